Source: an optimization exercise on an open RTL-to-GDS flow (aim: small area). Production flows keep margins and buffers that such runs may drop. RTL that was checked went through simulation tests only; none was proved equivalent to the original. The runs stand in the order in which they began. Some may have run side by side, so a run need not build on the results above it, and the first need not be the original design. The series may have gaps, and a smaller design here may also do less where the tests do not look. Function not checked in run 1: the RTL went through the layout flow alone. Power and IR drop assume default switching activity.

### flow/design.v
`timescale 1ns/1ps
package pixel_pkg;
	localparam int PIXEL_WIDTH = 8;
	typedef logic [PIXEL_WIDTH-1:0] pixel_t;
	localparam pixel_t PIXEL_MIN = '0;    
	localparam pixel_t PIXEL_MAX = '1;    
	localparam int NARROW_WIDTH = PIXEL_WIDTH + 2;
	localparam int WIDE_WIDTH = PIXEL_WIDTH + 3;
	localparam int NARROW_SAMPLE_MIN = -(2 ** (NARROW_WIDTH - 1));
	localparam int NARROW_SAMPLE_MAX = (2 ** (NARROW_WIDTH - 1)) - 1;
	localparam int WIDE_SAMPLE_MIN = -(2 ** (WIDE_WIDTH - 1));
	localparam int WIDE_SAMPLE_MAX = (2 ** (WIDE_WIDTH - 1)) - 1;
endpackage
`timescale 1ns/1ps
package diag_buffer_pkg;
	localparam int NARROW_LANES = 18;    
	localparam int WIDE_LANES = 9;
	localparam int LANES = NARROW_LANES + WIDE_LANES;
	localparam int WIDE_FIRST_LANE = NARROW_LANES / 2;
	localparam int NARROW_HIGH_FIRST_LANE = WIDE_FIRST_LANE + WIDE_LANES;
	localparam int DELAY_DEPTH = 9;
	localparam int LATENCY = DELAY_DEPTH + 1;
endpackage
`timescale 1ns/1ps
module pixel_saturate #(
	parameter int SAMPLE_WIDTH = pixel_pkg::NARROW_WIDTH,
	parameter int PIXEL_WIDTH = pixel_pkg::PIXEL_WIDTH,
	parameter int GROUP_LANES = diag_buffer_pkg::WIDE_LANES
) (
	input logic clock,
	input logic rst,
	input logic signed [GROUP_LANES-1:0][SAMPLE_WIDTH-1:0] samples,
	output logic [GROUP_LANES-1:0][PIXEL_WIDTH-1:0] pixels
);
	localparam int SIGN_BIT = SAMPLE_WIDTH - 1;
	if (SAMPLE_WIDTH < PIXEL_WIDTH + 2) begin : g_width_check
		$error("pixel_saturate: SAMPLE_WIDTH %0d too narrow for PIXEL_WIDTH %0d",
			SAMPLE_WIDTH, PIXEL_WIDTH);
	end
	logic [GROUP_LANES-1:0] negative;
	logic [GROUP_LANES-1:0] overflow;
	logic [GROUP_LANES-1:0][PIXEL_WIDTH-1:0] clamped;
	always_comb begin
		for (int lane = 0; lane < GROUP_LANES; lane++) begin
			negative[lane] = samples[lane][SIGN_BIT];
			overflow[lane] = |samples[lane][SIGN_BIT-1:PIXEL_WIDTH];
		end
	end
	always_comb begin
		for (int lane = 0; lane < GROUP_LANES; lane++) begin
			if (negative[lane]) begin
				clamped[lane] = '0;
			end else if (overflow[lane]) begin
				clamped[lane] = '1;    
			end else begin
				clamped[lane] = samples[lane][PIXEL_WIDTH-1:0];
			end
		end
	end
	always_ff @(posedge clock) begin
		if (rst) begin
			pixels <= '0;
		end else begin
			pixels <= clamped;
		end
	end
endmodule
`timescale 1ns/1ps
module diagonal_delay_line #(
	parameter int LANES = diag_buffer_pkg::LANES,
	parameter int DEPTH = diag_buffer_pkg::DELAY_DEPTH,
	parameter int PIXEL_WIDTH = pixel_pkg::PIXEL_WIDTH
) (
	input logic clock,
	input logic rst,
	input logic enable,
	input logic [LANES-1:0][PIXEL_WIDTH-1:0] pixel_in,
	output logic [LANES-1:0][PIXEL_WIDTH-1:0] pixel_out
);
	if (DEPTH < 1) begin : g_depth_check
		$error("diagonal_delay_line: DEPTH must be at least 1, got %0d", DEPTH);
	end
	if (LANES < 1) begin : g_lane_check
		$error("diagonal_delay_line: LANES must be at least 1, got %0d", LANES);
	end
	logic [DEPTH-1:0][LANES-1:0][PIXEL_WIDTH-1:0] stage;
	always_ff @(posedge clock) begin
		if (rst) begin
			stage <= '0;
		end else if (enable) begin
			stage[0] <= pixel_in;
			for (int s = 1; s < DEPTH; s++) begin
				stage[s] <= stage[s-1];
			end
		end
	end
	assign pixel_out = stage[DEPTH-1];
endmodule
`timescale 1ns/1ps
module diagonal_buffer #(
	parameter int PIXEL_WIDTH = pixel_pkg::PIXEL_WIDTH,
	parameter int NARROW_WIDTH = pixel_pkg::NARROW_WIDTH,
	parameter int WIDE_WIDTH = pixel_pkg::WIDE_WIDTH,
	parameter int NARROW_LANES = diag_buffer_pkg::NARROW_LANES,
	parameter int WIDE_LANES = diag_buffer_pkg::WIDE_LANES,
	parameter int DEPTH = diag_buffer_pkg::DELAY_DEPTH
) (
	input logic clock,
	input logic rst,
	input logic enable,
	input logic signed [NARROW_LANES-1:0][NARROW_WIDTH-1:0] narrow_samples,
	input logic signed [WIDE_LANES-1:0][WIDE_WIDTH-1:0] wide_samples,
	output logic [NARROW_LANES+WIDE_LANES-1:0][PIXEL_WIDTH-1:0] pixels
);
	localparam int LANES = NARROW_LANES + WIDE_LANES;
	localparam int SPLIT = NARROW_LANES / 2;
	logic [NARROW_LANES-1:0][PIXEL_WIDTH-1:0] narrow_pix;
	logic [WIDE_LANES-1:0][PIXEL_WIDTH-1:0] wide_pix;
	logic [LANES-1:0][PIXEL_WIDTH-1:0] ordered;
	pixel_saturate #(
		.SAMPLE_WIDTH(NARROW_WIDTH),
		.PIXEL_WIDTH(PIXEL_WIDTH),
		.GROUP_LANES(NARROW_LANES)
	) narrow_sat (
		.clock(clock),
		.rst(rst),
		.samples(narrow_samples),
		.pixels(narrow_pix)
	);
	pixel_saturate #(
		.SAMPLE_WIDTH(WIDE_WIDTH),
		.PIXEL_WIDTH(PIXEL_WIDTH),
		.GROUP_LANES(WIDE_LANES)
	) wide_sat (
		.clock(clock),
		.rst(rst),
		.samples(wide_samples),
		.pixels(wide_pix)
	);
	for (genvar lane = 0; lane < LANES; lane++) begin : g_order
		if (lane < SPLIT) begin : g_narrow_low
			assign ordered[lane] = narrow_pix[lane];
		end else if (lane < SPLIT + WIDE_LANES) begin : g_wide
			assign ordered[lane] = wide_pix[lane - SPLIT];
		end else begin : g_narrow_high
			assign ordered[lane] = narrow_pix[lane - WIDE_LANES];    
		end
	end
	diagonal_delay_line #(
		.LANES(LANES),
		.DEPTH(DEPTH),
		.PIXEL_WIDTH(PIXEL_WIDTH)
	) delay (
		.clock(clock),
		.rst(rst),
		.enable(enable),
		.pixel_in(ordered),
		.pixel_out(pixels)
	);
endmodule
### flow/run.sh
#!/bin/bash
# synth_recipe.tcl (not shown) runs the flow's synth.tcl, then flattens the netlist and writes it again
# the make line also repeats each setting of config.mk as NAME=value (left out here)
make -C /OpenROAD-flow-scripts/flow DESIGN_CONFIG=/design/flow/config.mk WORK_HOME=/design/flow/orfs CLKGATE_MAP_FILE= SYNTH_SCRIPT=/design/flow/synth_recipe.tcl finish
### flow/config.mk
export PLATFORM = sky130hd
export DESIGN_NAME = diagonal_buffer
export DESIGN_NICKNAME = diagonal_buffer
export VERILOG_FILES = /design/flow/design.v
export SDC_FILE = /design/flow/constraint.sdc
export NUM_CORES = 4
export LEC_CHECK = 0
export CAP_MARGIN = 20
export CORE_MARGIN = 2
export CORE_UTILIZATION = 40
export SLEW_MARGIN = 20
### flow/constraint.sdc
create_clock -name core_clock -period 4.0 [get_ports {clock}]
set_input_delay 0.8000 -clock core_clock [delete_from_list [all_inputs] [get_ports {clock}]]
set_output_delay 0.8000 -clock core_clock [all_outputs]
set_load 0.01 [all_outputs]
==> impl_metrics.yaml, run 1 <==
global_route:
  grt_pass1_wl_um: 235000
  grt_start_max_net_pins: 170
  grt_remaining_overflow: 0
  grt_use_total: 0.148
  antenna_found_initial: 10
  grt_pass1_vias: 42200
power_and_ir_drop:
  p_leak_uw: 0.0383
  power.total_uw: 44300
  peakVddDrop_mv: 0.393
  power.density_nw_per_um2: 500
clocking:
  numCtsBuffers: 220
  cts_setup_buffers: 0
  cts.clk_slew.worst_paths_ns: 0.06
  clock_sinks: 2160
  max-clock-path-buffers: 3
  clk_latency_ns: 0.86
  cts_hold_buf: 0
  cts_tree: "done"
  htreeDepth: 4
  clockRootBuffer: "clkbuf_16"
  post_cts_resized: 0
setup_path:
  arrival_ns: 1.97
  crit_family: "buffers and inverters"
  cp_num_buf_inv: 1
  cp-start-kind: "flip-flop"
  cp_data_required_time_ns: 3.20
  cp_max_fo: 2
  cpPeakStageDelay_ns: 0.72
  crit_chain: "clkdlybuf4s50_1"
  critPathKind: "reg2out"
  end_kind: "output port"
  crit_path_top_delay_cell: "clkdlybuf4s50_1"
sta:
  fin_crit_sh: 0.692
  rsz0062_at_grt: "false"
  fin_crit_ns: 2.77
  slew_headroom: 0.436
  finalClockSkew_ns: 0.0444
  final.setup.tns_ns: 0
  fmax_ghz: 0.361
  finalHoldViolCount: 0
  finalSetupViolCount: 0
  worst_slew_pin_slew_ns: 0.846
  drv_slew: 0
detailed_routing:
  wl_per_cell_um: 15.1
  vias: 45000
  final_antenna_net_count: 0
  drtIter0Drc: 2138
  drc: 0
  wl_um: 148000
  firstDrtPassIters: 4
  avgViaCountPerCell: 4.59
floorplan:
  start_util: 0.402
  fp.dieW_um: 441
  fp.dieH_um: 441
  num_rows: 160
  pin_count: 498
  core_um2: 190000
  die_area_um2: 194000
placed_design:
  io_buffers: 497
  dp_hpwl_um: 96600
  place.gp.congestion: 0.800
cells_and_area:
  nets: 7392
  syn_to_final_growth_pct: 16.1
  seq_area_um2: 43200
  layout-drive-gt1-share: 0.0608
  multi_input_area_um2: 28500
  fin_util: 0.467
  fillers: 17400
job:
  cap_violations: 0
yosys:
  ys_ff_latch: 2160
  yosysWarnings: 3
  netlist_area_um2: 76300
  synth_nets: 7260
  avgSynthCellArea_um2: 10.9
  syn_inst: 6978
  seq_area_frac_synth: 0.567
  synth.distinct_cells: 11
outcome:
  outcome: "timing/DRC/antenna clean"
worst_hold_path:
  hold_class: "in2reg"
-- path summary, 6_finish.rpt --
kind / to / slack (ns) / start / cells past startpoint
setup / recovery: pixels[152] / 1.23 / delay.stage[1880] / 1
setup reg to reg: delay.stage[36] / 3.25 / narrow_sat.pixels[36] / 2
hold / removal: delay.stage[1736] / 0.41 / rst / 2
hold reg to reg: delay.stage[928] / 0.45 / delay.stage[712] / 2
-- final cells by class --
type | instances | area share
timing repair buffer | 588 | 0.0708
clock inverter | 65 | 0.0100
multi-input combinational | 4140 | 0.322
antenna | 2 | 0.0000565
clock buffer | 334 | 0.0734
sequential | 2160 | 0.488
tap | 2511 | 0.0355
-- kinds of logic (layout without fill, tap and decap cells) --
logic type,Yosys count,after routing,synth area share
flops,2160,2160,0.567
buf+inv,678,987,0.0595
mux,1944,1944,0.255
other cells,0,2,0
simple gates,1980,1980,0.0977
compound gates,216,216,0.0212
-- power by group --
group / total, uW / switching, uW / leakage, uW / internal (uW)
logic: 1990 / 1080 / 0.0172 / 913
clock network: 20400 / 8460 / 0.00362 / 11900
registers: 21900 / 133 / 0.0175 / 21800
total: 44300 / 9670 / 0.0383 / 34600
-- synth_stat cells, drive strengths merged --
| library cell | n | area share |
|---|---|---|
| o21a | 216 | 0.021 |
| buf | 542 | 0.053 |
| dfxtp | 2160 | 0.57 |
| or2 | 9 | 0.00074 |
| mux2i | 1944 | 0.25 |
| clkbuf | 136 | 0.0067 |
| nor2 | 1971 | 0.097 |
-- state kept, by name, summed over array words and instances, names as in the netlist --
register           count
narrow_sat.pixels    144
delay.stage         1944
wide_sat.pixels       72
-- per-layer routing --
layer / global-route usage / part of all wire
met1: 0.202 / 0.49
met2: 0.234 / 0.45
met3: 0.0285 / 0.031
met4: 0.0465 / 0.024
met5: 0 / 0.00028
-- cell usage in the layout (no fill, tap or decap), types with 5 or more instances in the layout --
cell type	netlist	final
o21a_1	216	216
bufinv_16	0	11
clkbuf_8	0	55
clkinvlp_4	0	5
buf_12	0	46
buf_4	259	45
clkinv_2	0	33
dfxtp_1	2160	2160
nor2_1	1971	1971
clkbuf_1	136	58
or2_2	9	9
mux2i_1	1944	1944
clkbuf_16	0	221
clkinv_16	0	8
clkdlybuf4s50_1	0	495
-- stage by stage --
| stage | hold WS [ns] | instances | instance area, um^2 | worst slack [ns] |
|---|---|---|---|---|
| detailed placement | 0.455 | 9399 | 81200 | 1.46 |
| finish | 0.412 | 9800 | 88600 | 1.23 |
| CTS | 0.387 | 9798 | 88600 | 1.13 |
| floorplan | 0.440 | 6978 | 76300 | 2.21 |
| global route | 0.421 | 9800 | 88600 | 1.14 |
| global placement | 0.446 | 9399 | 81200 | 1.47 |
==> inputs of run 2 (changes only) <==
--- a/flow/design.v
+++ b/flow/design.v
@@ -72,8 +72,8 @@
 	parameter int PIXEL_WIDTH = pixel_pkg::PIXEL_WIDTH
 ) (
 	input logic clock,
-	input logic rst,
-	input logic enable,
+	input logic load,    
+	input logic keep,    
 	input logic [LANES-1:0][PIXEL_WIDTH-1:0] pixel_in,
 	output logic [LANES-1:0][PIXEL_WIDTH-1:0] pixel_out
 );
@@ -84,14 +84,11 @@
 		$error("diagonal_delay_line: LANES must be at least 1, got %0d", LANES);
 	end
 	logic [DEPTH-1:0][LANES-1:0][PIXEL_WIDTH-1:0] stage;
+	localparam int W = LANES * PIXEL_WIDTH;
 	always_ff @(posedge clock) begin
-		if (rst) begin
-			stage <= '0;
-		end else if (enable) begin
-			stage[0] <= pixel_in;
-			for (int s = 1; s < DEPTH; s++) begin
-				stage[s] <= stage[s-1];
-			end
+		stage[0] <= ({W{load}} & pixel_in) | ({W{keep}} & stage[0]);
+		for (int s = 1; s < DEPTH; s++) begin
+			stage[s] <= ({W{load}} & stage[s-1]) | ({W{keep}} & stage[s]);
 		end
 	end
 	assign pixel_out = stage[DEPTH-1];
@@ -146,14 +143,18 @@
 			assign ordered[lane] = narrow_pix[lane - WIDE_LANES];    
 		end
 	end
+	logic load;
+	logic keep;
+	assign load = enable & ~rst;
+	assign keep = ~(enable | rst);
 	diagonal_delay_line #(
 		.LANES(LANES),
 		.DEPTH(DEPTH),
 		.PIXEL_WIDTH(PIXEL_WIDTH)
 	) delay (
 		.clock(clock),
-		.rst(rst),
-		.enable(enable),
+		.load(load),
+		.keep(keep),
 		.pixel_in(ordered),
 		.pixel_out(pixels)
 	);
--- a/flow/config.mk
+++ b/flow/config.mk
@@ -9,3 +9,4 @@
 export CORE_MARGIN = 2
 export CORE_UTILIZATION = 40
 export SLEW_MARGIN = 20
+export SYNTH_HIERARCHICAL = 1
==> run 2 against run 1 <==
  * Still clean on timing, DRC and antenna
  * Design area down 12%
  * Setup slack improved by 0.023 ns
  * Non-clock buffer count is 26 lower
  * Synthesized cell count fell by 28%
  * Register-to-register slack improved by 0.02 ns
  * Via count fell by 16%
  * Synthesized area decreased by 11%
  * Worst hold slack is essentially flat
  * Flip-flop and latch count unchanged
  * Sequential share of layout area rose by 6.4 points
  * Fmax rose by 0.84%
==> impl_metrics.yaml, run 2 <==
clocking:
  clock_sinks: 2160
  htreeDepth: 4
  cts_hold_buf: 0
  cts_tree: "done"
  numCtsBuffers: 211
  cts.clk_slew.worst_paths_ns: 0.06
  clockRootBuffer: "clkbuf_16"
  max-clock-path-buffers: 3
  clk_latency_ns: 0.83
  post_cts_resized: 0
  cts_setup_buffers: 0
placed_design:
  place.gp.congestion: 0.814
  dp_hpwl_um: 83400
  io_buffers: 497
floorplan:
  fp.dieW_um: 416
  core_um2: 169000
  pin_count: 498
  fp.dieH_um: 416
  start_util: 0.401
  num_rows: 151
  die_area_um2: 173000
detailed_routing:
  wl_um: 130000
  wl_per_cell_um: 17.3
  final_antenna_net_count: 0
  wl_met3_um: 4220
  top_layer_used: "met4"
  firstDrtPassIters: 6
  avgViaCountPerCell: 5.00
  route.met2.wl_um: 57000
  vias: 37700
  wl_met1_um: 65700
  drc: 0
  drtIter0Drc: 2845
yosys:
  synth_nets: 5318
  yosys.area.top_type: "dfxtp_1"
  seq_area_frac_synth: 0.638
  synth.top_cells.by_area: "dfxtp_1, a22o_1, buf_6"
  synth_flop_cell: "dfxtp_1"
  synth_top_cell_area_share: 0.638
  netlist_area_um2: 67800
  synth_most_common_cell: "dfxtp_1"
  yosysWarnings: 9
  async_flop_share: 0
  syn_inst: 5036
  synth-edff-count: 0
  synth.distinct_cells: 14
  ys_top_cells_by_count: "dfxtp_1, a22o_1, buf_6"
  avgSynthCellArea_um2: 13.5
  ys_ff_latch: 2160
sta:
  worst_slew_pin_slew_ns: 0.898
  fin_crit_ns: 2.74
  timing.hold.ws_ns: 0.412
  rsz0062_at_grt: "false"
  fin_crit_sh: 0.686
  slew_headroom: 0.401
  finalHoldViolCount: 0
  final.setup.tns_ns: 0
  finalSetupViolCount: 0
  drv_slew: 0
  finalClockSkew_ns: 0.0358
  fmax_ghz: 0.364
power_and_ir_drop:
  power.density_nw_per_um2: 555
  peakVddDrop_mv: 0.411
  p_leak_uw: 0.0302
cells_and_area:
  layout-drive-gt1-share: 0.0833
  reg_top3: "delay.stage (1944), narrow_sat.pixels (144), wide_sat.pixels (72)"
  syn_to_final_growth_pct: 15.5
  final_cell_mix: "dfxtp_1, a22o_1, clkdlybuf4s50_1, o21a_1, clkbuf_16"
  nets: 5415
  fin_util: 0.463
  fillers: 15000
  top_register: "delay.stage"
  largest_reg_flops: 1944
  layout_commonest_cell: "dfxtp_1"
setup_path:
  cp-start-kind: "flip-flop"
  crit_family: "buffers and inverters"
  cp_max_fo: 2
  cp_num_buf_inv: 1
  cp_data_required_time_ns: 3.20
  end_kind: "output port"
  crit_path_top_delay_cell: "clkdlybuf4s50_1"
  arrival_ns: 1.94
  critPathKind: "reg2out"
  crit_chain: "clkdlybuf4s50_1"
  cpPeakStageDelay_ns: 0.62
worst_hold_path:
  hold_class: "reg2reg"
global_route:
  grt_remaining_overflow: 0
  grt_pass1_wl_um: 207000
  antenna_found_initial: 7
  grt_use_total: 0.146
  grt_start_max_net_pins: 191
  grt_pass1_vias: 35300
outcome:
  outcome: "timing/DRC/antenna clean"
job:
  cap_violations: 0
[run 2: cell count changes in the layout (fill, tap and decap cells not counted), sizes merged, moves of 4 or more]
cell / delta
clkinvlp: +4
clkbuf: -34
bufinv: +7
inv: +4
nor2: -1943
mux2i: -1944
buf: -27
a22o: +1944
clkinv: +17
[run 2: layer usage]
layer / up-vias / track usage
li1: 19300 / -
met1: 17600 / 0.213
met2: 557 / 0.216
met3: 191 / 0.0261
met4: 0 / 0.0504
met5: - / 0
[run 2: area by class of cell]
type	count	area, um^2	share of cell area
Sequential cell	2160	43200	0.552
Multi-Input combinational cell	2198	19100	0.244
Timing Repair Buffer	562	5810	0.0743
Clock buffer	300	6140	0.0784
Clock inverter	97	1160	0.0149
Tap cell	2218	2780	0.0355
Antenna cell	1	2.50	0.0000320
[run 2: stage by stage]
| stage | area [um^2] | total power [uW] | std cells | setup slack, ns |
|---|---|---|---|---|
| global route | 78300 | 45000 | 7535 | 1.18 |
| detailed placement | 71000 | 23800 | 7138 | 1.04 |
| finish | 78300 | 43400 | 7536 | 1.26 |
| floorplan | 67800 | 23400 | 5036 | 2.22 |
| CTS | 78300 | 44000 | 7535 | 1.15 |
| global placement | 71000 | 23700 | 7138 | 1.06 |
[run 2: worst paths after layout]
| path | startpoint | endpoint | slack [ns] | cells after the start |
|---|---|---|---|---|
| min | narrow_sat.pixels[23] | delay.stage[23] | 0.41 | 1 |
| max reg2reg | delay.stage[1853] | delay.stage[1853] | 3.27 | 1 |
| min reg2reg | narrow_sat.pixels[23] | delay.stage[23] | 0.41 | 1 |
| max | delay.stage[1853] | pixels[125] | 1.26 | 1 |
[run 2: logic make-up (layout without fill, tap and decap cells)]
kind of cell / count (synthesis) / in the layout / synth area share
AO/OA/AOI/OAI: 2160 / 2160 / 0.275
flip-flops: 2160 / 2160 / 0.638
buffers and inverters: 678 / 959 / 0.0798
AND/OR/NAND/NOR: 38 / 38 / 0.00702
other: 0 / 1 / 0
[run 2: where the power goes]
group | internal, uW | switching (uW) | leakage [uW]
Combinational | 530 | 839 | 0.00913
Sequential | 21800 | 120 | 0.0175
Clock | 11900 | 8260 | 0.00360
Total | 34200 | 9220 | 0.0302
==> inputs of run 3 (changes only) <==
--- a/flow/config.mk
+++ b/flow/config.mk
@@ -8,5 +8,6 @@
 export CAP_MARGIN = 20
 export CORE_MARGIN = 2
 export CORE_UTILIZATION = 40
+export CTS_BUF_LIST = sky130_fd_sc_hd__clkbuf_4
 export SLEW_MARGIN = 20
 export SYNTH_HIERARCHICAL = 1
==> run 3 against run 2 <==
  * Global-route usage increased by 0.59 points
  * Flip-flop and latch count unchanged
  * Via count increased by 6.8%
  * Critical path depth unchanged
  * First-iteration DRC count decreased by 0.14%
  * Synthesized cell count unchanged
  * Setup slack got worse by 0.43 ns
  * Design area increased by 1.4%
  * Critical path type unchanged
  * Largest cell class unchanged
==> impl_metrics.yaml, run 3 <==
power_and_ir_drop:
  p_sw_frac: 0.220
  p_leak_uw: 0.0313
  power.share.combinational: 0.037
  p_sw_uw: 9040
  peakVddDrop_mv: 0.274
  clockPowerShare: 0.431
  p_seq_frac: 0.532
  power.density_nw_per_um2: 519
  p_int_uw: 32100
cells_and_area:
  seq_area_um2: 43200
  fillers: 15200
  layout_commonest_cell: "dfxtp_1"
  syn_to_final_growth_pct: 17.1
  fin_cells: 8197
  largest_reg_flops: 1944
  layout-drive-gt1-share: 0.154
  top_register: "delay.stage"
  multi_input_area_um2: 19100
  nets: 5950
  final_cell_mix: "dfxtp_1, a22o_1, clkbuf_4, clkdlybuf4s50_1, o21a_1"
  fin_util: 0.470
  reg_top3: "delay.stage (1944), narrow_sat.pixels (144), wide_sat.pixels (72)"
yosys:
  synth.top_cells.by_area: "dfxtp_1, a22o_1, buf_6"
  synth_flop_cell: "dfxtp_1"
  seq_area_frac_synth: 0.638
  syn_inst: 5036
  synth_most_common_cell: "dfxtp_1"
  async_flop_share: 0
  ys_ff_latch: 2160
  synth.distinct_cells: 14
  netlist_area_um2: 67800
  avgSynthCellArea_um2: 13.5
  yosys.area.top_type: "dfxtp_1"
  synth_nets: 5318
  ys_top_cells_by_count: "dfxtp_1, a22o_1, buf_6"
  synth-edff-count: 0
  yosysWarnings: 9
  synth_top_cell_area_share: 0.638
floorplan:
  fp.dieW_um: 416
  fp.dieH_um: 416
  die_area_um2: 173000
  pin_count: 498
  start_util: 0.401
  core_um2: 169000
  num_rows: 151
placed_design:
  dp_hpwl_um: 83400
  dp_cells: 7138
  place.gp.congestion: 0.814
  dp_slack_ns: 1.04
  io_buffers: 497
clocking:
  cts_hold_buf: 182
  cts_setup_buffers: 0
  clockRootBuffer: "clkbuf_4"
  htreeDepth: 6
  post_cts_resized: 0
  clk_latency_ns: 1.29
  cts_tree: "done"
  max-clock-path-buffers: 4
  cts.clk_slew.worst_paths_ns: 0.06
  numCtsBuffers: 564
  clock_sinks: 2160
global_route:
  grt_start_max_net_pins: 191
  antenna_found_initial: 10
  grt_pass1_wl_um: 216000
  grt_pass1_vias: 38900
  grt_use_total: 0.152
  grt_remaining_overflow: 0
detailed_routing:
  vias: 40300
  wl_met3_um: 5650
  wl_met1_um: 65400
  avgViaCountPerCell: 4.91
  top_layer_used: "met4"
  firstDrtPassIters: 7
  final_antenna_net_count: 0
  drtIter0Drc: 2841
  route.met2.wl_um: 59800
  wl_per_cell_um: 16.4
  drc: 0
  wl_um: 134000
setup_path:
  critPathKind: "reg2out"
  cp-start-kind: "flip-flop"
  crit_path_top_delay_cell: "clkdlybuf4s50_1"
  cp_max_fo: 2
  arrival_ns: 2.38
  crit_chain: "clkdlybuf4s50_1"
  cp_data_required_time_ns: 3.20
  end_kind: "output port"
  crit_family: "buffers and inverters"
  cp_num_buf_inv: 1
  cpPeakStageDelay_ns: 0.76
sta:
  fin_crit_sh: 0.794
  slew_headroom: 0.422
  finalSetupViolCount: 0
  final.setup.tns_ns: 0
  drv_slew: 0
  fmax_ghz: 0.315
  setup_ws_ns: 0.824
  rsz0062_at_grt: "false"
  fin_crit_ns: 3.18
  worst_slew_pin_slew_ns: 0.867
  finalClockSkew_ns: 0.0639
  finalHoldViolCount: 0
job:
  cap_violations: 0
worst_hold_path:
  hold_class: "in2reg"
outcome:
  outcome: "timing/DRC/antenna clean"
run 3: cell count changes in the layout (fill, tap and decap cells not counted), sizes merged:
| cell | change |
|---|---|
| dlygate4sd3 | +182 |
| bufinv | -9 |
| clkinv | -11 |
| inv | +2 |
| clkinvlp | -8 |
| clkbuf | +505 |
run 3: path summary, 6_finish.rpt:
kind / startpoint / end / slack (ns) / depth (start not counted)
worst max-delay path: delay.stage[1868] / pixels[140] / 0.82 / 1
worst min-delay path: narrow_samples[75] / narrow_sat.pixels[61] / 0.25 / 2
worst max register to register: delay.stage[1853] / delay.stage[1853] / 3.27 / 1
worst min register to register: narrow_sat.pixels[23] / delay.stage[23] / 0.39 / 1
run 3: layout make-up:
type,count,share of cell area
well taps,2218,0.0350
diodes,1,0.0000315
clock buffers,805,0.0762
multi-input cells,2198,0.241
repair buffers,744,0.0962
clock inverters,71,0.00653
flip-flops and latches,2160,0.545
run 3: power groups by stage:
stage,combinational [uW],sequential (uW),clock (uW)
floorplan,1050,22300,0
global placement,1370,22400,0
detailed placement,1380,22400,0
CTS,1530,21900,18500
global route,1650,21900,19700
finish,1510,21900,17700
run 3: kinds of logic (layout without fill, tap and decap cells):
kind of cell    after synthesis  count (layout)  share of synthesized area
compound gates             2160            2160                      0.275
buf+inv                     678            1620                     0.0798
flops                      2160            2160                      0.638
other cells                   0               1                          0
simple gates                 38              38                    0.00702
run 3: metrics by stage:
step | hold WS [ns] | power, uW | area, um^2
after floorplan | 0.416 | 23400 | 67800
after global placement | 0.420 | 23700 | 71000
after detailed placement | 0.421 | 23800 | 71000
after CTS | 0.00347 | 42000 | 79300
after global routing | 0.0441 | 43300 | 79300
final | 0.249 | 41100 | 79300
run 3: layer usage:
layer / GRT usage / up-vias
li1: - / 20700
met1: 0.208 / 18600
met2: 0.225 / 788
met3: 0.0396 / 218
met4: 0.0682 / 0
met5: 0 / -
==> inputs of run 4 (changes only) <==
==> flow/flow/run.sh (new file) <==
#!/bin/bash
# Standard layout, with the port buffers made from the smallest buffer cell.
set -euo pipefail
bash standard.sh \
  BUFFER_PORTS_ARGS="-buffer_cell sky130_fd_sc_hd__buf_1" \
  finish > standard_flow.log 2>&1
==> flow/standard.sh (new file) <==
#!/bin/bash
# synth_recipe.tcl (not shown) runs the flow's synth.tcl, then flattens the netlist and writes it again
# the make line also repeats each setting of config.mk as NAME=value (left out here)
make -C /OpenROAD-flow-scripts/flow DESIGN_CONFIG=/design/flow/config.mk WORK_HOME=/design/flow/orfs CLKGATE_MAP_FILE= SYNTH_SCRIPT=/design/flow/synth_recipe.tcl "${@:-finish}"
--- a/flow/config.mk
+++ b/flow/config.mk
@@ -8,6 +8,5 @@
 export CAP_MARGIN = 20
 export CORE_MARGIN = 2
 export CORE_UTILIZATION = 40
-export CTS_BUF_LIST = sky130_fd_sc_hd__clkbuf_4
 export SLEW_MARGIN = 20
 export SYNTH_HIERARCHICAL = 1
removed: flow/run.sh
==> run 4 against run 3 <==
  * Synthesized area unchanged
  * Clock-buffer cell count down 499
  * Sequential power about the same
  * Design area down 6.1%
  * Flip-flop and latch count unchanged
  * Die area unchanged
  * Worst hold slack worse by 0.093 ns
  * Via count down 6.7%
  * First-iteration DRC count up 1.8%
  * Core utilization down 2.9 points
  * Global-route usage down 0.73 points
  * Combinational power down 22%
  * Largest power group unchanged
==> impl_metrics.yaml, run 4 <==
clocking:
  clock_sinks: 2160
  clk_latency_ns: 0.83
  max-clock-path-buffers: 3
  cts_tree: "done"
  cts.clk_slew.worst_paths_ns: 0.06
  clockRootBuffer: "clkbuf_16"
  numCtsBuffers: 207
  cts_hold_buf: 0
  htreeDepth: 4
  post_cts_resized: 0
  cts_setup_buffers: 0
power_and_ir_drop:
  peakVddDrop_mv: 0.430
  p_seq_frac: 0.519
  power.share.combinational: 0.028
  p_leak_uw: 0.0286
  p_sw_uw: 9060
  clockPowerShare: 0.453
  p_int_uw: 33100
  p_sw_frac: 0.215
  power.density_nw_per_um2: 566
yosys:
  synth_top_cell_area_share: 0.638
  yosysWarnings: 9
  ys_top_cells_by_count: "dfxtp_1, a22o_1, buf_6"
  synth_nets: 5318
  seq_area_frac_synth: 0.638
  synth.distinct_cells: 14
  syn_inst: 5036
  yosys.area.top_type: "dfxtp_1"
  avgSynthCellArea_um2: 13.5
  ys_ff_latch: 2160
  synth-edff-count: 0
  async_flop_share: 0
  synth_flop_cell: "dfxtp_1"
  synth.top_cells.by_area: "dfxtp_1, a22o_1, buf_6"
  synth_most_common_cell: "dfxtp_1"
  netlist_area_um2: 67800
outcome:
  outcome: "timing/DRC/antenna clean"
setup_path:
  crit_family: "buffers and inverters"
  cp-start-kind: "flip-flop"
  cpPeakStageDelay_ns: 0.43
  crit_chain: "buf_1"
  crit_path_top_delay_cell: "buf_1"
  end_kind: "output port"
  cp_data_required_time_ns: 3.20
  arrival_ns: 1.60
  worstRegToRegCells: 1
  critPathKind: "reg2out"
  cp_num_cells: 1
  cp_num_buf_inv: 1
  cp_max_fo: 2
floorplan:
  fp.dieH_um: 416
  die_area_um2: 173000
  num_rows: 151
  core_um2: 169000
  pin_count: 498
  fp.dieW_um: 416
  start_util: 0.401
cells_and_area:
  final_cell_mix: "dfxtp_1, a22o_1, buf_1, o21a_1, clkbuf_16"
  layout-drive-gt1-share: 0.0724
  top_register: "delay.stage"
  fin_cells: 7486
  layout_commonest_cell: "dfxtp_1"
  final_cell_area_um2: 74500
  fillers: 15300
  nets: 5387
  syn_to_final_growth_pct: 9.93
  reg_top3: "delay.stage (1944), narrow_sat.pixels (144), wide_sat.pixels (72)"
  largest_reg_flops: 1944
job:
  cap_violations: 0
detailed_routing:
  avgViaCountPerCell: 5.01
  drtIter0Drc: 2892
  wl_um: 130000
  drc: 0
  firstDrtPassIters: 5
  final_antenna_net_count: 0
  wl_per_cell_um: 17.3
  vias: 37500
global_route:
  grt_use_total: 0.145
  grt_pass1_wl_um: 205000
  grt_pass1_vias: 34800
  grt_start_max_net_pins: 241
  antenna_found_initial: 6
  grt_remaining_overflow: 0
sta:
  worst_slew_pin_slew_ns: 1.04
  finalSetupViolCount: 0
  fin_crit_ns: 2.40
  fin_crit_sh: 0.600
  fmax_ghz: 0.416
  finalHoldViolCount: 0
  finalClockSkew_ns: 0.0309
  final.setup.tns_ns: 0
  slew_headroom: 0.305
  drv_slew: 0
  rsz0062_at_grt: "false"
placed_design:
  dp_hpwl_um: 80800
  place.gp.congestion: 0.854
  dpl-instance-area_um2: 67700
  io_buffers: 497
  dp_cells: 7114
worst_hold_path:
  hold_class: "in2reg"
  worstHoldPathCells: 2
==> run 4: area by class of cell <==
| cell class | instances | area, um^2 | area share |
|---|---|---|---|
| Antenna cell | 2 | 5.00 | 0.0000672 |
| Timing Repair Buffer | 538 | 2580 | 0.0346 |
| Clock buffer | 306 | 6020 | 0.0808 |
| Tap cell | 2218 | 2780 | 0.0372 |
| Sequential cell | 2160 | 43200 | 0.580 |
| Multi-Input combinational cell | 2198 | 19100 | 0.257 |
| Clock inverter | 64 | 752 | 0.0101 |
==> run 4: power by group through the flow <==
stage	Clock (uW)	Sequential (uW)	Combinational, uW
6_report	19100	21900	1180
5_1_grt	20600	21900	1300
4_1_cts	19700	21900	1200
3_5_place_dp	0	22400	1200
3_3_place_gp	0	22400	1180
2_1_floorplan	0	22300	1050
==> run 4: kinds of logic after synthesis <==
group	share of synthesized area
compound gates	0.275
simple gates	0.00702
buf+inv	0.0798
flops	0.638
==> run 4: through the flow <==
| stage | util | total power [uW] | hold WS, ns | worst slack, ns |
|---|---|---|---|---|
| 2_1_floorplan | - | 23400 | 0.416 | 2.22 |
| 3_3_place_gp | 0.401 | 23600 | 0.420 | 1.18 |
| 3_5_place_dp | 0.401 | 23600 | 0.421 | 1.15 |
| 4_1_cts | 0.441 | 42800 | 0.0618 | 1.46 |
| 5_1_grt | 0.441 | 43800 | 0.102 | 1.48 |
| 6_report | 0.441 | 42200 | 0.156 | 1.60 |
==> run 4: worst paths after layout <==
kind                            slack [ns]             startpoint                endpoint
worst max-delay path                  1.60      delay.stage[1868]             pixels[140]
worst min-delay path                  0.16    narrow_samples[153]  narrow_sat.pixels[123]
worst min register to register        0.41  narrow_sat.pixels[21]         delay.stage[21]
worst max register to register        3.25      delay.stage[1853]       delay.stage[1853]
==> run 4: metal layers <==
metal,global-route usage,vias to the layer above,part of all wire
met5,0,-,0.00010
met4,0.0547,2,0.031
met3,0.0299,233,0.036
met2,0.207,598,0.42
met1,0.212,17400,0.51
li1,-,19300,-
==> inputs of run 5 (changes only) <==
==> flow/flow/run.sh (replaced) <==
#!/bin/bash
# Standard layout, with the port buffers made from the smallest buffer cell
# and larger clock sink clusters.
set -euo pipefail
bash standard.sh \
  BUFFER_PORTS_ARGS="-buffer_cell sky130_fd_sc_hd__buf_1" \
  CTS_ARGS="-sink_clustering_enable -repair_clock_nets -sink_clustering_size 30 -sink_clustering_max_diameter 60" \
  finish > standard_flow.log 2>&1
==> run 5 against run 4 <==
  * Sequential share of layout area up 1.7 points
  * Die area stayed put
  * Routed wire length decreased by 1.9%
  * Flip-flop and latch count did not move
  * Largest cell class unchanged
==> impl_metrics.yaml, run 5 <==
detailed_routing:
  avgViaCountPerCell: 5.03
  wl_um: 127000
  drtIter0Drc: 2896
  firstDrtPassIters: 5
  vias: 36900
  drc: 0
  wl_per_cell_um: 17.3
  final_antenna_net_count: 0
yosys:
  yosys.area.top_type: "dfxtp_1"
  synth.distinct_cells: 14
  synth_comb_area_leader: "compound AO/OA/AOI/OAI gates"
  synth_most_common_cell: "dfxtp_1"
  avgSynthCellArea_um2: 13.5
  ys_ff_latch: 2160
  ys_top_cells_by_count: "dfxtp_1, a22o_1, buf_6"
  async_flop_share: 0
  syn_inst: 5036
  synth.mux.area_fraction: 0
  seq_area_frac_synth: 0.638
  synth_flop_cell: "dfxtp_1"
  synth-simple-area-share: 0.00702
  synth-edff-count: 0
  synth_nets: 5318
  synth.top_cells.by_area: "dfxtp_1, a22o_1, buf_6"
  synth_adder_area_share: 0
  synth_compound_area_frac: 0.275
  synth_xor_area_frac: 0
  netlist_area_um2: 67800
  synth_top_cell_area_share: 0.638
  yosysWarnings: 9
placed_design:
  dpl-instance-area_um2: 67700
  dp_hpwl_um: 80800
  place.gp.congestion: 0.854
  io_buffers: 497
power_and_ir_drop:
  p_sw_uw: 9050
  power.share.combinational: 0.031
  p_leak_uw: 0.0275
  power.density_nw_per_um2: 524
  peakVddDrop_mv: 0.376
  clockPowerShare: 0.392
  p_sw_frac: 0.239
  p_int_uw: 28900
  p_seq_frac: 0.577
setup_path:
  crit_path_top_delay_cell: "buf_1"
  crit_family: "buffers and inverters"
  cp_max_fo: 2
  cpPeakStageDelay_ns: 0.42
  cp_data_required_time_ns: 3.20
  r2r-end: "delay.stage[1853]"
  arrival_ns: 1.52
  r2r_setup_slack_ns: 3.25
  cp_num_cells: 1
  cp_num_buf_inv: 1
  critPathKind: "reg2out"
  cp-start-kind: "flip-flop"
  end_kind: "output port"
  r2r_start: "delay.stage[1853]"
  worstRegToRegCells: 1
  crit_chain: "buf_1"
sta:
  finalSetupViolCount: 0
  fmax_ghz: 0.432
  rsz0062_at_grt: "false"
  worst_slew_pin_slew_ns: 1.02
  fin_crit_ns: 2.32
  drv_slew: 0
  finalClockSkew_ns: 0.0865
  final.setup.tns_ns: 0
  fin_crit_sh: 0.579
  finalHoldViolCount: 0
  slew_headroom: 0.323
clocking:
  post_cts_resized: 0
  htreeDepth: 3
  cts_tree: "done"
  cts_setup_buffers: 0
  max-clock-path-buffers: 3
  cts.clk_slew.worst_paths_ns: 0.11
  cts_hold_buf: 0
  clk_latency_ns: 0.77
  clock_sinks: 2160
  numCtsBuffers: 120
  clockRootBuffer: "clkbuf_16"
global_route:
  grt_remaining_overflow: 0
  grt_pass1_wl_um: 200000
  antenna_found_initial: 9
  grt_use_total: 0.140
  grt_pass1_vias: 33600
  grt_start_max_net_pins: 241
cells_and_area:
  final_cell_mix: "dfxtp_1, a22o_1, buf_1, o21a_1, clkbuf_16"
  reg_top3: "delay.stage (1944), narrow_sat.pixels (144), wide_sat.pixels (72)"
  final_cell_area_um2: 72400
  syn_to_final_growth_pct: 6.85
  layout-drive-gt1-share: 0.0560
  largest_reg_flops: 1944
  top_register: "delay.stage"
  nets: 5300
  fillers: 15400
  layout_commonest_cell: "dfxtp_1"
worst_hold_path:
  worstHoldPathCells: 2
  hold_class: "in2reg"
  hold-path-endpoint: "narrow_sat.pixels[128]"
  hold_start: "narrow_samples[160]"
floorplan:
  fp.dieW_um: 416
  fp.dieH_um: 416
  num_rows: 151
  start_util: 0.401
  core_um2: 169000
  die_area_um2: 173000
  pin_count: 498
outcome:
  outcome: "timing/DRC/antenna clean"
job:
  cap_violations: 0
-- run 5: stage by stage --
stage	instances	hold WS, ns	utilization	setup WS (ns)	total power [uW]
global route	7341	0.142	0.429	1.56	39400
detailed placement	7114	0.421	0.401	1.15	23600
floorplan	5036	0.416	-	2.22	23400
finish	7343	0.199	0.429	1.68	37900
global placement	7114	0.420	0.401	1.18	23600
CTS	7341	0.105	0.429	1.54	38400
-- run 5: cells by family (layout without fill, tap and decap cells) --
family	after synthesis	count (layout)
AOI/OAI and AO/OA	2160	2160
DFF	2160	2160
buffers and inverters	678	765
other	0	2
and+or+nand+nor	38	38
-- run 5: cell type report --
cell class,instances,area (um^2),area share
clock buffer,131,3120,0.0431
sequential,2160,43200,0.597
timing repair buffer,538,2580,0.0356
clock inverter,96,1560,0.0215
multi-input combinational,2198,19100,0.264
antenna,2,5.00,0.0000691
tap,2218,2780,0.0383
-- run 5: how the worst max path moves through the flow --
stage	start	endpoint	slack (ns)
6_report	delay.stage[1868]	pixels[140]	1.68
5_1_grt	delay.stage[1884]	pixels[156]	1.56
4_1_cts	delay.stage[1884]	pixels[156]	1.54
3_5_place_dp	rst	delay.stage[638]	1.15
2_1_floorplan	enable	delay.stage[1465]	2.22
3_3_place_gp	rst	delay.stage[201]	1.18
-- run 5: metal layers --
metal,routed length [um],global-route usage
met5,7,0
met4,3350,0.0454
met3,4080,0.0202
met2,53900,0.203
met1,66000,0.212
-- run 5: power by group through the flow --
stage | registers [uW] | clock network (uW) | logic, uW
finish | 21900 | 14900 | 1180
global route | 21900 | 16200 | 1300
CTS | 21900 | 15400 | 1200
detailed placement | 22400 | 0 | 1200
global placement | 22400 | 0 | 1180
floorplan | 22300 | 0 | 1050
==> inputs of run 6 (changes only) <==
==> flow/flow/run.sh (replaced) <==
#!/bin/bash
# Standard layout, with the port buffers made from the smallest buffer cell
# and larger clock sink clusters.
set -euo pipefail
bash standard.sh \
  BUFFER_PORTS_ARGS="-buffer_cell sky130_fd_sc_hd__buf_1" \
  CTS_ARGS="-sink_clustering_enable -repair_clock_nets -sink_clustering_size 30 -sink_clustering_max_diameter 60 -dont_use_dummy_load" \
  finish > standard_flow.log 2>&1
==> run 6 against run 5 <==
  * Setup slack better by 0.040 ns
  * Flip-flop and latch count stayed put
  * Sequential share of layout area is 1.4 points higher
  * Die area stayed put
  * Critical path depth stayed put
  * Routed wire length is 0.51% lower
  * Clock skew is 0.030 ns higher
  * Fmax is 1.8% higher
  * Clock-buffer cell count is 11 lower
  * First-iteration DRC count is 2.9% lower
  * Critical endpoint is now pixels[137]
  * Largest cell class unchanged
  * Largest power group unchanged
  * Highest routed layer unchanged
==> impl_metrics.yaml, run 6 <==
outcome:
  outcome: "timing/DRC/antenna clean"
setup_path:
  crit_chain: "buf_1"
  arrival_ns: 1.48
  end_kind: "output port"
  crit_family: "buffers and inverters"
  cp_max_fo: 2
  critPathKind: "reg2out"
  cp_data_required_time_ns: 3.20
  cp_num_buf_inv: 1
  cp-start-kind: "flip-flop"
  crit_path_top_delay_cell: "buf_1"
  cpPeakStageDelay_ns: 0.37
cells_and_area:
  layout-drive-gt1-share: 0.0365
  layout_commonest_cell: "dfxtp_1"
  largest_reg_flops: 1944
  fin_cells: 7236
  reg_top3: "delay.stage (1944), narrow_sat.pixels (144), wide_sat.pixels (72)"
  fillers: 15600
  nets: 5300
  final_cell_mix: "dfxtp_1, a22o_1, buf_1, o21a_1, clkbuf_16"
  final_cell_area_um2: 70700
  top_register: "delay.stage"
  syn_to_final_growth_pct: 4.37
  multi_input_area_um2: 19100
  seq_area_um2: 43200
job:
  cap_violations: 0
global_route:
  grt_pass1_wl_um: 199000
  grt_remaining_overflow: 0
  grt_use_total: 0.139
  grt_start_max_net_pins: 241
  grt_pass1_vias: 33500
  antenna_found_initial: 10
clocking:
  post_cts_resized: 0
  max-clock-path-buffers: 3
  cts_hold_buf: 0
  numCtsBuffers: 120
  cts_tree: "done"
  cts.clk_slew.worst_paths_ns: 0.11
  clock_sinks: 2160
  clk_latency_ns: 0.74
  htreeDepth: 3
  cts_setup_buffers: 0
  clockRootBuffer: "clkbuf_16"
yosys:
  seq_area_frac_synth: 0.638
  synth.distinct_cells: 14
  synth-edff-count: 0
  synth_flop_cell: "dfxtp_1"
  yosysWarnings: 9
  syn_inst: 5036
  ys_top_cells_by_count: "dfxtp_1, a22o_1, buf_6"
  synth_top_cell_area_share: 0.638
  yosys.area.top_type: "dfxtp_1"
  synth_most_common_cell: "dfxtp_1"
  ys_ff_latch: 2160
  synth.top_cells.by_area: "dfxtp_1, a22o_1, buf_6"
  synth_nets: 5318
  avgSynthCellArea_um2: 13.5
  netlist_area_um2: 67800
  async_flop_share: 0
placed_design:
  place.gp.congestion: 0.854
  io_buffers: 497
  dp_hpwl_um: 80800
  dpl-instance-area_um2: 67700
  dp_cells: 7114
detailed_routing:
  final_antenna_net_count: 0
  avgViaCountPerCell: 5.06
  drc: 0
  top_layer_used: "met5"
  wl_met1_um: 66000
  vias: 36600
  wl_um: 127000
  route.met2.wl_um: 53100
  wl_per_cell_um: 17.5
  wl_met3_um: 4110
  firstDrtPassIters: 4
  drtIter0Drc: 2812
sta:
  finalSetupViolCount: 0
  drv_slew: 0
  fin_crit_ns: 2.28
  finalHoldViolCount: 0
  final.setup.tns_ns: 0
  fin_crit_sh: 0.569
  worst_slew_pin_slew_ns: 1.01
  rsz0062_at_grt: "false"
  fmax_ghz: 0.439
  slew_headroom: 0.325
  finalClockSkew_ns: 0.117
power_and_ir_drop:
  peakVddDrop_mv: 0.383
  power.total_uw: 34700
  power.density_nw_per_um2: 491
  p_leak_uw: 0.0267
floorplan:
  fp.dieW_um: 416
  die_area_um2: 173000
  core_um2: 169000
  start_util: 0.401
  pin_count: 498
  fp.dieH_um: 416
  num_rows: 151
worst_hold_path:
  hold_class: "in2reg"
-- run 6: cell counts after synthesis --
Identical to the previous run, type by type.
-- run 6: metal layers --
| metal | GRT usage | vias up |
|---|---|---|
| met5 | 0 | - |
| met4 | 0.0455 | 2 |
| met3 | 0.0199 | 166 |
| met2 | 0.202 | 486 |
| met1 | 0.211 | 17000 |
| li1 | - | 18900 |
-- run 6: final cells by class --
| cell class | count | area share |
|---|---|---|
| Tap cell | 2218 | 0.0392 |
| Timing Repair Buffer | 538 | 0.0364 |
| Multi-Input combinational cell | 2198 | 0.270 |
| Antenna cell | 2 | 0.0000708 |
| Clock buffer | 120 | 0.0425 |
| Sequential cell | 2160 | 0.611 |
-- run 6: cells by family after synthesis --
logic type / share of synthesized area
flip-flops: 0.638
AND/OR/NAND/NOR: 0.00702
AO/OA/AOI/OAI: 0.275
buffers and inverters: 0.0798
-- run 6: report_power, final --
part	internal (uW)	leakage, uW	switching, uW
logic	343	0.00777	840
clock network	5280	0.00148	6400
registers	21800	0.0175	125
-- run 6: final timing paths --
check | from | cells past startpoint | slack, ns | end
setup / recovery | delay.stage[1865] | 1 | 1.72 | pixels[137]
hold / removal | narrow_samples[160] | 2 | 0.20 | narrow_sat.pixels[128]
setup reg to reg | delay.stage[1540] | 1 | 3.23 | delay.stage[1756]
hold reg to reg | wide_sat.pixels[0] | 1 | 0.36 | delay.stage[72]
-- run 6: metrics by stage --
step / util / hold slack [ns] / worst slack, ns
6_report: 0.419 / 0.201 / 1.72
5_1_grt: 0.419 / 0.148 / 1.59
4_1_cts: 0.419 / 0.113 / 1.58
3_5_place_dp: 0.401 / 0.421 / 1.15
3_3_place_gp: 0.401 / 0.420 / 1.18
2_1_floorplan: - / 0.416 / 2.22
==> inputs of run 7 (changes only) <==
==> flow/flow/run.sh (replaced) <==
#!/bin/bash
# Standard layout, with the port buffers made from the smallest buffer cell
# and larger clock sink clusters.
set -euo pipefail
bash standard.sh \
  BUFFER_PORTS_ARGS="-buffer_cell sky130_fd_sc_hd__buf_1" \
  CTS_ARGS="-sink_clustering_enable -repair_clock_nets -sink_clustering_size 40 -sink_clustering_max_diameter 50 -dont_use_dummy_load" \
  finish > standard_flow.log 2>&1
--- a/flow/config.mk
+++ b/flow/config.mk
@@ -5,8 +5,9 @@
 export SDC_FILE = /design/flow/constraint.sdc
 export NUM_CORES = 4
 export LEC_CHECK = 0
+export ABC_AREA = 1
 export CAP_MARGIN = 20
 export CORE_MARGIN = 2
-export CORE_UTILIZATION = 40
+export CORE_UTILIZATION = 65
 export SLEW_MARGIN = 20
 export SYNTH_HIERARCHICAL = 1
==> run 7 against run 6 <==
  * Still clean
  * Via count increased by 34%
  * Routed wire length down 1.8%
  * Core utilization rose by 27 points
  * Setup slack better by 0.061 ns
  * Critical endpoint is now pixels[52]
==> impl_metrics.yaml, run 7 <==
setup_path:
  crit_chain: "buf_1"
  crit_path_top_delay_cell: "buf_1"
  cp_data_required_time_ns: 3.20
  crit_family: "buffers and inverters"
  cp_num_buf_inv: 1
  cp_num_cells: 1
  cp-start-kind: "flip-flop"
  cpPeakStageDelay_ns: 0.35
  cp_max_fo: 2
  arrival_ns: 1.41
  end_kind: "output port"
  critPathKind: "reg2out"
  worstRegToRegCells: 2
global_route:
  antenna_found_initial: 3
  grt_use_met1: 0.304
  grt_use_total: 0.217
  grtUsageMet3: 0.0404
  grt_pass1_vias: 44100
  grt_remaining_overflow: 0
  grt_util_met2: 0.339
  grt_busiest_layer: "met2"
  grt_start_max_net_pins: 224
  grt_pass1_wl_um: 206000
detailed_routing:
  drtIter0Drc: 3126
  firstDrtPassIters: 5
  vias: 49100
  wl_um: 124000
  final_antenna_net_count: 0
  drc: 0
  wl_per_cell_um: 11.7
  avgViaCountPerCell: 4.61
yosys:
  synth.mux.area_fraction: 0
  synth-edff-count: 0
  synth.distinct_cells: 16
  synth_top_cell_area_share: 0.603
  ys_top_cells_by_count: "nand2_1, dfxtp_1, buf_4"
  synth_most_common_cell: "nand2_1"
  synth_nets: 9441
  async_flop_share: 0
  yosys.area.top_type: "dfxtp_1"
  synth.top_cells.by_area: "dfxtp_1, nand2_1, buf_4"
  synth_adder_area_share: 0
  ys_ff_latch: 2160
  synth_compound_area_frac: 0.00503
  seq_area_frac_synth: 0.603
  synth_xor_area_frac: 0
  synth_flop_cell: "dfxtp_1"
  yosysWarnings: 9
  synth-simple-area-share: 0.327
  netlist_area_um2: 71700
  syn_inst: 9159
  avgSynthCellArea_um2: 7.83
  synth_comb_area_leader: "simple AND/OR/NAND/NOR gates"
sta:
  rsz0062_at_grt: "false"
  finalClockSkew_ns: 0.0572
  fin_crit_ns: 2.21
  worst_slew_pin_slew_ns: 0.945
  finalSetupViolCount: 0
  fmax_ghz: 0.452
  slew_headroom: 0.370
  drv_slew: 0
  final.setup.tns_ns: 0
  fin_crit_sh: 0.553
  finalHoldViolCount: 0
floorplan:
  num_rows: 121
  fp.dieW_um: 336
  die_area_um2: 113000
  pin_count: 498
  fp.dieH_um: 336
  core_um2: 109000
  start_util: 0.657
clocking:
  numCtsBuffers: 146
  cts_tree: "done"
  max-clock-path-buffers: 3
  clk_latency_ns: 0.76
  clockRootBuffer: "clkbuf_16"
  post_cts_resized: 0
  cts.clk_slew.worst_paths_ns: 0.08
  cts_hold_buf: 0
  cts_setup_buffers: 0
  htreeDepth: 4
  clock_sinks: 2160
power_and_ir_drop:
  p_leak_uw: 0.0374
  power.density_nw_per_um2: 476
  power.total_uw: 36000
  peakVddDrop_mv: 0.392
worst_hold_path:
  hold_class: "in2reg"
  worstHoldPathCells: 3
outcome:
  outcome: "timing/DRC/antenna clean"
cells_and_area:
  nets: 9469
  top_register: "delay.stage"
  layout-drive-gt1-share: 0.0309
  largest_reg_flops: 1944
  syn_to_final_growth_pct: 5.40
  layout_commonest_cell: "nand2_1"
  reg_top3: "delay.stage (1944), narrow_sat.pixels (144), wide_sat.pixels (72)"
  final_cell_mix: "nand2_1, dfxtp_1, buf_1, nor2_1, clkbuf_16"
placed_design:
  place.gp.congestion: 0.794
  io_buffers: 497
  dp_hpwl_um: 78600
job:
  cap_violations: 0
[run 7: power by group]
group | internal, uW | switching, uW
Clock | 6450 | 6530
Combinational | 300 | 856
Sequential | 21800 | 117
Total | 28500 | 7510
[run 7: final timing paths]
check	start	end	slack, ns
hold / removal	wide_samples[40]	wide_sat.pixels[31]	0.25
setup / recovery	delay.stage[1780]	pixels[52]	1.79
setup reg to reg	delay.stage[1889]	delay.stage[1889]	3.33
hold reg to reg	delay.stage[495]	delay.stage[711]	0.39
[run 7: layout make-up]
class                      instances  area (um^2)
inverter                         102          385
timing repair buffer             547         2600
fill                            9488        33600
clock buffer                     146         3650
multi-input combinational       6230        23800
sequential                      2160        43200
antenna                            1         2.50
tap                             1476         1850
[run 7: cell families (layout without fill, tap and decap cells)]
kind of cell	Yosys count	after routing
AND/OR/NAND/NOR	6158	6158
other	0	1
AO/OA/AOI/OAI	72	72
buffers and inverters	769	795
flip-flops	2160	2160
[run 7: tightest hold or removal path: stages]
cell     delay [ns]
buf_1          0.07
inv_1          0.04
a21oi_1        0.05
[run 7: stage by stage]
stage / setup WS [ns] / utilization / hold slack, ns / std cells / instance area, um^2
floorplan: 2.32 / - / 0.403 / 9159 / 71700
global placement: 1.27 / 0.659 / 0.407 / 10500 / 71900
detailed placement: 1.25 / 0.659 / 0.409 / 10500 / 71900
CTS: 1.73 / 0.692 / 0.187 / 10700 / 75600
global route: 1.70 / 0.692 / 0.217 / 10700 / 75600
finish: 1.79 / 0.692 / 0.250 / 10700 / 75600
[run 7: routing by layer]
metal,up-vias,part of all wire
met3,206,0.048
met2,706,0.42
met1,21100,0.51
met5,-,0.00020
met4,4,0.027
li1,27100,-
==> inputs of run 8 (changes only) <==
--- a/flow/design.v
+++ b/flow/design.v
@@ -30,7 +30,7 @@
 	input logic clock,
 	input logic rst,
 	input logic signed [GROUP_LANES-1:0][SAMPLE_WIDTH-1:0] samples,
-	output logic [GROUP_LANES-1:0][PIXEL_WIDTH-1:0] pixels
+	output logic [GROUP_LANES-1:0][PIXEL_WIDTH-1:0] pixels_n    
 );
 	localparam int SIGN_BIT = SAMPLE_WIDTH - 1;
 	if (SAMPLE_WIDTH < PIXEL_WIDTH + 2) begin : g_width_check
@@ -59,9 +59,9 @@
 	end
 	always_ff @(posedge clock) begin
 		if (rst) begin
-			pixels <= '0;
+			pixels_n <= '1;
 		end else begin
-			pixels <= clamped;
+			pixels_n <= ~clamped;
 		end
 	end
 endmodule
@@ -72,9 +72,9 @@
 	parameter int PIXEL_WIDTH = pixel_pkg::PIXEL_WIDTH
 ) (
 	input logic clock,
-	input logic load,    
-	input logic keep,    
-	input logic [LANES-1:0][PIXEL_WIDTH-1:0] pixel_in,
+	input logic load_n,    
+	input logic keep_n,    
+	input logic [LANES-1:0][PIXEL_WIDTH-1:0] pixel_in_n,    
 	output logic [LANES-1:0][PIXEL_WIDTH-1:0] pixel_out
 );
 	if (DEPTH < 1) begin : g_depth_check
@@ -83,15 +83,22 @@
 	if (LANES < 1) begin : g_lane_check
 		$error("diagonal_delay_line: LANES must be at least 1, got %0d", LANES);
 	end
-	logic [DEPTH-1:0][LANES-1:0][PIXEL_WIDTH-1:0] stage;
 	localparam int W = LANES * PIXEL_WIDTH;
+	logic [DEPTH-1:0][W-1:0] stage;
+	logic [DEPTH-1:0] pol;
 	always_ff @(posedge clock) begin
-		stage[0] <= ({W{load}} & pixel_in) | ({W{keep}} & stage[0]);
+		stage[0] <= ~((pixel_in_n | {W{load_n}}) & (stage[0] | {W{keep_n}}));
 		for (int s = 1; s < DEPTH; s++) begin
-			stage[s] <= ({W{load}} & stage[s-1]) | ({W{keep}} & stage[s]);
+			stage[s] <= ~((stage[s-1] | {W{load_n}}) & (stage[s] | {W{keep_n}}));
 		end
 	end
-	assign pixel_out = stage[DEPTH-1];
+	always_ff @(posedge clock) begin
+		pol[0] <= ~keep_n & ~pol[0];
+		for (int s = 1; s < DEPTH; s++) begin
+			pol[s] <= (~load_n & ~pol[s-1]) | (~keep_n & ~pol[s]);
+		end
+	end
+	assign pixel_out = stage[DEPTH-1] ^ {W{pol[DEPTH-1]}};
 endmodule
 `timescale 1ns/1ps
 module diagonal_buffer #(
@@ -122,7 +129,7 @@
 		.clock(clock),
 		.rst(rst),
 		.samples(narrow_samples),
-		.pixels(narrow_pix)
+		.pixels_n(narrow_pix)
 	);
 	pixel_saturate #(
 		.SAMPLE_WIDTH(WIDE_WIDTH),
@@ -132,7 +139,7 @@
 		.clock(clock),
 		.rst(rst),
 		.samples(wide_samples),
-		.pixels(wide_pix)
+		.pixels_n(wide_pix)
 	);
 	for (genvar lane = 0; lane < LANES; lane++) begin : g_order
 		if (lane < SPLIT) begin : g_narrow_low
@@ -143,19 +150,19 @@
 			assign ordered[lane] = narrow_pix[lane - WIDE_LANES];    
 		end
 	end
-	logic load;
-	logic keep;
-	assign load = enable & ~rst;
-	assign keep = ~(enable | rst);
+	logic load_n;
+	logic keep_n;
+	assign load_n = ~enable | rst;
+	assign keep_n = enable | rst;
 	diagonal_delay_line #(
 		.LANES(LANES),
 		.DEPTH(DEPTH),
 		.PIXEL_WIDTH(PIXEL_WIDTH)
 	) delay (
 		.clock(clock),
-		.load(load),
-		.keep(keep),
-		.pixel_in(ordered),
+		.load_n(load_n),
+		.keep_n(keep_n),
+		.pixel_in_n(ordered),
 		.pixel_out(pixels)
 	);
 endmodule
==> flow/flow/run.sh (replaced) <==
#!/bin/bash
# Standard layout, with the port buffers made from the smallest buffer cell
# and larger clock sink clusters.
set -euo pipefail
bash standard.sh \
  BUFFER_PORTS_ARGS="-buffer_cell sky130_fd_sc_hd__buf_1" \
  CTS_ARGS="-sink_clustering_enable -repair_clock_nets -sink_clustering_size 30 -sink_clustering_max_diameter 60 -dont_use_dummy_load" \
  finish > standard_flow.log 2>&1
--- a/flow/config.mk
+++ b/flow/config.mk
@@ -5,9 +5,8 @@
 export SDC_FILE = /design/flow/constraint.sdc
 export NUM_CORES = 4
 export LEC_CHECK = 0
-export ABC_AREA = 1
 export CAP_MARGIN = 20
 export CORE_MARGIN = 2
-export CORE_UTILIZATION = 65
+export CORE_UTILIZATION = 40
 export SLEW_MARGIN = 20
 export SYNTH_HIERARCHICAL = 1
==> run 8 against run 7 <==
  * Still clean on timing, DRC and antenna
  * Non-clock buffer count rose by 39
  * Combinational power rose to 2.9 times the previous value
  * Global-route usage fell by 6.9 points
  * Clock skew fell by 0.0025 ns
  * Clock-buffer cell count fell by 25
  * Largest cell class unchanged
  * Largest power group unchanged
==> impl_metrics.yaml, run 8 <==
outcome:
  outcome: "timing/DRC/antenna clean"
cells_and_area:
  fin_util: 0.439
  seq_area_um2: 43400
  nets: 5583
  largest_reg_flops: 1944
  reg_top3: "delay.stage (1944), narrow_sat.pixels_n (144), wide_sat.pixels_n (72)"
  layout_commonest_cell: "dfxtp_1"
  top_register: "delay.stage"
  layout-drive-gt1-share: 0.0442
  fillers: 14500
  final_cell_mix: "dfxtp_1, o22ai_1, buf_1, xor2_1, o21ai_0"
  syn_to_final_growth_pct: 8.80
  multi_input_area_um2: 15600
  final_cell_area_um2: 67600
global_route:
  grt_remaining_overflow: 0
  grtUsageMet3: 0.0305
  grt_pass1_wl_um: 191000
  grt_util_met2: 0.185
  grt_use_met1: 0.244
  grt_use_total: 0.148
  grt_busiest_layer: "met1"
  antenna_found_initial: 17
  grt_pass1_vias: 33800
  grt_start_max_net_pins: 190
job:
  cap_violations: 0
setup_path:
  worstSetupEndpoint: "pixels[138]"
  cp-start-kind: "flip-flop"
  cp_max_fo: 38
  r2r_start: "delay.pol[8]"
  worstRegToRegCells: 2
  r2r-end: "delay.pol[8]"
  end_kind: "output port"
  critPathKind: "reg2out"
  arrival_ns: 2.62
  crit_path_start: "delay.pol[8]"
  cp_data_required_time_ns: 3.20
  r2r_setup_slack_ns: 2.49
floorplan:
  fp.dieH_um: 398
  pin_count: 498
  core_um2: 154000
  start_util: 0.403
  fp.dieW_um: 398
  num_rows: 144
  die_area_um2: 159000
detailed_routing:
  drtIter0Drc: 2629
  firstDrtPassIters: 5
  wl_per_cell_um: 16.7
  drc: 0
  avgViaCountPerCell: 5.16
  final_antenna_net_count: 0
  vias: 37900
  wl_um: 123000
power_and_ir_drop:
  clockPowerShare: 0.293
  p_seq_frac: 0.624
  p_int_uw: 30400
  power.density_nw_per_um2: 590
  p_sw_uw: 9450
  p_sw_frac: 0.237
  power.share.combinational: 0.083
  peakVddDrop_mv: 0.337
  p_leak_uw: 0.0254
sta:
  finalClockSkew_ns: 0.0546
  slew_headroom: 0.447
  finalSetupViolCount: 0
  fin_crit_sh: 0.855
  timing.hold.ws_ns: 0.224
  finalHoldViolCount: 0
  drv_slew: 0
  fin_crit_ns: 3.42
  rsz0062_at_grt: "false"
  worst_slew_pin_slew_ns: 0.829
  fmax_ghz: 0.292
  final.setup.tns_ns: 0
yosys:
  ys_top_cells_by_count: "dfxtp_1, o22ai_1, buf_2"
  syn_inst: 5062
  synth_top_cell_area_share: 0.698
  ys_ff_latch: 2169
  avgSynthCellArea_um2: 12.3
  synth.top_cells.by_area: "dfxtp_1, o22ai_1, xor2_1"
  yosys.area.top_type: "dfxtp_1"
  synth.distinct_cells: 18
  synth_most_common_cell: "dfxtp_1"
  async_flop_share: 0
  synth-edff-count: 0
  seq_area_frac_synth: 0.698
  synth_flop_cell: "dfxtp_1"
  yosysWarnings: 9
  netlist_area_um2: 62200
  synth_nets: 5344
clocking:
  clock_sinks: 2169
  cts.clk_slew.worst_paths_ns: 0.09
  max-clock-path-buffers: 3
  clk_latency_ns: 0.73
  cts_setup_buffers: 0
  clockRootBuffer: "clkbuf_16"
  post_cts_resized: 0
  cts_hold_buf: 0
  numCtsBuffers: 121
  cts_tree: "done"
  htreeDepth: 3
placed_design:
  place.gp.congestion: 0.797
  dpl-instance-area_um2: 64600
  dp_hpwl_um: 81000
  io_buffers: 497
worst_hold_path:
  hold_class: "in2reg"
-- run 8: worst min-delay path by stage --
stage                         from                      end  slack [ns]  cells after the start
2_1_floorplan         delay.pol[0]             delay.pol[0]        0.39                      1
3_3_place_gp          delay.pol[0]             delay.pol[0]        0.40                      1
3_5_place_dp          delay.pol[0]             delay.pol[0]        0.40                      1
4_1_cts          narrow_samples[1]   narrow_sat.pixels_n[1]        0.14                      2
5_1_grt        narrow_samples[120]  narrow_sat.pixels_n[96]        0.18                      2
6_report         narrow_samples[5]   narrow_sat.pixels_n[5]        0.22                      2
-- run 8: final cells by class --
class                           instances  share of cell area
Tap cell                             2044              0.0378
Multi-Input combinational cell       2423               0.231
Timing Repair Buffer                  586              0.0447
Clock buffer                          121              0.0448
Sequential cell                      2169               0.642
Antenna cell                            3            0.000111
-- run 8: power by group through the flow --
stage	sequential, uW	clock [uW]	combinational [uW]
floorplan	25000	0	2500
global placement	25400	0	3230
detailed placement	25400	0	3330
CTS	24900	12200	3340
global route	25200	12900	3660
finish	24900	11700	3310
-- run 8: critical path, cell delays in order (launching register included) --
cell and delay [ns]:
dfxtp_4 0.88, buf_4 0.37, xor2_1 0.41, buf_1 0.20
-- run 8: cells by family (layout without fill, tap and decap cells) --
family / after synthesis / after routing / share of synthesized area
buffers and inverters: 470 / 707 / 0.0509
xor gates and xnor gates: 216 / 216 / 0.0304
AOI/OAI and AO/OA: 2168 / 2168 / 0.214
DFF: 2169 / 2169 / 0.698
and+or+nand+nor: 39 / 39 / 0.00650
other: 0 / 3 / 0
-- run 8: routing by layer --
layer	wire length (um)	vias up
met4	2490	18
met1	68700	17400
met3	6250	177
met5	104	-
met2	45500	577
li1	-	19700
-- run 8: per-stage QoR --
step                      instances  setup WS [ns]  total power (uW)
after floorplan                5062           2.16             27500
after global placement         7222           1.26             28600
after detailed placement       7222           1.21             28800
after CTS                      7343          0.478             40400
after global routing           7343          0.417             41800
final                          7346          0.580             39900
==> inputs of run 9 (changes only) <==
==> flow/flow/run.sh (replaced) <==
#!/bin/bash
# Standard layout, with the port buffers made from the smallest buffer cell
# and larger clock sink clusters.
set -euo pipefail
bash standard.sh \
  BUFFER_PORTS_ARGS="-buffer_cell sky130_fd_sc_hd__buf_1" \
  CTS_ARGS="-sink_clustering_enable -repair_clock_nets -sink_clustering_size 40 -sink_clustering_max_diameter 60 -dont_use_dummy_load" \
  finish > standard_flow.log 2>&1
==> run 9 against run 8 <==
  * Design area about the same
  * Via count increased by 0.21%
  * Power decreased by 0.12%
  * Synthesized area unchanged
  * Cell count about the same
  * Routed wire length about the same
  * Flip-flop and latch count unchanged
  * Fmax decreased by 1.3%
  * Die area unchanged
  * Largest cell class unchanged
==> impl_metrics.yaml, run 9 <==
floorplan:
  pin_count: 498
  die_area_um2: 159000
  start_util: 0.403
  fp.dieW_um: 398
  fp.dieH_um: 398
  num_rows: 144
  core_um2: 154000
clocking:
  clockRootBuffer: "clkbuf_16"
  cts.clk_slew.worst_paths_ns: 0.11
  htreeDepth: 3
  max-clock-path-buffers: 3
  post_cts_resized: 0
  cts_tree: "done"
  cts_setup_buffers: 0
  cts_hold_buf: 0
  numCtsBuffers: 120
  clock_sinks: 2169
  clk_latency_ns: 0.77
power_and_ir_drop:
  p_int_uw: 30400
  power.total_uw: 39900
  p_sw_uw: 9440
  p_seq_frac: 0.625
  peakVddDrop_mv: 0.357
  power.share.combinational: 0.083
  p_leak_uw: 0.0254
  clockPowerShare: 0.292
  p_sw_frac: 0.237
  power.density_nw_per_um2: 589
setup_path:
  worstRegToRegCells: 2
  cp_num_buf_inv: 2
  cpPeakStageDelay_ns: 0.88
  end_kind: "output port"
  r2r_setup_slack_ns: 2.50
  crit_chain: "buf_4 -> xor2_1 -> buf_1"
  arrival_ns: 2.66
  crit_path_top_delay_cell: "dfxtp_4"
  cp_num_cells: 3
  crit_family: "flip-flops"
  cp_data_required_time_ns: 3.20
  critPathKind: "reg2out"
  cp-start-kind: "flip-flop"
  cp_max_fo: 38
yosys:
  avgSynthCellArea_um2: 12.3
  synth_top_cell_area_share: 0.698
  synth_adder_area_share: 0
  synth_nets: 5344
  netlist_area_um2: 62200
  yosys.area.top_type: "dfxtp_1"
  async_flop_share: 0
  synth_compound_area_frac: 0.214
  synth.mux.area_fraction: 0
  synth_comb_area_leader: "compound AO/OA/AOI/OAI gates"
  synth.top_cells.by_area: "dfxtp_1, o22ai_1, xor2_1"
  yosysWarnings: 9
  synth_most_common_cell: "dfxtp_1"
  synth_flop_cell: "dfxtp_1"
  ys_ff_latch: 2169
  seq_area_frac_synth: 0.698
  synth-edff-count: 0
  synth.distinct_cells: 18
  ys_top_cells_by_count: "dfxtp_1, o22ai_1, buf_2"
  synth_xor_area_frac: 0.0304
  syn_inst: 5062
  synth-simple-area-share: 0.00650
worst_hold_path:
  worstHoldPathCells: 2
  hold_class: "in2reg"
sta:
  finalSetupViolCount: 0
  rsz0062_at_grt: "false"
  fmax_ghz: 0.289
  finalHoldViolCount: 0
  fin_crit_ns: 3.46
  finalClockSkew_ns: 0.0916
  slew_headroom: 0.453
  drv_slew: 0
  final.setup.tns_ns: 0
  fin_crit_sh: 0.866
  worst_slew_pin_slew_ns: 0.820
global_route:
  grt_pass1_vias: 33800
  grt_use_total: 0.147
  grt_start_max_net_pins: 190
  grt_remaining_overflow: 0
  grt_pass1_wl_um: 191000
  antenna_found_initial: 17
detailed_routing:
  vias: 38000
  drtIter0Drc: 2604
  wl_um: 123000
  drc: 0
  firstDrtPassIters: 5
  final_antenna_net_count: 0
  avgViaCountPerCell: 5.17
  wl_per_cell_um: 16.7
cells_and_area:
  fin_cells: 7344
  largest_reg_flops: 1944
  nets: 5582
  syn_to_final_growth_pct: 8.75
  reg_top3: "delay.stage (1944), narrow_sat.pixels_n (144), wide_sat.pixels_n (72)"
  final_cell_mix: "dfxtp_1, o22ai_1, buf_1, xor2_1, o21ai_0"
  top_register: "delay.stage"
  layout-drive-gt1-share: 0.0440
  layout_commonest_cell: "dfxtp_1"
placed_design:
  io_buffers: 497
  dp_hpwl_um: 81000
  place.gp.congestion: 0.797
  dp_cells: 7222
job:
  cap_violations: 0
outcome:
  outcome: "timing/DRC/antenna clean"
run 9: cell counts after synthesis:
No cell type changed its count.
run 9: logic make-up (layout without fill, tap and decap cells):
logic type                Yosys count  after routing
DFF                              2169           2169
xor gates and xnor gates          216            216
buffers and inverters             470            706
and+or+nand+nor                    39             39
other                               0              2
AOI/OAI and AO/OA                2168           2168
run 9: area by class of cell:
| type | count | area [um^2] |
|---|---|---|
| fill | 14500 | 86600 |
| sequential | 2169 | 43400 |
| multi-input combinational | 2423 | 15600 |
| timing repair buffer | 586 | 3030 |
| clock buffer | 120 | 3000 |
| tap | 2044 | 2560 |
| antenna | 2 | 5.00 |
run 9: per-stage QoR:
| step | instance area, um^2 | utilization | hold slack (ns) | worst slack, ns |
|---|---|---|---|---|
| floorplan | 62200 | - | 0.385 | 2.16 |
| global placement | 64600 | 0.419 | 0.395 | 1.26 |
| detailed placement | 64600 | 0.419 | 0.397 | 1.21 |
| CTS | 67600 | 0.438 | 0.106 | 0.460 |
| global route | 67600 | 0.438 | 0.142 | 0.408 |
| finish | 67600 | 0.438 | 0.191 | 0.536 |
run 9: worst paths after layout:
path / from / end
max reg2reg: delay.pol[8] / delay.pol[8]
max: delay.pol[8] / pixels[143]
min: narrow_samples[174] / narrow_sat.pixels_n[140]
min reg2reg: delay.stage[1355] / delay.stage[1571]
run 9: metal layers:
layer	vias up	GRT usage	share of wire
li1	19700	-	-
met1	17500	0.244	0.56
met2	596	0.186	0.37
met3	198	0.0322	0.048
met4	18	0.0390	0.024
met5	-	0	0.00085
run 9: power groups by stage:
stage,Clock (uW),Combinational (uW),Sequential (uW)
after detailed placement,0,3330,25400
after global routing,12900,3660,25200
after floorplan,0,2500,25000
after CTS,12100,3340,24900
final,11600,3310,24900
after global placement,0,3230,25400
==> inputs of run 10 (changes only) <==
==> flow/flow/run.sh (replaced) <==
#!/bin/bash
# Standard layout, with the port buffers made from the smallest buffer cell
# and larger clock sink clusters.
set -euo pipefail
bash standard.sh \
  BUFFER_PORTS_ARGS="-buffer_cell sky130_fd_sc_hd__buf_1" \
  CTS_ARGS="-sink_clustering_enable -repair_clock_nets -sink_clustering_size 50 -sink_clustering_max_diameter 60 -dont_use_dummy_load" \
  finish > standard_flow.log 2>&1
--- a/flow/config.mk
+++ b/flow/config.mk
@@ -7,6 +7,6 @@
 export LEC_CHECK = 0
 export CAP_MARGIN = 20
 export CORE_MARGIN = 2
-export CORE_UTILIZATION = 40
+export CORE_UTILIZATION = 55
 export SLEW_MARGIN = 20
 export SYNTH_HIERARCHICAL = 1
==> run 10 against run 9 <==
  * Cell count down 7.1%
  * Core utilization increased by 16 points
  * Largest power group unchanged
  * Synthesized area unchanged
  * Setup slack better by 0.037 ns
  * Design area down 0.14%
  * Still clean on timing, DRC and antenna
  * Combinational power about the same
  * Register-to-register slack improved by 0.34 ns
  * Die area is 27% lower
  * Critical path type unchanged
  * Highest routed layer unchanged
==> impl_metrics.yaml, run 10 <==
outcome:
  outcome: "timing/DRC/antenna clean"
yosys:
  yosys.area.top_type: "dfxtp_1"
  synth_top_cell_area_share: 0.698
  synth.top_cells.by_area: "dfxtp_1, o22ai_1, xor2_1"
  seq_area_frac_synth: 0.698
  synth-edff-count: 0
  syn_inst: 5062
  ys_top_cells_by_count: "dfxtp_1, o22ai_1, buf_2"
  synth_most_common_cell: "dfxtp_1"
  synth_nets: 5344
  synth_flop_cell: "dfxtp_1"
  avgSynthCellArea_um2: 12.3
  async_flop_share: 0
  netlist_area_um2: 62200
  synth.distinct_cells: 18
  yosysWarnings: 9
  ys_ff_latch: 2169
sta:
  fin_crit_ns: 3.43
  finalHoldViolCount: 0
  drv_slew: 0
  slew_headroom: 0.413
  finalClockSkew_ns: 0.0467
  final.setup.tns_ns: 0
  rsz0062_at_grt: "false"
  fmax_ghz: 0.292
  finalSetupViolCount: 0
  worst_slew_pin_slew_ns: 0.871
  fin_crit_sh: 0.857
detailed_routing:
  avgViaCountPerCell: 5.56
  vias: 37900
  wl_per_cell_um: 17.2
  firstDrtPassIters: 5
  drtIter0Drc: 2531
  final_antenna_net_count: 0
  wl_um: 117000
  drc: 0
cells_and_area:
  top_register: "delay.stage"
  layout_commonest_cell: "dfxtp_1"
  multi_input_area_um2: 15600
  nets: 5598
  reg_top3: "delay.stage (1944), narrow_sat.pixels_n (144), wide_sat.pixels_n (72)"
  fin_cells: 6819
  seq_area_um2: 43400
  syn_to_final_growth_pct: 8.60
  layout-drive-gt1-share: 0.0469
  final_cell_mix: "dfxtp_1, o22ai_1, buf_1, xor2_1, o21ai_0"
  fillers: 9440
  largest_reg_flops: 1944
clocking:
  htreeDepth: 4
  clockRootBuffer: "clkbuf_16"
  numCtsBuffers: 137
  cts_tree: "done"
  clock_sinks: 2169
  cts_setup_buffers: 0
  max-clock-path-buffers: 3
  post_cts_resized: 0
  cts.clk_slew.worst_paths_ns: 0.08
  cts_hold_buf: 0
  clk_latency_ns: 0.74
placed_design:
  io_buffers: 497
  dp_hpwl_um: 76000
  dp_cells: 6677
  place.gp.congestion: 0.858
floorplan:
  core_um2: 112000
  pin_count: 498
  num_rows: 123
  die_area_um2: 116000
  fp.dieW_um: 340
  fp.dieH_um: 340
  start_util: 0.553
global_route:
  grt_remaining_overflow: 0
  antenna_found_initial: 14
  grt_pass1_wl_um: 188000
  grt_start_max_net_pins: 164
  grt_pass1_vias: 34500
  grt_use_total: 0.196
power_and_ir_drop:
  p_leak_uw: 0.0257
  power.share.combinational: 0.082
  clockPowerShare: 0.307
  p_int_uw: 31200
  p_sw_frac: 0.233
  p_seq_frac: 0.611
  power.density_nw_per_um2: 603
  p_sw_uw: 9500
  peakVddDrop_mv: 0.422
setup_path:
  arrival_ns: 2.63
  cp_data_required_time_ns: 3.20
  crit_path_top_delay_cell: "dfxtp_4"
  critPathKind: "reg2out"
  crit_chain: "buf_4 -> xor2_1 -> buf_1"
  cp_max_fo: 31
  end_kind: "output port"
  crit_family: "flip-flops"
  cp_num_buf_inv: 2
  cpPeakStageDelay_ns: 0.84
  cp-start-kind: "flip-flop"
worst_hold_path:
  hold_class: "in2reg"
job:
  cap_violations: 0
run 10: final timing paths:
path	start	end	slack (ns)	depth (start not counted)
min	narrow_samples[6]	narrow_sat.pixels_n[6]	0.23	2
max reg2reg	delay.pol[8]	delay.pol[8]	2.84	1
max	delay.pol[8]	pixels[58]	0.57	3
min reg2reg	wide_sat.pixels_n[64]	delay.stage[136]	0.38	1
run 10: area by class of cell:
class                           count  share of cell area
Antenna cell                        5            0.000185
Clock buffer                      137              0.0508
Multi-Input combinational cell   2423               0.231
Sequential cell                  2169               0.643
Tap cell                         1500              0.0278
Timing Repair Buffer              585              0.0471
run 10: metal layers:
metal,vias up,wire length (um),track usage
met5,-,86,0
met4,14,2430,0.0561
met3,153,5550,0.0395
met2,612,45300,0.258
met1,17400,64100,0.319
li1,19800,-,-
run 10: kinds of logic after synthesis:
logic type	after synthesis	share of synthesized area
AOI/OAI and AO/OA	2168	0.214
and+or+nand+nor	39	0.00650
buffers and inverters	470	0.0509
DFF	2169	0.698
xor gates and xnor gates	216	0.0304
run 10: power groups by stage:
stage	sequential (uW)	combinational, uW	clock, uW
6_report	24900	3340	12500
5_1_grt	25100	3670	13700
4_1_cts	24900	3360	12900
3_5_place_dp	25400	3360	0
3_3_place_gp	25300	3270	0
2_1_floorplan	25000	2500	0
run 10: per-stage QoR:
step / util / setup WS (ns) / instance area (um^2) / total power (uW) / hold slack (ns)
3_5_place_dp: 0.570 / 1.26 / 64100 / 28700 / 0.402
4_1_cts: 0.601 / 0.448 / 67500 / 41200 / 0.164
3_3_place_gp: 0.570 / 1.24 / 64100 / 28600 / 0.398
5_1_grt: 0.601 / 0.392 / 67500 / 42500 / 0.173
6_report: 0.601 / 0.573 / 67500 / 40700 / 0.226
2_1_floorplan: - / 2.16 / 62200 / 27500 / 0.385
==> inputs of run 11 (changes only) <==
==> flow/flow/run.sh (replaced) <==
#!/bin/bash
# Standard layout, with the port buffers made from the smallest buffer cell
# and larger clock sink clusters.
set -euo pipefail
bash standard.sh \
  BUFFER_PORTS_ARGS="-buffer_cell sky130_fd_sc_hd__buf_1" \
  CTS_ARGS="-sink_clustering_enable -repair_clock_nets -sink_clustering_size 30 -sink_clustering_max_diameter 60 -dont_use_dummy_load" \
  finish > standard_flow.log 2>&1
--- a/flow/config.mk
+++ b/flow/config.mk
@@ -5,8 +5,8 @@
 export SDC_FILE = /design/flow/constraint.sdc
 export NUM_CORES = 4
 export LEC_CHECK = 0
-export CAP_MARGIN = 20
+export CAP_MARGIN = 0
 export CORE_MARGIN = 2
-export CORE_UTILIZATION = 55
-export SLEW_MARGIN = 20
+export CORE_UTILIZATION = 40
+export SLEW_MARGIN = 0
 export SYNTH_HIERARCHICAL = 1
==> run 11 against run 10 <==
  * Flip-flop and latch count stayed put
  * Setup slack better by 0.0072 ns
  * Fmax is 0.21% higher
  * Design area is 0.18% higher
==> impl_metrics.yaml, run 11 <==
outcome:
  outcome: "timing/DRC/antenna clean"
sta:
  fin_crit_sh: 0.855
  finalHoldViolCount: 0
  slew_headroom: 0.447
  drv_slew: 0
  fmax_ghz: 0.292
  final.setup.tns_ns: 0
  finalSetupViolCount: 0
  finalClockSkew_ns: 0.0546
  worst_slew_pin_slew_ns: 0.829
  timing.hold.ws_ns: 0.224
  rsz0062_at_grt: "false"
  fin_crit_ns: 3.42
power_and_ir_drop:
  clockPowerShare: 0.293
  peakVddDrop_mv: 0.337
  p_seq_frac: 0.624
  p_sw_frac: 0.237
  p_sw_uw: 9450
  p_leak_uw: 0.0254
  power.share.combinational: 0.083
  power.total_uw: 39900
  p_int_uw: 30400
  power.density_nw_per_um2: 590
setup_path:
  crit_chain: "buf_4 -> xor2_1 -> buf_1"
  cp_data_required_time_ns: 3.20
  cpPeakStageDelay_ns: 0.88
  crit_path_top_delay_cell: "dfxtp_4"
  end_kind: "output port"
  critPathKind: "reg2out"
  cp_max_fo: 38
  arrival_ns: 2.62
  r2r_start: "delay.pol[8]"
  r2r_setup_slack_ns: 2.49
  r2r-end: "delay.pol[8]"
  cp-start-kind: "flip-flop"
  worstRegToRegCells: 2
detailed_routing:
  wl_um: 123000
  firstDrtPassIters: 5
  final_antenna_net_count: 0
  drc: 0
  drtIter0Drc: 2629
  wl_per_cell_um: 16.7
  vias: 37900
  avgViaCountPerCell: 5.16
clocking:
  htreeDepth: 3
  clock_sinks: 2169
  cts.clk_slew.worst_paths_ns: 0.09
  clockRootBuffer: "clkbuf_16"
  cts_hold_buf: 0
  numCtsBuffers: 121
  max-clock-path-buffers: 3
  cts_tree: "done"
  post_cts_resized: 0
  cts_setup_buffers: 0
  clk_latency_ns: 0.73
cells_and_area:
  nets: 5583
  reg_top3: "delay.stage (1944), narrow_sat.pixels_n (144), wide_sat.pixels_n (72)"
  fillers: 14500
  layout-drive-gt1-share: 0.0442
  final_cell_mix: "dfxtp_1, o22ai_1, buf_1, xor2_1, o21ai_0"
  top_register: "delay.stage"
  layout_commonest_cell: "dfxtp_1"
  syn_to_final_growth_pct: 8.80
  largest_reg_flops: 1944
floorplan:
  die_area_um2: 159000
  num_rows: 144
  fp.dieH_um: 398
  fp.dieW_um: 398
  core_um2: 154000
  pin_count: 498
  start_util: 0.403
yosys:
  ys_top_cells_by_count: "dfxtp_1, o22ai_1, buf_2"
  seq_area_frac_synth: 0.698
  avgSynthCellArea_um2: 12.3
  synth_top_cell_area_share: 0.698
  yosys.area.top_type: "dfxtp_1"
  synth_most_common_cell: "dfxtp_1"
  netlist_area_um2: 62200
  yosysWarnings: 9
  async_flop_share: 0
  syn_inst: 5062
  ys_ff_latch: 2169
  synth_nets: 5344
  synth-edff-count: 0
  synth.distinct_cells: 18
  synth_flop_cell: "dfxtp_1"
  synth.top_cells.by_area: "dfxtp_1, o22ai_1, xor2_1"
placed_design:
  dp_hpwl_um: 81000
  place.gp.congestion: 0.797
  io_buffers: 497
global_route:
  grt_remaining_overflow: 0
  grt_pass1_wl_um: 191000
  antenna_found_initial: 17
  grt_pass1_vias: 33800
  grt_use_total: 0.148
  grt_start_max_net_pins: 190
worst_hold_path:
  hold-path-endpoint: "narrow_sat.pixels_n[5]"
  hold_class: "in2reg"
  worstHoldPathCells: 2
  hold_start: "narrow_samples[5]"
job:
  cap_violations: 0
==> run 11: area by class of cell <==
cell class,instances,area [um^2],share of cell area
Clock buffer,121,3030,0.0448
Sequential cell,2169,43400,0.642
Tap cell,2044,2560,0.0378
Antenna cell,3,7.51,0.000111
Multi-Input combinational cell,2423,15600,0.231
Timing Repair Buffer,586,3030,0.0447
==> run 11: power by group through the flow <==
stage | Sequential, uW | Clock, uW | Combinational [uW]
floorplan | 25000 | 0 | 2500
global placement | 25400 | 0 | 3230
detailed placement | 25400 | 0 | 3330
CTS | 24900 | 12200 | 3340
global route | 25200 | 12900 | 3660
finish | 24900 | 11700 | 3310
==> run 11: worst max path at each step <==
stage,startpoint,slack (ns),to
final,delay.pol[8],0.58,pixels[138]
after CTS,delay.pol[8],0.48,pixels[138]
after detailed placement,enable,1.21,delay.stage[1622]
after global placement,enable,1.26,delay.stage[1200]
after global routing,delay.pol[8],0.42,pixels[138]
after floorplan,delay.pol[8],2.16,pixels[100]
==> run 11: metrics by stage <==
step | setup WS, ns | cell area [um^2] | utilization | instances
floorplan | 2.16 | 62200 | - | 5062
global placement | 1.26 | 64600 | 0.419 | 7222
detailed placement | 1.21 | 64600 | 0.419 | 7222
CTS | 0.478 | 67600 | 0.439 | 7343
global route | 0.417 | 67600 | 0.439 | 7343
finish | 0.580 | 67600 | 0.439 | 7346
==> run 11: logic make-up (layout without fill, tap and decap cells) <==
family | after synthesis | count (layout) | share of synthesized area
flops | 2169 | 2169 | 0.698
xor+xnor | 216 | 216 | 0.0304
simple gates | 39 | 39 | 0.00650
buf+inv | 470 | 707 | 0.0509
other cells | 0 | 3 | 0
compound gates | 2168 | 2168 | 0.214
==> run 11: per-layer routing <==
metal,global-route usage,wire length [um]
met1,0.244,68700
met2,0.185,45500
met3,0.0305,6250
met4,0.0429,2490
met5,0,104
==> run 11: worst max-delay path: cells and delay by family, from the launching register on <==
family / cells / cell delay (ns)
XOR/XNOR: 1 / 0.41
buffers and inverters: 2 / 0.57
flip-flops: 1 / 0.88
==> inputs of run 12 (changes only) <==
==> flow/flow/run.sh (replaced) <==
#!/bin/bash
# Standard layout, with the port buffers made from the smallest buffer cell
# and larger clock sink clusters.
set -euo pipefail
bash standard.sh \
  BUFFER_PORTS_ARGS="-buffer_cell sky130_fd_sc_hd__buf_1" \
  CTS_ARGS="-sink_clustering_enable -repair_clock_nets -sink_clustering_size 36 -sink_clustering_max_diameter 72 -dont_use_dummy_load" \
  finish > standard_flow.log 2>&1
--- a/flow/config.mk
+++ b/flow/config.mk
@@ -5,8 +5,8 @@
 export SDC_FILE = /design/flow/constraint.sdc
 export NUM_CORES = 4
 export LEC_CHECK = 0
-export CAP_MARGIN = 0
+export CAP_MARGIN = 20
 export CORE_MARGIN = 2
 export CORE_UTILIZATION = 40
-export SLEW_MARGIN = 0
+export SLEW_MARGIN = 20
 export SYNTH_HIERARCHICAL = 1
==> run 12 against run 11 <==
  * Register-to-register slack about the same
  * Design area decreased by 0.81%
  * Sequential power about the same
  * Power decreased by 2.8%
  * Clock-buffer cell count decreased by 22
  * Global-route usage decreased by 0.11 points
  * Largest cell class unchanged
  * Largest power group unchanged
==> impl_metrics.yaml, run 12 <==
job:
  cap_violations: 0
cells_and_area:
  layout-drive-gt1-share: 0.0402
  layout_commonest_cell: "dfxtp_1"
  final_cell_mix: "dfxtp_1, o22ai_1, buf_1, xor2_1, o21ai_0"
  syn_to_final_growth_pct: 7.91
  top_register: "delay.stage"
  reg_top3: "delay.stage (1944), narrow_sat.pixels_n (144), wide_sat.pixels_n (72)"
  largest_reg_flops: 1944
  fin_cells: 7324
  nets: 5561
detailed_routing:
  avgViaCountPerCell: 5.15
  wl_per_cell_um: 16.7
  wl_um: 122000
  final_antenna_net_count: 0
  firstDrtPassIters: 5
  vias: 37700
  drc: 0
  drtIter0Drc: 2535
yosys:
  synth-edff-count: 0
  yosys.area.top_type: "dfxtp_1"
  ys_top_cells_by_count: "dfxtp_1, o22ai_1, buf_2"
  synth.distinct_cells: 18
  synth.top_cells.by_area: "dfxtp_1, o22ai_1, xor2_1"
  async_flop_share: 0
  syn_inst: 5062
  avgSynthCellArea_um2: 12.3
  synth_nets: 5344
  synth_most_common_cell: "dfxtp_1"
  synth_top_cell_area_share: 0.698
  yosysWarnings: 9
  netlist_area_um2: 62200
  ys_ff_latch: 2169
  seq_area_frac_synth: 0.698
  synth_flop_cell: "dfxtp_1"
setup_path:
  critPathKind: "reg2out"
  cp_num_buf_inv: 2
  end_kind: "output port"
  cp_data_required_time_ns: 3.20
  crit_family: "flip-flops"
  arrival_ns: 2.62
  crit_path_top_delay_cell: "dfxtp_4"
  cpPeakStageDelay_ns: 0.90
  cp_max_fo: 38
  cp-start-kind: "flip-flop"
  crit_chain: "buf_4 -> xor2_1 -> buf_1"
sta:
  final.setup.tns_ns: 0
  drv_slew: 0
  finalClockSkew_ns: 0.0590
  finalHoldViolCount: 0
  finalSetupViolCount: 0
  rsz0062_at_grt: "false"
  timing.hold.ws_ns: 0.243
  worst_slew_pin_slew_ns: 0.821
  setup_ws_ns: 0.585
  fin_crit_ns: 3.42
  fmax_ghz: 0.293
  slew_headroom: 0.447
  fin_crit_sh: 0.854
clocking:
  max-clock-path-buffers: 3
  clk_latency_ns: 0.69
  htreeDepth: 3
  cts_setup_buffers: 0
  cts_tree: "done"
  clockRootBuffer: "clkbuf_16"
  cts_hold_buf: 0
  clock_sinks: 2169
  post_cts_resized: 0
  numCtsBuffers: 99
  cts.clk_slew.worst_paths_ns: 0.11
floorplan:
  core_um2: 154000
  fp.dieW_um: 398
  num_rows: 144
  start_util: 0.403
  pin_count: 498
  fp.dieH_um: 398
  die_area_um2: 159000
placed_design:
  place.gp.congestion: 0.797
  dp_cells: 7222
  io_buffers: 497
  dp_slack_ns: 1.21
  dp_hpwl_um: 81000
global_route:
  grt_pass1_vias: 33500
  grt_use_total: 0.146
  grt_start_max_net_pins: 190
  grt_pass1_wl_um: 190000
  antenna_found_initial: 19
  grt_remaining_overflow: 0
worst_hold_path:
  hold_class: "in2reg"
power_and_ir_drop:
  p_leak_uw: 0.0251
  power.density_nw_per_um2: 578
  peakVddDrop_mv: 0.392
outcome:
  outcome: "timing/DRC/antenna clean"
## run 12: cell counts after synthesis
Identical to the previous run, type by type.
## run 12: stage by stage
step,area (um^2),total power [uW],util
final,67100,38800,0.435
after global routing,67100,40600,0.435
after CTS,67100,39300,0.435
after detailed placement,64600,28800,0.419
after global placement,64600,28600,0.419
after floorplan,62200,27500,-
## run 12: power by group
part	total, uW	switching, uW	leakage, uW	internal (uW)
clock	10600	6170	0.00122	4420
combinational	3310	1880	0.00577	1430
sequential	24900	1210	0.0181	23700
total	38800	9260	0.0251	29500
## run 12: area by class of cell
type                       instances  area, um^2
multi-input combinational       2423       15600
antenna                            3        7.51
fill                           14500       87100
clock buffer                      99        2480
sequential                      2169       43400
tap                             2044        2560
timing repair buffer             586        3030
## run 12: kinds of logic (layout without fill, tap and decap cells)
family,after synthesis,count (layout),share of synthesized area
AND/OR/NAND/NOR,39,39,0.00650
flip-flops,2169,2169,0.698
other,0,3,0
AO/OA/AOI/OAI,2168,2168,0.214
XOR/XNOR,216,216,0.0304
buffers and inverters,470,685,0.0509
## run 12: worst reg2reg max path: cells and delay by family, from the launching register on
family / cells / cell delay [ns]
flops: 1 / 0.90
compound gates: 1 / 0.14
buf+inv: 1 / 0.36
## run 12: final timing paths
check,startpoint,end,slack (ns),cells past startpoint
setup / recovery,delay.pol[8],pixels[138],0.58,3
hold / removal,narrow_samples[25],narrow_sat.pixels_n[21],0.24,2
setup reg to reg,delay.pol[8],delay.pol[8],2.49,2
hold reg to reg,wide_sat.pixels_n[38],delay.stage[110],0.37,1
## run 12: routing by layer
metal / track usage / wire length [um]
met1: 0.243 / 68500
met2: 0.184 / 44900
met3: 0.0310 / 6480
met4: 0.0391 / 2410
met5: 0 / 107
==> inputs of run 13 (changes only) <==
==> flow/flow/run.sh (replaced) <==
#!/bin/bash
# Standard layout, with the port buffers made from the smallest buffer cell
# and larger clock sink clusters.
set -euo pipefail
bash standard.sh \
  BUFFER_PORTS_ARGS="-buffer_cell sky130_fd_sc_hd__buf_1" \
  CTS_ARGS="-sink_clustering_enable -repair_clock_nets -sink_clustering_size 20 -sink_clustering_max_diameter 45 -buf_list sky130_fd_sc_hd__clkbuf_8 -root_buf sky130_fd_sc_hd__clkbuf_16 -tree_buf sky130_fd_sc_hd__clkbuf_16 -sink_clustering_buffer sky130_fd_sc_hd__clkbuf_8 -dont_use_dummy_load" \
  finish > standard_flow.log 2>&1
==> run 13 against run 12 <==
  * Register-to-register slack hardly changed
  * Die area unchanged
  * Synthesized area stayed put
  * Worst hold slack worse by 0.080 ns
  * Flip-flop and latch count unchanged
  * Core utilization increased by 0.16 points
  * Critical path type unchanged
  * Largest cell class unchanged
  * Highest routed layer unchanged
==> impl_metrics.yaml, run 13 <==
worst_hold_path:
  hold_class: "in2reg"
  worstHoldPathCells: 2
  hold-path-endpoint: "narrow_sat.pixels_n[110]"
  hold_start: "narrow_samples[136]"
sta:
  finalSetupViolCount: 0
  finalHoldViolCount: 0
  fmax_ghz: 0.290
  rsz0062_at_grt: "false"
  fin_crit_sh: 0.864
  final.setup.tns_ns: 0
  drv_slew: 0
  finalClockSkew_ns: 0.109
  worst_slew_pin_slew_ns: 0.832
  fin_crit_ns: 3.45
  slew_headroom: 0.445
detailed_routing:
  drc: 0
  drtIter0Drc: 2500
  wl_per_cell_um: 16.7
  firstDrtPassIters: 5
  vias: 38300
  wl_um: 124000
  avgViaCountPerCell: 5.16
  final_antenna_net_count: 0
clocking:
  clk_latency_ns: 0.79
  clock_sinks: 2169
  cts_hold_buf: 0
  clockRootBuffer: "clkbuf_16"
  htreeDepth: 4
  cts.clk_slew.worst_paths_ns: 0.11
  max-clock-path-buffers: 3
  cts_tree: "done"
  cts_setup_buffers: 0
  numCtsBuffers: 184
  post_cts_resized: 0
yosys:
  synth.distinct_cells: 18
  ys_top_cells_by_count: "dfxtp_1, o22ai_1, buf_2"
  synth_flop_cell: "dfxtp_1"
  synth.top_cells.by_area: "dfxtp_1, o22ai_1, xor2_1"
  synth_top_cell_area_share: 0.698
  netlist_area_um2: 62200
  ys_ff_latch: 2169
  yosysWarnings: 9
  synth_nets: 5344
  synth-edff-count: 0
  synth_most_common_cell: "dfxtp_1"
  async_flop_share: 0
  avgSynthCellArea_um2: 12.3
  seq_area_frac_synth: 0.698
  syn_inst: 5062
  yosys.area.top_type: "dfxtp_1"
cells_and_area:
  final_cell_mix: "dfxtp_1, o22ai_1, buf_1, xor2_1, o21ai_0"
  top_register: "delay.stage"
  reg_top3: "delay.stage (1944), narrow_sat.pixels_n (144), wide_sat.pixels_n (72)"
  layout_commonest_cell: "dfxtp_1"
  syn_to_final_growth_pct: 8.31
  layout-drive-gt1-share: 0.0554
  nets: 5646
  fillers: 14500
  largest_reg_flops: 1944
global_route:
  grt_pass1_wl_um: 192000
  grt_remaining_overflow: 0
  grt_pass1_vias: 34400
  grt_util_met2: 0.185
  grt_use_met1: 0.242
  grt_busiest_layer: "met1"
  antenna_found_initial: 19
  grtUsageMet3: 0.0401
  grt_start_max_net_pins: 190
  grt_use_total: 0.149
setup_path:
  cp_max_fo: 38
  end_kind: "output port"
  crit_path_start: "delay.pol[8]"
  cp-start-kind: "flip-flop"
  critPathKind: "reg2out"
  r2r_setup_slack_ns: 2.49
  worstRegToRegCells: 2
  r2r_start: "delay.pol[8]"
  arrival_ns: 2.65
  cp_data_required_time_ns: 3.20
  r2r-end: "delay.pol[8]"
placed_design:
  io_buffers: 497
  place.gp.congestion: 0.797
  dp_hpwl_um: 81000
power_and_ir_drop:
  power.density_nw_per_um2: 581
  peakVddDrop_mv: 0.403
  power.total_uw: 39100
  p_leak_uw: 0.0253
job:
  cap_violations: 0
floorplan:
  fp.dieW_um: 398
  die_area_um2: 159000
  pin_count: 498
  start_util: 0.403
  num_rows: 144
  core_um2: 154000
  fp.dieH_um: 398
outcome:
  outcome: "timing/DRC/antenna clean"
==> run 13: cell counts after synthesis <==
Identical to the previous run, type by type.
==> run 13: stage by stage <==
stage	worst slack, ns	hold slack, ns	std cells	cell area (um^2)	utilization
final	0.546	0.163	7411	67300	0.437
after global routing	0.395	0.103	7407	67300	0.437
after CTS	0.451	0.0853	7406	67300	0.437
after detailed placement	1.21	0.397	7222	64600	0.419
after global placement	1.26	0.395	7222	64600	0.419
after floorplan	2.16	0.385	5062	62200	-
==> run 13: critical path, stage by stage (launching register included) <==
cell     delay, ns
dfxtp_4       0.89
buf_4         0.38
xor2_1        0.42
buf_1         0.20
==> run 13: how the worst max path moves through the flow <==
stage                              endpoint  cells after the start  slack [ns]
after floorplan                 pixels[100]                      4        2.16
after global placement    delay.stage[1200]                      4        1.26
after detailed placement  delay.stage[1622]                      4        1.21
after CTS                       pixels[138]                      3        0.45
after global routing            pixels[138]                      3        0.40
final                           pixels[138]                      3        0.55
==> run 13: final cells by class <==
cell class | instances | area, um^2 | area share
Sequential cell | 2169 | 43400 | 0.645
Tap cell | 2044 | 2560 | 0.0380
Multi-Input combinational cell | 2423 | 15600 | 0.232
Antenna cell | 5 | 12.5 | 0.000186
Clock buffer | 184 | 2720 | 0.0404
Timing Repair Buffer | 586 | 3030 | 0.0449
==> run 13: kinds of logic (layout without fill, tap and decap cells) <==
group           Yosys count  after routing  share of synthesized area
compound gates         2168           2168                      0.214
xor+xnor                216            216                     0.0304
buf+inv                 470            770                     0.0509
flops                  2169           2169                      0.698
other cells               0              5                          0
simple gates             39             39                    0.00650
==> run 13: report_power, final <==
part           total [uW]  internal [uW]  switching (uW)
sequential          24900          23700            1210
combinational        3310           1430            1880
clock               10900           4490            6410
==> run 13: metal layers <==
metal  wire (um)  up-vias
li1            -    19800
met1       68600    17500
met2       45100      679
met3        7010      228
met4        2970       18
met5          97        -
==> inputs of run 14 (changes only) <==
==> flow/flow/run.sh (replaced) <==
#!/bin/bash
# Standard layout, with the port buffers made from the smallest buffer cell
# and larger clock sink clusters.
set -euo pipefail
bash standard.sh \
  BUFFER_PORTS_ARGS="-buffer_cell sky130_fd_sc_hd__buf_1" \
  CTS_ARGS="-sink_clustering_enable -repair_clock_nets -sink_clustering_size 36 -sink_clustering_max_diameter 64 -dont_use_dummy_load" \
  finish > standard_flow.log 2>&1
==> run 14 against run 13 <==
  * Clock power grew 4%
  * Flip-flop and latch count did not move
  * Die area did not move
  * Fmax increased by 1.5%
  * Routed wire length decreased by 0.83%
  * Critical path type unchanged
  * Largest power group unchanged
==> impl_metrics.yaml, run 14 <==
outcome:
  outcome: "timing/DRC/antenna clean"
power_and_ir_drop:
  p_leak_uw: 0.0253
  peakVddDrop_mv: 0.354
  power.total_uw: 39600
  power.density_nw_per_um2: 586
clocking:
  cts_tree: "done"
  max-clock-path-buffers: 3
  clk_latency_ns: 0.75
  clock_sinks: 2169
  cts_setup_buffers: 0
  numCtsBuffers: 114
  clockRootBuffer: "clkbuf_16"
  htreeDepth: 3
  cts.clk_slew.worst_paths_ns: 0.09
  cts_hold_buf: 0
  post_cts_resized: 0
yosys:
  avgSynthCellArea_um2: 12.3
  synth_nets: 5344
  synth_flop_cell: "dfxtp_1"
  yosysWarnings: 9
  ys_ff_latch: 2169
  synth.top_cells.by_area: "dfxtp_1, o22ai_1, xor2_1"
  ys_top_cells_by_count: "dfxtp_1, o22ai_1, buf_2"
  syn_inst: 5062
  seq_area_frac_synth: 0.698
  yosys.area.top_type: "dfxtp_1"
  synth_most_common_cell: "dfxtp_1"
  synth-edff-count: 0
  synth.distinct_cells: 18
  async_flop_share: 0
  netlist_area_um2: 62200
  synth_top_cell_area_share: 0.698
global_route:
  antenna_found_initial: 18
  grt_remaining_overflow: 0
  grt_start_max_net_pins: 190
  grt_pass1_vias: 33700
  grt_pass1_wl_um: 190000
  grt_use_total: 0.147
detailed_routing:
  avgViaCountPerCell: 5.16
  route.met2.wl_um: 45400
  drc: 0
  wl_per_cell_um: 16.7
  drtIter0Drc: 2537
  final_antenna_net_count: 0
  vias: 37900
  wl_met1_um: 68300
  top_layer_used: "met5"
  wl_met3_um: 6360
  firstDrtPassIters: 5
  wl_um: 123000
setup_path:
  critPathKind: "reg2out"
  cp-start-kind: "flip-flop"
  cp_max_fo: 38
  cp_data_required_time_ns: 3.20
  end_kind: "output port"
  worstRegToRegCells: 2
  arrival_ns: 2.60
  r2r_setup_slack_ns: 2.50
  r2r_start: "delay.pol[8]"
  r2r-end: "delay.pol[8]"
cells_and_area:
  reg_top3: "delay.stage (1944), narrow_sat.pixels_n (144), wide_sat.pixels_n (72)"
  syn_to_final_growth_pct: 8.52
  largest_reg_flops: 1944
  top_register: "delay.stage"
  final_cell_mix: "dfxtp_1, o22ai_1, buf_1, xor2_1, o21ai_0"
  nets: 5576
  fillers: 14500
  layout-drive-gt1-share: 0.0429
  layout_commonest_cell: "dfxtp_1"
sta:
  setup_ws_ns: 0.598
  rsz0062_at_grt: "false"
  finalHoldViolCount: 0
  fin_crit_sh: 0.851
  worst_slew_pin_slew_ns: 0.818
  fin_crit_ns: 3.40
  fmax_ghz: 0.294
  timing.hold.ws_ns: 0.217
  finalSetupViolCount: 0
  slew_headroom: 0.455
  final.setup.tns_ns: 0
  finalClockSkew_ns: 0.0811
  drv_slew: 0
worst_hold_path:
  worstHoldPathCells: 2
  hold_class: "in2reg"
  hold_start: "narrow_samples[34]"
  hold-path-endpoint: "narrow_sat.pixels_n[28]"
floorplan:
  start_util: 0.403
  core_um2: 154000
  fp.dieH_um: 398
  die_area_um2: 159000
  num_rows: 144
  pin_count: 498
  fp.dieW_um: 398
placed_design:
  place.gp.congestion: 0.797
  io_buffers: 497
  dp_slack_ns: 1.21
  dp_hpwl_um: 81000
job:
  cap_violations: 0
-- run 14: per-layer routing --
metal / vias up / track usage
li1: 19700 / -
met1: 17400 / 0.244
met2: 578 / 0.185
met3: 175 / 0.0322
met4: 18 / 0.0368
met5: - / 0
-- run 14: kinds of logic (layout without fill, tap and decap cells) --
group / after synthesis / in the layout / share of synthesized area
flops: 2169 / 2169 / 0.698
compound gates: 2168 / 2168 / 0.214
buf+inv: 470 / 700 / 0.0509
xor+xnor: 216 / 216 / 0.0304
simple gates: 39 / 39 / 0.00650
other cells: 0 / 4 / 0
-- run 14: layout make-up --
class	count	area (um^2)	share of cell area
clock buffer	114	2850	0.0423
multi-input combinational	2423	15600	0.231
tap	2044	2560	0.0379
antenna	4	10.0	0.000148
sequential	2169	43400	0.644
timing repair buffer	586	3030	0.0448
-- run 14: where the power goes --
group          internal (uW)  switching (uW)  total (uW)
combinational           1430            1880        3310
sequential             23700            1210       24900
clock                   5040            6300       11300
-- run 14: metrics by stage --
| step | instance area, um^2 | instances | util |
|---|---|---|---|
| 6_report | 67500 | 7340 | 0.437 |
| 5_1_grt | 67500 | 7336 | 0.437 |
| 4_1_cts | 67500 | 7336 | 0.437 |
| 3_5_place_dp | 64600 | 7222 | 0.419 |
| 3_3_place_gp | 64600 | 7222 | 0.419 |
| 2_1_floorplan | 62200 | 5062 | - |
-- run 14: how the worst max path moves through the flow --
stage                      start                 to  slack, ns  depth (start not counted)
detailed placement        enable  delay.stage[1622]       1.21                          4
global placement          enable  delay.stage[1200]       1.26                          4
finish              delay.pol[8]        pixels[143]       0.60                          3
global route        delay.pol[8]        pixels[138]       0.45                          3
floorplan           delay.pol[8]        pixels[100]       2.16                          4
CTS                 delay.pol[8]        pixels[138]       0.50                          3
-- run 14: worst max-delay path: stages (launching register included) --
cell,delay (ns)
dfxtp_4,0.88
buf_4,0.37
xor2_1,0.42
buf_1,0.20
==> inputs of run 15 (changes only) <==
==> flow/flow/run.sh (replaced) <==
#!/bin/bash
# Standard layout, with the port buffers made from the smallest buffer cell
# and larger clock sink clusters.
set -euo pipefail
bash standard.sh \
  BUFFER_PORTS_ARGS="-buffer_cell sky130_fd_sc_hd__buf_1" \
  CTS_ARGS="-sink_clustering_enable -repair_clock_nets -sink_clustering_size 12 -sink_clustering_max_diameter 30 -buf_list sky130_fd_sc_hd__clkbuf_4 -root_buf sky130_fd_sc_hd__clkbuf_16 -tree_buf sky130_fd_sc_hd__clkbuf_8 -sink_clustering_buffer sky130_fd_sc_hd__clkbuf_4 -dont_use_dummy_load" \
  finish > standard_flow.log 2>&1
==> run 15 against run 14 <==
  * Design area up 1.1%
  * Non-clock buffer count unchanged
  * Highest routed layer unchanged
  * Synthesized cell count unchanged
  * Critical endpoint is now pixels[138]
  * Synthesized area unchanged
  * Cell count up 3.7%
  * Critical path type unchanged
  * Power up 3.1%
  * Critical path depth unchanged
  * Clock-buffer cell count up 275
  * Clock power up 12%
  * Sequential power about the same
  * Register-to-register slack about the same
==> impl_metrics.yaml, run 15 <==
floorplan:
  pin_count: 498
  fp.dieW_um: 398
  die_area_um2: 159000
  fp.dieH_um: 398
  num_rows: 144
  core_um2: 154000
  start_util: 0.403
detailed_routing:
  wl_um: 125000
  wl_per_cell_um: 16.4
  drtIter0Drc: 2409
  avgViaCountPerCell: 5.16
  final_antenna_net_count: 0
  vias: 39300
  firstDrtPassIters: 5
  drc: 0
clocking:
  clock_sinks: 2169
  htreeDepth: 5
  clk_latency_ns: 0.84
  max-clock-path-buffers: 4
  clockRootBuffer: "clkbuf_16"
  cts.clk_slew.worst_paths_ns: 0.11
  post_cts_resized: 0
  cts_setup_buffers: 0
  numCtsBuffers: 389
  cts_tree: "done"
  cts_hold_buf: 0
cells_and_area:
  fillers: 14600
  final_cell_area_um2: 68200
  fin_cells: 7615
  layout_commonest_cell: "dfxtp_1"
  reg_top3: "delay.stage (1944), narrow_sat.pixels_n (144), wide_sat.pixels_n (72)"
  final_cell_mix: "dfxtp_1, o22ai_1, buf_1, clkbuf_4, xor2_1"
  syn_to_final_growth_pct: 9.72
  largest_reg_flops: 1944
  layout-drive-gt1-share: 0.0902
  nets: 5851
  top_register: "delay.stage"
sta:
  worst_slew_pin_slew_ns: 0.820
  drv_slew: 0
  rsz0062_at_grt: "false"
  finalHoldViolCount: 0
  finalClockSkew_ns: 0.0738
  finalSetupViolCount: 0
  slew_headroom: 0.453
  fmax_ghz: 0.291
  timing.hold.ws_ns: 0.151
  final.setup.tns_ns: 0
  fin_crit_sh: 0.858
  fin_crit_ns: 3.43
yosys:
  synth_most_common_cell: "dfxtp_1"
  synth_top_cell_area_share: 0.698
  syn_inst: 5062
  netlist_area_um2: 62200
  ys_top_cells_by_count: "dfxtp_1, o22ai_1, buf_2"
  ys_ff_latch: 2169
  yosysWarnings: 9
  synth.distinct_cells: 18
  synth_nets: 5344
  yosys.area.top_type: "dfxtp_1"
  synth-edff-count: 0
  synth.top_cells.by_area: "dfxtp_1, o22ai_1, xor2_1"
  seq_area_frac_synth: 0.698
  avgSynthCellArea_um2: 12.3
  async_flop_share: 0
  synth_flop_cell: "dfxtp_1"
setup_path:
  cpPeakStageDelay_ns: 0.87
  cp-start-kind: "flip-flop"
  cp_data_required_time_ns: 3.20
  crit_path_top_delay_cell: "dfxtp_4"
  critPathKind: "reg2out"
  crit_chain: "buf_4 -> xor2_1 -> buf_1"
  cp_max_fo: 38
  end_kind: "output port"
  arrival_ns: 2.63
placed_design:
  dpl-instance-area_um2: 64600
  dp_cells: 7222
  place.gp.congestion: 0.797
  io_buffers: 497
  dp_hpwl_um: 81000
power_and_ir_drop:
  power.density_nw_per_um2: 598
  p_leak_uw: 0.0260
  peakVddDrop_mv: 0.339
  power.total_uw: 40800
global_route:
  grt_pass1_wl_um: 196000
  grt_use_total: 0.152
  grt_start_max_net_pins: 190
  grt_pass1_vias: 36200
  antenna_found_initial: 21
  grt_remaining_overflow: 0
outcome:
  outcome: "timing/DRC/antenna clean"
job:
  cap_violations: 0
worst_hold_path:
  hold_class: "in2reg"
## run 15: report_power, final
part	switching (uW)	internal, uW
Clock	6820	5750
Combinational	1880	1430
Sequential	1210	23700
## run 15: layout make-up
cell class                 count  area [um^2]  area share
clock buffer                 389         3600      0.0527
sequential                  2169        43400       0.637
timing repair buffer         586         3030      0.0443
multi-input combinational   2423        15600       0.229
antenna                        4         10.0    0.000147
tap                         2044         2560      0.0375
## run 15: through the flow
step           utilization  setup WS (ns)
2_1_floorplan            -           2.16
3_3_place_gp         0.419           1.26
3_5_place_dp         0.419           1.21
4_1_cts              0.442          0.431
5_1_grt              0.442          0.370
6_report             0.442          0.569
## run 15: path summary, 6_finish.rpt
check	start	to	slack [ns]	cells past startpoint
min	narrow_samples[2]	narrow_sat.pixels_n[2]	0.15	2
max	delay.pol[8]	pixels[138]	0.57	3
max reg2reg	delay.pol[8]	delay.pol[8]	2.51	2
min reg2reg	narrow_sat.pixels_n[71]	delay.stage[71]	0.37	1
## run 15: kinds of logic (layout without fill, tap and decap cells)
group | count (synthesis) | in the layout | synth area share
AOI/OAI and AO/OA | 2168 | 2168 | 0.214
buffers and inverters | 470 | 975 | 0.0509
DFF | 2169 | 2169 | 0.698
and+or+nand+nor | 39 | 39 | 0.00650
other | 0 | 4 | 0
xor gates and xnor gates | 216 | 216 | 0.0304
## run 15: routing by layer
| layer | part of all wire | vias up | GRT usage |
|---|---|---|---|
| met5 | 0.00097 | - | 0 |
| met4 | 0.020 | 20 | 0.0538 |
| met3 | 0.065 | 218 | 0.0506 |
| met2 | 0.37 | 852 | 0.187 |
| met1 | 0.54 | 17900 | 0.239 |
| li1 | - | 20400 | - |
## run 15: critical path: cells and delay by family (launching register included)
kind / cells / cell delay (ns)
DFF: 1 / 0.87
buffers and inverters: 2 / 0.58
xor gates and xnor gates: 1 / 0.39
==> inputs of run 16 (changes only) <==
==> flow/flow/run.sh (replaced) <==
#!/bin/bash
# Standard layout, with the port buffers made from the smallest buffer cell
# and larger clock sink clusters.
set -euo pipefail
bash standard.sh \
  BUFFER_PORTS_ARGS="-buffer_cell sky130_fd_sc_hd__buf_1" \
  CTS_ARGS="-sink_clustering_enable -repair_clock_nets -sink_clustering_size 22 -sink_clustering_max_diameter 45 -buf_list sky130_fd_sc_hd__clkbuf_8 -root_buf sky130_fd_sc_hd__clkbuf_16 -tree_buf sky130_fd_sc_hd__clkbuf_8 -sink_clustering_buffer sky130_fd_sc_hd__clkbuf_8 -dont_use_dummy_load" \
  finish > standard_flow.log 2>&1
==> run 16 against run 15 <==
  * Setup slack gained 0.028 ns
  * Fmax grew 0.84%
  * Critical path type unchanged
  * Clock skew grew 0.062 ns
  * Cell count shrank 2.7%
  * Critical path depth is the same
  * Largest power group unchanged
  * Via count shrank 2.8%
==> impl_metrics.yaml, run 16 <==
worst_hold_path:
  hold_class: "in2reg"
  hold_start: "narrow_samples[136]"
detailed_routing:
  vias: 38200
  firstDrtPassIters: 5
  avgViaCountPerCell: 5.16
  wl_um: 124000
  wl_per_cell_um: 16.7
  drc: 0
  drtIter0Drc: 2507
  final_antenna_net_count: 0
clocking:
  max-clock-path-buffers: 3
  numCtsBuffers: 183
  clockRootBuffer: "clkbuf_16"
  htreeDepth: 4
  cts_setup_buffers: 0
  cts_hold_buf: 0
  clock_sinks: 2169
  cts.clk_slew.worst_paths_ns: 0.12
  post_cts_resized: 0
  clk_latency_ns: 0.79
  cts_tree: "done"
sta:
  finalSetupViolCount: 0
  drv_slew: 0
  setup_ws_ns: 0.598
  finalClockSkew_ns: 0.136
  rsz0062_at_grt: "false"
  fin_crit_ns: 3.40
  slew_headroom: 0.443
  worst_slew_pin_slew_ns: 0.836
  fin_crit_sh: 0.851
  final.setup.tns_ns: 0
  finalHoldViolCount: 0
  fmax_ghz: 0.294
cells_and_area:
  layout-drive-gt1-share: 0.0552
  fin_cells: 7409
  layout_commonest_cell: "dfxtp_1"
  multi_input_area_um2: 15600
  syn_to_final_growth_pct: 8.00
  nets: 5645
  top_register: "delay.stage"
  seq_area_um2: 43400
  reg_top3: "delay.stage (1944), narrow_sat.pixels_n (144), wide_sat.pixels_n (72)"
  final_cell_mix: "dfxtp_1, o22ai_1, buf_1, xor2_1, o21ai_0"
  largest_reg_flops: 1944
  fillers: 14600
yosys:
  netlist_area_um2: 62200
  async_flop_share: 0
  ys_top_cells_by_count: "dfxtp_1, o22ai_1, buf_2"
  synth_flop_cell: "dfxtp_1"
  yosysWarnings: 9
  synth_nets: 5344
  synth.top_cells.by_area: "dfxtp_1, o22ai_1, xor2_1"
  synth.distinct_cells: 18
  synth_most_common_cell: "dfxtp_1"
  ys_ff_latch: 2169
  yosys.area.top_type: "dfxtp_1"
  syn_inst: 5062
  synth_top_cell_area_share: 0.698
  seq_area_frac_synth: 0.698
  synth-edff-count: 0
  avgSynthCellArea_um2: 12.3
setup_path:
  cp_data_required_time_ns: 3.20
  crit_path_top_delay_cell: "dfxtp_4"
  crit_chain: "buf_4 -> xor2_1 -> buf_1"
  critPathKind: "reg2out"
  cp_max_fo: 38
  crit_path_start: "delay.pol[8]"
  crit_family: "flip-flops"
  end_kind: "output port"
  r2r_start: "delay.pol[8]"
  cp_num_buf_inv: 2
  cpPeakStageDelay_ns: 0.89
  cp-start-kind: "flip-flop"
  arrival_ns: 2.60
floorplan:
  num_rows: 144
  fp.dieW_um: 398
  core_um2: 154000
  die_area_um2: 159000
  start_util: 0.403
  pin_count: 498
  fp.dieH_um: 398
power_and_ir_drop:
  power.total_uw: 38600
  p_seq_frac: 0.644
  clockPowerShare: 0.270
  peakVddDrop_mv: 0.318
  p_sw_frac: 0.244
  p_int_uw: 29200
  power.density_nw_per_um2: 575
  p_sw_uw: 9430
  power.share.combinational: 0.086
  p_leak_uw: 0.0252
placed_design:
  dp_hpwl_um: 81000
  dp_cells: 7222
  dp_slack_ns: 1.21
  place.gp.congestion: 0.797
  io_buffers: 497
global_route:
  antenna_found_initial: 18
  grt_pass1_wl_um: 192000
  grt_pass1_vias: 34300
  grt_start_max_net_pins: 190
  grt_use_total: 0.149
  grt_remaining_overflow: 0
job:
  cap_violations: 0
outcome:
  outcome: "timing/DRC/antenna clean"
==> run 16: worst paths after layout <==
kind	end	slack, ns	depth (start not counted)
worst min register to register	delay.stage[394]	0.31	1
worst min-delay path	narrow_sat.pixels_n[110]	0.16	2
worst max register to register	delay.pol[8]	2.49	2
worst max-delay path	pixels[138]	0.60	3
==> run 16: final cells by class <==
type / instances / area share
Sequential cell: 2169 / 0.647
Clock buffer: 183 / 0.0377
Multi-Input combinational cell: 2423 / 0.232
Antenna cell: 4 / 0.000149
Tap cell: 2044 / 0.0381
Timing Repair Buffer: 586 / 0.0451
==> run 16: power by group through the flow <==
stage               clock [uW]  combinational, uW  sequential (uW)
floorplan                    0               2500            25000
global placement             0               3230            25400
detailed placement           0               3330            25400
CTS                      10900               3340            24900
global route             11700               3660            25200
finish                   10400               3310            24900
==> run 16: logic make-up after synthesis <==
family / count (synthesis) / synth area share
AOI/OAI and AO/OA: 2168 / 0.214
xor gates and xnor gates: 216 / 0.0304
buffers and inverters: 470 / 0.0509
DFF: 2169 / 0.698
and+or+nand+nor: 39 / 0.00650
==> run 16: worst register-to-register path, stage by stage, from the launching register on <==
cell and delay [ns]:
dfxtp_4 0.89, buf_12 0.37, o22ai_1 0.14
==> run 16: metrics by stage <==
| step | cell area (um^2) | util | hold slack, ns |
|---|---|---|---|
| floorplan | 62200 | - | 0.385 |
| global placement | 64600 | 0.419 | 0.395 |
| detailed placement | 64600 | 0.419 | 0.397 |
| CTS | 67100 | 0.435 | 0.0563 |
| global route | 67100 | 0.435 | 0.0930 |
| finish | 67200 | 0.435 | 0.161 |
==> run 16: per-layer routing <==
layer,wire length [um],share of wire,global-route usage,vias to the layer above
li1,-,-,-,19800
met1,68300,0.55,0.243,17500
met2,45200,0.37,0.185,696
met3,7070,0.057,0.0379,229
met4,3010,0.024,0.0475,16
met5,96,0.00078,0,-
==> inputs of run 17 (changes only) <==
==> flow/flow/run.sh (replaced) <==
#!/bin/bash
# Standard layout, with the port buffers made from the smallest buffer cell
# and larger clock sink clusters.
set -euo pipefail
bash standard.sh \
  BUFFER_PORTS_ARGS="-buffer_cell sky130_fd_sc_hd__buf_1" \
  CTS_ARGS="-sink_clustering_enable -repair_clock_nets -sink_clustering_size 36 -sink_clustering_max_diameter 60 -dont_use_dummy_load" \
  finish > standard_flow.log 2>&1
--- a/flow/config.mk
+++ b/flow/config.mk
@@ -7,6 +7,7 @@
 export LEC_CHECK = 0
 export CAP_MARGIN = 20
 export CORE_MARGIN = 2
-export CORE_UTILIZATION = 40
+export CORE_UTILIZATION = 50
+export PLACE_DENSITY = 0.8
 export SLEW_MARGIN = 20
 export SYNTH_HIERARCHICAL = 1
==> run 17 against run 16 <==
  * First-iteration DRC count grew 32%
  * Register-to-register slack gained 0.40 ns
  * Routed wire length shrank 1.6%
  * Critical path type unchanged
  * Critical endpoint is now pixels[32]
==> impl_metrics.yaml, run 17 <==
yosys:
  synth.top_cells.by_area: "dfxtp_1, o22ai_1, xor2_1"
  synth_most_common_cell: "dfxtp_1"
  ys_ff_latch: 2169
  synth-edff-count: 0
  synth_top_cell_area_share: 0.698
  yosys.area.top_type: "dfxtp_1"
  syn_inst: 5062
  synth_compound_area_frac: 0.214
  synth_xor_area_frac: 0.0304
  avgSynthCellArea_um2: 12.3
  netlist_area_um2: 62200
  synth_flop_cell: "dfxtp_1"
  synth.distinct_cells: 18
  seq_area_frac_synth: 0.698
  synth.mux.area_fraction: 0
  synth-simple-area-share: 0.00650
  synth_adder_area_share: 0
  yosysWarnings: 9
  synth_nets: 5344
  ys_top_cells_by_count: "dfxtp_1, o22ai_1, buf_2"
  synth_comb_area_leader: "compound AO/OA/AOI/OAI gates"
  async_flop_share: 0
cells_and_area:
  reg_top3: "delay.stage (1944), narrow_sat.pixels_n (144), wide_sat.pixels_n (72)"
  final_cell_mix: "dfxtp_1, o22ai_1, buf_1, xor2_1, o21ai_0"
  syn_to_final_growth_pct: 7.18
  layout_commonest_cell: "dfxtp_1"
  final_cell_area_um2: 66600
  fin_util: 0.540
  top_register: "delay.stage"
  layout-drive-gt1-share: 0.0382
  nets: 5550
  largest_reg_flops: 1944
setup_path:
  cp_max_fo: 54
  r2r-end: "delay.pol[8]"
  end_kind: "output port"
  cp-start-kind: "flip-flop"
  r2r_start: "delay.pol[8]"
  crit_path_start: "delay.pol[8]"
  critPathKind: "reg2out"
  arrival_ns: 2.35
  r2r_setup_slack_ns: 2.89
  cp_data_required_time_ns: 3.20
  worstRegToRegCells: 2
  worstSetupEndpoint: "pixels[32]"
clocking:
  cts_setup_buffers: 0
  htreeDepth: 3
  max-clock-path-buffers: 3
  clock_sinks: 2169
  cts_tree: "done"
  post_cts_resized: 0
  cts.clk_slew.worst_paths_ns: 0.12
  cts_hold_buf: 0
  numCtsBuffers: 112
  clockRootBuffer: "clkbuf_16"
  clk_latency_ns: 0.71
global_route:
  grt_start_max_net_pins: 205
  grt_pass1_wl_um: 191000
  grt_pass1_vias: 35400
  grt_use_total: 0.182
  grt_remaining_overflow: 0
  antenna_found_initial: 15
detailed_routing:
  drc: 0
  avgViaCountPerCell: 5.66
  drtIter0Drc: 3303
  wl_um: 122000
  final_antenna_net_count: 0
  vias: 39100
  wl_per_cell_um: 17.6
  firstDrtPassIters: 5
placed_design:
  dp_slack_ns: 1.26
  place.gp.congestion: 0.941
  io_buffers: 497
  dp_hpwl_um: 79900
  dpl-instance-area_um2: 63800
sta:
  drv_slew: 0
  rsz0062_at_grt: "false"
  timing.hold.ws_ns: 0.243
  finalClockSkew_ns: 0.0905
  final.setup.tns_ns: 0
  finalSetupViolCount: 0
  finalHoldViolCount: 0
  fmax_ghz: 0.318
  fin_crit_sh: 0.787
  slew_headroom: 0.442
  worst_slew_pin_slew_ns: 0.838
  setup_ws_ns: 0.852
  fin_crit_ns: 3.15
power_and_ir_drop:
  p_leak_uw: 0.0252
  peakVddDrop_mv: 0.399
  power.density_nw_per_um2: 592
floorplan:
  fp.dieH_um: 357
  die_area_um2: 127000
  fp.dieW_um: 357
  start_util: 0.504
  num_rows: 129
  core_um2: 123000
  pin_count: 498
job:
  cap_violations: 0
outcome:
  outcome: "timing/DRC/antenna clean"
worst_hold_path:
  hold_class: "in2reg"
==> run 17: power by group <==
part	leakage, uW	switching, uW	total (uW)	internal, uW
clock	0.00138	6230	11200	4950
combinational	0.00562	1960	3360	1400
sequential	0.0181	1210	24900	23700
total	0.0252	9400	39500	30100
==> run 17: kinds of logic (layout without fill, tap and decap cells) <==
family / Yosys count / in the layout
AND/OR/NAND/NOR: 39 / 39
flip-flops: 2169 / 2169
buffers and inverters: 470 / 674
other: 0 / 1
AO/OA/AOI/OAI: 2168 / 2168
XOR/XNOR: 216 / 216
==> run 17: final cells by class <==
type / count / area (um^2)
clock buffer: 112 / 2800
sequential: 2169 / 43400
timing repair buffer: 562 / 2760
tap: 1637 / 2050
multi-input combinational: 2423 / 15600
fill: 10300 / 56800
antenna: 1 / 2.50
==> run 17: worst min path at each step <==
| stage | end | from | cells past startpoint |
|---|---|---|---|
| 6_report | narrow_sat.pixels_n[50] | narrow_samples[62] | 2 |
| 3_5_place_dp | delay.stage[22] | narrow_sat.pixels_n[22] | 1 |
| 4_1_cts | narrow_sat.pixels_n[50] | narrow_samples[62] | 2 |
| 2_1_floorplan | delay.pol[0] | delay.pol[0] | 1 |
| 3_3_place_gp | delay.pol[0] | delay.pol[0] | 1 |
| 5_1_grt | narrow_sat.pixels_n[83] | narrow_samples[103] | 2 |
==> run 17: through the flow <==
| step | total power, uW | std cells |
|---|---|---|
| 6_report | 39500 | 6904 |
| 5_1_grt | 41100 | 6903 |
| 4_1_cts | 39700 | 6903 |
| 3_5_place_dp | 28800 | 6791 |
| 3_3_place_gp | 28500 | 6791 |
| 2_1_floorplan | 27500 | 5062 |
==> run 17: worst max-delay path: stages (launching register included) <==
cell,delay (ns)
dfxtp_4,0.39
buf_12,0.24
buf_12,0.37
xor2_1,0.34
buf_1,0.21
==> run 17: per-layer routing <==
| layer | up-vias | track usage | part of all wire | routed length [um] |
|---|---|---|---|---|
| met2 | 830 | 0.256 | 0.41 | 50300 |
| met4 | 16 | 0.0581 | 0.027 | 3300 |
| met3 | 207 | 0.0320 | 0.054 | 6520 |
| met1 | 18400 | 0.281 | 0.51 | 61500 |
| li1 | 19600 | - | - | - |
| met5 | - | 0 | 0.00092 | 112 |
==> inputs of run 18 (changes only) <==
==> flow/flow/run.sh (replaced) <==
#!/bin/bash
# Standard layout, with the port buffers made from the smallest buffer cell
# and larger clock sink clusters.
set -euo pipefail
bash standard.sh \
  BUFFER_PORTS_ARGS="-buffer_cell sky130_fd_sc_hd__buf_1" \
  CTS_ARGS="-sink_clustering_enable -repair_clock_nets -sink_clustering_size 36 -sink_clustering_max_diameter 72 -dont_use_dummy_load" \
  finish > standard_flow.log 2>&1
--- a/flow/config.mk
+++ b/flow/config.mk
@@ -8,6 +8,6 @@
 export CAP_MARGIN = 20
 export CORE_MARGIN = 2
 export CORE_UTILIZATION = 50
-export PLACE_DENSITY = 0.8
+export PLACE_DENSITY = 0.75
 export SLEW_MARGIN = 20
 export SYNTH_HIERARCHICAL = 1
==> run 18 against run 17 <==
  * Design area decreased by 0.78%
  * Clock power decreased by 11%
  * Register-to-register slack got worse by 0.12 ns
  * Combinational power decreased by 3%
  * Via count decreased by 2.3%
  * Critical path type unchanged
  * Die area unchanged
  * Largest cell class unchanged
  * Synthesized cell count unchanged
  * Critical path depth decreased by 1
  * Synthesized area unchanged
  * Global-route usage decreased by 0.46 points
==> impl_metrics.yaml, run 18 <==
setup_path:
  cp_data_required_time_ns: 3.20
  cp_max_fo: 41
  cp-start-kind: "flip-flop"
  end_kind: "output port"
  arrival_ns: 2.75
  critPathKind: "reg2out"
clocking:
  clk_latency_ns: 0.73
  clock_sinks: 2169
  cts_setup_buffers: 0
  clockRootBuffer: "clkbuf_16"
  cts_tree: "done"
  htreeDepth: 3
  numCtsBuffers: 89
  cts.clk_slew.worst_paths_ns: 0.12
  cts_hold_buf: 0
  max-clock-path-buffers: 3
  post_cts_resized: 0
yosys:
  avgSynthCellArea_um2: 12.3
  synth_xor_area_frac: 0.0304
  seq_area_frac_synth: 0.698
  async_flop_share: 0
  synth_comb_area_leader: "compound AO/OA/AOI/OAI gates"
  netlist_area_um2: 62200
  synth-edff-count: 0
  synth_nets: 5344
  synth-simple-area-share: 0.00650
  yosys.area.top_type: "dfxtp_1"
  synth_top_cell_area_share: 0.698
  yosysWarnings: 9
  ys_ff_latch: 2169
  syn_inst: 5062
  synth.top_cells.by_area: "dfxtp_1, o22ai_1, xor2_1"
  ys_top_cells_by_count: "dfxtp_1, o22ai_1, buf_2"
  synth_flop_cell: "dfxtp_1"
  synth_adder_area_share: 0
  synth.mux.area_fraction: 0
  synth.distinct_cells: 18
  synth_compound_area_frac: 0.214
  synth_most_common_cell: "dfxtp_1"
detailed_routing:
  drtIter0Drc: 3098
  drc: 0
  firstDrtPassIters: 5
  final_antenna_net_count: 0
  top_layer_used: "met5"
  wl_per_cell_um: 17.3
  route.met2.wl_um: 47000
  avgViaCountPerCell: 5.55
  wl_met1_um: 62900
  vias: 38200
  wl_met3_um: 5700
  wl_um: 119000
global_route:
  antenna_found_initial: 16
  grt_pass1_vias: 34000
  grt_start_max_net_pins: 202
  grt_pass1_wl_um: 185000
  grt_use_total: 0.178
  grt_remaining_overflow: 0
cells_and_area:
  nets: 5529
  fin_util: 0.535
  fin_cells: 6884
  top_register: "delay.stage"
  final_cell_mix: "dfxtp_1, o22ai_1, buf_1, xor2_1, o21ai_0"
  reg_top3: "delay.stage (1944), narrow_sat.pixels_n (144), wide_sat.pixels_n (72)"
  syn_to_final_growth_pct: 6.34
  fillers: 10500
  layout-drive-gt1-share: 0.0343
  largest_reg_flops: 1944
  layout_commonest_cell: "dfxtp_1"
sta:
  final.setup.tns_ns: 0
  drv_slew: 0
  fmax_ghz: 0.281
  worst_slew_pin_slew_ns: 0.842
  rsz0062_at_grt: "false"
  finalSetupViolCount: 0
  finalClockSkew_ns: 0.0830
  slew_headroom: 0.439
  setup_ws_ns: 0.446
  timing.hold.ws_ns: 0.225
  finalHoldViolCount: 0
  fin_crit_sh: 0.888
  fin_crit_ns: 3.55
outcome:
  outcome: "timing/DRC/antenna clean"
power_and_ir_drop:
  peakVddDrop_mv: 0.344
  power.density_nw_per_um2: 578
  p_leak_uw: 0.0249
placed_design:
  dp_slack_ns: 1.11
  io_buffers: 497
  dp_cells: 6793
  place.gp.congestion: 0.878
  dp_hpwl_um: 78400
floorplan:
  core_um2: 123000
  start_util: 0.504
  fp.dieH_um: 357
  num_rows: 129
  fp.dieW_um: 357
  pin_count: 498
  die_area_um2: 127000
job:
  cap_violations: 0
worst_hold_path:
  hold_class: "in2reg"
run 18: cell types whose count changed in the layout (fill, tap and decap cells not counted):
cell,delta
buf_4,-1
buf_12,+3
clkbuf_16,-23
diode_2,+1
run 18: final timing paths:
path / startpoint / to / slack (ns) / depth (start not counted)
setup / recovery: delay.pol[8] / pixels[81] / 0.45 / 3
hold / removal: narrow_samples[66] / narrow_sat.pixels_n[54] / 0.22 / 2
setup reg to reg: delay.pol[8] / delay.pol[8] / 2.77 / 1
hold reg to reg: wide_sat.pixels_n[23] / delay.stage[95] / 0.33 / 1
run 18: kinds of logic after synthesis:
kind of cell | count (synthesis)
buf+inv | 470
compound gates | 2168
simple gates | 39
xor+xnor | 216
flops | 2169
run 18: stage by stage:
stage               instance area, um^2  power [uW]
global placement                  63900       28500
detailed placement                63900       28700
CTS                               66100       38500
floorplan                         62200       27500
finish                            66100       38200
global route                      66100       39900
run 18: power breakdown:
| part | switching (uW) | internal, uW |
|---|---|---|
| combinational | 1860 | 1410 |
| clock | 6010 | 4000 |
| sequential | 1230 | 23700 |
| total | 9100 | 29100 |
run 18: metal layers:
layer / vias up / global-route usage
met1: 17700 / 0.285
met5: - / 0
met3: 183 / 0.0328
met4: 14 / 0.0498
met2: 671 / 0.239
li1: 19600 / -
run 18: final cells by class:
| class | instances | area [um^2] | share of cell area |
|---|---|---|---|
| diodes | 2 | 5.00 | 0.0000757 |
| flip-flops and latches | 2169 | 43400 | 0.657 |
| multi-input cells | 2423 | 15600 | 0.236 |
| well taps | 1637 | 2050 | 0.0310 |
| clock buffers | 89 | 2230 | 0.0337 |
| repair buffers | 564 | 2810 | 0.0425 |
run 18: critical path: stages (launching register included):
cell,delay [ns]
dfxtp_4,0.92
buf_12,0.32
xor2_1,0.57
buf_1,0.21
==> inputs of run 19 (changes only) <==
==> flow/flow/run.sh (replaced) <==
#!/bin/bash
# Standard layout, with the port buffers made from the smallest buffer cell
# and larger clock sink clusters.
set -euo pipefail
bash standard.sh \
  BUFFER_PORTS_ARGS="-buffer_cell sky130_fd_sc_hd__buf_1" \
  CTS_ARGS="-sink_clustering_enable -repair_clock_nets -sink_clustering_size 36 -sink_clustering_max_diameter 60 -dont_use_dummy_load" \
  finish > standard_flow.log 2>&1
--- a/flow/config.mk
+++ b/flow/config.mk
@@ -7,7 +7,7 @@
 export LEC_CHECK = 0
 export CAP_MARGIN = 20
 export CORE_MARGIN = 2
-export CORE_UTILIZATION = 50
-export PLACE_DENSITY = 0.75
+export CORE_UTILIZATION = 60
+export PLACE_DENSITY = 0.85
 export SLEW_MARGIN = 20
 export SYNTH_HIERARCHICAL = 1
==> run 19 against run 18 <==
  * First-iteration DRC count is essentially flat
  * Power up 3.6%
  * Setup slack improved by 0.19 ns
  * Critical path depth increased by 1
  * Still clean on timing, DRC and antenna
  * Routed wire length up 1.2%
  * Sequential power hardly changed
  * Register-to-register slack improved by 0.03 ns
  * Largest power group unchanged
  * Clock power rose by 13%
  * Clock skew down 0.022 ns
==> impl_metrics.yaml, run 19 <==
sta:
  finalHoldViolCount: 0
  fmax_ghz: 0.297
  fin_crit_ns: 3.36
  finalClockSkew_ns: 0.0607
  slew_headroom: 0.373
  worst_slew_pin_slew_ns: 0.940
  finalSetupViolCount: 0
  drv_slew: 0
  final.setup.tns_ns: 0
  rsz0062_at_grt: "false"
  fin_crit_sh: 0.841
floorplan:
  num_rows: 118
  fp.dieH_um: 326
  fp.dieW_um: 326
  core_um2: 103000
  pin_count: 498
  start_util: 0.602
  die_area_um2: 106000
cells_and_area:
  layout-drive-gt1-share: 0.0409
  nets: 5565
  reg_top3: "delay.stage (1944), narrow_sat.pixels_n (144), wide_sat.pixels_n (72)"
  final_cell_mix: "dfxtp_1, o22ai_1, buf_1, xor2_1, o21ai_0"
  top_register: "delay.stage"
  syn_to_final_growth_pct: 7.01
  layout_commonest_cell: "dfxtp_1"
  fin_util: 0.645
  largest_reg_flops: 1944
yosys:
  synth_top_cell_area_share: 0.698
  netlist_area_um2: 62200
  seq_area_frac_synth: 0.698
  synth_most_common_cell: "dfxtp_1"
  synth-edff-count: 0
  synth.top_cells.by_area: "dfxtp_1, o22ai_1, xor2_1"
  yosys.area.top_type: "dfxtp_1"
  syn_inst: 5062
  yosysWarnings: 9
  async_flop_share: 0
  synth.distinct_cells: 18
  ys_top_cells_by_count: "dfxtp_1, o22ai_1, buf_2"
  avgSynthCellArea_um2: 12.3
  ys_ff_latch: 2169
  synth_nets: 5344
  synth_flop_cell: "dfxtp_1"
placed_design:
  place.gp.congestion: 0.929
  dp_hpwl_um: 78800
  io_buffers: 497
setup_path:
  end_kind: "output port"
  worstRegToRegCells: 1
  cp-start-kind: "flip-flop"
  cp_max_fo: 32
  cp_data_required_time_ns: 3.20
  critPathKind: "reg2out"
  arrival_ns: 2.56
clocking:
  clockRootBuffer: "clkbuf_16"
  max-clock-path-buffers: 3
  cts_hold_buf: 0
  cts.clk_slew.worst_paths_ns: 0.12
  cts_setup_buffers: 0
  cts_tree: "done"
  post_cts_resized: 0
  numCtsBuffers: 117
  clock_sinks: 2169
  clk_latency_ns: 0.70
  htreeDepth: 3
global_route:
  grt_use_total: 0.216
  grt_pass1_vias: 36300
  grt_use_met1: 0.322
  grt_busiest_layer: "met1"
  grt_remaining_overflow: 0
  antenna_found_initial: 18
  grt_start_max_net_pins: 201
  grt_pass1_wl_um: 191000
  grt_util_met2: 0.318
  grtUsageMet3: 0.0405
worst_hold_path:
  hold_class: "in2reg"
  worstHoldPathCells: 2
power_and_ir_drop:
  p_int_uw: 30300
  power.share.combinational: 0.084
  p_sw_frac: 0.235
  p_seq_frac: 0.630
  peakVddDrop_mv: 0.472
  p_leak_uw: 0.0253
  p_sw_uw: 9300
  clockPowerShare: 0.286
  power.density_nw_per_um2: 595
detailed_routing:
  wl_per_cell_um: 18.0
  drc: 0
  firstDrtPassIters: 5
  final_antenna_net_count: 0
  vias: 39300
  wl_um: 120000
  avgViaCountPerCell: 5.90
  drtIter0Drc: 3100
outcome:
  outcome: "timing/DRC/antenna clean"
job:
  cap_violations: 0
==> run 19: cell counts after synthesis <==
Identical to the previous run, type by type.
==> run 19: cell families after synthesis <==
kind of cell / count (synthesis) / synth area share
and+or+nand+nor: 39 / 0.00650
DFF: 2169 / 0.698
buffers and inverters: 470 / 0.0509
xor gates and xnor gates: 216 / 0.0304
AOI/OAI and AO/OA: 2168 / 0.214
==> run 19: path summary, 6_finish.rpt <==
| check | to | startpoint | slack [ns] |
|---|---|---|---|
| hold reg to reg | delay.stage[155] | narrow_sat.pixels_n[83] | 0.37 |
| hold / removal | narrow_sat.pixels_n[27] | narrow_samples[33] | 0.23 |
| setup / recovery | pixels[8] | delay.pol[8] | 0.64 |
| setup reg to reg | delay.pol[8] | delay.pol[8] | 2.80 |
==> run 19: final cells by class <==
cell class	count	area (um^2)
Sequential cell	2169	43400
Fill cell	7460	36700
Multi-Input combinational cell	2423	15600
Clock buffer	117	2930
Timing Repair Buffer	572	2850
Tap cell	1380	1730
Antenna cell	3	7.51
==> run 19: worst max-delay path: stages (launching register included) <==
cell and delay [ns]:
dfxtp_4 0.86, buf_12 0.35, buf_4 0.25, xor2_1 0.22
buf_1 0.19
==> run 19: metal layers <==
layer | wire, um | share of wire
met1 | 58200 | 0.48
met2 | 52200 | 0.43
met3 | 5950 | 0.049
met4 | 3710 | 0.031
met5 | 137 | 0.0011
==> run 19: per-stage QoR <==
step	setup slack (ns)	instances	power, uW	instance area [um^2]	hold slack [ns]
2_1_floorplan	2.16	5062	27500	62200	0.385
3_3_place_gp	1.18	6544	28400	63600	0.396
3_5_place_dp	1.13	6544	28700	63600	0.402
4_1_cts	0.557	6661	39800	66500	0.185
5_1_grt	0.497	6661	41100	66500	0.195
6_report	0.637	6664	39600	66500	0.230
==> run 19: power groups by stage <==
stage	logic, uW	clock network, uW	registers (uW)
floorplan	2500	0	25000
global placement	3150	0	25300
detailed placement	3300	0	25400
CTS	3320	11600	24900
global route	3640	12300	25200
finish	3320	11300	24900
==> inputs of run 20 (changes only) <==
==> flow/flow/run.sh (replaced) <==
#!/bin/bash
# Standard layout, with the port buffers made from the smallest buffer cell
# and larger clock sink clusters.
set -euo pipefail
bash standard.sh \
  BUFFER_PORTS_ARGS="-buffer_cell sky130_fd_sc_hd__buf_1" \
  CTS_ARGS="-sink_clustering_enable -repair_clock_nets -sink_clustering_size 40 -sink_clustering_max_diameter 60 -dont_use_dummy_load" \
  finish > standard_flow.log 2>&1
--- a/flow/config.mk
+++ b/flow/config.mk
@@ -7,7 +7,7 @@
 export LEC_CHECK = 0
 export CAP_MARGIN = 20
 export CORE_MARGIN = 2
-export CORE_UTILIZATION = 60
-export PLACE_DENSITY = 0.85
+export CORE_UTILIZATION = 50
+export PLACE_DENSITY = 0.75
 export SLEW_MARGIN = 20
 export SYNTH_HIERARCHICAL = 1
==> run 20 against run 19 <==
  * First-iteration DRC count is 2.7% lower
  * Flip-flop and latch count is the same
  * Global-route usage shrank 3.8 points
  * Register-to-register slack lost 0.02 ns
==> impl_metrics.yaml, run 20 <==
detailed_routing:
  firstDrtPassIters: 5
  final_antenna_net_count: 0
  vias: 38300
  wl_um: 119000
  avgViaCountPerCell: 5.54
  drtIter0Drc: 3017
  wl_per_cell_um: 17.3
  drc: 0
worst_hold_path:
  hold-path-endpoint: "narrow_sat.pixels_n[117]"
  hold_class: "in2reg"
  hold_start: "narrow_samples[145]"
  worstHoldPathCells: 2
floorplan:
  fp.dieW_um: 357
  num_rows: 129
  fp.dieH_um: 357
  pin_count: 498
  die_area_um2: 127000
  start_util: 0.504
  core_um2: 123000
clocking:
  cts_tree: "done"
  htreeDepth: 3
  cts_hold_buf: 0
  clock_sinks: 2169
  post_cts_resized: 0
  cts.clk_slew.worst_paths_ns: 0.09
  clockRootBuffer: "clkbuf_16"
  clk_latency_ns: 0.72
  cts_setup_buffers: 0
  numCtsBuffers: 110
  max-clock-path-buffers: 3
cells_and_area:
  final_cell_mix: "dfxtp_1, o22ai_1, buf_1, xor2_1, o21ai_0"
  top_register: "delay.stage"
  reg_top3: "delay.stage (1944), narrow_sat.pixels_n (144), wide_sat.pixels_n (72)"
  nets: 5550
  syn_to_final_growth_pct: 7.18
  layout_commonest_cell: "dfxtp_1"
  largest_reg_flops: 1944
  fin_util: 0.540
  fillers: 10400
  layout-drive-gt1-share: 0.0382
yosys:
  synth_flop_cell: "dfxtp_1"
  synth.top_cells.by_area: "dfxtp_1, o22ai_1, xor2_1"
  synth-edff-count: 0
  ys_ff_latch: 2169
  async_flop_share: 0
  netlist_area_um2: 62200
  synth_most_common_cell: "dfxtp_1"
  synth_top_cell_area_share: 0.698
  synth.distinct_cells: 18
  seq_area_frac_synth: 0.698
  syn_inst: 5062
  synth_nets: 5344
  yosys.area.top_type: "dfxtp_1"
  ys_top_cells_by_count: "dfxtp_1, o22ai_1, buf_2"
  yosysWarnings: 9
  avgSynthCellArea_um2: 12.3
setup_path:
  cp_max_fo: 41
  arrival_ns: 2.72
  r2r_setup_slack_ns: 2.78
  crit_chain: "buf_12 -> xor2_1 -> buf_1"
  cpPeakStageDelay_ns: 0.90
  worstRegToRegCells: 1
  r2r_start: "delay.pol[8]"
  crit_path_top_delay_cell: "dfxtp_4"
  cp_data_required_time_ns: 3.20
  critPathKind: "reg2out"
  end_kind: "output port"
  r2r-end: "delay.pol[8]"
  cp-start-kind: "flip-flop"
sta:
  fmax_ghz: 0.284
  final.setup.tns_ns: 0
  finalClockSkew_ns: 0.0707
  drv_slew: 0
  fin_crit_sh: 0.881
  slew_headroom: 0.426
  fin_crit_ns: 3.52
  rsz0062_at_grt: "false"
  finalSetupViolCount: 0
  finalHoldViolCount: 0
  worst_slew_pin_slew_ns: 0.861
global_route:
  grt_pass1_vias: 34300
  grt_pass1_wl_um: 186000
  grt_use_total: 0.178
  grt_remaining_overflow: 0
  grt_start_max_net_pins: 202
  antenna_found_initial: 16
power_and_ir_drop:
  p_leak_uw: 0.0252
  peakVddDrop_mv: 0.372
  power.density_nw_per_um2: 588
job:
  cap_violations: 0
placed_design:
  place.gp.congestion: 0.878
  dp_hpwl_um: 78400
  io_buffers: 497
outcome:
  outcome: "timing/DRC/antenna clean"
-- run 20: cells by family after synthesis --
logic type	count (synthesis)	synth area share
xor+xnor	216	0.0304
buf+inv	470	0.0509
compound gates	2168	0.214
flops	2169	0.698
simple gates	39	0.00650
-- run 20: critical path, delay by kind of cell (launching register included) --
kind,cells,cell delay (ns)
flip-flops,1,0.90
XOR/XNOR,1,0.61
buffers and inverters,2,0.52
-- run 20: area by class of cell --
cell class	count	area, um^2	area share
antenna	1	2.50	0.0000376
sequential	2169	43400	0.652
multi-input combinational	2423	15600	0.234
tap	1637	2050	0.0307
timing repair buffer	564	2810	0.0422
clock buffer	110	2750	0.0413
-- run 20: worst max-delay path by stage --
stage / depth (start not counted) / start / slack (ns) / endpoint
3_3_place_gp: 3 / delay.pol[8] / 1.15 / pixels[81]
4_1_cts: 3 / delay.pol[8] / 0.35 / pixels[81]
3_5_place_dp: 3 / delay.pol[8] / 1.11 / pixels[81]
5_1_grt: 3 / delay.pol[8] / 0.35 / pixels[81]
2_1_floorplan: 4 / delay.pol[8] / 2.16 / pixels[100]
6_report: 3 / delay.pol[8] / 0.48 / pixels[81]
-- run 20: stage by stage --
step / total power [uW] / hold slack, ns / area [um^2] / setup slack, ns / cells
2_1_floorplan: 27500 / 0.385 / 62200 / 2.16 / 5062
3_3_place_gp: 28500 / 0.397 / 63900 / 1.15 / 6793
3_5_place_dp: 28700 / 0.402 / 63900 / 1.11 / 6793
4_1_cts: 39600 / 0.177 / 66600 / 0.349 / 6903
5_1_grt: 41000 / 0.200 / 66600 / 0.348 / 6904
6_report: 39200 / 0.244 / 66600 / 0.478 / 6904
-- run 20: layer usage --
layer / wire (um) / share of wire / GRT usage / vias to the layer above
met5: 113 / 0.00095 / 0 / -
met4: 2920 / 0.024 / 0.0543 / 16
met3: 5880 / 0.049 / 0.0301 / 180
met2: 47700 / 0.40 / 0.241 / 682
met1: 62600 / 0.53 / 0.286 / 17800
li1: - / - / - / 19600
-- run 20: where the power goes --
part	switching (uW)	internal, uW
clock	6140	4870
sequential	1230	23700
combinational	1860	1410
==> inputs of run 21 (changes only) <==
==> flow/flow/run.sh (replaced) <==
#!/bin/bash
# Standard layout, with the port buffers made from the smallest buffer cell
# and larger clock sink clusters.
set -euo pipefail
bash standard.sh \
  BUFFER_PORTS_ARGS="-buffer_cell sky130_fd_sc_hd__buf_1" \
  CTS_ARGS="-sink_clustering_enable -repair_clock_nets -sink_clustering_size 36 -sink_clustering_max_diameter 72 -dont_use_dummy_load" \
  finish > standard_flow.log 2>&1
--- a/flow/config.mk
+++ b/flow/config.mk
@@ -8,6 +8,7 @@
 export CAP_MARGIN = 20
 export CORE_MARGIN = 2
 export CORE_UTILIZATION = 50
+export GPL_TIMING_DRIVEN = 0
 export PLACE_DENSITY = 0.75
 export SLEW_MARGIN = 20
 export SYNTH_HIERARCHICAL = 1
==> run 21 against run 20 <==
  * Clock skew is 0.0029 ns lower
  * Die area stayed put
  * Flip-flop and latch count stayed put
  * Via count is 7.2% higher
  * Sequential power hardly changed
  * Sequential share of layout area is 1.6 points lower
  * Fmax is 3.6% lower
  * Worst hold slack better by 0.0041 ns
  * First-iteration DRC count is 20% lower
  * Synthesized cell count stayed put
  * Highest routed layer unchanged
==> impl_metrics.yaml, run 21 <==
detailed_routing:
  final_antenna_net_count: 0
  avgViaCountPerCell: 5.63
  firstDrtPassIters: 5
  drtIter0Drc: 2418
  wl_um: 146000
  drc: 0
  vias: 41000
  wl_per_cell_um: 20.1
clocking:
  cts_setup_buffers: 0
  cts.clk_slew.worst_paths_ns: 0.12
  numCtsBuffers: 88
  cts_hold_buf: 0
  clock_sinks: 2169
  max-clock-path-buffers: 3
  cts_tree: "done"
  clockRootBuffer: "clkbuf_16"
  htreeDepth: 3
  post_cts_resized: 0
  clk_latency_ns: 0.71
cells_and_area:
  syn_to_final_growth_pct: 9.85
  nets: 5931
  layout_commonest_cell: "dfxtp_1"
  reg_top3: "delay.stage (1944), narrow_sat.pixels_n (144), wide_sat.pixels_n (72)"
  layout-drive-gt1-share: 0.0997
  final_cell_mix: "dfxtp_1, o22ai_1, buf_1, buf_2, xor2_1"
  largest_reg_flops: 1944
  fin_cells: 7288
  top_register: "delay.stage"
global_route:
  grt_use_met1: 0.331
  grt_busiest_layer: "met2"
  grtUsageMet3: 0.0323
  grt_start_max_net_pins: 37
  grt_pass1_vias: 38600
  grt_use_total: 0.222
  antenna_found_initial: 11
  grt_pass1_wl_um: 222000
  grt_remaining_overflow: 0
  grt_util_met2: 0.335
power_and_ir_drop:
  clockPowerShare: 0.258
  p_leak_uw: 0.0262
  p_sw_uw: 9460
  p_int_uw: 29200
  power.total_uw: 38700
  power.density_nw_per_um2: 566
  peakVddDrop_mv: 0.358
  p_sw_frac: 0.245
  power.share.combinational: 0.095
  p_seq_frac: 0.646
yosys:
  ys_ff_latch: 2169
  seq_area_frac_synth: 0.698
  async_flop_share: 0
  avgSynthCellArea_um2: 12.3
  syn_inst: 5062
  synth.top_cells.by_area: "dfxtp_1, o22ai_1, xor2_1"
  synth.distinct_cells: 18
  synth_top_cell_area_share: 0.698
  netlist_area_um2: 62200
  synth_most_common_cell: "dfxtp_1"
  yosysWarnings: 9
  yosys.area.top_type: "dfxtp_1"
  synth_flop_cell: "dfxtp_1"
  synth-edff-count: 0
  synth_nets: 5344
  ys_top_cells_by_count: "dfxtp_1, o22ai_1, buf_2"
sta:
  worst_slew_pin_slew_ns: 1.13
  slew_headroom: 0.236
  fin_crit_ns: 3.65
  final.setup.tns_ns: 0
  drv_slew: 0
  finalHoldViolCount: 0
  fin_crit_sh: 0.913
  fmax_ghz: 0.274
  finalSetupViolCount: 0
  rsz0062_at_grt: "false"
  timing.hold.ws_ns: 0.248
  setup_ws_ns: 0.346
  finalClockSkew_ns: 0.0678
floorplan:
  pin_count: 498
  fp.dieW_um: 357
  fp.dieH_um: 357
  start_util: 0.504
  die_area_um2: 127000
  core_um2: 123000
  num_rows: 129
placed_design:
  dp_slack_ns: 1.10
  dp_cells: 7196
  dp_hpwl_um: 109000
  place.gp.congestion: 0.957
  io_buffers: 497
setup_path:
  critPathKind: "reg2out"
  cp_data_required_time_ns: 3.20
  arrival_ns: 2.85
  cp-start-kind: "flip-flop"
  end_kind: "output port"
  cp_max_fo: 10
outcome:
  outcome: "timing/DRC/antenna clean"
worst_hold_path:
  hold_class: "in2reg"
job:
  cap_violations: 0
==> run 21: cell counts after synthesis <==
No cell type changed its count.
==> run 21: path summary, 6_finish.rpt <==
check | startpoint | endpoint | slack, ns | cells past startpoint
setup reg to reg | delay.pol[8] | delay.pol[8] | 2.38 | 4
hold / removal | narrow_samples[15] | narrow_sat.pixels_n[13] | 0.25 | 2
hold reg to reg | narrow_sat.pixels_n[33] | delay.stage[33] | 0.36 | 1
setup / recovery | delay.pol[8] | pixels[85] | 0.35 | 5
==> run 21: power by group through the flow <==
stage,Sequential (uW),Clock (uW),Combinational (uW)
finish,25000,10000,3690
global placement,25400,0,3540
detailed placement,25500,0,3690
global route,25200,11000,4030
CTS,25000,10200,3700
floorplan,25000,0,2500
==> run 21: cell type report <==
| type | instances | area, um^2 |
|---|---|---|
| fillers | 10300 | 55200 |
| flip-flops and latches | 2169 | 43400 |
| multi-input cells | 2423 | 15600 |
| plain buffers | 470 | 3160 |
| clock buffers | 88 | 2200 |
| well taps | 1637 | 2050 |
| repair buffers | 497 | 1870 |
| diodes | 4 | 10.0 |
==> run 21: logic make-up after synthesis <==
kind of cell           count (synthesis)  synth area share
AO/OA/AOI/OAI                       2168             0.214
XOR/XNOR                             216            0.0304
AND/OR/NAND/NOR                       39           0.00650
buffers and inverters                470            0.0509
flip-flops                          2169             0.698
==> run 21: worst max-delay path, cell delays in order (launching register included) <==
cell and delay, ns:
dfxtp_1 0.33, buf_2 0.50, buf_4 0.45, buf_6 0.23, xor2_1 0.42, buf_1 0.22
==> run 21: stage by stage <==
step                      utilization  instance area (um^2)
after floorplan                     -                 62200
after global routing            0.553                 68300
after CTS                       0.553                 68300
after global placement          0.535                 66100
final                           0.553                 68300
after detailed placement        0.535                 66100
==> run 21: layer usage <==
| metal | part of all wire | vias to the layer above | routed length [um] |
|---|---|---|---|
| li1 | - | 20400 | - |
| met1 | 0.49 | 19500 | 70900 |
| met2 | 0.43 | 970 | 62600 |
| met3 | 0.063 | 185 | 9200 |
| met4 | 0.023 | 6 | 3420 |
| met5 | 0.00025 | - | 37 |
==> inputs of run 22 (changes only) <==
==> flow/flow/run.sh (replaced) <==
#!/bin/bash
# Standard layout, with the port buffers made from the smallest buffer cell
# and larger clock sink clusters.
set -euo pipefail
bash standard.sh \
  BUFFER_PORTS_ARGS="-buffer_cell sky130_fd_sc_hd__buf_1" \
  CTS_ARGS="-sink_clustering_enable -repair_clock_nets -sink_clustering_size 36 -sink_clustering_max_diameter 66 -dont_use_dummy_load" \
  finish > standard_flow.log 2>&1
--- a/flow/config.mk
+++ b/flow/config.mk
@@ -8,7 +8,6 @@
 export CAP_MARGIN = 20
 export CORE_MARGIN = 2
 export CORE_UTILIZATION = 50
-export GPL_TIMING_DRIVEN = 0
 export PLACE_DENSITY = 0.75
 export SLEW_MARGIN = 20
 export SYNTH_HIERARCHICAL = 1
==> run 22 against run 21 <==
  * Global-route usage is 4.4 points lower
  * Design area shrank 2.7%
  * Die area stayed put
  * Via count shrank 6.6%
  * Critical endpoint is now pixels[81]
==> impl_metrics.yaml, run 22 <==
power_and_ir_drop:
  power.density_nw_per_um2: 584
  power.share.combinational: 0.084
  p_int_uw: 29600
  clockPowerShare: 0.273
  peakVddDrop_mv: 0.368
  p_sw_uw: 9170
  power.total_uw: 38800
  p_seq_frac: 0.642
  p_leak_uw: 0.0251
  p_sw_frac: 0.236
yosys:
  synth-edff-count: 0
  ys_top_cells_by_count: "dfxtp_1, o22ai_1, buf_2"
  synth.top_cells.by_area: "dfxtp_1, o22ai_1, xor2_1"
  avgSynthCellArea_um2: 12.3
  async_flop_share: 0
  seq_area_frac_synth: 0.698
  synth_top_cell_area_share: 0.698
  ys_ff_latch: 2169
  synth_flop_cell: "dfxtp_1"
  yosysWarnings: 9
  netlist_area_um2: 62200
  syn_inst: 5062
  synth_nets: 5344
  yosys.area.top_type: "dfxtp_1"
  synth_most_common_cell: "dfxtp_1"
  synth.distinct_cells: 18
global_route:
  grt_start_max_net_pins: 202
  grt_pass1_vias: 34200
  grt_remaining_overflow: 0
  antenna_found_initial: 18
  grt_pass1_wl_um: 186000
  grt_use_total: 0.178
detailed_routing:
  drtIter0Drc: 3123
  firstDrtPassIters: 5
  wl_per_cell_um: 17.3
  final_antenna_net_count: 0
  vias: 38300
  avgViaCountPerCell: 5.55
  wl_um: 119000
  drc: 0
cells_and_area:
  reg_top3: "delay.stage (1944), narrow_sat.pixels_n (144), wide_sat.pixels_n (72)"
  multi_input_area_um2: 15600
  largest_reg_flops: 1944
  nets: 5542
  syn_to_final_growth_pct: 6.87
  final_cell_mix: "dfxtp_1, o22ai_1, buf_1, xor2_1, o21ai_0"
  layout-drive-gt1-share: 0.0367
  fin_cells: 6898
  layout_commonest_cell: "dfxtp_1"
  top_register: "delay.stage"
  fillers: 10400
  seq_area_um2: 43400
worst_hold_path:
  hold_class: "in2reg"
  worstHoldPathCells: 2
  hold-path-endpoint: "wide_sat.pixels_n[12]"
  hold_start: "wide_samples[15]"
setup_path:
  cp_data_required_time_ns: 3.20
  r2r-end: "delay.pol[8]"
  arrival_ns: 2.74
  worstRegToRegCells: 1
  crit_path_top_delay_cell: "dfxtp_4"
  cpPeakStageDelay_ns: 0.92
  cp-start-kind: "flip-flop"
  crit_chain: "buf_12 -> xor2_1 -> buf_1"
  end_kind: "output port"
  r2r_setup_slack_ns: 2.77
  r2r_start: "delay.pol[8]"
  cp_max_fo: 41
  critPathKind: "reg2out"
placed_design:
  dp_hpwl_um: 78400
  dp_cells: 6793
  io_buffers: 497
  place.gp.congestion: 0.878
floorplan:
  core_um2: 123000
  die_area_um2: 127000
  pin_count: 498
  num_rows: 129
  start_util: 0.504
  fp.dieW_um: 357
  fp.dieH_um: 357
sta:
  fin_crit_ns: 3.54
  fmax_ghz: 0.283
  slew_headroom: 0.441
  drv_slew: 0
  timing.hold.ws_ns: 0.238
  finalClockSkew_ns: 0.0939
  worst_slew_pin_slew_ns: 0.839
  rsz0062_at_grt: "false"
  finalHoldViolCount: 0
  final.setup.tns_ns: 0
  fin_crit_sh: 0.884
  finalSetupViolCount: 0
clocking:
  clockRootBuffer: "clkbuf_16"
  cts_tree: "done"
  clock_sinks: 2169
  cts_hold_buf: 0
  cts_setup_buffers: 0
  max-clock-path-buffers: 3
  clk_latency_ns: 0.73
  cts.clk_slew.worst_paths_ns: 0.12
  htreeDepth: 3
  numCtsBuffers: 102
  post_cts_resized: 0
outcome:
  outcome: "timing/DRC/antenna clean"
job:
  cap_violations: 0
## run 22: final cells by class
type	instances	area share
Multi-Input combinational cell	2423	0.235
Sequential cell	2169	0.654
Timing Repair Buffer	564	0.0423
Clock buffer	102	0.0384
Antenna cell	3	0.000113
Tap cell	1637	0.0308
## run 22: cells by family after synthesis
kind of cell / share of synthesized area
DFF: 0.698
AOI/OAI and AO/OA: 0.214
buffers and inverters: 0.0509
xor gates and xnor gates: 0.0304
and+or+nand+nor: 0.00650
## run 22: critical path: cells and delay by family, from the launching register on
kind,cells,cell delay (ns)
flip-flops,1,0.92
XOR/XNOR,1,0.58
buffers and inverters,2,0.53
## run 22: worst max path at each step
| stage | endpoint | depth (start not counted) | slack (ns) | from |
|---|---|---|---|---|
| global route | pixels[81] | 3 | 0.29 | delay.pol[8] |
| detailed placement | pixels[81] | 3 | 1.11 | delay.pol[8] |
| finish | pixels[81] | 3 | 0.46 | delay.pol[8] |
| floorplan | pixels[100] | 4 | 2.16 | delay.pol[8] |
| global placement | pixels[81] | 3 | 1.15 | delay.pol[8] |
| CTS | pixels[81] | 3 | 0.32 | delay.pol[8] |
## run 22: power groups by stage
stage | Clock, uW | Combinational, uW | Sequential, uW
after floorplan | 0 | 2500 | 25000
after global placement | 0 | 3160 | 25300
after CTS | 11000 | 3290 | 24900
final | 10600 | 3270 | 24900
after detailed placement | 0 | 3280 | 25400
after global routing | 11700 | 3620 | 25200
## run 22: stage by stage
stage	worst slack, ns	util	cell area, um^2
after floorplan	2.16	-	62200
after global placement	1.15	0.517	63900
after detailed placement	1.11	0.517	63900
after CTS	0.316	0.538	66400
after global routing	0.288	0.538	66400
final	0.464	0.538	66400
## run 22: metal layers
| metal | vias to the layer above | track usage | part of all wire |
|---|---|---|---|
| met5 | - | 0.00185 | 0.0011 |
| met4 | 18 | 0.0535 | 0.024 |
| met3 | 182 | 0.0307 | 0.050 |
| met2 | 673 | 0.240 | 0.40 |
| met1 | 17800 | 0.286 | 0.53 |
| li1 | 19600 | - | - |
==> inputs of run 23 (changes only) <==
--- a/flow/design.v
+++ b/flow/design.v
@@ -22,6 +22,24 @@
 	localparam int LATENCY = DELAY_DEPTH + 1;
 endpackage
 `timescale 1ns/1ps
+module pixel_classify #(
+	parameter int SAMPLE_WIDTH = pixel_pkg::NARROW_WIDTH,
+	parameter int PIXEL_WIDTH = pixel_pkg::PIXEL_WIDTH,
+	parameter int GROUP_LANES = diag_buffer_pkg::WIDE_LANES
+) (
+	input logic rst,
+	input logic signed [GROUP_LANES-1:0][SAMPLE_WIDTH-1:0] samples,
+	output logic [GROUP_LANES-1:0] keep,        
+	output logic [GROUP_LANES-1:0] overflow     
+);
+	localparam int SIGN_BIT = SAMPLE_WIDTH - 1;
+	always_comb begin
+		for (int lane = 0; lane < GROUP_LANES; lane++) begin
+			keep[lane] = ~(samples[lane][SIGN_BIT] | rst);
+			overflow[lane] = |samples[lane][SIGN_BIT-1:PIXEL_WIDTH];
+		end
+	end
+endmodule
 module pixel_saturate #(
 	parameter int SAMPLE_WIDTH = pixel_pkg::NARROW_WIDTH,
 	parameter int PIXEL_WIDTH = pixel_pkg::PIXEL_WIDTH,
@@ -32,36 +50,26 @@
 	input logic signed [GROUP_LANES-1:0][SAMPLE_WIDTH-1:0] samples,
 	output logic [GROUP_LANES-1:0][PIXEL_WIDTH-1:0] pixels_n    
 );
-	localparam int SIGN_BIT = SAMPLE_WIDTH - 1;
 	if (SAMPLE_WIDTH < PIXEL_WIDTH + 2) begin : g_width_check
 		$error("pixel_saturate: SAMPLE_WIDTH %0d too narrow for PIXEL_WIDTH %0d",
 			SAMPLE_WIDTH, PIXEL_WIDTH);
 	end
-	logic [GROUP_LANES-1:0] negative;
+	logic [GROUP_LANES-1:0] keep;
 	logic [GROUP_LANES-1:0] overflow;
-	logic [GROUP_LANES-1:0][PIXEL_WIDTH-1:0] clamped;
-	always_comb begin
+	pixel_classify #(
+		.SAMPLE_WIDTH(SAMPLE_WIDTH),
+		.PIXEL_WIDTH(PIXEL_WIDTH),
+		.GROUP_LANES(GROUP_LANES)
+	) classify (
+		.rst(rst),
+		.samples(samples),
+		.keep(keep),
+		.overflow(overflow)
+	);
+	always_ff @(posedge clock) begin
 		for (int lane = 0; lane < GROUP_LANES; lane++) begin
-			negative[lane] = samples[lane][SIGN_BIT];
-			overflow[lane] = |samples[lane][SIGN_BIT-1:PIXEL_WIDTH];
-		end
-	end
-	always_comb begin
-		for (int lane = 0; lane < GROUP_LANES; lane++) begin
-			if (negative[lane]) begin
-				clamped[lane] = '0;
-			end else if (overflow[lane]) begin
-				clamped[lane] = '1;    
-			end else begin
-				clamped[lane] = samples[lane][PIXEL_WIDTH-1:0];
-			end
-		end
-	end
-	always_ff @(posedge clock) begin
-		if (rst) begin
-			pixels_n <= '1;
-		end else begin
-			pixels_n <= ~clamped;
+			pixels_n[lane] <= ~((samples[lane][PIXEL_WIDTH-1:0] | {PIXEL_WIDTH{overflow[lane]}})
+				& {PIXEL_WIDTH{keep[lane]}});
 		end
 	end
 endmodule
==> flow/flow/run.sh (replaced) <==
#!/bin/bash
# Standard layout, with the port buffers made from the smallest buffer cell
# and larger clock sink clusters.
set -euo pipefail
bash standard.sh \
  BUFFER_PORTS_ARGS="-buffer_cell sky130_fd_sc_hd__buf_1" \
  CTS_ARGS="-sink_clustering_enable -repair_clock_nets -sink_clustering_size 36 -sink_clustering_max_diameter 72 -dont_use_dummy_load" \
  finish > standard_flow.log 2>&1
==> run 23 against run 22 <==
  * Register-to-register slack gained 0.08 ns
  * Largest power group unchanged
  * Die area shrank 0.17%
  * Design area is essentially flat
  * Flip-flop and latch count is the same
  * Largest cell class unchanged
  * Critical endpoint is now pixels[131]
  * Sequential share of layout area is essentially flat
  * Synthesized area shrank 0.17%
  * Worst hold slack lost 0.0068 ns
==> impl_metrics.yaml, run 23 <==
yosys:
  async_flop_share: 0
  synth.mux.area_fraction: 0
  synth-edff-count: 0
  synth_nets: 5353
  seq_area_frac_synth: 0.700
  synth_compound_area_frac: 0.214
  synth.top_cells.by_area: "dfxtp_1, o22ai_1, xor2_1"
  synth_xor_area_frac: 0.0305
  synth_adder_area_share: 0
  ys_ff_latch: 2169
  synth_flop_cell: "dfxtp_1"
  yosysWarnings: 11
  yosys.area.top_type: "dfxtp_1"
  ys_top_cells_by_count: "dfxtp_1, o22ai_1, buf_2"
  avgSynthCellArea_um2: 12.2
  synth_comb_area_leader: "compound AO/OA/AOI/OAI gates"
  synth_top_cell_area_share: 0.700
  synth-simple-area-share: 0.00280
  synth_most_common_cell: "dfxtp_1"
  netlist_area_um2: 62100
  synth.distinct_cells: 12
  syn_inst: 5071
detailed_routing:
  vias: 38600
  firstDrtPassIters: 6
  drtIter0Drc: 2912
  avgViaCountPerCell: 5.57
  final_antenna_net_count: 0
  drc: 0
  wl_per_cell_um: 17.2
  wl_um: 119000
clocking:
  htreeDepth: 3
  post_cts_resized: 0
  numCtsBuffers: 98
  clock_sinks: 2169
  cts_setup_buffers: 0
  max-clock-path-buffers: 3
  cts.clk_slew.worst_paths_ns: 0.12
  clockRootBuffer: "clkbuf_16"
  cts_hold_buf: 0
  clk_latency_ns: 0.72
  cts_tree: "done"
setup_path:
  arrival_ns: 2.61
  cp-start-kind: "flip-flop"
  cp_max_fo: 35
  end_kind: "output port"
  critPathKind: "reg2out"
  worstRegToRegCells: 1
  cp_data_required_time_ns: 3.20
cells_and_area:
  syn_to_final_growth_pct: 6.99
  final_cell_mix: "dfxtp_1, o22ai_1, buf_1, xor2_1, o21ai_0"
  fillers: 10500
  fin_util: 0.538
  reg_top3: "delay.stage (1944), narrow_sat.pixels_n (144), wide_sat.pixels_n (72)"
  layout-drive-gt1-share: 0.0357
  top_register: "delay.stage"
  layout_commonest_cell: "dfxtp_1"
  final_cell_area_um2: 66400
  nets: 5557
  largest_reg_flops: 1944
power_and_ir_drop:
  p_sw_frac: 0.237
  p_sw_uw: 9170
  p_leak_uw: 0.0251
  p_int_uw: 29500
  power.density_nw_per_um2: 582
  peakVddDrop_mv: 0.389
  power.total_uw: 38700
  clockPowerShare: 0.270
  power.share.combinational: 0.086
  p_seq_frac: 0.644
sta:
  finalHoldViolCount: 0
  finalSetupViolCount: 0
  worst_slew_pin_slew_ns: 0.969
  final.setup.tns_ns: 0
  fmax_ghz: 0.293
  fin_crit_ns: 3.41
  finalClockSkew_ns: 0.109
  timing.hold.ws_ns: 0.231
  slew_headroom: 0.347
  rsz0062_at_grt: "false"
  fin_crit_sh: 0.853
  drv_slew: 0
floorplan:
  die_area_um2: 127000
  core_um2: 123000
  num_rows: 129
  fp.dieH_um: 356
  pin_count: 498
  fp.dieW_um: 356
  start_util: 0.503
placed_design:
  io_buffers: 497
  place.gp.congestion: 0.839
  dp_hpwl_um: 79400
  dpl-instance-area_um2: 63900
worst_hold_path:
  hold_class: "in2reg"
  worstHoldPathCells: 2
job:
  cap_violations: 0
global_route:
  grt_pass1_wl_um: 187000
  grt_start_max_net_pins: 158
  grt_remaining_overflow: 0
  grt_use_total: 0.179
  grt_pass1_vias: 34500
  antenna_found_initial: 12
outcome:
  outcome: "timing/DRC/antenna clean"
==> run 23: cell types whose count changed in the layout (fill, tap and decap cells not counted), moves of 10 or more <==
cell / previous run / this run
nor2_8: 10 / 0
nor2_1: 9 / 28
buf_12: 35 / 47
o21ai_0: 205 / 216
o21ai_1: 10 / 0
==> run 23: metrics by stage <==
| step | worst slack, ns | cells |
|---|---|---|
| 2_1_floorplan | 2.16 | 5071 |
| 4_1_cts | 0.452 | 6910 |
| 3_5_place_dp | 1.24 | 6812 |
| 3_3_place_gp | 1.25 | 6812 |
| 5_1_grt | 0.368 | 6910 |
| 6_report | 0.586 | 6917 |
==> run 23: path summary, 6_finish.rpt <==
check	startpoint	endpoint	slack, ns
min reg2reg	narrow_sat.pixels_n[94]	delay.stage[166]	0.32
max	delay.pol[8]	pixels[131]	0.59
min	wide_samples[72]	wide_sat.pixels_n[54]	0.23
max reg2reg	delay.pol[8]	delay.pol[8]	2.85
==> run 23: worst max-delay path, cell delays in order (launching register included) <==
cell	delay, ns
dfxtp_4	0.85
buf_4	0.54
xor2_1	0.35
buf_1	0.19
==> run 23: cell type report <==
cell class,instances,area [um^2],share of cell area
Multi-Input combinational cell,2423,15400,0.231
Tap cell,1637,2050,0.0308
Timing Repair Buffer,583,3100,0.0467
Clock buffer,98,2450,0.0369
Sequential cell,2169,43400,0.654
Antenna cell,7,17.5,0.000264
==> run 23: power by group through the flow <==
| stage | Clock (uW) | Combinational (uW) | Sequential (uW) |
|---|---|---|---|
| 2_1_floorplan | 0 | 2510 | 25000 |
| 3_3_place_gp | 0 | 3230 | 25300 |
| 5_1_grt | 11600 | 3670 | 25200 |
| 6_report | 10400 | 3340 | 24900 |
| 3_5_place_dp | 0 | 3340 | 25400 |
| 4_1_cts | 10800 | 3350 | 24900 |
==> run 23: per-layer routing <==
layer | part of all wire | GRT usage
met3 | 0.048 | 0.0291
met5 | 0.00040 | 0
met4 | 0.019 | 0.0458
met1 | 0.54 | 0.293
met2 | 0.39 | 0.242
==> run 23: cell families (layout without fill, tap and decap cells) <==
logic type | after synthesis | after routing
AO/OA/AOI/OAI | 2168 | 2168
XOR/XNOR | 216 | 216
buffers and inverters | 479 | 681
flip-flops | 2169 | 2169
other | 0 | 7
AND/OR/NAND/NOR | 39 | 39
==> inputs of run 24 (changes only) <==
--- a/flow/config.mk
+++ b/flow/config.mk
@@ -7,7 +7,7 @@
 export LEC_CHECK = 0
 export CAP_MARGIN = 20
 export CORE_MARGIN = 2
-export CORE_UTILIZATION = 50
-export PLACE_DENSITY = 0.75
+export CORE_UTILIZATION = 55
+export PLACE_DENSITY = 0.8
 export SLEW_MARGIN = 20
 export SYNTH_HIERARCHICAL = 1
==> run 24 against run 23 <==
  * Synthesized area unchanged
  * Largest power group unchanged
  * Highest routed layer unchanged
  * Synthesized cell count unchanged
  * Die area decreased by 9.0%
  * Register-to-register slack got worse by 0.10 ns
==> impl_metrics.yaml, run 24 <==
detailed_routing:
  firstDrtPassIters: 5
  drtIter0Drc: 2802
  final_antenna_net_count: 0
  avgViaCountPerCell: 5.72
  drc: 0
  vias: 38700
  wl_um: 116000
  wl_per_cell_um: 17.1
power_and_ir_drop:
  power.density_nw_per_um2: 577
  clockPowerShare: 0.258
  p_leak_uw: 0.0249
  power.share.combinational: 0.088
  p_int_uw: 29000
  p_sw_uw: 9020
  peakVddDrop_mv: 0.393
  p_seq_frac: 0.654
  p_sw_frac: 0.237
global_route:
  antenna_found_initial: 3
  grt_start_max_net_pins: 175
  grt_use_total: 0.191
  grt_pass1_vias: 34800
  grt_pass1_wl_um: 184000
  grt_remaining_overflow: 0
floorplan:
  die_area_um2: 116000
  num_rows: 123
  fp.dieH_um: 340
  pin_count: 498
  core_um2: 112000
  fp.dieW_um: 340
  start_util: 0.553
cells_and_area:
  antenna_cells: 0
  fin_util: 0.588
  final_cell_area_um2: 66000
  largest_reg_flops: 1944
  layout_commonest_cell: "dfxtp_1"
  layout-drive-gt1-share: 0.0336
  final_cell_mix: "dfxtp_1, o22ai_1, buf_1, xor2_1, o21ai_0"
  top_register: "delay.stage"
  nets: 5546
  reg_top3: "delay.stage (1944), narrow_sat.pixels_n (144), wide_sat.pixels_n (72)"
  syn_to_final_growth_pct: 6.35
placed_design:
  io_buffers: 497
  dp_hpwl_um: 77000
  dpl-instance-area_um2: 63800
  place.gp.congestion: 0.822
yosys:
  syn_inst: 5071
  synth.distinct_cells: 12
  seq_area_frac_synth: 0.700
  yosys.area.top_type: "dfxtp_1"
  synth-edff-count: 0
  synth_nets: 5353
  ys_ff_latch: 2169
  yosysWarnings: 11
  synth_most_common_cell: "dfxtp_1"
  ys_top_cells_by_count: "dfxtp_1, o22ai_1, buf_2"
  netlist_area_um2: 62100
  synth_flop_cell: "dfxtp_1"
  avgSynthCellArea_um2: 12.2
  async_flop_share: 0
  synth.top_cells.by_area: "dfxtp_1, o22ai_1, xor2_1"
  synth_top_cell_area_share: 0.700
clocking:
  clock_sinks: 2169
  cts_setup_buffers: 0
  cts_tree: "done"
  cts.clk_slew.worst_paths_ns: 0.12
  htreeDepth: 3
  max-clock-path-buffers: 3
  cts_hold_buf: 0
  numCtsBuffers: 87
  post_cts_resized: 0
  clk_latency_ns: 0.68
  clockRootBuffer: "clkbuf_16"
setup_path:
  critPathKind: "reg2out"
  end_kind: "output port"
  cp_data_required_time_ns: 3.20
  arrival_ns: 2.23
  cp-start-kind: "flip-flop"
  cp_max_fo: 57
sta:
  worst_slew_pin_slew_ns: 0.747
  finalHoldViolCount: 0
  finalClockSkew_ns: 0.0780
  fmax_ghz: 0.330
  drv_slew: 0
  fin_crit_ns: 3.03
  final.setup.tns_ns: 0
  rsz0062_at_grt: "false"
  finalSetupViolCount: 0
  fin_crit_sh: 0.757
  slew_headroom: 0.502
outcome:
  outcome: "timing/DRC/antenna clean"
worst_hold_path:
  hold_class: "in2reg"
job:
  cap_violations: 0
-- run 24: cell counts after synthesis --
No cell type changed its count.
-- run 24: area by class of cell --
class / instances / area (um^2)
repair buffers: 583 / 3160
well taps: 1500 / 1880
fillers: 8901 / 46200
flip-flops and latches: 2169 / 43400
multi-input cells: 2423 / 15400
clock buffers: 87 / 2180
-- run 24: layer usage --
layer	routed length (um)	vias up	GRT usage
met1	58900	18200	0.295
met5	13	-	0
li1	-	19600	-
met3	4730	172	0.0271
met2	48800	719	0.275
met4	3460	2	0.0593
-- run 24: final timing paths --
kind,start,end,slack [ns],cells past startpoint
max,delay.pol[8],pixels[192],0.97,4
min,wide_samples[26],wide_sat.pixels_n[20],0.26,2
max reg2reg,delay.pol[8],delay.pol[8],2.75,2
min reg2reg,wide_sat.pixels_n[14],delay.stage[86],0.34,1
-- run 24: power groups by stage --
stage / clock network [uW] / registers (uW) / logic [uW]
6_report: 9820 / 24900 / 3350
5_1_grt: 10800 / 25200 / 3660
4_1_cts: 10100 / 24900 / 3360
3_5_place_dp: 0 / 25400 / 3340
3_3_place_gp: 0 / 25300 / 3210
2_1_floorplan: 0 / 25000 / 2510
-- run 24: stage by stage --
step	cells	power (uW)	worst slack, ns	hold slack, ns
after floorplan	5071	27500	2.16	0.385
after global placement	6675	28500	1.13	0.395
after detailed placement	6675	28700	1.05	0.405
after CTS	6762	38400	0.872	0.200
after global routing	6762	39600	0.822	0.211
final	6762	38100	0.972	0.257
-- run 24: cell families after synthesis --
| family | Yosys count | share of synthesized area |
|---|---|---|
| flip-flops | 2169 | 0.700 |
| AO/OA/AOI/OAI | 2168 | 0.214 |
| buffers and inverters | 479 | 0.0530 |
| XOR/XNOR | 216 | 0.0305 |
| AND/OR/NAND/NOR | 39 | 0.00280 |
-- run 24: critical path, cell delays in order (launching register included) --
cell     delay (ns)
dfxtp_4        0.45
buf_12         0.34
buf_4          0.33
xor2_1         0.19
buf_1          0.17
==> inputs of run 25 (changes only) <==
--- a/flow/design.v
+++ b/flow/design.v
@@ -22,24 +22,6 @@
 	localparam int LATENCY = DELAY_DEPTH + 1;
 endpackage
 `timescale 1ns/1ps
-module pixel_classify #(
-	parameter int SAMPLE_WIDTH = pixel_pkg::NARROW_WIDTH,
-	parameter int PIXEL_WIDTH = pixel_pkg::PIXEL_WIDTH,
-	parameter int GROUP_LANES = diag_buffer_pkg::WIDE_LANES
-) (
-	input logic rst,
-	input logic signed [GROUP_LANES-1:0][SAMPLE_WIDTH-1:0] samples,
-	output logic [GROUP_LANES-1:0] keep,        
-	output logic [GROUP_LANES-1:0] overflow     
-);
-	localparam int SIGN_BIT = SAMPLE_WIDTH - 1;
-	always_comb begin
-		for (int lane = 0; lane < GROUP_LANES; lane++) begin
-			keep[lane] = ~(samples[lane][SIGN_BIT] | rst);
-			overflow[lane] = |samples[lane][SIGN_BIT-1:PIXEL_WIDTH];
-		end
-	end
-endmodule
 module pixel_saturate #(
 	parameter int SAMPLE_WIDTH = pixel_pkg::NARROW_WIDTH,
 	parameter int PIXEL_WIDTH = pixel_pkg::PIXEL_WIDTH,
@@ -50,26 +32,36 @@
 	input logic signed [GROUP_LANES-1:0][SAMPLE_WIDTH-1:0] samples,
 	output logic [GROUP_LANES-1:0][PIXEL_WIDTH-1:0] pixels_n    
 );
+	localparam int SIGN_BIT = SAMPLE_WIDTH - 1;
 	if (SAMPLE_WIDTH < PIXEL_WIDTH + 2) begin : g_width_check
 		$error("pixel_saturate: SAMPLE_WIDTH %0d too narrow for PIXEL_WIDTH %0d",
 			SAMPLE_WIDTH, PIXEL_WIDTH);
 	end
-	logic [GROUP_LANES-1:0] keep;
+	logic [GROUP_LANES-1:0] negative;
 	logic [GROUP_LANES-1:0] overflow;
-	pixel_classify #(
-		.SAMPLE_WIDTH(SAMPLE_WIDTH),
-		.PIXEL_WIDTH(PIXEL_WIDTH),
-		.GROUP_LANES(GROUP_LANES)
-	) classify (
-		.rst(rst),
-		.samples(samples),
-		.keep(keep),
-		.overflow(overflow)
-	);
+	logic [GROUP_LANES-1:0][PIXEL_WIDTH-1:0] clamped;
+	always_comb begin
+		for (int lane = 0; lane < GROUP_LANES; lane++) begin
+			negative[lane] = samples[lane][SIGN_BIT];
+			overflow[lane] = |samples[lane][SIGN_BIT-1:PIXEL_WIDTH];
+		end
+	end
+	always_comb begin
+		for (int lane = 0; lane < GROUP_LANES; lane++) begin
+			if (negative[lane]) begin
+				clamped[lane] = '0;
+			end else if (overflow[lane]) begin
+				clamped[lane] = '1;    
+			end else begin
+				clamped[lane] = samples[lane][PIXEL_WIDTH-1:0];
+			end
+		end
+	end
 	always_ff @(posedge clock) begin
-		for (int lane = 0; lane < GROUP_LANES; lane++) begin
-			pixels_n[lane] <= ~((samples[lane][PIXEL_WIDTH-1:0] | {PIXEL_WIDTH{overflow[lane]}})
-				& {PIXEL_WIDTH{keep[lane]}});
+		if (rst) begin
+			pixels_n <= '1;
+		end else begin
+			pixels_n <= ~clamped;
 		end
 	end
 endmodule
--- a/flow/flow/run.sh
+++ b/flow/flow/run.sh
@@ -5,4 +5,5 @@
 bash standard.sh \
   BUFFER_PORTS_ARGS="-buffer_cell sky130_fd_sc_hd__buf_1" \
   CTS_ARGS="-sink_clustering_enable -repair_clock_nets -sink_clustering_size 36 -sink_clustering_max_diameter 72 -dont_use_dummy_load" \
+  RECOVER_POWER=100 \
   finish > standard_flow.log 2>&1
--- a/flow/config.mk
+++ b/flow/config.mk
@@ -7,7 +7,7 @@
 export LEC_CHECK = 0
 export CAP_MARGIN = 20
 export CORE_MARGIN = 2
-export CORE_UTILIZATION = 55
-export PLACE_DENSITY = 0.8
+export CORE_UTILIZATION = 50
+export PLACE_DENSITY = 0.75
 export SLEW_MARGIN = 20
 export SYNTH_HIERARCHICAL = 1
==> run 25 against run 24 <==
  * The layout now fails its checks (capacitance limit, slew limit)
  * Combinational power decreased by 3%
  * Non-clock buffer count decreased by 19
  * Clock power about the same
  * Power increased by 0.25%
  * Cell count increased by 1.9%
  * Synthesized cell count decreased by 0.18%
  * Critical path type is now in2reg
  * Critical endpoint is now delay.stage[168]
  * Largest power group unchanged
==> impl_metrics.yaml, run 25 <==
placed_design:
  place.gp.congestion: 0.878
  dp_slack_ns: 1.11
  io_buffers: 497
  dp_hpwl_um: 78400
clocking:
  clock_sinks: 2169
  cts_tree: "done"
  clk_latency_ns: 0.71
  max-clock-path-buffers: 3
  cts_setup_buffers: 0
  clockRootBuffer: "clkbuf_16"
  htreeDepth: 3
  numCtsBuffers: 89
  post_cts_resized: 0
  cts_hold_buf: 0
  cts.clk_slew.worst_paths_ns: 0.12
yosys:
  avgSynthCellArea_um2: 12.3
  syn_inst: 5062
  synth.distinct_cells: 18
  synth-edff-count: 0
  synth_top_cell_area_share: 0.698
  synth_flop_cell: "dfxtp_1"
  ys_top_cells_by_count: "dfxtp_1, o22ai_1, buf_2"
  synth_compound_area_frac: 0.214
  yosys.area.top_type: "dfxtp_1"
  synth.top_cells.by_area: "dfxtp_1, o22ai_1, xor2_1"
  synth_comb_area_leader: "compound AO/OA/AOI/OAI gates"
  ys_ff_latch: 2169
  yosysWarnings: 9
  synth_adder_area_share: 0
  synth_nets: 5344
  async_flop_share: 0
  synth_most_common_cell: "dfxtp_1"
  seq_area_frac_synth: 0.698
  synth-simple-area-share: 0.00650
  synth_xor_area_frac: 0.0304
  synth.mux.area_fraction: 0
  netlist_area_um2: 62200
power_and_ir_drop:
  p_seq_frac: 0.653
  p_sw_frac: 0.238
  p_leak_uw: 0.0247
  peakVddDrop_mv: 0.344
  p_int_uw: 29100
  power.density_nw_per_um2: 580
  clockPowerShare: 0.262
  p_sw_uw: 9070
  power.share.combinational: 0.085
detailed_routing:
  drc: 0
  final_antenna_net_count: 0
  wl_per_cell_um: 17.2
  wl_um: 119000
  drtIter0Drc: 3144
  vias: 38200
  firstDrtPassIters: 7
  avgViaCountPerCell: 5.54
setup_path:
  critPathKind: "in2reg"
  cp_max_fo: 27
  crit_top_cell: "clkbuf_1"
  r2r-end: "delay.pol[8]"
  end_kind: "flip-flop"
  cp-start-kind: "input pin"
  r2r_setup_slack_ns: 2.80
  cpPeakStageDelay_ns: 1.87
  worstRegToRegCells: 1
  crit_family: "simple AND/OR/NAND/NOR gates"
  crit_chain: "clkbuf_1 -> or2_0 -> buf_12 -> clkbuf_1 -> o22ai_1"
  arrival_ns: 4.18
  cp_data_required_time_ns: 4.49
  r2r_start: "delay.pol[8]"
  cp_num_buf_inv: 3
  crit_path_top_delay_cell: "or2_0"
sta:
  final.setup.tns_ns: 0
  fin_crit_sh: 0.923
  finalSetupViolCount: 0
  slew_headroom: -0.651
  drv_slew: 9
  fin_crit_ns: 3.69
  finalHoldViolCount: 0
  finalClockSkew_ns: 0.0846
  setup_ws_ns: 0.310
  rsz0062_at_grt: "false"
  worst_slew_pin_slew_ns: 2.48
  fmax_ghz: 0.271
job:
  cap_violations: 1
floorplan:
  pin_count: 498
  die_area_um2: 127000
  start_util: 0.504
  fp.dieW_um: 357
  core_um2: 123000
  num_rows: 129
  fp.dieH_um: 357
cells_and_area:
  layout-drive-gt1-share: 0.0286
  fillers: 10500
  largest_reg_flops: 1944
  top_register: "delay.stage"
  reg_top3: "delay.stage (1944), narrow_sat.pixels_n (144), wide_sat.pixels_n (72)"
  final_cell_mix: "dfxtp_1, o22ai_1, buf_1, xor2_1, o21ai_0"
  layout_commonest_cell: "dfxtp_1"
  syn_to_final_growth_pct: 5.89
  nets: 5529
outcome:
  failed_checks: "capacitance limit, slew limit"
  outcome: "complete, but fails checks"
global_route:
  grt_start_max_net_pins: 202
  grt_remaining_overflow: 0
  antenna_found_initial: 16
  grt_pass1_vias: 34000
  grt_use_total: 0.178
  grt_pass1_wl_um: 185000
worst_hold_path:
  hold_class: "in2reg"
  worstHoldPathCells: 2
  hold-path-endpoint: "narrow_sat.pixels_n[53]"
  hold_start: "narrow_samples[65]"
## run 25: power by group through the flow
stage               combinational, uW  clock, uW  sequential (uW)
floorplan                        2500          0            25000
global placement                 3160          0            25300
detailed placement               3280          0            25400
CTS                              3290      10300            24900
global route                     3580      11100            25200
finish                           3240      10000            24900
## run 25: layout make-up
cell class | instances | area (um^2) | area share
Antenna cell | 7 | 17.5 | 0.000266
Clock buffer | 89 | 2230 | 0.0338
Multi-Input combinational cell | 2423 | 15400 | 0.234
Sequential cell | 2169 | 43400 | 0.660
Tap cell | 1637 | 2050 | 0.0311
Timing Repair Buffer | 564 | 2740 | 0.0416
## run 25: through the flow
step	instances	utilization	power [uW]	hold slack (ns)	area [um^2]
after detailed placement	6793	0.517	28700	0.402	63900
after floorplan	5062	-	27500	0.385	62200
after global placement	6793	0.517	28500	0.397	63900
after CTS	6882	0.535	38500	0.168	66100
after global routing	6884	0.533	39800	0.183	65800
final	6889	0.533	38200	0.224	65800
## run 25: worst max path at each step
stage / cells past startpoint / endpoint / slack (ns) / from
final: 5 / delay.stage[168] / 0.31 / rst
after global routing: 5 / delay.stage[385] / 0.14 / rst
after CTS: 3 / pixels[81] / 0.29 / delay.pol[8]
after detailed placement: 3 / pixels[81] / 1.11 / delay.pol[8]
after global placement: 3 / pixels[81] / 1.15 / delay.pol[8]
after floorplan: 4 / pixels[100] / 2.16 / delay.pol[8]
## run 25: metal layers
layer / up-vias / wire, um / track usage
li1: 19600 / - / -
met1: 17800 / 63200 / 0.285
met2: 629 / 46900 / 0.239
met3: 180 / 5400 / 0.0328
met4: 14 / 3240 / 0.0498
met5: - / 97 / 0
## run 25: cells by family (layout without fill, tap and decap cells)
family,after synthesis,after routing
DFF,2169,2169
AOI/OAI and AO/OA,2168,2168
buffers and inverters,470,653
xor gates and xnor gates,216,216
and+or+nand+nor,39,39
other,0,7
==> inputs of run 26 (changes only) <==
--- a/flow/design.v
+++ b/flow/design.v
@@ -22,6 +22,24 @@
 	localparam int LATENCY = DELAY_DEPTH + 1;
 endpackage
 `timescale 1ns/1ps
+module pixel_classify #(
+	parameter int SAMPLE_WIDTH = pixel_pkg::NARROW_WIDTH,
+	parameter int PIXEL_WIDTH = pixel_pkg::PIXEL_WIDTH,
+	parameter int GROUP_LANES = diag_buffer_pkg::WIDE_LANES
+) (
+	input logic rst,
+	input logic signed [GROUP_LANES-1:0][SAMPLE_WIDTH-1:0] samples,
+	output logic [GROUP_LANES-1:0] keep,        
+	output logic [GROUP_LANES-1:0] overflow     
+);
+	localparam int SIGN_BIT = SAMPLE_WIDTH - 1;
+	always_comb begin
+		for (int lane = 0; lane < GROUP_LANES; lane++) begin
+			keep[lane] = ~(samples[lane][SIGN_BIT] | rst);
+			overflow[lane] = |samples[lane][SIGN_BIT-1:PIXEL_WIDTH];
+		end
+	end
+endmodule
 module pixel_saturate #(
 	parameter int SAMPLE_WIDTH = pixel_pkg::NARROW_WIDTH,
 	parameter int PIXEL_WIDTH = pixel_pkg::PIXEL_WIDTH,
@@ -32,36 +50,26 @@
 	input logic signed [GROUP_LANES-1:0][SAMPLE_WIDTH-1:0] samples,
 	output logic [GROUP_LANES-1:0][PIXEL_WIDTH-1:0] pixels_n    
 );
-	localparam int SIGN_BIT = SAMPLE_WIDTH - 1;
 	if (SAMPLE_WIDTH < PIXEL_WIDTH + 2) begin : g_width_check
 		$error("pixel_saturate: SAMPLE_WIDTH %0d too narrow for PIXEL_WIDTH %0d",
 			SAMPLE_WIDTH, PIXEL_WIDTH);
 	end
-	logic [GROUP_LANES-1:0] negative;
+	logic [GROUP_LANES-1:0] keep;
 	logic [GROUP_LANES-1:0] overflow;
-	logic [GROUP_LANES-1:0][PIXEL_WIDTH-1:0] clamped;
-	always_comb begin
+	pixel_classify #(
+		.SAMPLE_WIDTH(SAMPLE_WIDTH),
+		.PIXEL_WIDTH(PIXEL_WIDTH),
+		.GROUP_LANES(GROUP_LANES)
+	) classify (
+		.rst(rst),
+		.samples(samples),
+		.keep(keep),
+		.overflow(overflow)
+	);
+	always_ff @(posedge clock) begin
 		for (int lane = 0; lane < GROUP_LANES; lane++) begin
-			negative[lane] = samples[lane][SIGN_BIT];
-			overflow[lane] = |samples[lane][SIGN_BIT-1:PIXEL_WIDTH];
-		end
-	end
-	always_comb begin
-		for (int lane = 0; lane < GROUP_LANES; lane++) begin
-			if (negative[lane]) begin
-				clamped[lane] = '0;
-			end else if (overflow[lane]) begin
-				clamped[lane] = '1;    
-			end else begin
-				clamped[lane] = samples[lane][PIXEL_WIDTH-1:0];
-			end
-		end
-	end
-	always_ff @(posedge clock) begin
-		if (rst) begin
-			pixels_n <= '1;
-		end else begin
-			pixels_n <= ~clamped;
+			pixels_n[lane] <= ~((samples[lane][PIXEL_WIDTH-1:0] | {PIXEL_WIDTH{overflow[lane]}})
+				& {PIXEL_WIDTH{keep[lane]}});
 		end
 	end
 endmodule
==> run 26 against run 25 <==
  * The layout still fails its checks (capacitance limit, slew limit)
  * Critical path type unchanged
  * Fmax is 1.6% higher
  * Highest routed layer unchanged
  * Clock-buffer cell count is 9 higher
  * Core utilization is 0.31 points higher
  * Power is 1.3% higher
  * Worst hold slack better by 0.011 ns
  * Routed wire length is 0.30% higher
  * Largest power group unchanged
  * Sequential power hardly changed
  * Cell count is 0.42% higher
  * Setup slack better by 0.057 ns
==> impl_metrics.yaml, run 26 <==
setup_path:
  cp_num_buf_inv: 2
  arrival_ns: 4.15
  crit_chain: "clkbuf_1 -> or2_0 -> buf_6 -> o22ai_1"
  crit_path_top_delay_cell: "or2_0"
  cp_max_fo: 128
  cp-start-kind: "input pin"
  critPathKind: "in2reg"
  cp_data_required_time_ns: 4.52
  cpPeakStageDelay_ns: 1.74
  crit_family: "simple AND/OR/NAND/NOR gates"
  end_kind: "flip-flop"
clocking:
  clock_sinks: 2169
  cts_tree: "done"
  htreeDepth: 3
  clockRootBuffer: "clkbuf_16"
  max-clock-path-buffers: 3
  numCtsBuffers: 98
  cts.clk_slew.worst_paths_ns: 0.12
  cts_hold_buf: 0
  cts_setup_buffers: 0
  post_cts_resized: 0
  clk_latency_ns: 0.72
yosys:
  synth_comb_area_leader: "compound AO/OA/AOI/OAI gates"
  seq_area_frac_synth: 0.700
  synth_compound_area_frac: 0.214
  synth_nets: 5353
  synth_adder_area_share: 0
  yosysWarnings: 11
  ys_ff_latch: 2169
  ys_top_cells_by_count: "dfxtp_1, o22ai_1, buf_2"
  synth_flop_cell: "dfxtp_1"
  synth.distinct_cells: 12
  yosys.area.top_type: "dfxtp_1"
  synth_most_common_cell: "dfxtp_1"
  netlist_area_um2: 62100
  synth-simple-area-share: 0.00280
  synth-edff-count: 0
  async_flop_share: 0
  synth.mux.area_fraction: 0
  synth_xor_area_frac: 0.0305
  synth.top_cells.by_area: "dfxtp_1, o22ai_1, xor2_1"
  syn_inst: 5071
  avgSynthCellArea_um2: 12.2
  synth_top_cell_area_share: 0.700
detailed_routing:
  vias: 38400
  final_antenna_net_count: 0
  wl_um: 119000
  wl_per_cell_um: 17.2
  avgViaCountPerCell: 5.56
  firstDrtPassIters: 5
  drtIter0Drc: 2766
  drc: 0
floorplan:
  core_um2: 123000
  start_util: 0.503
  pin_count: 498
  die_area_um2: 127000
  fp.dieH_um: 356
  fp.dieW_um: 356
  num_rows: 129
cells_and_area:
  layout_commonest_cell: "dfxtp_1"
  layout-drive-gt1-share: 0.0322
  final_cell_mix: "dfxtp_1, o22ai_1, buf_1, xor2_1, o21ai_0"
  multi_input_area_um2: 15400
  nets: 5557
  largest_reg_flops: 1944
  syn_to_final_growth_pct: 6.68
  fillers: 10500
  reg_top3: "delay.stage (1944), narrow_sat.pixels_n (144), wide_sat.pixels_n (72)"
  top_register: "delay.stage"
  seq_area_um2: 43400
  final_cell_area_um2: 66200
outcome:
  failed_checks: "capacitance limit, slew limit"
  outcome: "complete, but fails checks"
sta:
  finalHoldViolCount: 0
  fin_crit_ns: 3.63
  fin_crit_sh: 0.908
  finalSetupViolCount: 0
  timing.hold.ws_ns: 0.234
  fmax_ghz: 0.275
  rsz0062_at_grt: "false"
  finalClockSkew_ns: 0.108
  slew_headroom: -0.528
  drv_slew: 67
  final.setup.tns_ns: 0
  setup_ws_ns: 0.367
  worst_slew_pin_slew_ns: 2.29
global_route:
  grtUsageMet3: 0.0291
  grt_pass1_wl_um: 187000
  grt_pass1_vias: 34500
  grt_start_max_net_pins: 158
  grt_util_met2: 0.242
  grt_busiest_layer: "met1"
  grt_use_met1: 0.293
  grt_remaining_overflow: 0
  grt_use_total: 0.179
  antenna_found_initial: 12
worst_hold_path:
  hold_class: "in2reg"
job:
  cap_violations: 3
placed_design:
  dpl-instance-area_um2: 63900
  dp_hpwl_um: 79400
  place.gp.congestion: 0.839
  io_buffers: 497
  dp_slack_ns: 1.24
power_and_ir_drop:
  power.density_nw_per_um2: 584
  p_leak_uw: 0.0249
  peakVddDrop_mv: 0.390
## run 26: cell count changes in the layout (fill, tap and decap cells not counted), moves of 2 or more
cell / previous run / this run
clkbuf_16: 89 / 98
clkbuf_2: 3 / 7
buf_1: 485 / 490
buf_12: 33 / 38
o21ai_0: 214 / 216
or2_0: 10 / 1
or2_1: 0 / 9
## run 26: worst paths after layout
check / startpoint / to / slack [ns] / cells after the start
setup / recovery: rst / delay.stage[1222] / 0.37 / 4
hold / removal: wide_samples[11] / wide_sat.pixels_n[8] / 0.23 / 2
hold reg to reg: narrow_sat.pixels_n[94] / delay.stage[166] / 0.32 / 1
setup reg to reg: delay.pol[8] / delay.pol[8] / 2.86 / 1
## run 26: per-stage QoR
step | utilization | power, uW | instances
2_1_floorplan | - | 27500 | 5071
3_5_place_dp | 0.518 | 28700 | 6812
5_1_grt | 0.536 | 40400 | 6910
4_1_cts | 0.538 | 39000 | 6910
6_report | 0.536 | 38700 | 6918
3_3_place_gp | 0.518 | 28500 | 6812
## run 26: layout make-up
class | count | share of cell area
antenna | 8 | 0.000302
clock buffer | 98 | 0.0370
multi-input combinational | 2423 | 0.232
sequential | 2169 | 0.656
tap | 1637 | 0.0309
timing repair buffer | 583 | 0.0440
## run 26: layer usage
layer,wire length [um],up-vias
li1,-,19700
met1,63800,17900
met2,47000,686
met3,6100,138
met4,2230,8
met5,48,-
## run 26: logic make-up (layout without fill, tap and decap cells)
| logic type | count (synthesis) | count (layout) |
|---|---|---|
| DFF | 2169 | 2169 |
| and+or+nand+nor | 39 | 39 |
| other | 0 | 8 |
| xor gates and xnor gates | 216 | 216 |
| AOI/OAI and AO/OA | 2168 | 2168 |
| buffers and inverters | 479 | 681 |
## run 26: report_power, final
group | internal (uW) | switching [uW]
Clock | 4370 | 6080
Combinational | 1410 | 1910
Sequential | 23700 | 1190
Total | 29500 | 9180

-- afterwards: timing with drivers on the ports --
In the flow no input, the clock included, has a driving cell. The finished layouts below were timed again as built, in two steps.
Step 1: set_driving_cell puts a clkbuf_16 on clock and a buf_2 on each other input, an assumption about the parent block.
Step 2 moves the port delays by t, midway between the first and last clock arrival at a register: inputs arrive t later, outputs are due t later. That takes back most of the time a late clock gives input paths.
Slacks: ideal / step 1 / step 2; pairs: ideal / step 1.
run | t (ns) | setup WS [ns] | latest minus earliest clock arrival (ns) | pins driven straight from the clock port
run 1 | 0.927 | 1.232 / 1.152 / 1.390 | 0.070 / 0.070 | 1
run 2 | 0.896 | 1.255 / 1.180 / 1.032 | 0.043 / 0.042 | 1
run 3 | 1.335 | 0.824 / 0.752 / 0.801 | 0.104 / 0.105 | 1
run 4 | 0.896 | 1.598 / 1.525 / 1.143 | 0.040 / 0.040 | 1
run 5 | 0.816 | 1.685 / 1.610 / 1.148 | 0.118 / 0.118 | 1
run 6 | 0.778 | 1.725 / 1.650 / 1.140 | 0.187 / 0.188 | 1
run 7 | 0.807 | 1.786 / 1.710 / 1.221 | 0.068 / 0.068 | 1
run 8 | 0.781 | 0.580 / 0.510 / 1.083 | 0.089 / 0.089 | 1
run 9 | 0.792 | 0.536 / 0.467 / 1.056 | 0.110 / 0.110 | 1
run 10 | 0.788 | 0.573 / 0.495 / 1.284 | 0.061 / 0.061 | 1
run 11 | 0.781 | 0.580 / 0.510 / 1.083 | 0.089 / 0.089 | 1
run 12 | 0.752 | 0.585 / 0.515 / 1.107 | 0.101 / 0.100 | 1
run 13 | 0.805 | 0.546 / 0.476 / 1.119 | 0.118 / 0.118 | 1
run 14 | 0.780 | 0.598 / 0.528 / 1.036 | 0.110 / 0.111 | 1
run 15 | 0.854 | 0.569 / 0.499 / 1.091 | 0.107 / 0.107 | 1
run 16 | 0.791 | 0.598 / 0.528 / 1.115 | 0.145 / 0.145 | 1
run 17 | 0.744 | 0.852 / 0.787 / 1.139 | 0.119 / 0.119 | 1
run 18 | 0.748 | 0.446 / 0.376 / 1.124 | 0.102 / 0.103 | 1
run 19 | 0.746 | 0.637 / 0.570 / 1.062 | 0.122 / 0.122 | 1
run 20 | 0.747 | 0.478 / 0.404 / 1.150 | 0.121 / 0.121 | 1
run 21 | 0.752 | 0.346 / 0.275 / 1.023 | 0.071 / 0.071 | 1
run 22 | 0.737 | 0.464 / 0.395 / 1.132 | 0.126 / 0.126 | 1
run 23 | 0.733 | 0.586 / 0.515 / 1.247 | 0.143 / 0.143 | 1
run 24 | 0.714 | 0.972 / 0.907 / 0.999 | 0.098 / 0.098 | 1
run 25 | 0.748 | 0.310 / 0.290 / -0.392 | 0.105 / 0.105 | 1
run 26 | 0.732 | 0.367 / 0.308 / -0.324 | 0.138 / 0.137 | 1
The setup slack of run 25, which loses most, moves by -0.020 ns with the drivers and by -0.702 ns with both steps.
